Background: an optimization exercise with open tools, aiming at a short achievable clock period and few clock cycles per item. Do not read the settings as production practice. Only simulation tests tie the RTL to the original design; equivalence was not proved. Order is by start time. A run may have started before the one above it ended, and the first run may already hold edits. Some runs may be left out. An edit can pass the tests and still lose a function that they never use. No driver is modelled on the clock port, so clocking that relies on it looks cheaper here than on a real chip.

### flow/design.v
package irc_pkg;
    localparam int BEAM_COUNT  = 4096;
    localparam int CNT_W       = $clog2(BEAM_COUNT) + 1;    
    localparam int IDX_W       = $clog2(BEAM_COUNT);
    localparam int INT_W       = 16;
    localparam int RNG_W       = 16;
    localparam int WS_W        = 28;
    localparam int IWS_W       = 40;
    localparam int RWS_W       = 44;
    localparam int CFG_W       = 23;
    localparam int CFG_IDX_W   = 3;
    localparam int FRAC_W      = 8;
    localparam int DVD_W       = IWS_W + FRAC_W;            
    localparam int Q_W         = 20;
    localparam int DIV_CNT_W   = $clog2(DVD_W + 1);
    localparam int STEP_W      = 18;
    localparam int WIDTH_W     = IDX_W + STEP_W;
    localparam logic [CFG_IDX_W-1:0] REG_THRESHOLD  = 3'd0;
    localparam logic [CFG_IDX_W-1:0] REG_MIN_POINTS = 3'd1;
    localparam logic [CFG_IDX_W-1:0] REG_MAX_SPAN   = 3'd2;
    localparam logic [CFG_IDX_W-1:0] REG_MIN_WIDTH  = 3'd3;
    localparam logic [CFG_IDX_W-1:0] REG_MAX_WIDTH  = 3'd4;
    localparam logic [CFG_IDX_W-1:0] REG_ANGLE_STEP = 3'd5;
    localparam logic [CFG_IDX_W-1:0] REG_RANGE_LO   = 3'd6;
    localparam logic [CFG_IDX_W-1:0] REG_RANGE_HI   = 3'd7;
    typedef struct packed {
        logic [INT_W-1:0] beam_intensity;
        logic [RNG_W-1:0] beam_range_mm;
        logic             range_finite;
        logic             last_beam;
    } beam_t;
    typedef struct packed {
        logic [Q_W-1:0]   center_index_q8;
        logic [IDX_W-1:0] peak_index;
        logic [IDX_W-1:0] start_index;
        logic [IDX_W-1:0] end_index;
        logic [INT_W-1:0] peak_intensity;
        logic [RNG_W-1:0] center_range_mm;
    } result_t;
    typedef struct packed {
        logic load;
        logic eval;
        logic accum;
        logic width;
        logic div_start;
        logic div_sel;       
        logic cap_center;
        logic cap_range;
        logic emit;
    } cmd_t;
    typedef struct packed {
        logic close;
        logic accept;
        logic div_done;
        logic out_free;
    } status_t;
endpackage
import irc_pkg::*;
module irc_div
(
    input  logic             clk,
    input  logic             rst_n,
    input  logic             start,
    input  logic [DVD_W-1:0] dividend,
    input  logic [WS_W-1:0]  divisor,
    output logic             done,
    output logic [Q_W-1:0]   quotient
);
    logic [DVD_W-1:0]     dvd_reg;
    logic [WS_W-1:0]      rem_reg;
    logic [Q_W-1:0]       q_reg;
    logic [DIV_CNT_W-1:0] cnt_reg;
    logic                 busy_reg;
    logic                 done_reg;
    logic [WS_W:0]        trial;
    logic                 fits;
    assign trial = {rem_reg, dvd_reg[DVD_W-1]};
    assign fits  = trial >= {1'b0, divisor};
    always_ff @(posedge clk or negedge rst_n)
    begin
        if (!rst_n)
        begin
            busy_reg <= 1'b0;
            done_reg <= 1'b0;
            cnt_reg  <= '0;
        end
        else
        begin
            done_reg <= 1'b0;
            if (start)
            begin
                busy_reg <= 1'b1;
                cnt_reg  <= DIV_CNT_W'(DVD_W);
            end
            else if (busy_reg)
            begin
                cnt_reg <= cnt_reg - 1'b1;
                if (cnt_reg == DIV_CNT_W'(1))
                begin
                    busy_reg <= 1'b0;
                    done_reg <= 1'b1;
                end
            end
        end
    end
    always_ff @(posedge clk)
    begin
        if (start)
        begin
            dvd_reg <= dividend;
            rem_reg <= '0;
            q_reg   <= '0;
        end
        else if (busy_reg)
        begin
            dvd_reg <= {dvd_reg[DVD_W-2:0], 1'b0};
            rem_reg <= fits ? WS_W'(trial - {1'b0, divisor}) : trial[WS_W-1:0];
            q_reg   <= {q_reg[Q_W-2:0], fits};
        end
    end
    assign done     = done_reg;
    assign quotient = q_reg;
endmodule
import irc_pkg::*;
module irc_ctrl
(
    input  logic    clk,
    input  logic    rst_n,
    input  logic    beam_valid,
    output logic    beam_stall,
    input  irc_pkg::status_t status,
    output irc_pkg::cmd_t    cmd
);
    typedef enum logic [9:0] {
        S_IDLE  = 10'b0000000001,
        S_EVAL  = 10'b0000000010,
        S_ACC   = 10'b0000000100,
        S_WIDTH = 10'b0000001000,
        S_JUDGE = 10'b0000010000,
        S_DIV1  = 10'b0000100000,
        S_WAIT1 = 10'b0001000000,
        S_DIV2  = 10'b0010000000,
        S_WAIT2 = 10'b0100000000,
        S_WRITE = 10'b1000000000
    } state_t;
    state_t state_reg;
    state_t state_next;
    always_ff @(posedge clk or negedge rst_n)
    begin
        if (!rst_n)
            state_reg <= S_IDLE;
        else
            state_reg <= state_next;
    end
    always_comb
    begin
        state_next = state_reg;
        cmd        = '0;
        beam_stall = 1'b1;
        unique case (state_reg)
            S_IDLE:
            begin
                beam_stall = 1'b0;
                if (beam_valid)
                begin
                    cmd.load   = 1'b1;
                    state_next = S_EVAL;
                end
            end
            S_EVAL:
            begin
                cmd.eval   = 1'b1;
                state_next = S_ACC;
            end
            S_ACC:
            begin
                cmd.accum  = 1'b1;
                state_next = status.close ? S_WIDTH : S_IDLE;
            end
            S_WIDTH:
            begin
                cmd.width  = 1'b1;
                state_next = S_JUDGE;
            end
            S_JUDGE:
            begin
                state_next = status.accept ? S_DIV1 : S_IDLE;
            end
            S_DIV1:
            begin
                cmd.div_start = 1'b1;
                state_next    = S_WAIT1;
            end
            S_WAIT1:
            begin
                if (status.div_done)
                begin
                    cmd.cap_center = 1'b1;
                    state_next     = S_DIV2;
                end
            end
            S_DIV2:
            begin
                cmd.div_start = 1'b1;
                cmd.div_sel   = 1'b1;
                state_next    = S_WAIT2;
            end
            S_WAIT2:
            begin
                cmd.div_sel = 1'b1;
                if (status.div_done)
                begin
                    cmd.cap_range = 1'b1;
                    state_next    = S_WRITE;
                end
            end
            S_WRITE:
            begin
                if (status.out_free)
                begin
                    cmd.emit   = 1'b1;
                    state_next = S_IDLE;
                end
            end
            default:
            begin
                state_next = S_IDLE;
            end
        endcase
    end
endmodule
import irc_pkg::*;
module irc_dp
(
    input  logic                 clk,
    input  logic                 rst_n,
    input  logic                 cfg_we,
    input  logic [CFG_IDX_W-1:0] cfg_index,
    input  logic [CFG_W-1:0]     cfg_data,
    input  irc_pkg::beam_t                beam,
    input  irc_pkg::cmd_t                 cmd,
    output irc_pkg::status_t              status,
    output logic                 result_valid,
    input  logic                 result_stall,
    output irc_pkg::result_t              result
);
    logic [INT_W-1:0]         thr_reg;
    logic [CNT_W-1:0]         minp_reg;
    logic [RNG_W-1:0]         span_max_reg;
    logic [CFG_W-1:0]         wmin_reg;
    logic [CFG_W-1:0]         wmax_reg;
    logic signed [STEP_W-1:0] step_reg;
    logic [RNG_W-1:0]         floor_reg;
    logic [RNG_W-1:0]         ceil_reg;
    irc_pkg::beam_t                    beam_reg;
    logic [CNT_W-1:0]         counter_reg;
    logic                     in_cluster_reg;
    logic [IDX_W-1:0]         start_reg;
    logic [CNT_W-1:0]         size_reg;
    logic [WS_W-1:0]          ws_reg;
    logic [IWS_W-1:0]         iws_reg;
    logic [RWS_W-1:0]         rws_reg;
    logic [RNG_W-1:0]         near_reg;
    logic [RNG_W-1:0]         far_reg;
    logic [INT_W-1:0]         peak_reg;
    logic                     add_reg;
    logic                     close_reg;
    logic [IDX_W+INT_W-1:0]   pidx_reg;
    logic [RNG_W+INT_W-1:0]   prng_reg;
    logic [WIDTH_W-1:0]       width_reg;
    logic [Q_W-1:0]           q8_reg;
    logic [RNG_W-1:0]         crng_reg;
    logic                     result_valid_reg;
    irc_pkg::result_t                  result_reg;
    logic [IDX_W-1:0]         idx;
    logic                     in_window;
    logic                     bright;
    logic                     join_beam;
    logic                     rng_ok;
    logic                     close_now;
    logic [RNG_W-1:0]         base_near;
    logic [RNG_W-1:0]         base_far;
    logic [INT_W-1:0]         base_peak;
    logic [CNT_W-1:0]         base_size;
    logic [STEP_W-1:0]        step_mag;
    logic [RNG_W-1:0]         span;
    logic [IDX_W-1:0]         size_less;
    logic [DVD_W-1:0]         div_dividend;
    logic                     div_done;
    logic [Q_W-1:0]           div_q;
    logic [Q_W:0]             q8_round;
    logic                     out_free;
    always_ff @(posedge clk or negedge rst_n)
    begin
        if (!rst_n)
        begin
            thr_reg      <= INT_W'(45);
            minp_reg     <= CNT_W'(5);
            span_max_reg <= RNG_W'(30);
            wmin_reg     <= CFG_W'(10000);
            wmax_reg     <= CFG_W'(120000);
            step_reg     <= STEP_W'(8727);
            floor_reg    <= RNG_W'(150);
            ceil_reg     <= RNG_W'(12000);
        end
        else if (cfg_we)
        begin
            unique case (cfg_index)
                REG_THRESHOLD:  thr_reg      <= cfg_data[INT_W-1:0];
                REG_MIN_POINTS: minp_reg     <= cfg_data[CNT_W-1:0];
                REG_MAX_SPAN:   span_max_reg <= cfg_data[RNG_W-1:0];
                REG_MIN_WIDTH:  wmin_reg     <= cfg_data;
                REG_MAX_WIDTH:  wmax_reg     <= cfg_data;
                REG_ANGLE_STEP: step_reg     <= signed'(cfg_data[STEP_W-1:0]);
                REG_RANGE_LO:   floor_reg    <= cfg_data[RNG_W-1:0];
                REG_RANGE_HI:   ceil_reg     <= cfg_data[RNG_W-1:0];
                default:        ;
            endcase
        end
    end
    assign idx       = counter_reg[IDX_W-1:0];
    assign in_window = counter_reg < CNT_W'(BEAM_COUNT);
    assign bright    = beam_reg.beam_intensity >= thr_reg;
    assign join_beam = in_window && bright;
    assign rng_ok    = beam_reg.range_finite && (beam_reg.beam_range_mm >= floor_reg)
                       && (beam_reg.beam_range_mm <= ceil_reg);
    assign close_now = (in_window && !bright && in_cluster_reg)
                       || (beam_reg.last_beam && (in_cluster_reg || join_beam));
    assign base_near = in_cluster_reg ? near_reg : '1;
    assign base_far  = in_cluster_reg ? far_reg : '0;
    assign base_peak = in_cluster_reg ? peak_reg : '0;
    assign base_size = in_cluster_reg ? size_reg : '0;
    always_ff @(posedge clk or negedge rst_n)
    begin
        if (!rst_n)
        begin
            counter_reg    <= '0;
            in_cluster_reg <= 1'b0;
            add_reg        <= 1'b0;
            close_reg      <= 1'b0;
        end
        else if (cmd.eval)
        begin
            if (beam_reg.last_beam)
            begin
                counter_reg <= '0;
            end
            else if (in_window)
            begin
                counter_reg <= counter_reg + 1'b1;
            end
            in_cluster_reg <= close_now ? 1'b0 : (join_beam ? 1'b1 : in_cluster_reg);
            add_reg        <= join_beam && rng_ok;
            close_reg      <= close_now;
        end
    end
    always_ff @(posedge clk)
    begin
        if (cmd.load)
        begin
            beam_reg <= beam;
        end
        if (cmd.eval)
        begin
            pidx_reg <= idx * beam_reg.beam_intensity;
            prng_reg <= beam_reg.beam_range_mm * beam_reg.beam_intensity;
            if (join_beam)
            begin
                size_reg <= base_size + 1'b1;
                near_reg <= base_near;
                far_reg  <= base_far;
                peak_reg <= base_peak;
                if (!in_cluster_reg)
                begin
                    start_reg <= idx;
                    ws_reg    <= '0;
                    iws_reg   <= '0;
                    rws_reg   <= '0;
                end
                if (rng_ok)
                begin
                    if (beam_reg.beam_range_mm < base_near)
                        near_reg <= beam_reg.beam_range_mm;
                    if (beam_reg.beam_range_mm > base_far)
                        far_reg <= beam_reg.beam_range_mm;
                    if (beam_reg.beam_intensity > base_peak)
                        peak_reg <= beam_reg.beam_intensity;
                end
            end
        end
        if (cmd.accum && add_reg)
        begin
            ws_reg  <= ws_reg + WS_W'(beam_reg.beam_intensity);
            iws_reg <= iws_reg + IWS_W'(pidx_reg);
            rws_reg <= rws_reg + RWS_W'(prng_reg);
        end
        if (cmd.width)
        begin
            width_reg <= size_less * step_mag;
        end
        if (cmd.cap_center)
        begin
            q8_reg <= div_q;
        end
        if (cmd.cap_range)
        begin
            crng_reg <= div_q[RNG_W-1:0];
        end
    end
    assign step_mag  = step_reg[STEP_W-1] ? STEP_W'(-step_reg) : STEP_W'(step_reg);
    assign size_less = IDX_W'(size_reg - 1'b1);
    assign span      = (far_reg >= near_reg) ? RNG_W'(far_reg - near_reg) : '0;
    assign status.close    = close_reg;
    assign status.accept   = (size_reg >= minp_reg) && (ws_reg != '0)
                             && (span <= span_max_reg)
                             && (width_reg >= WIDTH_W'(wmin_reg))
                             && (width_reg <= WIDTH_W'(wmax_reg));
    assign status.div_done = div_done;
    assign status.out_free = out_free;
    assign div_dividend = cmd.div_sel ? DVD_W'(rws_reg) : {iws_reg, {FRAC_W{1'b0}}};
    irc_div u_div (
        .clk      (clk),
        .rst_n    (rst_n),
        .start    (cmd.div_start),
        .dividend (div_dividend),
        .divisor  (ws_reg),
        .done     (div_done),
        .quotient (div_q)
    );
    assign q8_round = {1'b0, q8_reg} + (Q_W+1)'(1 << (FRAC_W - 1));
    assign out_free = !result_valid_reg || !result_stall;
    always_ff @(posedge clk or negedge rst_n)
    begin
        if (!rst_n)
        begin
            result_valid_reg <= 1'b0;
        end
        else if (cmd.emit)
        begin
            result_valid_reg <= 1'b1;
        end
        else if (!result_stall)
        begin
            result_valid_reg <= 1'b0;
        end
    end
    always_ff @(posedge clk)
    begin
        if (cmd.emit)
        begin
            result_reg.center_index_q8 <= q8_reg;
            result_reg.peak_index      <= q8_round[FRAC_W +: IDX_W];
            result_reg.start_index     <= start_reg;
            result_reg.end_index       <= start_reg + size_less;
            result_reg.peak_intensity  <= peak_reg;
            result_reg.center_range_mm <= crng_reg;
        end
    end
    assign result_valid = result_valid_reg;
    assign result       = result_reg;
endmodule
import irc_pkg::*;
module intensity_reflector_cluster_detect
(
    input  logic                 clk,
    input  logic                 rst_n,
    input  logic                 cfg_we,
    input  logic [CFG_IDX_W-1:0] cfg_index,
    input  logic [CFG_W-1:0]     cfg_data,
    input  logic                 beam_valid,
    output logic                 beam_stall,
    input  logic [INT_W-1:0]     beam_intensity,
    input  logic [RNG_W-1:0]     beam_range_mm,
    input  logic                 beam_range_finite,
    input  logic                 beam_last,
    output logic                 result_valid,
    input  logic                 result_stall,
    output logic [Q_W-1:0]       result_center_index_q8,
    output logic [IDX_W-1:0]     result_peak_index,
    output logic [IDX_W-1:0]     result_start_index,
    output logic [IDX_W-1:0]     result_end_index,
    output logic [INT_W-1:0]     result_peak_intensity,
    output logic [RNG_W-1:0]     result_center_range_mm
);
    irc_pkg::cmd_t    cmd;
    irc_pkg::status_t status;
    irc_pkg::beam_t   beam;
    irc_pkg::result_t result;
    assign beam.beam_intensity = beam_intensity;
    assign beam.beam_range_mm  = beam_range_mm;
    assign beam.range_finite   = beam_range_finite;
    assign beam.last_beam      = beam_last;
    assign result_center_index_q8 = result.center_index_q8;
    assign result_peak_index      = result.peak_index;
    assign result_start_index     = result.start_index;
    assign result_end_index       = result.end_index;
    assign result_peak_intensity  = result.peak_intensity;
    assign result_center_range_mm = result.center_range_mm;
    irc_ctrl u_ctrl (
        .clk        (clk),
        .rst_n      (rst_n),
        .beam_valid (beam_valid),
        .beam_stall (beam_stall),
        .status     (status),
        .cmd        (cmd)
    );
    irc_dp u_dp (
        .clk          (clk),
        .rst_n        (rst_n),
        .cfg_we       (cfg_we),
        .cfg_index    (cfg_index),
        .cfg_data     (cfg_data),
        .beam         (beam),
        .cmd          (cmd),
        .status       (status),
        .result_valid (result_valid),
        .result_stall (result_stall),
        .result       (result)
    );
endmodule
### flow/run.sh
#!/bin/bash
# synth_recipe.tcl (not shown) runs the flow's synth.tcl, then flattens the netlist and writes it again
# the make line also repeats each setting of config.mk as NAME=value (left out here)
make -C /OpenROAD-flow-scripts/flow DESIGN_CONFIG=/design/flow/config.mk WORK_HOME=/design/flow/orfs CLKGATE_MAP_FILE= SYNTH_SCRIPT=/design/flow/synth_recipe.tcl finish
### flow/config.mk
export PLATFORM = sky130hd
export DESIGN_NAME = intensity_reflector_cluster_detect
export DESIGN_NICKNAME = intensity_reflector_cluster_detect
export VERILOG_FILES = /design/flow/design.v
export SDC_FILE = /design/flow/constraint.sdc
export NUM_CORES = 4
export LEC_CHECK = 0
export CAP_MARGIN = 20
export CORE_MARGIN = 2
export CORE_UTILIZATION = 40
export SLEW_MARGIN = 20
### flow/constraint.sdc
create_clock -name core_clock -period 9.0 [get_ports {clk}]
set_input_delay 1.8000 -clock core_clock [delete_from_list [all_inputs] [get_ports {clk}]]
set_output_delay 1.8000 -clock core_clock [all_outputs]
set_load 0.01 [all_outputs]
==> results_dict.tcl, run 1 <==
set metrics [dict create \
    outcome "timing/DRC/antenna clean" \
    worst-path-buf-inv 4 \
    hold_buffers 0 \
    antenna_found_initial 11 \
    clock_latency_ns 0.73 \
    cp_slowest_stage_delay_ns 0.58 \
    slowest_stage "fa_1" \
    fin_crit_ns 8.00 \
    cts_root_buffer "clkbuf_16" \
    crit_path_start "u_dp.size_reg[2]" \
    path_common_cell "fa_1" \
    crit_family "adder cells" \
    skew_ns 0.0498 \
    cts_buffers 81 \
    ys_ff_latch 705 \
    synth_cells 5759 \
    chipWidth_um 384 \
    syn_avg_cell_area_sq_um 10.0 \
    die_h_um 384 \
    initial_core_util_pct 40.3 \
    endpoint_kind "register" \
    setup_viol 0 \
    hp-class "reg -> reg" \
    synth_edf_count 481 \
    firstDrtPassIters 5 \
    dieArea_sq_um 148000 \
    area.growth.synth_to_final_pct 12.1 \
    grt_max_degree 79 \
    drtIter0Drc 2884 \
    maxSlewHeadroom_pct 26.5 \
    cts.clk_slew.worst_paths_ns 0.06 \
    final_max_slew_viol_count 0 \
    dp.final_hpwl_um 117000 \
    worstPathRequired_ns 9.47 \
    cts_resized 0 \
    synth.distinct_cells 88 \
    drc_errors 0 \
    rows 139 \
    dominantRegCellSynth "edfxtp_1" \
    coreArea_sq_um 143000 \
    hp-start "u_dp.q8_reg[5]" \
    fmax_mhz 125 \
    finalCritPeriodShare_pct 88.9 \
    synthesis.nets 6870 \
    cts.sinks 705 \
    largest_register_ffs 88 \
    post-cts-setup-buffers 0 \
    dr_total_vias 41962 \
    drt.antenna.violating_nets 0 \
    r2r_start "u_dp.size_reg[2]" \
    grt_pass1_vias 41801 \
    crit_fanout 14 \
    viasPerCell 5.33 \
    drive_gt1_share_pct 6.88 \
    gr-total-overflow 0 \
    cts_tree "built" \
    place.gp.congestion 0.901 \
    yosys_warnings 3 \
    async_flop_share_pct 25.0 \
    final_hold_viol_count 0 \
    yosysSeqAreaShare_pct 34.4 \
    cts_max_level 3 \
    fin_nets 7002 \
    ios 155 \
    gr-usage-all-layers_pct 21.2 \
    clk_path_buf_depth 3 \
    cp-start-kind "register" \
    io_buffer_count 154 \
    syn-cell-area_sq_um 57800 \
    routed_wl_um 155000 \
    wl_per_cell_um 19.8 \
    worstPathArrival_ns 8.48 \
    drv_cap 0 \
    grt_first_pass_wirelength_um 242000 \
    crit_type "reg -> reg" \
    worst_pin_slew_ns 1.10 \
    setup-tns-final_ns 0 \
    rsz0062_at_grt "no" \
]
## cells in the mapped netlist (10+ instances only)
cell	number	share of area (%)
a31oi_1	51	0.55
o31ai_1	12	0.16
clkbuf_1	189	1.2
fa_1	500	17
nor3b_1	13	0.17
xnor2_1	167	2.5
nand3_1	58	0.50
nand2b_1	32	0.35
nand2_1	732	4.8
nor4_1	24	0.26
a211oi_1	26	0.34
o21bai_1	24	0.31
or3_1	29	0.31
dfstp_2	40	1.8
edfxtp_1	481	25
a21oi_1	235	2.0
and4_1	11	0.17
and3_1	40	0.43
a21o_1	138	1.8
inv_1	807	5.2
or2_2	11	0.12
mux2i_1	72	1.2
dfrtp_1	136	5.9
o21a_1	45	0.58
nor2b_1	62	0.67
dfxtp_1	48	1.7
ha_1	546	12
xor2_1	96	1.5
nor3_1	57	0.49
nor2_1	419	2.7
mux2_2	81	1.6
o21ai_0	228	2.0
and2_1	121	1.3
a22o_1	13	0.20
o211ai_1	10	0.13
nand4_1	60	0.65
## kinds of logic after synthesis
family | after synthesis | synth area share (%)
AND/OR/NAND/NOR | 1693 | 13.3
adder cells (fa/ha/maj) | 1046 | 29.1
buffers and inverters | 1013 | 6.59
AO/OA/AOI/OAI | 886 | 9.80
flip-flops | 705 | 34.4
XOR/XNOR | 263 | 3.99
multiplexers | 153 | 2.83
## cell usage in the layout, fill, tap and decap left out, drive strengths merged, types with 45 or more instances in the layout
master and n:
dfxtp 48, dfrtp 136, nand4 60, o21ai 231, mux2 81, ha 546, mux2i 72, fa 500
edfxtp 481, nand3 58, xor2 96, clkbuf 103, and2 121, nor3 57, nand2 732, clkdlybuf4s50 153
nor2b 62, a21oi 237, buf 94, o21a 45, xnor2 167, nor2 420, a31oi 51, a21o 138
inv 812
## area by class of cell
type / count / area [sq um]
sequential: 705 / 19900
clock buffer: 102 / 2180
clock inverter: 50 / 774
inverter: 814 / 3060
multi-input combinational: 4041 / 34300
tap: 1903 / 2380
fill: 13641 / 78700
antenna: 3 / 7.51
timing repair buffer: 248 / 2260
## through the flow
step	hold WS (ns)	worst slack, ns	util [%]	std cells	area [sq um]
after detailed placement	0.405	0.949	43.1	7709	61800
after CTS	0.419	0.958	45.1	7861	64700
final	0.418	0.995	45.1	7866	64800
after floorplan	0.400	1.39	-	5759	57800
after global routing	0.417	0.551	45.1	7864	64800
after global placement	0.402	1.03	43.1	7709	61800
## metal layers
metal | up-vias | track usage [%] | part of all wire, %
met1 | 20982 | 29.6 | 45
met2 | 1203 | 33.2 | 45
met3 | 250 | 4.34 | 7.2
met5 | - | 0 | 0.014
met4 | 4 | 6.55 | 3.2
li1 | 19523 | - | -
## worst paths after layout
path	to	slack, ns	depth (start not counted)
max reg2reg	u_dp.width_reg[28]	1.0	26
max in group asynchronous	u_dp.wmin_reg[14]	6.58	2
min reg2reg	u_dp.result_reg[73]	0.42	0
min in group asynchronous	u_dp.result_valid_reg	1.09	1
max	u_dp.width_reg[28]	1.0	26
min	u_dp.result_reg[73]	0.42	0
Testbench counts, summed over its fixed seeds: cycles 49,166, beams 9,672.
Power of run 1 is not shown: default switching activity piles up to over one toggle a cycle in this logic, so the estimate is an artifact.
==> inputs of run 2 (changes only) <==
==> flow/design.v (replaced) <==
package irc_pkg;
    localparam int BEAM_COUNT  = 4096;
    localparam int CNT_W       = $clog2(BEAM_COUNT) + 1;    
    localparam int IDX_W       = $clog2(BEAM_COUNT);
    localparam int INT_W       = 16;
    localparam int RNG_W       = 16;
    localparam int WS_W        = 28;
    localparam int IWS_W       = 40;
    localparam int RWS_W       = 44;
    localparam int CFG_W       = 23;
    localparam int CFG_IDX_W   = 3;
    localparam int FRAC_W      = 8;
    localparam int Q_W         = 20;
    localparam int STEP_W      = 18;
    localparam int WIDTH_W     = IDX_W + STEP_W;            
    localparam int RES_W       = Q_W + 3*IDX_W + INT_W + RNG_W;   
    localparam logic [CFG_IDX_W-1:0] REG_THRESHOLD  = 3'd0;
    localparam logic [CFG_IDX_W-1:0] REG_MIN_POINTS = 3'd1;
    localparam logic [CFG_IDX_W-1:0] REG_MAX_SPAN   = 3'd2;
    localparam logic [CFG_IDX_W-1:0] REG_MIN_WIDTH  = 3'd3;
    localparam logic [CFG_IDX_W-1:0] REG_MAX_WIDTH  = 3'd4;
    localparam logic [CFG_IDX_W-1:0] REG_ANGLE_STEP = 3'd5;
    localparam logic [CFG_IDX_W-1:0] REG_RANGE_LO   = 3'd6;
    localparam logic [CFG_IDX_W-1:0] REG_RANGE_HI   = 3'd7;
endpackage
import irc_pkg::*;
module irc_csa #(
    parameter int N  = 3,
    parameter int W  = 8,
    parameter int NO = (N / 3) * 2 + (N % 3)
)
(
    input  logic [N-1:0][W-1:0]  d,
    output logic [NO-1:0][W-1:0] q
);
    genvar g;
    generate
        for (g = 0; g < N / 3; g++) begin : g_fa
            logic [W-1:0] a, b, c, cy;
            assign a  = d[3*g];
            assign b  = d[3*g+1];
            assign c  = d[3*g+2];
            assign cy = (a & b) | (a & c) | (b & c);
            assign q[2*g]   = a ^ b ^ c;
            assign q[2*g+1] = {cy[W-2:0], 1'b0};
        end
        for (g = 0; g < N % 3; g++) begin : g_pass
            assign q[2*(N/3)+g] = d[3*(N/3)+g];
        end
    endgenerate
endmodule
module irc_nr_step
(
    input  logic [WS_W+1:0] r,
    input  logic            b,
    input  logic [WS_W-1:0] w,
    output logic [WS_W+1:0] r_o,
    output logic            q
);
    logic            neg;
    logic [WS_W+1:0] x;
    logic [WS_W+1:0] y;
    assign neg = r[WS_W+1];
    assign x   = {r[WS_W:0], b};
    assign y   = neg ? {2'b00, w} : {2'b11, ~w};
    assign r_o = x + y + {{(WS_W+1){1'b0}}, !neg};
    assign q   = !r_o[WS_W+1];
endmodule
module irc_divs #(
    parameter int NU = 6
)
(
    input  logic              clk,
    input  logic              rst_n,
    input  logic              ld,           
    input  logic              ld_ok,        
    input  logic [WS_W-1:0]   ld_w,
    input  logic [IWS_W-1:0]  ld_iws,
    input  logic [RWS_W-1:0]  ld_rws,
    input  logic [IDX_W-1:0]  ld_start,
    input  logic [IDX_W-1:0]  ld_end,
    input  logic [INT_W-1:0]  ld_peak,
    output logic              freed,        
    input  logic              result_stall,
    output logic              result_valid,
    output logic [RES_W-1:0]  result
);
    localparam int P_W   = $clog2(NU);
    localparam int UC_W = $clog2(Q_W + 1);
    logic [P_W-1:0]  alloc_reg;
    logic [P_W-1:0]  take_reg;
    logic            out_v_reg;
    logic [RES_W-1:0] out_reg;
    logic            out_load;
    logic [NU-1:0]   u_ready;
    logic [Q_W-1:0]  u_qi    [NU];
    logic [RNG_W-1:0] u_qr   [NU];
    logic [IDX_W-1:0] u_start [NU];
    logic [IDX_W-1:0] u_end   [NU];
    logic [INT_W-1:0] u_peak  [NU];
    logic [NU-1:0]   u_clear;
    assign out_load = !out_v_reg || !result_stall;
    genvar g;
    generate
        for (g = 0; g < NU; g++) begin : g_u
            logic             busy_reg;
            logic [UC_W-1:0] cnt_reg;
            logic [WS_W-1:0]  w_reg;
            logic [WS_W+1:0]  ri_reg;
            logic [Q_W-1:0]   qi_reg;
            logic [WS_W+1:0]  rr_reg;
            logic [RNG_W-1:0] qr_reg;
            logic [IDX_W-1:0] start_reg;
            logic [IDX_W-1:0] end_reg;
            logic [INT_W-1:0] peak_reg;
            logic [WS_W+1:0]  ri_n;
            logic [WS_W+1:0]  rr_n;
            logic             qi_n;
            logic             qr_n;
            logic             mine;
            assign mine = ld && (alloc_reg == P_W'(g));
            irc_nr_step u_si (.r(ri_reg), .b(qi_reg[Q_W-1]),   .w(w_reg), .r_o(ri_n), .q(qi_n));
            irc_nr_step u_sr (.r(rr_reg), .b(qr_reg[RNG_W-1]), .w(w_reg), .r_o(rr_n), .q(qr_n));
            always_ff @(posedge clk or negedge rst_n)
            begin
                if (!rst_n)
                    busy_reg <= 1'b0;
                else if (mine)
                    busy_reg <= ld_ok;
                else if (u_clear[g])
                    busy_reg <= 1'b0;
            end
            always_ff @(posedge clk)
            begin
                if (mine)
                begin
                    cnt_reg   <= UC_W'(Q_W);
                    w_reg     <= ld_w;
                    ri_reg    <= {2'b00, ld_iws[IWS_W-1:IWS_W-WS_W]};
                    qi_reg    <= {ld_iws[IWS_W-WS_W-1:0], {FRAC_W{1'b0}}};
                    rr_reg    <= {2'b00, ld_rws[RWS_W-1:RWS_W-WS_W]};
                    qr_reg    <= ld_rws[RWS_W-WS_W-1:0];
                    start_reg <= ld_start;
                    end_reg   <= ld_end;
                    peak_reg  <= ld_peak;
                end
                else if (cnt_reg != '0)
                begin
                    cnt_reg <= cnt_reg - 1'b1;
                    ri_reg  <= ri_n;
                    qi_reg  <= {qi_reg[Q_W-2:0], qi_n};
                    if (cnt_reg > UC_W'(Q_W - RNG_W))
                    begin
                        rr_reg <= rr_n;
                        qr_reg <= {qr_reg[RNG_W-2:0], qr_n};
                    end
                end
            end
            assign u_ready[g] = busy_reg && (cnt_reg == '0);
            assign u_qi[g]    = qi_reg;
            assign u_qr[g]    = qr_reg;
            assign u_start[g] = start_reg;
            assign u_end[g]   = end_reg;
            assign u_peak[g]  = peak_reg;
            assign u_clear[g] = out_load && u_ready[g] && (take_reg == P_W'(g));
        end
    endgenerate
    always_ff @(posedge clk or negedge rst_n)
    begin
        if (!rst_n)
        begin
            alloc_reg <= '0;
            take_reg  <= '0;
            out_v_reg <= 1'b0;
            freed     <= 1'b0;
        end
        else
        begin
            if (ld && ld_ok)
                alloc_reg <= (alloc_reg == P_W'(NU - 1)) ? '0 : alloc_reg + 1'b1;
            if (out_load && u_ready[take_reg])
                take_reg <= (take_reg == P_W'(NU - 1)) ? '0 : take_reg + 1'b1;
            if (out_load)
                out_v_reg <= u_ready[take_reg];
            freed <= out_load && u_ready[take_reg];
        end
    end
    logic [Q_W-1:0]      q8;
    logic [Q_W-FRAC_W:0] q8_up;
    assign q8    = u_qi[take_reg];
    assign q8_up = q8[Q_W-1:FRAC_W-1] + 1'b1;
    always_ff @(posedge clk)
    begin
        if (out_load)
            out_reg <= {q8, q8_up[IDX_W:1], u_start[take_reg], u_end[take_reg],
                        u_peak[take_reg], u_qr[take_reg]};
    end
    assign result_valid = out_v_reg;
    assign result       = out_reg;
endmodule
import irc_pkg::*;
module irc_ctrl #(
    parameter int CAP  = 6,
    parameter int KEEP = 3
)
(
    input  logic clk,
    input  logic rst_n,
    input  logic beam_valid,
    output logic beam_stall,
    output logic beam_take,
    input  logic close_ev,
    input  logic rej_ev,
    input  logic free_ev
);
    localparam int CR_W = $clog2(CAP + 3) + 1;
    logic [CR_W-1:0] cr_reg;
    logic [CR_W-1:0] cr_next;
    logic            stall_reg;
    assign beam_stall = stall_reg;
    assign beam_take  = beam_valid && !stall_reg;
    assign cr_next = cr_reg - CR_W'(close_ev) + CR_W'(rej_ev) + CR_W'(free_ev);
    always_ff @(posedge clk or negedge rst_n)
    begin
        if (!rst_n)
        begin
            cr_reg    <= CR_W'(CAP);
            stall_reg <= 1'b0;
        end
        else
        begin
            cr_reg    <= cr_next;
            stall_reg <= cr_next < CR_W'(KEEP);
        end
    end
endmodule
import irc_pkg::*;
module irc_dp
(
    input  logic                 clk,
    input  logic                 rst_n,
    input  logic                 cfg_we,
    input  logic [CFG_IDX_W-1:0] cfg_index,
    input  logic [CFG_W-1:0]     cfg_data,
    input  logic                 beam_take,
    input  logic [INT_W-1:0]     beam_intensity,
    input  logic [RNG_W-1:0]     beam_range_mm,
    input  logic                 beam_range_finite,
    input  logic                 beam_last,
    output logic                 close_ev,
    output logic                 rej_ev,
    output logic                 ld,
    output logic                 ld_ok,
    output logic [WS_W-1:0]      ld_w,
    output logic [IWS_W-1:0]     ld_iws,
    output logic [RWS_W-1:0]     ld_rws,
    output logic [IDX_W-1:0]     ld_start,
    output logic [IDX_W-1:0]     ld_end,
    output logic [INT_W-1:0]     ld_peak
);
    logic                     we_reg;
    logic [CFG_IDX_W-1:0]     widx_reg;
    logic [CFG_W-1:0]         wdata_reg;
    logic [INT_W-1:0]         thr_reg;
    logic [CNT_W-1:0]         minp_reg;
    logic [RNG_W-1:0]         span_max_reg;
    logic [CFG_W-1:0]         wmin_reg;
    logic [CFG_W-1:0]         wmax_reg;
    logic signed [STEP_W-1:0] step_reg;
    logic [STEP_W-1:0]        mag_reg;
    logic [RNG_W-1:0]         floor_reg;
    logic [RNG_W-1:0]         ceil_reg;
    always_ff @(posedge clk or negedge rst_n)
    begin
        if (!rst_n)
            we_reg <= 1'b0;
        else
            we_reg <= cfg_we;
    end
    always_ff @(posedge clk)
    begin
        widx_reg  <= cfg_index;
        wdata_reg <= cfg_data;
        mag_reg   <= step_reg[STEP_W-1] ? STEP_W'(-step_reg) : STEP_W'(step_reg);
    end
    always_ff @(posedge clk or negedge rst_n)
    begin
        if (!rst_n)
        begin
            thr_reg      <= INT_W'(45);
            minp_reg     <= CNT_W'(5);
            span_max_reg <= RNG_W'(30);
            wmin_reg     <= CFG_W'(10000);
            wmax_reg     <= CFG_W'(120000);
            step_reg     <= STEP_W'(8727);
            floor_reg    <= RNG_W'(150);
            ceil_reg     <= RNG_W'(12000);
        end
        else if (we_reg)
        begin
            unique case (widx_reg)
                REG_THRESHOLD:  thr_reg      <= wdata_reg[INT_W-1:0];
                REG_MIN_POINTS: minp_reg     <= wdata_reg[CNT_W-1:0];
                REG_MAX_SPAN:   span_max_reg <= wdata_reg[RNG_W-1:0];
                REG_MIN_WIDTH:  wmin_reg     <= wdata_reg;
                REG_MAX_WIDTH:  wmax_reg     <= wdata_reg;
                REG_ANGLE_STEP: step_reg     <= signed'(wdata_reg[STEP_W-1:0]);
                REG_RANGE_LO:   floor_reg    <= wdata_reg[RNG_W-1:0];
                REG_RANGE_HI:   ceil_reg     <= wdata_reg[RNG_W-1:0];
                default:        ;
            endcase
        end
    end
    logic             s1_v;
    logic [INT_W-1:0] s1_i;
    logic [RNG_W-1:0] s1_r;
    logic             s1_fin;
    logic             s1_last;
    always_ff @(posedge clk or negedge rst_n)
    begin
        if (!rst_n)
            s1_v <= 1'b0;
        else
            s1_v <= beam_take;
    end
    always_ff @(posedge clk)
    begin
        s1_i    <= beam_intensity;
        s1_r    <= beam_range_mm;
        s1_fin  <= beam_range_finite;
        s1_last <= beam_last;
    end
    logic [CNT_W-1:0] cnt_reg;
    logic             open_reg;
    logic [IDX_W-1:0] idx;
    logic             in_window, bright, rng_ok, join_b, close_b, new_b;
    assign idx       = cnt_reg[IDX_W-1:0];
    assign in_window = !cnt_reg[IDX_W];
    assign bright    = s1_i >= thr_reg;
    assign rng_ok    = s1_fin && (s1_r >= floor_reg) && (s1_r <= ceil_reg);
    assign join_b    = s1_v && in_window && bright;
    assign close_b   = s1_v && ((in_window && !bright && open_reg)
                                || (s1_last && (open_reg || join_b)));
    assign new_b     = join_b && !open_reg;
    logic             s2_join, s2_new, s2_close, s2_add;
    logic [INT_W-1:0] s2_i;
    logic [RNG_W-1:0] s2_r;
    logic [IDX_W-1:0] s2_idx;
    always_ff @(posedge clk or negedge rst_n)
    begin
        if (!rst_n)
        begin
            cnt_reg  <= '0;
            open_reg <= 1'b0;
            s2_join  <= 1'b0;
            s2_new   <= 1'b0;
            s2_close <= 1'b0;
            s2_add   <= 1'b0;
        end
        else
        begin
            if (s1_v)
            begin
                if (s1_last)
                    cnt_reg <= '0;
                else if (in_window)
                    cnt_reg <= cnt_reg + 1'b1;
                open_reg <= close_b ? 1'b0 : (join_b ? 1'b1 : open_reg);
            end
            s2_join  <= join_b;
            s2_new   <= new_b;
            s2_close <= close_b;
            s2_add   <= join_b && rng_ok;
        end
    end
    assign close_ev = s2_close;
    always_ff @(posedge clk)
    begin
        s2_i   <= s1_i;
        s2_r   <= s1_r;
        s2_idx <= idx;
    end
    logic [15:0][31:0] pr_rows;
    logic [10:0][31:0] pr_l1;
    logic [7:0][31:0]  pr_l2;
    logic [5:0][31:0]  pr_l3;
    logic [11:0][27:0] pi_rows;
    logic [7:0][27:0]  pi_l1;
    logic [5:0][27:0]  pi_l2;
    logic [3:0][27:0]  pi_l3;
    genvar g;
    generate
        for (g = 0; g < 16; g++) begin : g_pr
            assign pr_rows[g] = s1_i[g] ? (32'(s1_r) << g) : 32'd0;
        end
        for (g = 0; g < 12; g++) begin : g_pi
            assign pi_rows[g] = idx[g] ? (28'(s1_i) << g) : 28'd0;
        end
    endgenerate
    irc_csa #(.N(16), .W(32)) u_pr1 (.d(pr_rows), .q(pr_l1));
    irc_csa #(.N(11), .W(32)) u_pr2 (.d(pr_l1),   .q(pr_l2));
    irc_csa #(.N(8),  .W(32)) u_pr3 (.d(pr_l2),   .q(pr_l3));
    irc_csa #(.N(12), .W(28)) u_pi1 (.d(pi_rows), .q(pi_l1));
    irc_csa #(.N(8),  .W(28)) u_pi2 (.d(pi_l1),   .q(pi_l2));
    irc_csa #(.N(6),  .W(28)) u_pi3 (.d(pi_l2),   .q(pi_l3));
    logic [5:0][31:0] s2_pr;
    logic [3:0][27:0] s2_pi;
    always_ff @(posedge clk)
    begin
        s2_pr <= pr_l3;
        s2_pi <= pi_l3;
    end
    logic [5:0][31:0] pr_g;
    logic [3:0][31:0] pr_l4;
    logic [2:0][31:0] pr_l5;
    logic [1:0][31:0] pr_l6;
    logic [3:0][27:0] pi_g;
    logic [2:0][27:0] pi_l4;
    logic [1:0][27:0] pi_l5;
    assign pr_g = s2_add ? s2_pr : '0;
    assign pi_g = s2_add ? s2_pi : '0;
    irc_csa #(.N(6), .W(32)) u_pr4 (.d(pr_g),  .q(pr_l4));
    irc_csa #(.N(4), .W(32)) u_pr5 (.d(pr_l4), .q(pr_l5));
    irc_csa #(.N(3), .W(32)) u_pr6 (.d(pr_l5), .q(pr_l6));
    irc_csa #(.N(4), .W(28)) u_pi4 (.d(pi_g),  .q(pi_l4));
    irc_csa #(.N(3), .W(28)) u_pi5 (.d(pi_l4), .q(pi_l5));
    logic             s3_join, s3_new, s3_close, s3_add;
    logic [INT_W-1:0] s3_i;
    logic [INT_W-1:0] s3_iw;
    logic [RNG_W-1:0] s3_r;
    logic [IDX_W-1:0] s3_idx;
    logic [1:0][31:0] s3_pr;
    logic [1:0][27:0] s3_pi;
    always_ff @(posedge clk or negedge rst_n)
    begin
        if (!rst_n)
        begin
            s3_join  <= 1'b0;
            s3_new   <= 1'b0;
            s3_close <= 1'b0;
            s3_add   <= 1'b0;
        end
        else
        begin
            s3_join  <= s2_join;
            s3_new   <= s2_new;
            s3_close <= s2_close;
            s3_add   <= s2_add;
        end
    end
    always_ff @(posedge clk)
    begin
        s3_i   <= s2_i;
        s3_iw  <= s2_add ? s2_i : '0;
        s3_r   <= s2_r;
        s3_idx <= s2_idx;
        s3_pr  <= pr_l6;
        s3_pi  <= pi_l5;
    end
    logic [CNT_W-1:0]   size_reg;
    logic [IDX_W-1:0]   start_reg;
    logic [RNG_W-1:0]   near_reg;
    logic [RNG_W-1:0]   far_reg;
    logic [INT_W-1:0]   peak_reg;
    logic [1:0][WS_W-1:0]    ws_reg;
    logic [1:0][IWS_W-1:0]   iws_reg;
    logic [1:0][RWS_W-1:0]   rws_reg;
    logic [1:0][WIDTH_W-1:0] wd_reg;
    logic               s4_close;
    logic [1:0][WS_W-1:0]    ws_n;
    logic [2:0][IWS_W-1:0]   iws_a;
    logic [1:0][IWS_W-1:0]   iws_n;
    logic [2:0][RWS_W-1:0]   rws_a;
    logic [1:0][RWS_W-1:0]   rws_n;
    logic [1:0][WIDTH_W-1:0] wd_n;
    logic [3:0][IWS_W-1:0]   iws_in;
    logic [3:0][RWS_W-1:0]   rws_in;
    logic [WIDTH_W-1:0]      wd_add;
    assign wd_add = (s3_join && !s3_new) ? WIDTH_W'(mag_reg) : '0;
    assign iws_in = {IWS_W'(s3_pi[1]), IWS_W'(s3_pi[0]), iws_reg[1], iws_reg[0]};
    assign rws_in = {RWS_W'(s3_pr[1]), RWS_W'(s3_pr[0]), rws_reg[1], rws_reg[0]};
    irc_csa #(.N(3), .W(WS_W))    u_ws  (.d({WS_W'(s3_iw), ws_reg[1], ws_reg[0]}), .q(ws_n));
    irc_csa #(.N(3), .W(WIDTH_W)) u_wd  (.d({wd_add, wd_reg[1], wd_reg[0]}), .q(wd_n));
    irc_csa #(.N(4), .W(IWS_W))   u_iw1 (.d(iws_in), .q(iws_a));
    irc_csa #(.N(3), .W(IWS_W))   u_iw2 (.d(iws_a),  .q(iws_n));
    irc_csa #(.N(4), .W(RWS_W))   u_rw1 (.d(rws_in), .q(rws_a));
    irc_csa #(.N(3), .W(RWS_W))   u_rw2 (.d(rws_a),  .q(rws_n));
    always_ff @(posedge clk or negedge rst_n)
    begin
        if (!rst_n)
            s4_close <= 1'b0;
        else
            s4_close <= s3_close;
    end
    always_ff @(posedge clk)
    begin
        if (s3_new)
        begin
            size_reg  <= CNT_W'(1);
            start_reg <= s3_idx;
            ws_reg    <= {WS_W'(0), WS_W'(s3_iw)};
            iws_reg   <= {IWS_W'(s3_pi[1]), IWS_W'(s3_pi[0])};
            rws_reg   <= {RWS_W'(s3_pr[1]), RWS_W'(s3_pr[0])};
            wd_reg    <= '0;
            near_reg  <= s3_add ? s3_r : '1;
            far_reg   <= s3_add ? s3_r : '0;
            peak_reg  <= s3_add ? s3_i : '0;
        end
        else
        begin
            if (s3_join)
                size_reg <= size_reg + 1'b1;
            ws_reg  <= ws_n;
            iws_reg <= iws_n;
            rws_reg <= rws_n;
            wd_reg  <= wd_n;
            if (s3_add && (s3_r < near_reg))
                near_reg <= s3_r;
            if (s3_add && (s3_r > far_reg))
                far_reg <= s3_r;
            if (s3_add && (s3_i > peak_reg))
                peak_reg <= s3_i;
        end
    end
    localparam int WS_L  = 14;
    localparam int IWS_L = 20;
    localparam int RWS_L = 22;
    localparam int WD_L  = 15;
    logic                    s5_v;
    logic [WS_L:0]           s5_ws_lo;
    logic [IWS_L:0]          s5_iws_lo;
    logic [RWS_L:0]          s5_rws_lo;
    logic [WD_L:0]           s5_wd_lo;
    logic [1:0][WS_W-WS_L-1:0]       s5_ws_hi;
    logic [1:0][IWS_W-IWS_L-1:0]     s5_iws_hi;
    logic [1:0][RWS_W-RWS_L-1:0]     s5_rws_hi;
    logic [1:0][WIDTH_W-WD_L-1:0]    s5_wd_hi;
    logic [RNG_W-1:0]        s5_span;
    logic                    s5_size_ok;
    logic [IDX_W-1:0]        s5_start;
    logic [IDX_W-1:0]        s5_end;
    logic [INT_W-1:0]        s5_peak;
    always_ff @(posedge clk or negedge rst_n)
    begin
        if (!rst_n)
            s5_v <= 1'b0;
        else
            s5_v <= s4_close;
    end
    always_ff @(posedge clk)
    begin
        s5_ws_lo  <= (WS_L+1)'(ws_reg[0][WS_L-1:0])   + (WS_L+1)'(ws_reg[1][WS_L-1:0]);
        s5_iws_lo <= (IWS_L+1)'(iws_reg[0][IWS_L-1:0]) + (IWS_L+1)'(iws_reg[1][IWS_L-1:0]);
        s5_rws_lo <= (RWS_L+1)'(rws_reg[0][RWS_L-1:0]) + (RWS_L+1)'(rws_reg[1][RWS_L-1:0]);
        s5_wd_lo  <= (WD_L+1)'(wd_reg[0][WD_L-1:0])   + (WD_L+1)'(wd_reg[1][WD_L-1:0]);
        s5_ws_hi  <= {ws_reg[1][WS_W-1:WS_L],       ws_reg[0][WS_W-1:WS_L]};
        s5_iws_hi <= {iws_reg[1][IWS_W-1:IWS_L],    iws_reg[0][IWS_W-1:IWS_L]};
        s5_rws_hi <= {rws_reg[1][RWS_W-1:RWS_L],    rws_reg[0][RWS_W-1:RWS_L]};
        s5_wd_hi  <= {wd_reg[1][WIDTH_W-1:WD_L],    wd_reg[0][WIDTH_W-1:WD_L]};
        s5_span   <= (far_reg >= near_reg) ? RNG_W'(far_reg - near_reg) : '0;
        s5_size_ok <= size_reg >= minp_reg;
        s5_start  <= start_reg;
        s5_end    <= start_reg + IDX_W'(size_reg - 1'b1);
        s5_peak   <= peak_reg;
    end
    logic                s6_v;
    logic [WS_W-1:0]     s6_ws;
    logic [IWS_W-1:0]    s6_iws;
    logic [RWS_W-1:0]    s6_rws;
    logic [WIDTH_W-1:0]  s6_wd;
    logic                s6_ok;
    logic [IDX_W-1:0]    s6_start;
    logic [IDX_W-1:0]    s6_end;
    logic [INT_W-1:0]    s6_peak;
    always_ff @(posedge clk or negedge rst_n)
    begin
        if (!rst_n)
            s6_v <= 1'b0;
        else
            s6_v <= s5_v;
    end
    always_ff @(posedge clk)
    begin
        s6_ws  <= {s5_ws_hi[1]  + s5_ws_hi[0]  + (WS_W-WS_L)'(s5_ws_lo[WS_L]),     s5_ws_lo[WS_L-1:0]};
        s6_iws <= {s5_iws_hi[1] + s5_iws_hi[0] + (IWS_W-IWS_L)'(s5_iws_lo[IWS_L]), s5_iws_lo[IWS_L-1:0]};
        s6_rws <= {s5_rws_hi[1] + s5_rws_hi[0] + (RWS_W-RWS_L)'(s5_rws_lo[RWS_L]), s5_rws_lo[RWS_L-1:0]};
        s6_wd  <= {s5_wd_hi[1]  + s5_wd_hi[0]  + (WIDTH_W-WD_L)'(s5_wd_lo[WD_L]),  s5_wd_lo[WD_L-1:0]};
        s6_ok    <= s5_size_ok && (s5_span <= span_max_reg);
        s6_start <= s5_start;
        s6_end   <= s5_end;
        s6_peak  <= s5_peak;
    end
    logic accept;
    logic rej_reg;
    assign accept = s6_ok && (s6_ws != '0)
                    && (s6_wd >= WIDTH_W'(wmin_reg)) && (s6_wd <= WIDTH_W'(wmax_reg));
    always_ff @(posedge clk or negedge rst_n)
    begin
        if (!rst_n)
            rej_reg <= 1'b0;
        else
            rej_reg <= s6_v && !accept;
    end
    assign rej_ev   = rej_reg;
    assign ld       = s6_v;
    assign ld_ok    = accept;
    assign ld_w     = s6_ws;
    assign ld_iws   = s6_iws;
    assign ld_rws   = s6_rws;
    assign ld_start = s6_start;
    assign ld_end   = s6_end;
    assign ld_peak  = s6_peak;
endmodule
import irc_pkg::*;
module intensity_reflector_cluster_detect
(
    input  logic                 clk,
    input  logic                 rst_n,
    input  logic                 cfg_we,
    input  logic [CFG_IDX_W-1:0] cfg_index,
    input  logic [CFG_W-1:0]     cfg_data,
    input  logic                 beam_valid,
    output logic                 beam_stall,
    input  logic [INT_W-1:0]     beam_intensity,
    input  logic [RNG_W-1:0]     beam_range_mm,
    input  logic                 beam_range_finite,
    input  logic                 beam_last,
    output logic                 result_valid,
    input  logic                 result_stall,
    output logic [Q_W-1:0]       result_center_index_q8,
    output logic [IDX_W-1:0]     result_peak_index,
    output logic [IDX_W-1:0]     result_start_index,
    output logic [IDX_W-1:0]     result_end_index,
    output logic [INT_W-1:0]     result_peak_intensity,
    output logic [RNG_W-1:0]     result_center_range_mm
);
    localparam int NU = 6;
    logic              beam_take;
    logic              close_ev;
    logic              rej_ev;
    logic              free_ev;
    logic              ld;
    logic              ld_ok;
    logic [WS_W-1:0]   ld_w;
    logic [IWS_W-1:0]  ld_iws;
    logic [RWS_W-1:0]  ld_rws;
    logic [IDX_W-1:0]  ld_start;
    logic [IDX_W-1:0]  ld_end;
    logic [INT_W-1:0]  ld_peak;
    logic [RES_W-1:0]  result;
    assign {result_center_index_q8, result_peak_index, result_start_index,
            result_end_index, result_peak_intensity, result_center_range_mm} = result;
    irc_ctrl #(.CAP(NU)) u_ctrl (
        .clk          (clk),
        .rst_n        (rst_n),
        .beam_valid   (beam_valid),
        .beam_stall   (beam_stall),
        .beam_take    (beam_take),
        .close_ev     (close_ev),
        .rej_ev       (rej_ev),
        .free_ev      (free_ev)
    );
    irc_dp u_dp (
        .clk               (clk),
        .rst_n             (rst_n),
        .cfg_we            (cfg_we),
        .cfg_index         (cfg_index),
        .cfg_data          (cfg_data),
        .beam_take         (beam_take),
        .beam_intensity    (beam_intensity),
        .beam_range_mm     (beam_range_mm),
        .beam_range_finite (beam_range_finite),
        .beam_last         (beam_last),
        .close_ev          (close_ev),
        .rej_ev            (rej_ev),
        .ld                (ld),
        .ld_ok             (ld_ok),
        .ld_w              (ld_w),
        .ld_iws            (ld_iws),
        .ld_rws            (ld_rws),
        .ld_start          (ld_start),
        .ld_end            (ld_end),
        .ld_peak           (ld_peak)
    );
    irc_divs #(.NU(NU)) u_divs (
        .clk          (clk),
        .rst_n        (rst_n),
        .ld           (ld),
        .ld_ok        (ld_ok),
        .ld_w         (ld_w),
        .ld_iws       (ld_iws),
        .ld_rws       (ld_rws),
        .ld_start     (ld_start),
        .ld_end       (ld_end),
        .ld_peak      (ld_peak),
        .freed        (free_ev),
        .result_stall (result_stall),
        .result_valid (result_valid),
        .result       (result)
    );
endmodule
--- a/flow/config.mk
+++ b/flow/config.mk
@@ -5,7 +5,9 @@
 export SDC_FILE = /design/flow/constraint.sdc
 export NUM_CORES = 4
 export LEC_CHECK = 0
+export ABC_CLOCK_PERIOD_IN_PS = 2500
 export CAP_MARGIN = 20
 export CORE_MARGIN = 2
-export CORE_UTILIZATION = 40
+export CORE_UTILIZATION = 55
+export SETUP_SLACK_MARGIN = 5
 export SLEW_MARGIN = 20
==> results_dict.tcl, run 2 <==
set metrics [dict create \
    hp-class "reg -> reg" \
    outcome "timing/DRC/antenna clean" \
    fin_crit_ns 3.95 \
    drive_gt1_share_pct 8.35 \
    coreArea_sq_um 230000 \
    async_flop_share_pct 7.32 \
    drv_cap 0 \
    yosysSeqAreaShare_pct 49.6 \
    clk_path_buf_depth 4 \
    grt_max_degree 139 \
    synth_commonest_cells "dfxtp_1 (1,334), edfxtp_1 (1,060), nand2_1 (1,001)" \
    synth_edf_count 1060 \
    drtIter0Drc 7263 \
    crit_type "reg -> reg" \
    worstPathArrival_ns 4.60 \
    dominantRegCellSynth "dfxtp_1" \
    cts_max_level 5 \
    cts.sinks 2583 \
    yosys_warnings 8 \
    setup-tns-final_ns 0 \
    final_max_slew_viol_count 0 \
    ys_ff_latch 2583 \
    rows 176 \
    gr-usage-all-layers_pct 30.6 \
    dp.final_hpwl_um 255000 \
    dr_total_vias 85802 \
    chipWidth_um 486 \
    synth_most_common_cell "dfxtp_1" \
    firstDrtPassIters 6 \
    syn-cell-area_sq_um 128000 \
    area.growth.synth_to_final_pct 12.0 \
    cts_buffers 299 \
    viasPerCell 5.74 \
    die_h_um 486 \
    maxSlewHeadroom_pct 14.4 \
    cp-start-kind "register" \
    synth_top_area_share_pct 24.9 \
    grt_pass1_vias 86543 \
    netlist_top_cells_area "edfxtp_1 (25%), dfxtp_1 (21%), ha_1 (8.5%)" \
    syn_avg_cell_area_sq_um 11.1 \
    finalCritPeriodShare_pct 43.9 \
    place.gp.congestion 0.972 \
    cts.clk_slew.worst_paths_ns 0.06 \
    dieArea_sq_um 236000 \
    final_hold_viol_count 0 \
    r2r_start "u_divs.take_reg[2]" \
    synth.distinct_cells 95 \
    clock_latency_ns 0.92 \
    final_common_cell "dfxtp_1" \
    grt_first_pass_wirelength_um 541000 \
    ios 155 \
    hp-start "u_dp.s5_start[5]" \
    synthesis.nets 12934 \
    fin_nets 13103 \
    fmax_mhz 253 \
    cts_tree "built" \
    io_buffer_count 154 \
    setup_viol 0 \
    endpoint_kind "register" \
    gr-total-overflow 0 \
    drc_errors 0 \
    layout_common_cells "dfxtp_1 (1,309), edfxtp_1 (1,060), nand2_1 (987)" \
    rsz0062_at_grt "yes" \
    cts_root_buffer "clkbuf_16" \
    worst_pin_slew_ns 1.28 \
    skew_ns 0.0583 \
    drt.antenna.violating_nets 0 \
    crit_fanout 27 \
    synth_cells 11501 \
    synth_top_cell_by_area "edfxtp_1" \
    antenna_found_initial 37 \
    worstPathRequired_ns 9.64 \
    wl_per_cell_um 24.3 \
    initial_core_util_pct 55.4 \
    routed_wl_um 363000 \
    crit_path_start "u_divs.take_reg[2]" \
]
## run 2: cell types whose count changed in the layout (fill, tap and decap cells not counted), moves of 123 or more
cell / delta
nor2_1: +244
nor2b_1: +182
xnor2_1: +471
dfxtp_1: +1261
and2_1: +481
edfxtp_1: +579
clkbuf_16: +236
ha_1: +317
a21oi_1: +452
mux2_2: +123
nand2_1: +256
o21ai_0: +221
## run 2: worst paths after layout
check | to | slack [ns] | cells past startpoint
setup / recovery | u_divs.out_reg[67] | 5.05 | 11
hold / removal | u_dp.s6_start[5] | 0.31 | 0
setup reg to reg | u_divs.out_reg[67] | 5.05 | 11
hold reg to reg | u_dp.s6_start[5] | 0.31 | 0
max in group asynchronous | u_divs.out_v_reg | 6.54 | 2
min in group asynchronous | u_dp.step_reg[16] | 0.97 | 1
## run 2: repair_timing
action                     4_1_cts  5_1_grt
gates cloned                     0        3
setup endpoints to repair      141      147
pin swaps                        2        8
resized for setup               42       56
hold buffers                     0        0
setup buffers                    4       34
## run 2: kinds of logic (layout without fill, tap and decap cells)
family                   Yosys count  in the layout  synth area share [%]
flip-flops                      2583           2583                  49.6
XOR/XNOR                         817            817                  5.65
buffers and inverters           1192           1587                  3.51
AO/OA/AOI/OAI                   2184           2185                  10.9
multiplexers                     252            252                  2.18
other                              0             24                     0
AND/OR/NAND/NOR                 3105           3105                  11.8
adder cells (fa/ha/maj)         1368           1368                  16.4
## run 2: per-layer routing
layer | routed length (um) | vias to the layer above | global-route usage [%]
met3 | 23200 | 857 | 4.22
met2 | 168000 | 2989 | 50.0
li1 | - | 39994 | -
met4 | 24200 | 8 | 17.1
met1 | 148000 | 41954 | 39.3
met5 | 267 | - | 0
## run 2: area by class of cell
cell class / count / area (sq um)
multi-input cells: 7727 / 60400
clock inverters: 102 / 890
clock buffers: 426 / 8750
inverters: 766 / 2920
repair buffers: 293 / 2780
flip-flops and latches: 2583 / 63400
diodes: 24 / 60.1
well taps: 3026 / 3790
fillers: 18546 / 87400
## run 2: through the flow
| stage | instances | hold WS (ns) | util [%] | worst slack (ns) | cell area (sq um) |
|---|---|---|---|---|---|
| 2_1_floorplan | 11501 | 0.310 | - | 5.03 | 128000 |
| 3_3_place_gp | 14353 | 0.311 | 57.5 | 4.46 | 132000 |
| 3_5_place_dp | 14354 | 0.312 | 57.5 | 4.39 | 133000 |
| 4_1_cts | 14886 | 0.313 | 61.8 | 5.02 | 142000 |
| 5_1_grt | 14939 | 0.319 | 62.1 | 4.87 | 143000 |
| 6_report | 14947 | 0.314 | 62.1 | 5.05 | 143000 |
## run 2: critical path, cell delays in order (launching register included)
cell      delay, ns
dfrtp_4        0.70
buf_4          0.40
nor2b_4        0.37
and2_4         0.43
buf_6          0.32
a221oi_1       0.14
a21oi_1        0.29
ha_1           0.23
and3_1         0.26
nor2b_1        0.23
nand3_1        0.11
xnor2_1        0.13
Testbench counts for the RTL of run 2, summed over its fixed seeds: cycles 9,896, beams 9,672.
Power of run 2 is not shown: the default activity estimate is doubtful for this run.
==> inputs of run 3 (changes only) <==
==> flow/flow/run.sh (new file) <==
#!/bin/bash
set -euo pipefail
MARGIN=${MARGIN:-6.3}
sed -e "s|\"\${@:-finish}\"|SETUP_SLACK_MARGIN=${MARGIN} \"\${@:-finish}\"|" standard.sh > own_standard.sh
grep -q "SETUP_SLACK_MARGIN=${MARGIN}" own_standard.sh
bash own_standard.sh > make_finish.log 2>&1
==> flow/standard.sh (new file) <==
#!/bin/bash
# synth_recipe.tcl (not shown) runs the flow's synth.tcl, then flattens the netlist and writes it again
# the make line also repeats each setting of config.mk as NAME=value (left out here)
make -C /OpenROAD-flow-scripts/flow DESIGN_CONFIG=/design/flow/config.mk WORK_HOME=/design/flow/orfs CLKGATE_MAP_FILE= SYNTH_SCRIPT=/design/flow/synth_recipe.tcl "${@:-finish}"
removed: flow/run.sh
==> results_dict.tcl, run 3 <==
set metrics [dict create \
    outcome "timing/DRC/antenna clean" \
    synth_most_common_cell "dfxtp_1" \
    async_flop_share_pct 7.32 \
    viasPerCell 5.81 \
    place.gp.congestion 0.942 \
    maxSlewHeadroom_pct 18.7 \
    synth_mux_area_share_pct 2.18 \
    cts.sinks 2583 \
    hp-class "reg -> reg" \
    worst_pin_slew_ns 1.22 \
    initial_core_util_pct 55.4 \
    dominantRegCellSynth "dfxtp_1" \
    synth_comb_area_leader "adder cells" \
    fin_nets 13829 \
    syn_avg_cell_area_sq_um 11.1 \
    netlist_top_cells_area "edfxtp_1 (25%), dfxtp_1 (21%), ha_1 (8.5%)" \
    yosys_warnings 8 \
    layout_common_cells "dfxtp_1 (1,266), edfxtp_1 (1,060), nand2_1 (960)" \
    synth_commonest_cells "dfxtp_1 (1,334), edfxtp_1 (1,060), nand2_1 (1,001)" \
    yosysSeqAreaShare_pct 49.6 \
    synth_edf_count 1060 \
    clk_path_buf_depth 4 \
    coreArea_sq_um 230000 \
    cts_buffers 297 \
    synthXorXnorAreaFrac_pct 5.65 \
    routed_wl_um 400000 \
    synthesis.nets 12934 \
    setup_viol 0 \
    drc_errors 0 \
    grt_first_pass_wirelength_um 579000 \
    gr-usage-all-layers_pct 33.0 \
    syn-cell-area_sq_um 128000 \
    fmax_mhz 278 \
    endpoint_kind "register" \
    drv_cap 0 \
    final_max_slew_viol_count 0 \
    wl_per_cell_um 25.5 \
    gr-total-overflow 0 \
    grt_pass1_vias 91617 \
    path_cells "buf_4 > buf_16 > xnor2_1 > ha_2 > a21oi_1 > o21bai_1 > a21o_1 > o41a_1 > buf_12 > a31o_4 > a221o_1 > a2111oi_2 > a31oi_1 > a21oi_1" \
    cp_slowest_stage_delay_ns 0.41 \
    cts_tree "built" \
    synth_top_cell_by_area "edfxtp_1" \
    yosys.area_share.simple_pct 11.8 \
    dr_total_vias 91020 \
    crit_type "reg -> reg" \
    cts_root_buffer "clkbuf_16" \
    worstPathRequired_ns 9.88 \
    drt.antenna.violating_nets 0 \
    cp-start-kind "register" \
    synth.distinct_cells 95 \
    crit_family "compound AO/OA/AOI/OAI gates" \
    ys_ff_latch 2583 \
    firstDrtPassIters 9 \
    path_common_cell "a21oi_1" \
    synth_adder_area_share_pct 16.4 \
    finalCritPeriodShare_pct 39.9 \
    rows 176 \
    dp.final_hpwl_um 252000 \
    drive_gt1_share_pct 22.7 \
    setup-tns-final_ns 0 \
    chipWidth_um 486 \
    cts_max_level 5 \
    final_hold_viol_count 0 \
    crit_fanout 11 \
    final_common_cell "dfxtp_1" \
    die_h_um 486 \
    antenna_found_initial 44 \
    worstPathArrival_ns 4.48 \
    synth_compound_area_share_pct 10.9 \
    io_buffer_count 154 \
    ios 155 \
    area.growth.synth_to_final_pct 23.7 \
    drtIter0Drc 7775 \
    rsz0062_at_grt "yes" \
    worst-path-buf-inv 3 \
    dieArea_sq_um 236000 \
    cts.clk_slew.worst_paths_ns 0.06 \
    skew_ns 0.0796 \
    clock_latency_ns 0.95 \
    grt_max_degree 109 \
    synth_cells 11501 \
    synth_top_area_share_pct 24.9 \
    fin_crit_ns 3.60 \
    slowest_stage "o41a_1" \
]
-- run 3: cell types whose count changed in the layout (fill, tap and decap cells not counted), moves of 73 or more --
cell             previous run  this run
buf_4                     120       513
buf_6                       5       247
a21oi_1                   685       499
o21ai_0                   448       278
a21oi_2                     7       160
xnor2_1                   635       495
xnor2_2                     0        98
ha_1                      863       767
clkdlybuf4s50_1           149        62
o21ai_2                     4        87
buf_2                       0        73
-- run 3: per-stage QoR --
step | hold slack (ns) | std cells | util, % | cell area [sq um] | setup WS (ns)
detailed placement | 0.312 | 14352 | 57.9 | 133000 | 4.36
global route | 0.326 | 15650 | 68.5 | 158000 | 5.29
floorplan | 0.310 | 11501 | - | 129000 | 5.67
CTS | 0.309 | 15387 | 66.0 | 152000 | 5.45
global placement | 0.310 | 14352 | 57.9 | 133000 | 4.42
finish | 0.315 | 15671 | 68.6 | 158000 | 5.40
-- run 3: per-layer routing --
layer  part of all wire (%)  vias up  GRT usage (%)
li1                       -    41513              -
met2                     46     3498           53.6
met3                    7.3     1083           6.02
met4                    7.8        4           21.2
met1                     38    44922           40.4
met5                 0.0080        -              0
-- run 3: cell families (layout without fill, tap and decap cells) --
logic type      count (synthesis)  after routing
simple gates                 3105           3111
buf+inv                      1192           2296
mux                           252            252
compound gates               2184           2188
other cells                     0             30
xor+xnor                      817            817
flops                        2583           2583
fa+ha+maj                    1368           1368
-- run 3: path summary, 6_finish.rpt --
path	startpoint	end	slack, ns	cells past startpoint
max	u_divs.g_u[4].rr_reg[29]	u_divs.g_u[4].rr_reg[28]	5.40	14
min	u_dp.s5_iws_lo[17]	u_dp.s6_iws[17]	0.31	0
max reg2reg	u_divs.g_u[4].rr_reg[29]	u_divs.g_u[4].rr_reg[28]	5.40	14
min reg2reg	u_dp.s5_iws_lo[17]	u_dp.s6_iws[17]	0.31	0
max in group asynchronous	rst_n	u_divs.take_reg[0]	6.86	2
min in group asynchronous	rst_n	u_dp.step_reg[14]	0.88	1
-- run 3: layout make-up --
| cell class | count | area [sq um] |
|---|---|---|
| Tap cell | 3026 | 3790 |
| Clock inverter | 98 | 1070 |
| Multi-Input combinational cell | 7736 | 67400 |
| Timing Repair Buffer | 1010 | 10100 |
| Timing Repair inverter | 2 | 17.5 |
| Sequential cell | 2583 | 63500 |
| Clock buffer | 420 | 8870 |
| Fill cell | 16871 | 72400 |
| Antenna cell | 30 | 75.1 |
| Inverter | 766 | 3000 |
-- run 3: repair_timing --
action | in CTS | in global routing
resized for setup | 1392 | 787
hold endpoints to repair | 0 | 0
hold buffers | 0 | 0
endpoints found under the setup margin | 1847 | 1091
gates cloned | 31 | 10
setup buffers | 486 | 244
pin swaps | 605 | 577
Power of run 3 is not shown: the default activity estimate is doubtful for this run.
==> inputs of run 4 (changes only) <==
--- a/flow/design.v
+++ b/flow/design.v
@@ -49,25 +49,51 @@
         end
     endgenerate
 endmodule
-module irc_nr_step
+module irc_srt_step #(
+    parameter int N = 31
+)
 (
-    input  logic [WS_W+1:0] r,
+    input  logic [N-1:0]    s,
+    input  logic [N-1:0]    c,
     input  logic            b,
-    input  logic [WS_W-1:0] w,
-    output logic [WS_W+1:0] r_o,
-    output logic            q
+    input  logic [WS_W-1:0] wn,
+    output logic [N-1:0]    s_o,
+    output logic [N-1:0]    c_o,
+    output logic            qp,
+    output logic            qn
 );
-    logic            neg;
-    logic [WS_W+1:0] x;
-    logic [WS_W+1:0] y;
-    assign neg = r[WS_W+1];
-    assign x   = {r[WS_W:0], b};
-    assign y   = neg ? {2'b00, w} : {2'b11, ~w};
-    assign r_o = x + y + {{(WS_W+1){1'b0}}, !neg};
-    assign q   = !r_o[WS_W+1];
+    logic [N-1:0] s2, c2, a, maj;
+    logic [3:0]   y;
+    assign s2  = {s[N-2:0], b};
+    assign c2  = {c[N-2:0], 1'b0};
+    assign y   = s2[N-1:N-4] + c2[N-1:N-4];
+    assign qp  = !y[3];
+    assign qn  = y[3] && (y != 4'b1111);
+    assign a   = qp ? ~{{(N-WS_W){1'b0}}, wn} : (qn ? {{(N-WS_W){1'b0}}, wn} : '0);
+    assign maj = (s2 & c2) | (s2 & a) | (c2 & a);
+    assign s_o = s2 ^ c2 ^ a;
+    assign c_o = {maj[N-2:0], qp};
+endmodule
+module irc_otf #(
+    parameter int W = 20
+)
+(
+    input  logic [W-1:0] q,
+    input  logic [W-1:0] qm,
+    input  logic         qp,
+    input  logic         qn,
+    output logic [W-1:0] q_o,
+    output logic [W-1:0] qm_o
+);
+    always_comb
+    begin
+        if (qp)      begin q_o = {q[W-2:0], 1'b1};  qm_o = {q[W-2:0], 1'b0};  end
+        else if (qn) begin q_o = {qm[W-2:0], 1'b1}; qm_o = {qm[W-2:0], 1'b0}; end
+        else         begin q_o = {q[W-2:0], 1'b0};  qm_o = {qm[W-2:0], 1'b1}; end
+    end
 endmodule
 module irc_divs #(
-    parameter int NU = 6
+    parameter int NU = 5
 )
 (
     input  logic              clk,
@@ -75,6 +101,7 @@
     input  logic              ld,           
     input  logic              ld_ok,        
     input  logic [WS_W-1:0]   ld_w,
+    input  logic [4:0]        ld_sh,        
     input  logic [IWS_W-1:0]  ld_iws,
     input  logic [RWS_W-1:0]  ld_rws,
     input  logic [IDX_W-1:0]  ld_start,
@@ -85,61 +112,102 @@
     output logic              result_valid,
     output logic [RES_W-1:0]  result
 );
-    localparam int P_W   = $clog2(NU);
-    localparam int UC_W = $clog2(Q_W + 1);
-    logic [P_W-1:0]  alloc_reg;
-    logic [P_W-1:0]  take_reg;
-    logic            out_v_reg;
+    localparam int UC_W  = $clog2(Q_W + 2);
+    localparam int STEPS = Q_W + 1;           
+    localparam int RSTOP = STEPS - RNG_W;     
+    localparam int SN    = WS_W + 3;          
+    localparam int DI_W  = IWS_W + FRAC_W;    
+    localparam int LOG_W = 5;
+    logic [NU-1:0]    alloc_reg;
+    logic [NU-1:0]    take_reg;
+    logic [NU-1:0]    take_nxt;
+    logic             out_v_reg;
     logic [RES_W-1:0] out_reg;
-    logic            out_load;
-    logic [NU-1:0]   u_ready;
-    logic [Q_W-1:0]  u_qi    [NU];
-    logic [RNG_W-1:0] u_qr   [NU];
-    logic [IDX_W-1:0] u_start [NU];
-    logic [IDX_W-1:0] u_end   [NU];
-    logic [INT_W-1:0] u_peak  [NU];
-    logic [NU-1:0]   u_clear;
-    assign out_load = !out_v_reg || !result_stall;
+    logic             taken;
+    logic [NU-1:0]              u_ready;
+    logic [NU-1:0][RES_W-1:0]   u_res;
+    logic [RES_W-1:0]           cur_res;
+    logic [RES_W-1:0]           nxt_res;
+    logic [WS_W-1:0]  n_w;
+    logic [DI_W-1:0]  n_xi;
+    logic [RWS_W-1:0] n_xr;
+    assign n_w  = ld_w << ld_sh;
+    assign n_xi = {ld_iws, {FRAC_W{1'b0}}} << ld_sh;
+    assign n_xr = ld_rws << ld_sh;
+    assign taken    = out_v_reg && !result_stall;
+    assign take_nxt = {take_reg[NU-2:0], take_reg[NU-1]};
     genvar g;
     generate
         for (g = 0; g < NU; g++) begin : g_u
             logic             busy_reg;
-            logic [UC_W-1:0] cnt_reg;
+            logic [UC_W-1:0]  cnt_reg;
             logic [WS_W-1:0]  w_reg;
-            logic [WS_W+1:0]  ri_reg;
-            logic [Q_W-1:0]   qi_reg;
-            logic [WS_W+1:0]  rr_reg;
-            logic [RNG_W-1:0] qr_reg;
+            logic [SN-1:0]    si_reg, ci_reg, sr_reg, cr_reg;
+            logic [Q_W-1:0]   fi_reg, qi_reg, qmi_reg;
+            logic [RNG_W-1:0] fr_reg, qr_reg, qmr_reg;
+            logic             negi_reg, negr_reg;
             logic [IDX_W-1:0] start_reg;
             logic [IDX_W-1:0] end_reg;
             logic [INT_W-1:0] peak_reg;
-            logic [WS_W+1:0]  ri_n;
-            logic [WS_W+1:0]  rr_n;
-            logic             qi_n;
-            logic             qr_n;
+            logic [SN-1:0]    si_n, ci_n, sr_n, cr_n;
+            logic             qpi, qni, qpr, qnr;
+            logic [Q_W-1:0]   qi_n, qmi_n;
+            logic [RNG_W-1:0] qr_n, qmr_n;
+            logic [SN-1:0]    ri_sum, rr_sum;
             logic             mine;
-            assign mine = ld && (alloc_reg == P_W'(g));
-            irc_nr_step u_si (.r(ri_reg), .b(qi_reg[Q_W-1]),   .w(w_reg), .r_o(ri_n), .q(qi_n));
-            irc_nr_step u_sr (.r(rr_reg), .b(qr_reg[RNG_W-1]), .w(w_reg), .r_o(rr_n), .q(qr_n));
+            logic [Q_W-1:0]   q8;
+            logic [RNG_W-1:0] crng;
+            logic [Q_W-FRAC_W:0] up_q, up_qm;
+            logic [IDX_W-1:0] pk;
+            assign mine = ld && alloc_reg[g];
+            irc_srt_step #(.N(SN)) u_si (.s(si_reg), .c(ci_reg), .b(fi_reg[Q_W-1]),
+                                         .wn(w_reg), .s_o(si_n), .c_o(ci_n), .qp(qpi), .qn(qni));
+            irc_srt_step #(.N(SN)) u_sr (.s(sr_reg), .c(cr_reg), .b(fr_reg[RNG_W-1]),
+                                         .wn(w_reg), .s_o(sr_n), .c_o(cr_n), .qp(qpr), .qn(qnr));
+            irc_otf #(.W(Q_W))   u_oi (.q(qi_reg), .qm(qmi_reg), .qp(qpi), .qn(qni), .q_o(qi_n), .qm_o(qmi_n));
+            irc_otf #(.W(RNG_W)) u_or (.q(qr_reg), .qm(qmr_reg), .qp(qpr), .qn(qnr), .q_o(qr_n), .qm_o(qmr_n));
+            assign ri_sum = si_reg + ci_reg;
+            assign rr_sum = sr_reg + cr_reg;
             always_ff @(posedge clk or negedge rst_n)
             begin
                 if (!rst_n)
                     busy_reg <= 1'b0;
                 else if (mine)
                     busy_reg <= ld_ok;
-                else if (u_clear[g])
+                else if (taken && take_reg[g])
                     busy_reg <= 1'b0;
             end
             always_ff @(posedge clk)
             begin
                 if (mine)
                 begin
-                    cnt_reg   <= UC_W'(Q_W);
-                    w_reg     <= ld_w;
-                    ri_reg    <= {2'b00, ld_iws[IWS_W-1:IWS_W-WS_W]};
-                    qi_reg    <= {ld_iws[IWS_W-WS_W-1:0], {FRAC_W{1'b0}}};
-                    rr_reg    <= {2'b00, ld_rws[RWS_W-1:RWS_W-WS_W]};
-                    qr_reg    <= ld_rws[RWS_W-WS_W-1:0];
+                    si_reg <= SN'(n_xi[DI_W-1:Q_W]);
+                    ci_reg <= '0;
+                    fi_reg <= n_xi[Q_W-1:0];
+                    sr_reg <= SN'(n_xr[RWS_W-1:RNG_W]);
+                    cr_reg <= '0;
+                    fr_reg <= n_xr[RNG_W-1:0];
+                end
+                else
+                begin
+                    si_reg <= si_n;
+                    ci_reg <= ci_n;
+                    fi_reg <= {fi_reg[Q_W-2:0], 1'b0};
+                    sr_reg <= sr_n;
+                    cr_reg <= cr_n;
+                    fr_reg <= {fr_reg[RNG_W-2:0], 1'b0};
+                end
+            end
+            always_ff @(posedge clk)
+            begin
+                if (mine)
+                begin
+                    cnt_reg   <= UC_W'(STEPS);
+                    w_reg     <= n_w;
+                    qi_reg    <= '0;
+                    qmi_reg   <= '1;
+                    qr_reg    <= '0;
+                    qmr_reg   <= '1;
                     start_reg <= ld_start;
                     end_reg   <= ld_end;
                     peak_reg  <= ld_peak;
@@ -147,61 +215,73 @@
                 else if (cnt_reg != '0)
                 begin
                     cnt_reg <= cnt_reg - 1'b1;
-                    ri_reg  <= ri_n;
-                    qi_reg  <= {qi_reg[Q_W-2:0], qi_n};
-                    if (cnt_reg > UC_W'(Q_W - RNG_W))
+                    if (cnt_reg > UC_W'(1))
+                    begin
+                        qi_reg  <= qi_n;
+                        qmi_reg <= qmi_n;
+                    end
+                    else
+                        negi_reg <= ri_sum[SN-1];
+                    if (cnt_reg > UC_W'(RSTOP))
                     begin
-                        rr_reg <= rr_n;
-                        qr_reg <= {qr_reg[RNG_W-2:0], qr_n};
+                        qr_reg  <= qr_n;
+                        qmr_reg <= qmr_n;
                     end
+                    else if (cnt_reg == UC_W'(RSTOP))
+                        negr_reg <= rr_sum[SN-1];
                 end
             end
+            assign up_q  = qi_reg[Q_W-1:FRAC_W-1] + 1'b1;
+            assign up_qm = qmi_reg[Q_W-1:FRAC_W-1] + 1'b1;
+            assign q8    = negi_reg ? qmi_reg : qi_reg;
+            assign pk    = negi_reg ? up_qm[IDX_W:1] : up_q[IDX_W:1];
+            assign crng  = negr_reg ? qmr_reg : qr_reg;
             assign u_ready[g] = busy_reg && (cnt_reg == '0);
-            assign u_qi[g]    = qi_reg;
-            assign u_qr[g]    = qr_reg;
-            assign u_start[g] = start_reg;
-            assign u_end[g]   = end_reg;
-            assign u_peak[g]  = peak_reg;
-            assign u_clear[g] = out_load && u_ready[g] && (take_reg == P_W'(g));
+            assign u_res[g]   = {q8, pk, start_reg, end_reg, peak_reg, crng};
         end
     endgenerate
+    always_comb
+    begin
+        cur_res = '0;
+        nxt_res = '0;
+        for (int k = 0; k < NU; k++)
+        begin
+            cur_res = cur_res | (take_reg[k] ? u_res[k] : '0);
+            nxt_res = nxt_res | (take_nxt[k] ? u_res[k] : '0);
+        end
+    end
     always_ff @(posedge clk or negedge rst_n)
     begin
         if (!rst_n)
         begin
-            alloc_reg <= '0;
-            take_reg  <= '0;
-            out_v_reg <= 1'b0;
+            alloc_reg <= NU'(1);
+            take_reg  <= NU'(1);
             freed     <= 1'b0;
         end
         else
         begin
             if (ld && ld_ok)
-                alloc_reg <= (alloc_reg == P_W'(NU - 1)) ? '0 : alloc_reg + 1'b1;
-            if (out_load && u_ready[take_reg])
-                take_reg <= (take_reg == P_W'(NU - 1)) ? '0 : take_reg + 1'b1;
-            if (out_load)
-                out_v_reg <= u_ready[take_reg];
-            freed <= out_load && u_ready[take_reg];
-        end
-    end
-    logic [Q_W-1:0]      q8;
-    logic [Q_W-FRAC_W:0] q8_up;
-    assign q8    = u_qi[take_reg];
-    assign q8_up = q8[Q_W-1:FRAC_W-1] + 1'b1;
-    always_ff @(posedge clk)
-    begin
-        if (out_load)
-            out_reg <= {q8, q8_up[IDX_W:1], u_start[take_reg], u_end[take_reg],
-                        u_peak[take_reg], u_qr[take_reg]};
+                alloc_reg <= {alloc_reg[NU-2:0], alloc_reg[NU-1]};
+            if (taken)
+                take_reg <= take_nxt;
+            freed <= taken;
+        end
+    end
+    always_ff @(posedge clk)
+    begin
+        if (!rst_n)
+            out_v_reg <= 1'b0;
+        else
+            out_v_reg <= taken ? |(u_ready & take_nxt) : |(u_ready & take_reg);
+        out_reg <= taken ? nxt_res : cur_res;
     end
     assign result_valid = out_v_reg;
     assign result       = out_reg;
 endmodule
 import irc_pkg::*;
 module irc_ctrl #(
-    parameter int CAP  = 6,
-    parameter int KEEP = 3
+    parameter int CAP  = 5,
+    parameter int KEEP = 2
 )
 (
     input  logic clk,
@@ -215,23 +295,28 @@
 );
     localparam int CR_W = $clog2(CAP + 3) + 1;
     logic [CR_W-1:0] cr_reg;
+    logic [CR_W-1:0] cr_up;
     logic [CR_W-1:0] cr_next;
+    logic            stall_next;
     logic            stall_reg;
     assign beam_stall = stall_reg;
     assign beam_take  = beam_valid && !stall_reg;
-    assign cr_next = cr_reg - CR_W'(close_ev) + CR_W'(rej_ev) + CR_W'(free_ev);
+    assign cr_up      = cr_reg + CR_W'(rej_ev) + CR_W'(free_ev);
+    assign cr_next    = close_ev ? cr_up - 1'b1 : cr_up;
+    assign stall_next = close_ev ? (cr_up <= CR_W'(KEEP)) : (cr_up < CR_W'(KEEP));
     always_ff @(posedge clk or negedge rst_n)
     begin
         if (!rst_n)
-        begin
-            cr_reg    <= CR_W'(CAP);
+            cr_reg <= CR_W'(CAP);
+        else
+            cr_reg <= cr_next;
+    end
+    always_ff @(posedge clk)
+    begin
+        if (!rst_n)
             stall_reg <= 1'b0;
-        end
         else
-        begin
-            cr_reg    <= cr_next;
-            stall_reg <= cr_next < CR_W'(KEEP);
-        end
+            stall_reg <= stall_next;
     end
 endmodule
 import irc_pkg::*;
@@ -252,15 +337,13 @@
     output logic                 ld,
     output logic                 ld_ok,
     output logic [WS_W-1:0]      ld_w,
+    output logic [4:0]           ld_sh,
     output logic [IWS_W-1:0]     ld_iws,
     output logic [RWS_W-1:0]     ld_rws,
     output logic [IDX_W-1:0]     ld_start,
     output logic [IDX_W-1:0]     ld_end,
     output logic [INT_W-1:0]     ld_peak
 );
-    logic                     we_reg;
-    logic [CFG_IDX_W-1:0]     widx_reg;
-    logic [CFG_W-1:0]         wdata_reg;
     logic [INT_W-1:0]         thr_reg;
     logic [CNT_W-1:0]         minp_reg;
     logic [RNG_W-1:0]         span_max_reg;
@@ -270,17 +353,8 @@
     logic [STEP_W-1:0]        mag_reg;
     logic [RNG_W-1:0]         floor_reg;
     logic [RNG_W-1:0]         ceil_reg;
-    always_ff @(posedge clk or negedge rst_n)
-    begin
-        if (!rst_n)
-            we_reg <= 1'b0;
-        else
-            we_reg <= cfg_we;
-    end
     always_ff @(posedge clk)
     begin
-        widx_reg  <= cfg_index;
-        wdata_reg <= cfg_data;
         mag_reg   <= step_reg[STEP_W-1] ? STEP_W'(-step_reg) : STEP_W'(step_reg);
     end
     always_ff @(posedge clk or negedge rst_n)
@@ -296,17 +370,17 @@
             floor_reg    <= RNG_W'(150);
             ceil_reg     <= RNG_W'(12000);
         end
-        else if (we_reg)
+        else if (cfg_we)
         begin
-            unique case (widx_reg)
-                REG_THRESHOLD:  thr_reg      <= wdata_reg[INT_W-1:0];
-                REG_MIN_POINTS: minp_reg     <= wdata_reg[CNT_W-1:0];
-                REG_MAX_SPAN:   span_max_reg <= wdata_reg[RNG_W-1:0];
-                REG_MIN_WIDTH:  wmin_reg     <= wdata_reg;
-                REG_MAX_WIDTH:  wmax_reg     <= wdata_reg;
-                REG_ANGLE_STEP: step_reg     <= signed'(wdata_reg[STEP_W-1:0]);
-                REG_RANGE_LO:   floor_reg    <= wdata_reg[RNG_W-1:0];
-                REG_RANGE_HI:   ceil_reg     <= wdata_reg[RNG_W-1:0];
+            unique case (cfg_index)
+                REG_THRESHOLD:  thr_reg      <= cfg_data[INT_W-1:0];
+                REG_MIN_POINTS: minp_reg     <= cfg_data[CNT_W-1:0];
+                REG_MAX_SPAN:   span_max_reg <= cfg_data[RNG_W-1:0];
+                REG_MIN_WIDTH:  wmin_reg     <= cfg_data;
+                REG_MAX_WIDTH:  wmax_reg     <= cfg_data;
+                REG_ANGLE_STEP: step_reg     <= signed'(cfg_data[STEP_W-1:0]);
+                REG_RANGE_LO:   floor_reg    <= cfg_data[RNG_W-1:0];
+                REG_RANGE_HI:   ceil_reg     <= cfg_data[RNG_W-1:0];
                 default:        ;
             endcase
         end
@@ -314,7 +388,8 @@
     logic             s1_v;
     logic [INT_W-1:0] s1_i;
     logic [RNG_W-1:0] s1_r;
-    logic             s1_fin;
+    logic             s1_bright;
+    logic             s1_rng_ok;
     logic             s1_last;
     always_ff @(posedge clk or negedge rst_n)
     begin
@@ -327,7 +402,9 @@
     begin
         s1_i    <= beam_intensity;
         s1_r    <= beam_range_mm;
-        s1_fin  <= beam_range_finite;
+        s1_bright <= beam_intensity >= thr_reg;
+        s1_rng_ok <= beam_range_finite && (beam_range_mm >= floor_reg)
+                     && (beam_range_mm <= ceil_reg);
         s1_last <= beam_last;
     end
     logic [CNT_W-1:0] cnt_reg;
@@ -336,8 +413,8 @@
     logic             in_window, bright, rng_ok, join_b, close_b, new_b;
     assign idx       = cnt_reg[IDX_W-1:0];
     assign in_window = !cnt_reg[IDX_W];
-    assign bright    = s1_i >= thr_reg;
-    assign rng_ok    = s1_fin && (s1_r >= floor_reg) && (s1_r <= ceil_reg);
+    assign bright    = s1_bright;
+    assign rng_ok    = s1_rng_ok;
     assign join_b    = s1_v && in_window && bright;
     assign close_b   = s1_v && ((in_window && !bright && open_reg)
                                 || (s1_last && (open_reg || join_b)));
@@ -373,7 +450,7 @@
             s2_add   <= join_b && rng_ok;
         end
     end
-    assign close_ev = s2_close;
+    assign close_ev = close_b;
     always_ff @(posedge clk)
     begin
         s2_i   <= s1_i;
@@ -459,6 +536,7 @@
     end
     logic [CNT_W-1:0]   size_reg;
     logic [IDX_W-1:0]   start_reg;
+    logic [IDX_W-1:0]   end_reg;       
     logic [RNG_W-1:0]   near_reg;
     logic [RNG_W-1:0]   far_reg;
     logic [INT_W-1:0]   peak_reg;
@@ -498,6 +576,7 @@
         begin
             size_reg  <= CNT_W'(1);
             start_reg <= s3_idx;
+            end_reg   <= s3_idx;
             ws_reg    <= {WS_W'(0), WS_W'(s3_iw)};
             iws_reg   <= {IWS_W'(s3_pi[1]), IWS_W'(s3_pi[0])};
             rws_reg   <= {RWS_W'(s3_pr[1]), RWS_W'(s3_pr[0])};
@@ -509,7 +588,10 @@
         else
         begin
             if (s3_join)
+            begin
                 size_reg <= size_reg + 1'b1;
+                end_reg  <= s3_idx;
+            end
             ws_reg  <= ws_n;
             iws_reg <= iws_n;
             rws_reg <= rws_n;
@@ -522,24 +604,34 @@
                 peak_reg <= s3_i;
         end
     end
-    localparam int WS_L  = 14;
-    localparam int IWS_L = 20;
-    localparam int RWS_L = 22;
-    localparam int WD_L  = 15;
-    logic                    s5_v;
-    logic [WS_L:0]           s5_ws_lo;
-    logic [IWS_L:0]          s5_iws_lo;
-    logic [RWS_L:0]          s5_rws_lo;
-    logic [WD_L:0]           s5_wd_lo;
-    logic [1:0][WS_W-WS_L-1:0]       s5_ws_hi;
-    logic [1:0][IWS_W-IWS_L-1:0]     s5_iws_hi;
-    logic [1:0][RWS_W-RWS_L-1:0]     s5_rws_hi;
-    logic [1:0][WIDTH_W-WD_L-1:0]    s5_wd_hi;
-    logic [RNG_W-1:0]        s5_span;
-    logic                    s5_size_ok;
-    logic [IDX_W-1:0]        s5_start;
-    logic [IDX_W-1:0]        s5_end;
-    logic [INT_W-1:0]        s5_peak;
+    localparam int WS_A  = 14;                  
+    localparam int IWS_A = 14, IWS_B = 27;      
+    localparam int RWS_A = 15, RWS_B = 30;      
+    logic                          s5_v;
+    logic [WS_A:0]                 s5_ws_lo;
+    logic [1:0][WS_W-WS_A-1:0]     s5_ws_hi;
+    logic [IWS_A:0]                s5_iws_lo;
+    logic [1:0][IWS_W-IWS_A-1:0]   s5_iws_hi;
+    logic [RWS_A:0]                s5_rws_lo;
+    logic [1:0][RWS_W-RWS_A-1:0]   s5_rws_hi;
+    logic                          s5_nz;
+    logic                          s5_wge;      
+    logic                          s5_wle;      
+    logic [RNG_W-1:0]              s5_diff;
+    logic                          s5_ge;
+    logic                          s5_size_ok;
+    logic [IDX_W-1:0]              s5_start;
+    logic [IDX_W-1:0]              s5_end;
+    logic [INT_W-1:0]              s5_peak;
+    logic [2:0][31:0] wge_in, wle_in;
+    logic [1:0][31:0] wge_cs, wle_cs;
+    logic [31:0]      wge_sum, wle_sum;
+    assign wge_in = {{2'b00, wd_reg[1]}, {2'b00, wd_reg[0]}, ~{9'd0, wmin_reg}};
+    assign wle_in = {~{2'b00, wd_reg[1]}, ~{2'b00, wd_reg[0]}, {9'd0, wmax_reg}};
+    irc_csa #(.N(3), .W(32)) u_wge (.d(wge_in), .q(wge_cs));
+    irc_csa #(.N(3), .W(32)) u_wle (.d(wle_in), .q(wle_cs));
+    assign wge_sum = wge_cs[0] + wge_cs[1] + 32'd1;
+    assign wle_sum = wle_cs[0] + {wle_cs[1][31:1], 1'b1} + 32'd1;
     always_ff @(posedge clk or negedge rst_n)
     begin
         if (!rst_n)
@@ -549,29 +641,32 @@
     end
     always_ff @(posedge clk)
     begin
-        s5_ws_lo  <= (WS_L+1)'(ws_reg[0][WS_L-1:0])   + (WS_L+1)'(ws_reg[1][WS_L-1:0]);
-        s5_iws_lo <= (IWS_L+1)'(iws_reg[0][IWS_L-1:0]) + (IWS_L+1)'(iws_reg[1][IWS_L-1:0]);
-        s5_rws_lo <= (RWS_L+1)'(rws_reg[0][RWS_L-1:0]) + (RWS_L+1)'(rws_reg[1][RWS_L-1:0]);
-        s5_wd_lo  <= (WD_L+1)'(wd_reg[0][WD_L-1:0])   + (WD_L+1)'(wd_reg[1][WD_L-1:0]);
-        s5_ws_hi  <= {ws_reg[1][WS_W-1:WS_L],       ws_reg[0][WS_W-1:WS_L]};
-        s5_iws_hi <= {iws_reg[1][IWS_W-1:IWS_L],    iws_reg[0][IWS_W-1:IWS_L]};
-        s5_rws_hi <= {rws_reg[1][RWS_W-1:RWS_L],    rws_reg[0][RWS_W-1:RWS_L]};
-        s5_wd_hi  <= {wd_reg[1][WIDTH_W-1:WD_L],    wd_reg[0][WIDTH_W-1:WD_L]};
-        s5_span   <= (far_reg >= near_reg) ? RNG_W'(far_reg - near_reg) : '0;
+        s5_ws_lo   <= (WS_A+1)'(ws_reg[0][WS_A-1:0])    + (WS_A+1)'(ws_reg[1][WS_A-1:0]);
+        s5_ws_hi   <= {ws_reg[1][WS_W-1:WS_A],     ws_reg[0][WS_W-1:WS_A]};
+        s5_wge     <= !wge_sum[31];
+        s5_wle     <= !wle_sum[31];
+        s5_iws_lo  <= (IWS_A+1)'(iws_reg[0][IWS_A-1:0]) + (IWS_A+1)'(iws_reg[1][IWS_A-1:0]);
+        s5_iws_hi  <= {iws_reg[1][IWS_W-1:IWS_A],  iws_reg[0][IWS_W-1:IWS_A]};
+        s5_rws_lo  <= (RWS_A+1)'(rws_reg[0][RWS_A-1:0]) + (RWS_A+1)'(rws_reg[1][RWS_A-1:0]);
+        s5_rws_hi  <= {rws_reg[1][RWS_W-1:RWS_A],  rws_reg[0][RWS_W-1:RWS_A]};
+        s5_nz      <= (ws_reg[0] != '0) || (ws_reg[1] != '0);
+        s5_diff    <= far_reg - near_reg;
+        s5_ge      <= far_reg >= near_reg;
         s5_size_ok <= size_reg >= minp_reg;
-        s5_start  <= start_reg;
-        s5_end    <= start_reg + IDX_W'(size_reg - 1'b1);
-        s5_peak   <= peak_reg;
-    end
-    logic                s6_v;
-    logic [WS_W-1:0]     s6_ws;
-    logic [IWS_W-1:0]    s6_iws;
-    logic [RWS_W-1:0]    s6_rws;
-    logic [WIDTH_W-1:0]  s6_wd;
-    logic                s6_ok;
-    logic [IDX_W-1:0]    s6_start;
-    logic [IDX_W-1:0]    s6_end;
-    logic [INT_W-1:0]    s6_peak;
+        s5_start   <= start_reg;
+        s5_end     <= end_reg;
+        s5_peak    <= peak_reg;
+    end
+    logic                          s6_v;
+    logic [WS_W-1:0]               s6_ws;
+    logic [IWS_B:0]                s6_iws_lo;
+    logic [1:0][IWS_W-IWS_B-1:0]   s6_iws_hi;
+    logic [RWS_B:0]                s6_rws_lo;
+    logic [1:0][RWS_W-RWS_B-1:0]   s6_rws_hi;
+    logic                          s6_ok;
+    logic [IDX_W-1:0]              s6_start;
+    logic [IDX_W-1:0]              s6_end;
+    logic [INT_W-1:0]              s6_peak;
     always_ff @(posedge clk or negedge rst_n)
     begin
         if (!rst_n)
@@ -581,35 +676,74 @@
     end
     always_ff @(posedge clk)
     begin
-        s6_ws  <= {s5_ws_hi[1]  + s5_ws_hi[0]  + (WS_W-WS_L)'(s5_ws_lo[WS_L]),     s5_ws_lo[WS_L-1:0]};
-        s6_iws <= {s5_iws_hi[1] + s5_iws_hi[0] + (IWS_W-IWS_L)'(s5_iws_lo[IWS_L]), s5_iws_lo[IWS_L-1:0]};
-        s6_rws <= {s5_rws_hi[1] + s5_rws_hi[0] + (RWS_W-RWS_L)'(s5_rws_lo[RWS_L]), s5_rws_lo[RWS_L-1:0]};
-        s6_wd  <= {s5_wd_hi[1]  + s5_wd_hi[0]  + (WIDTH_W-WD_L)'(s5_wd_lo[WD_L]),  s5_wd_lo[WD_L-1:0]};
-        s6_ok    <= s5_size_ok && (s5_span <= span_max_reg);
-        s6_start <= s5_start;
-        s6_end   <= s5_end;
-        s6_peak  <= s5_peak;
+        s6_ws     <= {s5_ws_hi[1] + s5_ws_hi[0] + (WS_W-WS_A)'(s5_ws_lo[WS_A]), s5_ws_lo[WS_A-1:0]};
+        s6_iws_lo <= {(IWS_B-IWS_A+1)'(s5_iws_hi[1][IWS_B-IWS_A-1:0])
+                      + (IWS_B-IWS_A+1)'(s5_iws_hi[0][IWS_B-IWS_A-1:0])
+                      + (IWS_B-IWS_A+1)'(s5_iws_lo[IWS_A]), s5_iws_lo[IWS_A-1:0]};
+        s6_iws_hi <= {s5_iws_hi[1][IWS_W-IWS_A-1:IWS_B-IWS_A], s5_iws_hi[0][IWS_W-IWS_A-1:IWS_B-IWS_A]};
+        s6_rws_lo <= {(RWS_B-RWS_A+1)'(s5_rws_hi[1][RWS_B-RWS_A-1:0])
+                      + (RWS_B-RWS_A+1)'(s5_rws_hi[0][RWS_B-RWS_A-1:0])
+                      + (RWS_B-RWS_A+1)'(s5_rws_lo[RWS_A]), s5_rws_lo[RWS_A-1:0]};
+        s6_rws_hi <= {s5_rws_hi[1][RWS_W-RWS_A-1:RWS_B-RWS_A], s5_rws_hi[0][RWS_W-RWS_A-1:RWS_B-RWS_A]};
+        s6_ok     <= s5_size_ok && s5_nz && s5_wge && s5_wle
+                     && (!s5_ge || (s5_diff <= span_max_reg));
+        s6_start  <= s5_start;
+        s6_end    <= s5_end;
+        s6_peak   <= s5_peak;
+    end
+    logic                s7_v;
+    logic [WS_W-1:0]     s7_ws;
+    logic [IWS_W-1:0]    s7_iws;
+    logic [RWS_W-1:0]    s7_rws;
+    logic                s7_ok;
+    logic [4:0]          s7_sh;
+    logic [4:0]          lz;
+    always_comb
+    begin
+        lz = 5'd28;
+        for (int k = 0; k < WS_W; k++)
+            if (s6_ws[k])
+                lz = 5'(WS_W - 1 - k);
+    end
+    logic [IDX_W-1:0]    s7_start;
+    logic [IDX_W-1:0]    s7_end;
+    logic [INT_W-1:0]    s7_peak;
+    always_ff @(posedge clk or negedge rst_n)
+    begin
+        if (!rst_n)
+            s7_v <= 1'b0;
+        else
+            s7_v <= s6_v;
+    end
+    always_ff @(posedge clk)
+    begin
+        s7_ws    <= s6_ws;
+        s7_iws   <= {s6_iws_hi[1] + s6_iws_hi[0] + (IWS_W-IWS_B)'(s6_iws_lo[IWS_B]), s6_iws_lo[IWS_B-1:0]};
+        s7_rws   <= {s6_rws_hi[1] + s6_rws_hi[0] + (RWS_W-RWS_B)'(s6_rws_lo[RWS_B]), s6_rws_lo[RWS_B-1:0]};
+        s7_ok    <= s6_ok;
+        s7_sh    <= lz;
+        s7_start <= s6_start;
+        s7_end   <= s6_end;
+        s7_peak  <= s6_peak;
     end
-    logic accept;
     logic rej_reg;
-    assign accept = s6_ok && (s6_ws != '0)
-                    && (s6_wd >= WIDTH_W'(wmin_reg)) && (s6_wd <= WIDTH_W'(wmax_reg));
     always_ff @(posedge clk or negedge rst_n)
     begin
         if (!rst_n)
             rej_reg <= 1'b0;
         else
-            rej_reg <= s6_v && !accept;
+            rej_reg <= s7_v && !s7_ok;
     end
     assign rej_ev   = rej_reg;
-    assign ld       = s6_v;
-    assign ld_ok    = accept;
-    assign ld_w     = s6_ws;
-    assign ld_iws   = s6_iws;
-    assign ld_rws   = s6_rws;
-    assign ld_start = s6_start;
-    assign ld_end   = s6_end;
-    assign ld_peak  = s6_peak;
+    assign ld       = s7_v;
+    assign ld_ok    = s7_ok;
+    assign ld_w     = s7_ws;
+    assign ld_sh    = s7_sh;
+    assign ld_iws   = s7_iws;
+    assign ld_rws   = s7_rws;
+    assign ld_start = s7_start;
+    assign ld_end   = s7_end;
+    assign ld_peak  = s7_peak;
 endmodule
 import irc_pkg::*;
 module intensity_reflector_cluster_detect
@@ -634,7 +768,7 @@
     output logic [INT_W-1:0]     result_peak_intensity,
     output logic [RNG_W-1:0]     result_center_range_mm
 );
-    localparam int NU = 6;
+    localparam int NU = 5;
     logic              beam_take;
     logic              close_ev;
     logic              rej_ev;
@@ -642,6 +776,7 @@
     logic              ld;
     logic              ld_ok;
     logic [WS_W-1:0]   ld_w;
+    logic [4:0]        ld_sh;
     logic [IWS_W-1:0]  ld_iws;
     logic [RWS_W-1:0]  ld_rws;
     logic [IDX_W-1:0]  ld_start;
@@ -676,6 +811,7 @@
         .ld                (ld),
         .ld_ok             (ld_ok),
         .ld_w              (ld_w),
+        .ld_sh             (ld_sh),
         .ld_iws            (ld_iws),
         .ld_rws            (ld_rws),
         .ld_start          (ld_start),
@@ -688,6 +824,7 @@
         .ld           (ld),
         .ld_ok        (ld_ok),
         .ld_w         (ld_w),
+        .ld_sh        (ld_sh),
         .ld_iws       (ld_iws),
         .ld_rws       (ld_rws),
         .ld_start     (ld_start),
==> flow/flow/run.sh (replaced) <==
#!/bin/bash
set -euo pipefail
MARGIN=${MARGIN:-6.5}
sed -e "s|\"\${@:-finish}\"|SETUP_SLACK_MARGIN=${MARGIN} \"\${@:-finish}\"|" standard.sh > own_standard.sh
grep -q "SETUP_SLACK_MARGIN=${MARGIN}" own_standard.sh
bash own_standard.sh > make_finish.log 2>&1
==> results_dict.tcl, run 4 <==
set metrics [dict create \
    hp-class "reg -> reg" \
    skew_ns 0.0414 \
    crit_fanout 1 \
    dp.final_hpwl_um 258000 \
    final_common_cell "dfxtp_1" \
    cts_max_level 5 \
    rsz0062_at_grt "yes" \
    fin_nets 16351 \
    viasPerCell 5.68 \
    maxSlewHeadroom_pct 26.1 \
    netlist_top_cells_area "dfxtp_1 (35%), fa_1 (11%), edfxtp_1 (8.5%)" \
    wl_per_cell_um 22.8 \
    area.growth.synth_to_final_pct 21.2 \
    synth_most_common_cell "dfxtp_1" \
    setup-tns-final_ns 0 \
    async_flop_share_pct 5.94 \
    ios 155 \
    fillers 20296 \
    worstPathRequired_ns 7.20 \
    worst_pin_slew_ns 1.11 \
    yosys_warnings 5 \
    chipWidth_um 523 \
    gr-total-overflow 0 \
    cts_tree "built" \
    syn_avg_cell_area_sq_um 10.4 \
    cts_root_buffer "clkbuf_16" \
    cp_slowest_stage_delay_ns 0.39 \
    routed_wl_um 422000 \
    syn-cell-area_sq_um 148000 \
    drc_errors 0 \
    firstDrtPassIters 10 \
    synthesis.nets 15943 \
    layout_common_cells "dfxtp_1 (2,423), nand2_1 (1,321), inv_1 (1,151)" \
    synth_cells 14229 \
    dieArea_sq_um 274000 \
    clk_path_buf_depth 4 \
    initial_core_util_pct 55.3 \
    crit_type "reg -> out" \
    outcome "timing/DRC/antenna clean" \
    yosysSeqAreaShare_pct 46.5 \
    final_hold_viol_count 0 \
    gr-usage-all-layers_pct 29.7 \
    io_buffer_count 154 \
    cts.sinks 3181 \
    dominantRegCellSynth "dfxtp_1" \
    slowest_stage "dfxtp_4" \
    cp-start-kind "register" \
    crit_path_start "u_divs.out_reg[30]" \
    antenna_found_initial 14 \
    worst-path-buf-inv 1 \
    rows 190 \
    grt_first_pass_wirelength_um 628000 \
    synth_edf_count 422 \
    cts_buffers 336 \
    clock_latency_ns 0.93 \
    ys_ff_latch 3181 \
    hold_buffers 0 \
    crit_family "flip-flops" \
    synth_top_area_share_pct 34.7 \
    drive_gt1_share_pct 20.2 \
    drv_cap 0 \
    drt.antenna.violating_nets 0 \
    setup_viol 0 \
    finalCritPeriodShare_pct 35.9 \
    drtIter0Drc 7209 \
    dr_total_vias 104938 \
    coreArea_sq_um 268000 \
    fin_crit_ns 3.23 \
    synth_commonest_cells "dfxtp_1 (2,570), nand2_1 (1,368), nor2_1 (1,201)" \
    synth_top_cell_by_area "dfxtp_1" \
    hp-start "u_dp.s5_iws_hi[13]" \
    hold_slack_ns 0.309 \
    grt_max_degree 137 \
    die_h_um 523 \
    place.gp.congestion 0.887 \
    grt_pass1_vias 107178 \
    fmax_mhz 309 \
    worstPathArrival_ns 1.43 \
    endpoint_kind "output port" \
    r2r_start "u_dp.s2_add" \
    path_cells "buf_6" \
    cts.clk_slew.worst_paths_ns 0.06 \
    final_max_slew_viol_count 0 \
    synth.distinct_cells 90 \
]
run 4: path summary, 6_finish.rpt:
kind                                        endpoint  slack (ns)  cells past startpoint
setup / recovery           result_peak_intensity[14]        5.77                      1
hold / removal                     u_dp.s6_iws_hi[0]        0.31                      0
setup reg to reg                      u_dp.s3_pr[23]        6.17                      9
hold reg to reg                    u_dp.s6_iws_hi[0]        0.31                      0
max in group asynchronous         u_dp.floor_reg[14]        6.84                      2
min in group asynchronous          u_dp.step_reg[16]        0.80                      1
run 4: per-layer routing:
layer  routed length (um)  global-route usage, %  vias up
met3                22300                   3.95      923
met4                23200                   13.0        4
met1               169000                   36.6    52347
met5                   27                      0        -
met2               208000                   51.8     3029
li1                     -                      -    48635
run 4: logic make-up (layout without fill, tap and decap cells):
| group | count (synthesis) | count (layout) | share of synthesized area, % |
|---|---|---|---|
| XOR/XNOR | 238 | 238 | 1.43 |
| buffers and inverters | 1914 | 2598 | 4.98 |
| adder cells (fa/ha/maj) | 1649 | 1649 | 18.1 |
| multiplexers | 863 | 863 | 6.76 |
| flip-flops | 3181 | 3181 | 46.5 |
| AND/OR/NAND/NOR | 4105 | 4117 | 12.7 |
| other | 0 | 10 | 0 |
| AO/OA/AOI/OAI | 2279 | 2282 | 9.47 |
run 4: per-stage QoR:
stage	cell area [sq um]	util (%)	setup slack (ns)	instances
after detailed placement	154000	57.4	4.03	17351
final	180000	67.0	5.77	18490
after global placement	154000	57.4	4.03	17351
after CTS	174000	65.1	5.69	18327
after global routing	180000	67.0	5.73	18485
after floorplan	150000	-	5.78	14229
run 4: repair_timing:
action	4_1_cts	5_1_grt
setup buffers	256	112
pin swaps	324	483
endpoints found under the setup margin	2113	1163
gates cloned	91	41
gates resized for setup	1548	846
run 4: layout make-up:
class | instances | area [sq um] | share of cell area, %
Clock buffer | 477 | 9720 | 5.41
Antenna cell | 10 | 25.0 | 0.0139
Timing Repair Buffer | 742 | 10600 | 5.88
Multi-Input combinational cell | 9149 | 78900 | 43.9
Inverter | 1218 | 4810 | 2.68
Tap cell | 3552 | 4440 | 2.47
Sequential cell | 3181 | 69400 | 38.6
Clock inverter | 152 | 1810 | 1.00
Timing Repair inverter | 9 | 68.8 | 0.0383
Testbench counts for the RTL of run 4, summed over its fixed seeds: cycles 9,912, beams 9,672.
Power of run 4 is not shown: the default activity estimate is doubtful for this run.
==> inputs of run 5 (changes only) <==
--- a/flow/design.v
+++ b/flow/design.v
@@ -121,7 +121,8 @@
     logic [NU-1:0]    alloc_reg;
     logic [NU-1:0]    take_reg;
     logic [NU-1:0]    take_nxt;
-    logic             out_v_reg;
+    logic             out_v_reg;       
+    logic             out_v_port_reg;  
     logic [RES_W-1:0] out_reg;
     logic             taken;
     logic [NU-1:0]              u_ready;
@@ -250,6 +251,8 @@
             nxt_res = nxt_res | (take_nxt[k] ? u_res[k] : '0);
         end
     end
+    logic out_v_next;
+    assign out_v_next = taken ? |(u_ready & take_nxt) : |(u_ready & take_reg);
     always_ff @(posedge clk or negedge rst_n)
     begin
         if (!rst_n)
@@ -257,6 +260,7 @@
             alloc_reg <= NU'(1);
             take_reg  <= NU'(1);
             freed     <= 1'b0;
+            out_v_reg <= 1'b0;
         end
         else
         begin
@@ -264,18 +268,19 @@
                 alloc_reg <= {alloc_reg[NU-2:0], alloc_reg[NU-1]};
             if (taken)
                 take_reg <= take_nxt;
-            freed <= taken;
+            freed     <= taken;
+            out_v_reg <= out_v_next;
         end
     end
     always_ff @(posedge clk)
     begin
         if (!rst_n)
-            out_v_reg <= 1'b0;
+            out_v_port_reg <= 1'b0;
         else
-            out_v_reg <= taken ? |(u_ready & take_nxt) : |(u_ready & take_reg);
+            out_v_port_reg <= out_v_next;
         out_reg <= taken ? nxt_res : cur_res;
     end
-    assign result_valid = out_v_reg;
+    assign result_valid = out_v_port_reg;
     assign result       = out_reg;
 endmodule
 import irc_pkg::*;
@@ -298,8 +303,9 @@
     logic [CR_W-1:0] cr_up;
     logic [CR_W-1:0] cr_next;
     logic            stall_next;
-    logic            stall_reg;
-    assign beam_stall = stall_reg;
+    logic            stall_reg;       
+    logic            stall_out_reg;   
+    assign beam_stall = stall_out_reg;
     assign beam_take  = beam_valid && !stall_reg;
     assign cr_up      = cr_reg + CR_W'(rej_ev) + CR_W'(free_ev);
     assign cr_next    = close_ev ? cr_up - 1'b1 : cr_up;
@@ -307,16 +313,22 @@
     always_ff @(posedge clk or negedge rst_n)
     begin
         if (!rst_n)
-            cr_reg <= CR_W'(CAP);
+        begin
+            cr_reg    <= CR_W'(CAP);
+            stall_reg <= 1'b0;
+        end
         else
-            cr_reg <= cr_next;
+        begin
+            cr_reg    <= cr_next;
+            stall_reg <= stall_next;
+        end
     end
     always_ff @(posedge clk)
     begin
         if (!rst_n)
-            stall_reg <= 1'b0;
+            stall_out_reg <= 1'b0;
         else
-            stall_reg <= stall_next;
+            stall_out_reg <= stall_next;
     end
 endmodule
 import irc_pkg::*;
==> flow/flow/run.sh (replaced) <==
#!/bin/bash
set -euo pipefail
MARGIN=${MARGIN:-6.5}
HOOK="$PWD/flow/move_out_flops.tcl"
sed -e "s|\"\${@:-finish}\"|SETUP_SLACK_MARGIN=${MARGIN} PRE_DETAIL_PLACE_TCL=${HOOK} \"\${@:-finish}\"|" standard.sh > own_standard.sh
grep -q "PRE_DETAIL_PLACE_TCL=" own_standard.sh
bash own_standard.sh > make_finish.log 2>&1
==> flow/flow/move_out_flops.tcl (new file) <==
# PRE_DETAIL_PLACE hook: put each flip-flop that drives an output port's
# buffer on top of that buffer, so that detailed placement legalizes it
# right beside the buffer, at the die's edge. The flip-flop then drives a
# short wire and the buffer drives the way to the pin.
set block [ord::get_db_block]
set moved 0
foreach bt [$block getBTerms] {
  if {[$bt getIoType] != "OUTPUT"} { continue }
  set net [$bt getNet]
  if {$net == "NULL"} { continue }
  foreach it [$net getITerms] {
    set buf [$it getInst]
    foreach bit [$buf getITerms] {
      if {![$bit isInputSignal]} { continue }
      set dnet [$bit getNet]
      if {$dnet == "NULL"} { continue }
      foreach d [$dnet getITerms] {
        if {![$d isOutputSignal]} { continue }
        set f [$d getInst]
        if {![regexp {__(e?df|sdf)} [[$f getMaster] getName]]} { continue }
        if {[llength [$dnet getITerms]] > 2} { continue }
        set l [$buf getLocation]
        $f setLocation [lindex $l 0] [lindex $l 1]
        $f setPlacementStatus PLACED
        incr moved
      }
    }
  }
}
puts "move_out_flops: moved $moved flip-flops next to their output buffers"
==> results_dict.tcl, run 5 <==
set metrics [dict create \
    drtIter0Drc 8042 \
    wl_per_cell_um 23.8 \
    antenna_found_initial 25 \
    fin_crit_ns 3.17 \
    async_flop_share_pct 6.00 \
    cts_tree "built" \
    gr-total-overflow 0 \
    crit_type "reg -> out" \
    area.growth.synth_to_final_pct 22.3 \
    final_area_sq_um 182000 \
    synth_most_common_cell "dfxtp_1" \
    rsz0062_at_grt "yes" \
    cts_buffers 334 \
    netlist_top_cells_area "dfxtp_1 (35%), fa_1 (11%), edfxtp_1 (8.5%)" \
    setup-tns-final_ns 0 \
    hp-class "reg -> reg" \
    synth_commonest_cells "dfxtp_1 (2,570), nand2_1 (1,385), inv_1 (1,212)" \
    drive_gt1_share_pct 21.4 \
    cts.clk_slew.worst_paths_ns 0.06 \
    firstDrtPassIters 8 \
    routed_wl_um 443000 \
    synth_top_cell_by_area "dfxtp_1" \
    layout_common_cells "dfxtp_1 (2,417), nand2_1 (1,341), inv_1 (1,151)" \
    worstHoldPathCells 0 \
    crit_family "flip-flops" \
    cts_max_level 5 \
    io_buffer_count 154 \
    outcome "timing/DRC/antenna clean" \
    syn_avg_cell_area_sq_um 10.4 \
    dieArea_sq_um 274000 \
    clock_latency_ns 0.93 \
    drc_errors 0 \
    rows 190 \
    rr_worst_depth 8 \
    viasPerCell 5.71 \
    final_max_slew_viol_count 0 \
    cp-start-kind "register" \
    grt_max_degree 136 \
    grt_pass1_vias 107443 \
    final_common_cell "dfxtp_1" \
    ios 155 \
    endpoint_kind "output port" \
    worst_pin_slew_ns 1.15 \
    coreArea_sq_um 268000 \
    ys_ff_latch 3183 \
    final_hold_viol_count 0 \
    path_cells "buf_6" \
    yosysSeqAreaShare_pct 46.4 \
    worstPathArrival_ns 1.37 \
    regArea_sq_um 69300 \
    worstPathRequired_ns 7.20 \
    synth_top_area_share_pct 34.7 \
    place.gp.congestion 0.873 \
    synthesis.nets 15987 \
    synth_edf_count 422 \
    fin_nets 16473 \
    syn-cell-area_sq_um 148000 \
    skew_ns 0.0329 \
    fmax_mhz 315 \
    drt.antenna.violating_nets 0 \
    maxSlewHeadroom_pct 23.6 \
    initial_core_util_pct 55.4 \
    grt_first_pass_wirelength_um 642000 \
    die_h_um 524 \
    synth_cells 14274 \
    cp_slowest_stage_delay_ns 0.33 \
    cts.sinks 3183 \
    dominantRegCellSynth "dfxtp_1" \
    gr-usage-all-layers_pct 30.4 \
    clk_path_buf_depth 4 \
    setup_viol 0 \
    place_area_sq_um 154000 \
    yosys_warnings 5 \
    worst-path-buf-inv 1 \
    multi_input_area_sq_um 79900 \
    stdcell_count 18588 \
    dr_total_vias 106076 \
    dp.final_hpwl_um 266000 \
    chipWidth_um 524 \
    path_depth 1 \
    fillers 20175 \
    place_inst 17396 \
    synth.distinct_cells 83 \
    finalCritPeriodShare_pct 35.3 \
    crit_fanout 1 \
    slowest_stage "dfxtp_2" \
    hold_buffers 0 \
    drv_cap 0 \
    cts_root_buffer "clkbuf_16" \
]
## run 5: cell types whose count changed after synthesis, moves of 16 or more
cell      before   now
a21o_1        97   123
clkbuf_1     531   554
inv_1       1196  1212
mux2_1        18     0
mux2_2       291   308
nand2_1     1368  1385
o21a_1        55    36
o21ai_0      350   500
o21ai_1      168     0
## run 5: stage by stage
stage / setup WS [ns] / utilization (%) / hold WS, ns
floorplan: 5.80 / - / 0.310
detailed placement: 3.66 / 57.6 / 0.312
CTS: 5.76 / 65.3 / 0.310
global route: 5.79 / 67.7 / 0.328
finish: 5.83 / 67.7 / 0.313
global placement: 3.81 / 57.5 / 0.310
## run 5: cells by family after synthesis
group,Yosys count,synth area share (%)
flops,3183,46.4
simple gates,4138,12.8
fa+ha+maj,1648,18.1
compound gates,2268,9.41
buf+inv,1925,4.96
mux,875,6.82
xor+xnor,237,1.42
## run 5: area by class of cell
class	count	share of cell area (%)
diodes	7	0.00964
clock buffers	517	5.60
multi-input cells	9183	44.0
well taps	3552	2.45
inverters	1225	2.66
repair inverters	11	0.0489
clock inverters	88	0.546
flip-flops and latches	3183	38.2
repair buffers	822	6.54
## run 5: final timing paths
kind / startpoint / end / slack (ns)
hold reg to reg: u_dp.s6_rws_lo[1] / u_dp.s7_rws[1] / 0.31
setup / recovery: u_divs.out_reg[17] / result_peak_intensity[1] / 5.83
max in group asynchronous: rst_n / u_dp.ceil_reg[10] / 6.90
setup reg to reg: u_dp.s2_add / u_dp.s3_pr[20] / 6.21
min in group asynchronous: rst_n / u_dp.step_reg[17] / 0.89
hold / removal: u_dp.s6_rws_lo[1] / u_dp.s7_rws[1] / 0.31
## run 5: timing repair
item | 4_1_cts | 5_1_grt
gates cloned | 89 | 65
endpoints found under the setup margin | 2113 | 1262
setup buffers | 287 | 136
gates resized for setup | 1485 | 988
pin swaps | 272 | 478
## run 5: metal layers
| metal | vias up | routed length [um] | track usage (%) | share of wire, % |
|---|---|---|---|---|
| li1 | 48933 | - | - | - |
| met4 | 6 | 25100 | 13.1 | 5.7 |
| met1 | 52893 | 177000 | 38.5 | 40 |
| met5 | - | 51 | 0 | 0.012 |
| met3 | 1017 | 25200 | 3.67 | 5.7 |
| met2 | 3227 | 216000 | 52.4 | 49 |
Testbench counts for the RTL of run 5, summed over its fixed seeds: cycles 9,912, beams 9,672.
Power of run 5 is not shown: the default activity estimate is doubtful for this run.
==> inputs of run 6 (changes only) <==
--- a/flow/design.v
+++ b/flow/design.v
@@ -556,7 +556,7 @@
     logic [1:0][IWS_W-1:0]   iws_reg;
     logic [1:0][RWS_W-1:0]   rws_reg;
     logic [1:0][WIDTH_W-1:0] wd_reg;
-    logic               s4_close;
+    logic               s4_close;      
     logic [1:0][WS_W-1:0]    ws_n;
     logic [2:0][IWS_W-1:0]   iws_a;
     logic [1:0][IWS_W-1:0]   iws_n;
@@ -580,7 +580,7 @@
         if (!rst_n)
             s4_close <= 1'b0;
         else
-            s4_close <= s3_close;
+            s4_close <= s3_close && s3_join;
     end
     always_ff @(posedge clk)
     begin
@@ -649,7 +649,7 @@
         if (!rst_n)
             s5_v <= 1'b0;
         else
-            s5_v <= s4_close;
+            s5_v <= s4_close || (s3_close && !s3_join);
     end
     always_ff @(posedge clk)
     begin
--- a/flow/config.mk
+++ b/flow/config.mk
@@ -8,6 +8,6 @@
 export ABC_CLOCK_PERIOD_IN_PS = 2500
 export CAP_MARGIN = 20
 export CORE_MARGIN = 2
-export CORE_UTILIZATION = 55
+export CORE_UTILIZATION = 65
 export SETUP_SLACK_MARGIN = 5
 export SLEW_MARGIN = 20
==> results_dict.tcl, run 6 <==
set metrics [dict create \
    wl_met3_um 28400 \
    dominantRegCellSynth "dfxtp_1" \
    final_max_slew_viol_count 0 \
    dieArea_sq_um 233000 \
    min_to "u_dp.s6_rws_lo[5]" \
    path_cells "buf_6" \
    setup-tns-final_ns 0 \
    synth.distinct_cells 99 \
    yosysSeqAreaShare_pct 46.3 \
    synth_edf_count 422 \
    async_flop_share_pct 6.00 \
    regArea_sq_um 69300 \
    place.gp.congestion 0.933 \
    gr-usage-all-layers_pct 35.0 \
    die_h_um 483 \
    timing.final.ws_setup_ns 5.82 \
    cp_slowest_stage_delay_ns 0.35 \
    initial_core_util_pct 65.4 \
    netlist_top_cells_area "dfxtp_1 (35%), fa_1 (11%), edfxtp_1 (8.5%)" \
    fin_crit_ns 3.18 \
    rsz0062_at_grt "yes" \
    area.growth.synth_to_final_pct 20.7 \
    synthesis.nets 16016 \
    wl_met2_um 205000 \
    skew_ns 0.0769 \
    yosys_warnings 5 \
    grt_pass1_vias 111283 \
    synth_most_common_cell "dfxtp_1" \
    finalCritPeriodShare_pct 35.3 \
    coreArea_sq_um 228000 \
    synth_top_area_share_pct 34.5 \
    cts_root_buffer "clkbuf_16" \
    maxSlewHeadroom_pct 25.3 \
    synth_commonest_cells "dfxtp_1 (2,570), nand2_1 (1,401), inv_1 (1,222)" \
    cts.clk_slew.worst_paths_ns 0.06 \
    firstDrtPassIters 9 \
    clock_latency_ns 0.96 \
    worstPathArrival_ns 1.38 \
    crit_fanout 1 \
    rr_endpoint "u_divs.g_u[0].si_reg[2]" \
    place_inst 16863 \
    wl_per_cell_um 23.7 \
    rrSetupSlack_ns 6.06 \
    antenna_found_initial 12 \
    stdcell_count 17989 \
    multi_input_area_sq_um 80100 \
    io_buffer_count 154 \
    cts_max_level 5 \
    cts.sinks 3183 \
    rows 175 \
    m1WireLength_um 162000 \
    cp-start-kind "register" \
    maxUsedRoutingLayer "met5" \
    ys_ff_latch 3183 \
    routed_wl_um 427000 \
    clk_path_buf_depth 4 \
    cts_tree "built" \
    drtIter0Drc 9157 \
    fillers 13875 \
    slowest_stage "dfxtp_2" \
    worst_pin_slew_ns 1.11 \
    dp_slack_ns 4.26 \
    dp.final_hpwl_um 253000 \
    final_common_cell "dfxtp_1" \
    hp-class "reg -> reg" \
    synth_cells 14303 \
    viasPerCell 6.04 \
    final_core_util_pct 79.0 \
    worstPathRequired_ns 7.20 \
    gr-total-overflow 0 \
    rr_worst_depth 12 \
    ios 155 \
    endpoint_kind "output port" \
    syn_avg_cell_area_sq_um 10.4 \
    syn-cell-area_sq_um 149000 \
    crit_family "flip-flops" \
    hp-start "u_dp.s5_rws_lo[5]" \
    drive_gt1_share_pct 20.9 \
    dr_total_vias 108710 \
    r2r_start "u_divs.g_u[0].ci_reg[26]" \
    synth_top_cell_by_area "dfxtp_1" \
    worstHoldPathCells 0 \
    grt_first_pass_wirelength_um 632000 \
    worst-path-buf-inv 1 \
    drc_errors 0 \
    fin_nets 16424 \
    cts_buffers 338 \
    drv_cap 0 \
    grt_max_degree 162 \
    chipWidth_um 483 \
    drt.antenna.violating_nets 0 \
    outcome "timing/DRC/antenna clean" \
    fmax_mhz 315 \
    layout_common_cells "dfxtp_1 (2,424), nand2_1 (1,349), inv_1 (1,171)" \
    final_hold_viol_count 0 \
    setup_viol 0 \
    crit_type "reg -> out" \
]
## run 6: what timing repair did
action,CTS,global route
setup buffers,280,111
endpoints found under the setup margin,2010,1177
gates cloned,94,32
hold buffers,0,0
gates resized for setup,1610,958
pin swaps,346,474
## run 6: stage by stage
stage	area, sq um	hold slack [ns]
floorplan	151000	0.310
global placement	153000	0.310
detailed placement	154000	0.312
CTS	175000	0.302
global route	180000	0.308
finish	180000	0.308
## run 6: layout make-up
type                            count  area share, %
Multi-Input combinational cell   9200           44.5
Sequential cell                  3183           38.5
Timing Repair Buffer              743           5.80
Clock buffer                      480           5.50
Inverter                         1234           2.73
Tap cell                         3009           2.09
Clock inverter                    121          0.793
Timing Repair inverter             11         0.0494
Antenna cell                        8         0.0111
## run 6: kinds of logic after synthesis
kind of cell | after synthesis | synth area share, %
simple gates | 4179 | 12.9
flops | 3183 | 46.3
fa+ha+maj | 1648 | 18.0
mux | 889 | 6.90
xor+xnor | 239 | 1.47
buf+inv | 1935 | 5.08
compound gates | 2230 | 9.29
## run 6: how the worst max path moves through the flow
| stage | cells after the start | slack, ns | endpoint | startpoint |
|---|---|---|---|---|
| 5_1_grt | 1 | 5.77 | result_start_index[0] | u_divs.out_reg[44] |
| 6_report | 1 | 5.82 | result_start_index[0] | u_divs.out_reg[44] |
| 4_1_cts | 1 | 5.75 | result_center_range_mm[6] | u_divs.out_reg[6] |
| 3_3_place_gp | 7 | 4.38 | u_divs.out_reg[5] | result_stall |
| 3_5_place_dp | 8 | 4.26 | u_divs.out_reg[62] | result_stall |
| 2_1_floorplan | 10 | 5.89 | u_dp.s1_rng_ok | beam_range_mm[0] |
## run 6: routing by layer
metal  track usage, %  vias to the layer above
met3             5.08                     1490
met2             59.1                     4670
li1                 -                    48862
met1             42.6                    53684
met5                0                        -
met4             21.3                        4
Testbench counts for the RTL of run 6, summed over its fixed seeds: cycles 9,904, beams 9,672.
Power of run 6 is not shown: the default activity estimate is doubtful for this run.
==> inputs of run 7 (changes only) <==
--- a/flow/config.mk
+++ b/flow/config.mk
@@ -8,6 +8,6 @@
 export ABC_CLOCK_PERIOD_IN_PS = 2500
 export CAP_MARGIN = 20
 export CORE_MARGIN = 2
-export CORE_UTILIZATION = 65
+export CORE_UTILIZATION = 75
 export SETUP_SLACK_MARGIN = 5
 export SLEW_MARGIN = 20
==> results_dict.tcl, run 7 <==
set metrics [dict create \
    outcome "stopped before the end" \
    syn_avg_cell_area_sq_um 10.4 \
    netlist_top_cells_area "dfxtp_1 (35%), fa_1 (11%), edfxtp_1 (8.5%)" \
    yosys_warnings 5 \
    grt_max_degree 161 \
    yosys.area_share.simple_pct 12.9 \
    worst_endpoint_kind "output port" \
    synth_comb_area_leader "adder cells" \
    ios 155 \
    synthesis.nets 16016 \
    synth_most_common_cell "dfxtp_1" \
    chipWidth_um 450 \
    rows 163 \
    cts.sinks 3183 \
    yosysSeqAreaShare_pct 46.3 \
    gr-usage-all-layers_pct 68.1 \
    dp.final_hpwl_um 254000 \
    lastStage "global routing (5_1_grt)" \
    synth_adder_area_share_pct 18.0 \
    synth_top_area_share_pct 34.5 \
    clk_path_buf_depth 4 \
    synth_edf_count 422 \
    cts_max_level 5 \
    synth_top_cell_by_area "dfxtp_1" \
    async_flop_share_pct 6.00 \
    initial_core_util_pct 75.5 \
    io_buffer_count 154 \
    syn-cell-area_sq_um 149000 \
    cts_root_buffer "clkbuf_16" \
    dominantRegCellSynth "dfxtp_1" \
    die_h_um 450 \
    worst_endpoint "result_peak_intensity[13]" \
    antenna_found_initial 77 \
    synthXorXnorAreaFrac_pct 1.47 \
    synth_commonest_cells "dfxtp_1 (2,570), nand2_1 (1,401), inv_1 (1,222)" \
    synth.distinct_cells 99 \
    synth_cells 14303 \
    synth_mux_area_share_pct 6.90 \
    place.gp.congestion 0.942 \
    gr-total-overflow 130 \
    ys_ff_latch 3183 \
    synth_compound_area_share_pct 9.29 \
    tool.error "[ERROR GRT-0232] Routing congestion too high. Check the congestion heatmap in the GUI." \
    cts_buffers 328 \
]
## run 7: cell counts after synthesis
Identical to the previous run, type by type.
## run 7: worst max path at each step
stage / startpoint / to
after floorplan: beam_range_mm[0] / u_dp.s1_rng_ok
after global placement: result_stall / u_divs.out_reg[74]
after detailed placement: result_stall / u_divs.out_reg[62]
after CTS: u_divs.out_reg[29] / result_peak_intensity[13]
## run 7: per-stage QoR
| step | instances | hold slack (ns) | worst slack [ns] | util [%] | instance area, sq um |
|---|---|---|---|---|---|
| floorplan | 14303 | 0.310 | 5.89 | - | 151000 |
| global placement | 16496 | 0.310 | 4.47 | 77.5 | 153000 |
| detailed placement | 16496 | 0.312 | 4.33 | 77.5 | 153000 |
| CTS | 17448 | 0.290 | 5.73 | 87.7 | 173000 |
## run 7: metal layers
| metal | track usage, % | GRT overflow |
|---|---|---|
| met1 | 68.6 | 8 |
| met2 | 87.5 | 65 |
| met3 | 49.7 | 8 |
| met4 | 62.4 | 49 |
| met5 | 33.9 | 0 |
## run 7: what timing repair did
action                                  4_1_cts
gates cloned                                 87
endpoints found under the setup margin     1898
hold buffers                                  0
pin swaps                                   372
setup buffers                               281
resized for setup                          1653
endpoints found under the hold margin         0
## run 7: logic make-up after synthesis
family                   Yosys count
AND/OR/NAND/NOR                 4179
flip-flops                      3183
AO/OA/AOI/OAI                   2230
buffers and inverters           1935
adder cells (fa/ha/maj)         1648
multiplexers                     889
XOR/XNOR                         239
==> inputs of run 8 (changes only) <==
==> flow/flow/run.sh (replaced) <==
#!/bin/bash
set -euo pipefail
MARGIN=${MARGIN:-6.5}
HOOK="$PWD/flow/move_out_flops.tcl"
CTS="-sink_clustering_enable -repair_clock_nets -apply_ndr full"
sed -e "s|\"\${@:-finish}\"|SETUP_SLACK_MARGIN=${MARGIN} PRE_DETAIL_PLACE_TCL=${HOOK} 'CTS_ARGS=${CTS}' \"\${@:-finish}\"|" standard.sh > own_standard.sh
grep -q "CTS_ARGS=" own_standard.sh
bash own_standard.sh > make_finish.log 2>&1
--- a/flow/config.mk
+++ b/flow/config.mk
@@ -8,6 +8,6 @@
 export ABC_CLOCK_PERIOD_IN_PS = 2500
 export CAP_MARGIN = 20
 export CORE_MARGIN = 2
-export CORE_UTILIZATION = 75
+export CORE_UTILIZATION = 65
 export SETUP_SLACK_MARGIN = 5
 export SLEW_MARGIN = 20
==> results_dict.tcl, run 8 <==
set metrics [dict create \
    timing.final.ws_setup_ns 5.80 \
    gr-usage-all-layers_pct 35.2 \
    rsz0062_at_grt "yes" \
    clock_latency_ns 0.96 \
    rows 175 \
    skew_ns 0.0658 \
    worstPathArrival_ns 1.40 \
    grt_pass1_vias 111271 \
    crit_path_start "u_divs.out_reg[44]" \
    worst-path-buf-inv 1 \
    clk_path_buf_depth 4 \
    multi_input_area_sq_um 80000 \
    syn-cell-area_sq_um 149000 \
    synth_cells 14303 \
    antenna_found_initial 14 \
    cts.clk_slew.worst_paths_ns 0.06 \
    synth_commonest_cells "dfxtp_1 (2,570), nand2_1 (1,401), inv_1 (1,222)" \
    yosys_warnings 5 \
    syn_avg_cell_area_sq_um 10.4 \
    wl_met3_um 28800 \
    finalCritPeriodShare_pct 35.5 \
    drc_errors 0 \
    outcome "timing/DRC/antenna clean" \
    final_common_cell "dfxtp_1" \
    dp.final_hpwl_um 253000 \
    maxUsedRoutingLayer "met5" \
    drt.antenna.violating_nets 0 \
    grt_max_degree 162 \
    synth.distinct_cells 99 \
    hold_buffers 0 \
    wl_per_cell_um 23.7 \
    worst_pin_slew_ns 1.14 \
    slowest_stage "dfxtp_2" \
    gr-total-overflow 0 \
    ios 155 \
    endpoint_kind "output port" \
    wl_met2_um 204000 \
    coreArea_sq_um 228000 \
    cp_slowest_stage_delay_ns 0.35 \
    path_cells "buf_6" \
    setup_viol 0 \
    synth_most_common_cell "dfxtp_1" \
    setup-tns-final_ns 0 \
    firstDrtPassIters 14 \
    cts_buffers 338 \
    drv_cap 0 \
    fin_crit_ns 3.20 \
    drtIter0Drc 9167 \
    fillers 13896 \
    synth_top_area_share_pct 34.5 \
    async_flop_share_pct 6.00 \
    synth_top_cell_by_area "dfxtp_1" \
    crit_family "flip-flops" \
    maxSlewHeadroom_pct 24.1 \
    cp-start-kind "register" \
    dr_total_vias 108480 \
    cts.sinks 3183 \
    place_inst 16863 \
    grt_first_pass_wirelength_um 632000 \
    cts_root_buffer "clkbuf_16" \
    dp_slack_ns 4.26 \
    final_max_slew_viol_count 0 \
    io_buffer_count 154 \
    crit_fanout 1 \
    place.gp.congestion 0.933 \
    ys_ff_latch 3183 \
    cts_tree "built" \
    drive_gt1_share_pct 20.9 \
    crit_type "reg -> out" \
    die_h_um 483 \
    hp-start "u_dp.s2_r[0]" \
    final_hold_viol_count 0 \
    dieArea_sq_um 233000 \
    m1WireLength_um 161000 \
    worstHoldPathCells 0 \
    initial_core_util_pct 65.4 \
    layout_common_cells "dfxtp_1 (2,426), nand2_1 (1,349), inv_1 (1,172)" \
    fmax_mhz 313 \
    yosysSeqAreaShare_pct 46.3 \
    regArea_sq_um 69300 \
    r2r_start "u_divs.g_u[0].ci_reg[26]" \
    hp-class "reg -> reg" \
    cts_max_level 5 \
    viasPerCell 6.03 \
    worstPathRequired_ns 7.20 \
    netlist_top_cells_area "dfxtp_1 (35%), fa_1 (11%), edfxtp_1 (8.5%)" \
    fin_nets 16423 \
    area.growth.synth_to_final_pct 20.6 \
    dominantRegCellSynth "dfxtp_1" \
    routed_wl_um 427000 \
    rr_worst_depth 12 \
    synthesis.nets 16016 \
    chipWidth_um 483 \
    synth_edf_count 422 \
    path_depth 1 \
    stdcell_count 17986 \
]
run 8: cell counts after synthesis:
No cell type changed its count.
run 8: final timing paths:
kind / end / slack, ns
setup / recovery: result_start_index[0] / 5.80
hold / removal: u_dp.s3_r[0] / 0.31
setup reg to reg: u_divs.g_u[0].si_reg[2] / 6.10
hold reg to reg: u_dp.s3_r[0] / 0.31
max in group asynchronous: u_dp.s3_new / 6.90
min in group asynchronous: u_dp.wmin_reg[18] / 0.79
run 8: cell families (layout without fill, tap and decap cells):
logic type,after synthesis,after routing,share of synthesized area (%)
buf+inv,1935,2588,5.08
mux,889,889,6.90
other cells,0,6,0
fa+ha+maj,1648,1648,18.0
compound gates,2230,2235,9.29
flops,3183,3183,46.3
simple gates,4179,4189,12.9
xor+xnor,239,239,1.47
run 8: layout make-up:
| class | instances | share of cell area [%] |
|---|---|---|
| antenna | 6 | 0.00835 |
| clock buffer | 480 | 5.51 |
| timing repair inverter | 11 | 0.0494 |
| tap | 3009 | 2.09 |
| inverter | 1234 | 2.73 |
| timing repair buffer | 742 | 5.76 |
| clock inverter | 121 | 0.794 |
| sequential | 3183 | 38.5 |
| multi-input combinational | 9200 | 44.5 |
run 8: per-stage QoR:
stage | area [sq um] | hold slack [ns] | utilization [%]
5_1_grt | 180000 | 0.308 | 79.0
3_3_place_gp | 153000 | 0.310 | 67.4
2_1_floorplan | 151000 | 0.310 | -
6_report | 180000 | 0.309 | 79.0
3_5_place_dp | 154000 | 0.312 | 67.4
4_1_cts | 175000 | 0.302 | 76.7
run 8: timing repair:
| action | in CTS | in global routing |
|---|---|---|
| pin swaps | 346 | 464 |
| gates cloned | 94 | 29 |
| gates resized for setup | 1610 | 947 |
| setup buffers | 280 | 113 |
| setup endpoints to repair | 2010 | 1178 |
run 8: layer usage:
layer	up-vias	global-route usage, %
li1	48843	-
met2	4572	59.0
met4	4	22.4
met1	53492	42.6
met5	-	0
met3	1569	5.54
Power of run 8 is not shown: the default activity estimate is doubtful for this run.
==> inputs of run 9 (changes only) <==
==> flow/flow/run.sh (replaced) <==
#!/bin/bash
set -euo pipefail
MARGIN=${MARGIN:-6.5}
HOOK="$PWD/flow/move_out_flops.tcl"
sed -e "s|\"\${@:-finish}\"|SETUP_SLACK_MARGIN=${MARGIN} PRE_DETAIL_PLACE_TCL=${HOOK} \"\${@:-finish}\"|" standard.sh > own_standard.sh
grep -q "PRE_DETAIL_PLACE_TCL=" own_standard.sh
bash own_standard.sh > make_finish.log 2>&1
--- a/flow/config.mk
+++ b/flow/config.mk
@@ -8,6 +8,6 @@
 export ABC_CLOCK_PERIOD_IN_PS = 2500
 export CAP_MARGIN = 20
 export CORE_MARGIN = 2
-export CORE_UTILIZATION = 65
+export CORE_UTILIZATION = 55
 export SETUP_SLACK_MARGIN = 5
 export SLEW_MARGIN = 20
==> results_dict.tcl, run 9 <==
set metrics [dict create \
    outcome "timing/DRC/antenna clean" \
    setup_viol 0 \
    grt_max_degree 102 \
    firstDrtPassIters 10 \
    worstPathArrival_ns 1.36 \
    final_max_slew_viol_count 0 \
    drtIter0Drc 7635 \
    gr-total-overflow 0 \
    maxSlewHeadroom_pct 28.2 \
    dieArea_sq_um 275000 \
    dominantRegCellSynth "dfxtp_1" \
    grt_pass1_vias 108850 \
    cts_tree "built" \
    cts_root_buffer "clkbuf_16" \
    finalCritPeriodShare_pct 35.1 \
    crit_fanout 1 \
    async_flop_share_pct 6.00 \
    coreArea_sq_um 270000 \
    synth_top_cell_by_area "dfxtp_1" \
    viasPerCell 5.71 \
    ys_ff_latch 3183 \
    hold_slack_ns 0.307 \
    antenna_found_initial 19 \
    yosys.area_share.simple_pct 12.9 \
    crit_family "flip-flops" \
    hp-class "reg -> reg" \
    layout_common_cells "dfxtp_1 (2,410), nand2_1 (1,342), inv_1 (1,163)" \
    worst-path-buf-inv 1 \
    yosys_warnings 5 \
    drv_cap 0 \
    drive_gt1_share_pct 21.4 \
    fmax_mhz 316 \
    synth_commonest_cells "dfxtp_1 (2,570), nand2_1 (1,401), inv_1 (1,222)" \
    final_area_sq_um 181000 \
    worst_pin_slew_ns 1.08 \
    synth_most_common_cell "dfxtp_1" \
    clock_latency_ns 0.93 \
    worstPathRequired_ns 7.20 \
    dp_slack_ns 4.21 \
    gr-usage-all-layers_pct 29.9 \
    drt.antenna.violating_nets 0 \
    dp.final_hpwl_um 263000 \
    cts.clk_slew.worst_paths_ns 0.06 \
    final_common_cell "dfxtp_1" \
    drc_errors 0 \
    dr_total_vias 106182 \
    cts_max_level 5 \
    rsz0062_at_grt "yes" \
    slowest_stage "dfxtp_1" \
    path_cells "buf_2" \
    rows 191 \
    hold_buffers 0 \
    place_area_sq_um 154000 \
    place.gp.congestion 0.898 \
    area.growth.synth_to_final_pct 21.6 \
    crit_type "reg -> out" \
    fin_crit_ns 3.16 \
    ios 155 \
    initial_core_util_pct 55.2 \
    synth_edf_count 422 \
    syn-cell-area_sq_um 149000 \
    fillers 20205 \
    die_h_um 525 \
    endpoint_kind "output port" \
    chipWidth_um 525 \
    synth_compound_area_share_pct 9.29 \
    routed_wl_um 431000 \
    final_hold_viol_count 0 \
    timing.final.ws_setup_ns 5.84 \
    yosysSeqAreaShare_pct 46.3 \
    synth_mux_area_share_pct 6.90 \
    fin_nets 16463 \
    synth_adder_area_share_pct 18.0 \
    synth_cells 14303 \
    setup-tns-final_ns 0 \
    syn_avg_cell_area_sq_um 10.4 \
    wl_per_cell_um 23.2 \
    rrSetupSlack_ns 6.18 \
    cp-start-kind "register" \
    io_buffer_count 154 \
    clk_path_buf_depth 4 \
    synthXorXnorAreaFrac_pct 1.47 \
    synth.distinct_cells 99 \
    cts.sinks 3183 \
    synth_top_area_share_pct 34.5 \
    grt_first_pass_wirelength_um 640000 \
    netlist_top_cells_area "dfxtp_1 (35%), fa_1 (11%), edfxtp_1 (8.5%)" \
    cts_buffers 338 \
    cp_slowest_stage_delay_ns 0.31 \
    skew_ns 0.0436 \
    synth_comb_area_leader "adder cells" \
    synthesis.nets 16016 \
]
[run 9: per-stage QoR]
stage / utilization (%) / std cells
2_1_floorplan: - / 14303
3_3_place_gp: 57.1 / 17428
3_5_place_dp: 57.1 / 17428
4_1_cts: 65.0 / 18439
5_1_grt: 67.1 / 18604
6_report: 67.1 / 18607
[run 9: final timing paths]
check,to,start,cells past startpoint
max in group asynchronous,u_divs.take_reg[2],rst_n,2
min in group asynchronous,u_dp.wmin_reg[17],rst_n,1
setup / recovery,result_center_range_mm[10],u_divs.out_reg[10],1
setup reg to reg,u_dp.s3_pr[21],u_dp.s2_add,8
hold / removal,u_dp.s6_start[3],u_dp.s5_start[3],0
hold reg to reg,u_dp.s6_start[3],u_dp.s5_start[3],0
[run 9: cells by family after synthesis]
family | after synthesis
AO/OA/AOI/OAI | 2230
AND/OR/NAND/NOR | 4179
multiplexers | 889
adder cells (fa/ha/maj) | 1648
buffers and inverters | 1935
flip-flops | 3183
XOR/XNOR | 239
[run 9: final cells by class]
cell class / count / area [sq um] / share of cell area (%)
diodes: 5 / 12.5 / 0.00690
clock buffers: 485 / 9840 / 5.43
clock inverters: 137 / 1570 / 0.864
inverters: 1234 / 4880 / 2.69
multi-input cells: 9202 / 80100 / 44.2
flip-flops and latches: 3183 / 69300 / 38.3
well taps: 3570 / 4470 / 2.46
repair buffers: 781 / 11000 / 6.06
repair inverters: 10 / 75.1 / 0.0414
[run 9: what timing repair did]
item | CTS | global route
resized for setup | 1643 | 960
setup buffers | 295 | 126
endpoints found under the hold margin | 0 | 0
setup endpoints to repair | 2122 | 1173
pin swaps | 376 | 505
gates cloned | 94 | 37
[run 9: metal layers]
metal,GRT usage [%],share of wire (%),wire length (um),vias up
met2,51.7,49,211000,3220
met1,36.9,40,172000,53010
met3,3.86,5.2,22300,998
li1,-,-,-,48954
met4,14.4,5.9,25600,0
met5,0,0,0,-
Power of run 9 is not shown: the default activity estimate is doubtful for this run.
==> inputs of run 10 (changes only) <==
==> flow/flow/run.sh (replaced) <==
#!/bin/bash
set -euo pipefail
MARGIN=${MARGIN:-6.5}
HOOK="$PWD/flow/move_out_flops.tcl"
CTS="-sink_clustering_enable -repair_clock_nets -apply_ndr full"
sed -e "s|\"\${@:-finish}\"|SETUP_SLACK_MARGIN=${MARGIN} PRE_DETAIL_PLACE_TCL=${HOOK} 'CTS_ARGS=${CTS}' \"\${@:-finish}\"|" standard.sh > own_standard.sh
grep -q "CTS_ARGS=" own_standard.sh
bash own_standard.sh > make_finish.log 2>&1
==> results_dict.tcl, run 10 <==
set metrics [dict create \
    crit_family "flip-flops" \
    gr-total-overflow 0 \
    dp_slack_ns 4.21 \
    worstPathArrival_ns 1.36 \
    path_cells "buf_6" \
    cts.clk_slew.worst_paths_ns 0.06 \
    fin_nets 16469 \
    final_common_cell "dfxtp_1" \
    crit_type "reg -> out" \
    hp-class "reg -> reg" \
    area.growth.synth_to_final_pct 21.7 \
    rrSetupSlack_ns 6.17 \
    setup_viol 0 \
    r2r_start "u_dp.s2_add" \
    synth_commonest_cells "dfxtp_1 (2,570), nand2_1 (1,401), inv_1 (1,222)" \
    rsz0062_at_grt "yes" \
    io_buffer_count 154 \
    cts_root_buffer "clkbuf_16" \
    synth_most_common_cell "dfxtp_1" \
    finalCritPeriodShare_pct 35.1 \
    dieArea_sq_um 275000 \
    fin_crit_ns 3.16 \
    antenna_found_initial 20 \
    layout_common_cells "dfxtp_1 (2,410), nand2_1 (1,340), inv_1 (1,163)" \
    synth_edf_count 422 \
    yosysSeqAreaShare_pct 46.3 \
    fmax_mhz 316 \
    syn-cell-area_sq_um 149000 \
    coreArea_sq_um 270000 \
    initial_core_util_pct 55.2 \
    stdcell_count 18614 \
    synth.distinct_cells 99 \
    yosys_warnings 5 \
    grt_pass1_vias 108841 \
    synthesis.nets 16016 \
    drc_errors 0 \
    synth_cells 14303 \
    cts.sinks 3183 \
    chipWidth_um 525 \
    crit_fanout 1 \
    cp_slowest_stage_delay_ns 0.33 \
    async_flop_share_pct 6.00 \
    drt.antenna.violating_nets 0 \
    worstPathRequired_ns 7.20 \
    hp-start "u_dp.s5_start[3]" \
    cts_max_level 5 \
    setup-tns-final_ns 0 \
    worst_pin_slew_ns 1.11 \
    cts_tree "built" \
    cts_buffers 338 \
    wl_per_cell_um 23.2 \
    dominantRegCellSynth "dfxtp_1" \
    ios 155 \
    clock_latency_ns 0.93 \
    die_h_um 525 \
    clk_path_buf_depth 4 \
    timing.final.ws_setup_ns 5.84 \
    crit_path_start "u_divs.out_reg[46]" \
    syn_avg_cell_area_sq_um 10.4 \
    routed_wl_um 432000 \
    grt_max_degree 102 \
    worst-path-buf-inv 1 \
    dp.final_hpwl_um 263000 \
    dr_total_vias 106031 \
    viasPerCell 5.70 \
    skew_ns 0.0433 \
    firstDrtPassIters 7 \
    slowest_stage "dfxtp_2" \
    drive_gt1_share_pct 21.4 \
    place_inst 17428 \
    netlist_top_cells_area "dfxtp_1 (35%), fa_1 (11%), edfxtp_1 (8.5%)" \
    synth_top_area_share_pct 34.5 \
    rows 191 \
    synth_top_cell_by_area "dfxtp_1" \
    outcome "timing/DRC/antenna clean" \
    endpoint_kind "output port" \
    final_hold_viol_count 0 \
    maxSlewHeadroom_pct 26.2 \
    grt_first_pass_wirelength_um 641000 \
    drv_cap 0 \
    gr-usage-all-layers_pct 30.2 \
    place.gp.congestion 0.898 \
    ys_ff_latch 3183 \
    cp-start-kind "register" \
    drtIter0Drc 7752 \
    final_max_slew_viol_count 0 \
]
==> run 10: cell counts after synthesis <==
No cell type changed its count.
==> run 10: metal layers <==
metal  track usage, %  up-vias  share of wire, %
met1             36.9    52875                40
met3             4.18     1021               5.2
li1                 -    48973                 -
met2             51.8     3162                49
met5                0        -                 0
met4             15.6        0               6.1
==> run 10: repair_timing <==
action | CTS | global route
pin swaps | 376 | 497
gates cloned | 94 | 38
setup buffers | 295 | 131
hold buffers | 0 | 0
resized for setup | 1643 | 956
endpoints found under the setup margin | 2122 | 1170
==> run 10: final timing paths <==
kind | endpoint | cells after the start
worst min-delay path | u_dp.s6_start[3] | 0
worst max register to register | u_dp.s3_pr[21] | 8
worst min register to register | u_dp.s6_start[3] | 0
max in group asynchronous | u_divs.take_reg[2] | 2
worst max-delay path | result_start_index[2] | 1
min in group asynchronous | u_dp.wmin_reg[17] | 1
==> run 10: cell families (layout without fill, tap and decap cells) <==
logic type                 after synthesis  count (layout)  synth area share (%)
xor gates and xnor gates               239             239                  1.47
muxes                                  889             889                  6.90
adders and majority gates             1648            1648                  18.0
DFF                                   3183            3183                  46.3
AOI/OAI and AO/OA                     2230            2235                  9.29
other                                    0               6                     0
buffers and inverters                 1935            2652                  5.08
and+or+nand+nor                       4179            4192                  12.9
==> run 10: layout make-up <==
class                      instances  area (sq um)
multi-input combinational       9203         80100
sequential                      3183         69300
fill                           20200         88700
clock buffer                     485          9840
timing repair inverter            10          75.1
antenna                            6          15.0
timing repair buffer             786         11000
tap                             3570          4470
clock inverter                   137          1570
inverter                        1234          4880
==> run 10: per-stage QoR <==
step                hold WS [ns]  cell area, sq um  util, %
CTS                        0.312            175000     65.0
global placement           0.310            154000     57.1
global route               0.325            181000     67.1
detailed placement         0.312            154000     57.1
finish                     0.305            181000     67.1
floorplan                  0.310            151000        -
Power of run 10 is not shown: the default activity estimate is doubtful for this run.

## what the ideal ports hide
In the flow no input, the clock included, has a driving cell. The finished layouts below were timed again as built, in two steps.
Step 1, drivers: a clkbuf_16 drives clk and a buf_2 each remaining input, both assumed.
Step 2, shift: input delay + t, output delay - t, t = (earliest + latest rising clock arrival at the registers) / 2. This alone moves slack from input paths to output paths.
Slacks: no drivers / after step 1 / after step 2; pairs: no drivers / after step 1.
run | shift t [ns] | setup slack, ns | worst register clock-pin slew, ns
run 1 | 0.780 | 0.995 / 0.995 / 0.995 | 0.07 / 0.07
run 2 | 0.987 | 5.046 / 4.994 / 4.949 | 0.07 / 0.07
run 3 | 1.009 | 5.405 / 5.405 / 5.243 | 0.07 / 0.07
run 4 | 1.017 | 5.767 / 5.660 / 5.458 | 0.07 / 0.07
run 5 | 1.016 | 5.825 / 5.722 / 5.390 | 0.07 / 0.07
run 6 | 1.022 | 5.824 / 5.726 / 5.510 | 0.07 / 0.07
run 8 | 1.028 | 5.801 / 5.698 / 5.510 | 0.07 / 0.07
run 9 | 1.004 | 5.837 / 5.742 / 5.457 | 0.07 / 0.07
run 10 | 0.996 | 5.837 / 5.742 / 5.461 | 0.07 / 0.07
After both steps setup and hold are still met in every run listed. For run 5, which loses most, drivers alone change the setup slack by -0.103 ns; drivers and shift together by -0.435 ns.
